This is an optimization exercise on Yosys and OpenROAD, whose aim is a short achievable clock period and few clock cycles, not a production implementation. RTL that was checked went through simulation tests only; none was proved equivalent to the original. Runs are listed by start time; runs that overlapped did not see each other's results, and the first one shown may already differ from the original design. The series may have gaps, and a smaller design here may also do less where the tests do not look. For runs 1, 4 to 7, 13 and 16 to 20, only the layout was checked, not whether the RTL still works. Power is estimated from default activity; no workload was simulated.

===== design.v =====
module vixen_top (
    input  logic                clk,
    input  logic                rst_n,
    output logic                mem_en,
    output logic                mem_wr,
    output logic                mem_wide,
    output logic [16-1:0] mem_addr,
    output logic [16-1:0] mem_din,
    input  logic [16-1:0] mem_dout
);
    logic [15:0] rf [0:14];              
    logic        fn, fz, fc, fv;
    logic        halted;                 
    logic        jwait;                  
    logic        skipp;                  
    logic        bus_fetch;              
    logic        bus_ld;                 
    logic [3:0]  bus_rt;
    logic [15:0] fpc;                    
    logic        ret_v;                  
    logic [15:0] ret_npc;                
    logic        ldd_v;                  
    logic [3:0]  ldd_rt;
    logic        ldd_wide;
    logic [1:0]  qcnt;
    logic [15:0] q_i  [0:2];
    logic [15:0] q_npc [0:2];
    logic        e_v;
    logic [15:0] e_npc, e_imm, e_tgt;
    logic [15:0] opA, opB, opBx;         
    logic [3:0]  e_rd, e_sh;
    logic [4:0]  e_off;
    logic        c_sum, c_movb, c_mvn, c_and, c_orr, c_eor, c_bic, c_shl, c_shr, c_imm;
    logic        c_cin_fc, c_cin_one;
    logic        c_wr, c_wnz, c_wc, c_wv;
    logic        c_ld, c_st, c_wide, c_br, c_bl, c_brd, c_pr, c_halt;
    logic        d_fq, d_v;
    logic [15:0] d_i, d_npc;
    assign d_fq  = qcnt != 2'd0;
    assign d_v   = d_fq | ret_v;
    assign d_i   = d_fq ? q_i[0] : mem_dout;
    assign d_npc = d_fq ? q_npc[0] : ret_npc;
    logic [15:0] ld_val;
    assign ld_val = ldd_wide ? mem_dout : {8'h00, mem_dout[15:8]};
    logic [4:0] d_op5;
    logic       d_alu, d_alu_ok, d_addi, d_sys, d_pr, d_nop, d_ld, d_st, d_movl, d_movh, d_br;
    logic       d_sub;
    assign d_op5 = d_i[12:8];
    assign d_alu = d_i[15:13] == 3'b000;
    always_comb begin
        case (d_op5)
            5'b00000, 5'b00001, 5'b00010, 5'b00011, 5'b00100, 5'b00101,
            5'b01100, 5'b01101, 5'b10100, 5'b10101, 5'b10110, 5'b10111,
            5'b11001, 5'b11010: d_alu_ok = 1'b1;
            default:            d_alu_ok = 1'b0;
        endcase
    end
    assign d_addi = d_i[15:13] == 3'b001 && d_i[3:0] != 4'hF;
    assign d_sys  = d_i[15:13] == 3'b001 && d_i[3:0] == 4'hF;
    assign d_pr   = d_sys && d_op5 == 5'b11111 && d_i[7:5] != 3'b111;
    assign d_nop  = d_i == 16'h3FEF;
    assign d_ld   = d_i[15:14] == 2'b01;
    assign d_st   = d_i[15:14] == 2'b10;
    assign d_movl = d_i[15:12] == 4'hC;
    assign d_movh = d_i[15:12] == 4'hD;
    assign d_br   = d_i[15:13] == 3'b111;
    assign d_sub  = d_alu && (d_op5 == 5'b00011 || d_op5 == 5'b00101 || d_op5 == 5'b01101);
    logic n_sum, n_movb, n_mvn, n_and, n_orr, n_eor, n_bic, n_shl, n_shr, n_imm;
    logic n_cin_fc, n_cin_one, n_wr, n_wnz, n_wc, n_wv, n_halt;
    always_comb begin
        n_sum = 1'b0; n_movb = 1'b0; n_mvn = 1'b0; n_and = 1'b0; n_orr = 1'b0;
        n_eor = 1'b0; n_bic = 1'b0; n_shl = 1'b0; n_shr = 1'b0; n_imm = 1'b0;
        n_cin_fc = 1'b0; n_cin_one = 1'b0;
        n_wr = 1'b0; n_wnz = 1'b0; n_wc = 1'b0; n_wv = 1'b0;
        n_halt = (d_sys && !d_pr && !d_nop) || (d_alu && !d_alu_ok);
        if (d_alu) begin
            case (d_op5)
                5'b00000: n_movb = 1'b1;
                5'b00001: n_mvn  = 1'b1;
                5'b01100, 5'b10111: n_and = 1'b1;
                5'b10100: n_orr  = 1'b1;
                5'b10101: n_eor  = 1'b1;
                5'b10110: n_bic  = 1'b1;
                5'b11001: n_shl  = 1'b1;
                5'b11010: n_shr  = 1'b1;
                default:  n_sum  = 1'b1;
            endcase
            n_cin_fc  = d_op5 == 5'b00010 || d_op5 == 5'b00011;
            n_cin_one = d_op5 == 5'b00101 || d_op5 == 5'b01101;
            if (d_alu_ok) begin
                n_wr  = !(d_op5 == 5'b01101 || d_op5 == 5'b10111);
                n_wnz = !(d_op5 == 5'b00000 || d_op5 == 5'b00001);
                n_wv  = d_op5 == 5'b00010 || d_op5 == 5'b00011 || d_op5 == 5'b00100 ||
                        d_op5 == 5'b00101 || d_op5 == 5'b01101;
                n_wc  = n_wv || d_op5 == 5'b11001 || d_op5 == 5'b11010;
            end
        end else if (d_addi) begin
            n_sum = 1'b1;
            n_wr = 1'b1; n_wnz = 1'b1; n_wc = 1'b1; n_wv = 1'b1;
        end else if (d_movl || d_movh) begin
            n_imm = 1'b1;
            n_wr  = 1'b1;
        end
    end
    function automatic logic [13:0] conds(input logic n, input logic z, input logic c, input logic v);
        conds = {z | (n ^ v), ~z & ~(n ^ v), n ^ v, ~(n ^ v), ~c | z, c & ~z,
                 ~v, v, ~n, n, ~c, c, ~z, z};
    endfunction
    logic [13:0] cond_vec, c_csel;
    logic        cond_true;
    assign cond_true = |(cond_vec & c_csel);
    logic        e_cin;
    logic [15:0] ag, ap, cy;
    logic [15:0] sum;
    logic        sum_c;
    assign e_cin = (c_cin_fc & fc) | c_cin_one;
    always_comb begin
        logic [15:0] g, p;
        g = opA & opBx;
        p = opA ^ opBx;
        g[0] = g[0] | (p[0] & e_cin);
        for (int l = 0; l < 4; l++) begin
            logic [15:0] g2, p2;
            g2 = g; p2 = p;
            for (int i = 0; i < 16; i++) begin
                if ((i >> l) & 1) begin
                    int j;
                    j = ((i >> l) << l) - 1;
                    g2[i] = g[i] | (p[i] & g[j]);
                    p2[i] = p[i] & p[j];
                end
            end
            g = g2; p = p2;
        end
        ag = g;                  
        ap = opA ^ opBx;
    end
    assign cy    = {ag[14:0], e_cin};
    assign sum   = ap ^ cy;
    assign sum_c = ag[15];
    logic z_sum;
    assign z_sum = &(ap ~^ {opA[14:0] | opBx[14:0], e_cin});
    logic [15:0] shl, shr;
    logic        shl_c, shr_c;
    assign {shl_c, shl} = {1'b0, opA} << e_sh;
    assign {shr, shr_c} = {opA, 1'b0} >> e_sh;
    logic [15:0] res_o, res;
    logic        res_c, res_n, res_z, res_v;
    assign res_o = ({16{c_movb}} & opB)  | ({16{c_mvn}} & ~opB) |
                   ({16{c_and}}  & (opA & opB)) | ({16{c_orr}} & (opA | opB)) |
                   ({16{c_eor}}  & (opA ^ opB)) | ({16{c_bic}} & (opA & ~opB)) |
                   ({16{c_shl}}  & shl) | ({16{c_shr}} & shr) | ({16{c_imm}} & e_imm);
    assign res   = res_o | ({16{c_sum}} & sum);
    assign res_c = (c_sum & sum_c) | (c_shl & shl_c) | (c_shr & shr_c);
    assign res_n = res[15];
    assign res_z = c_sum ? z_sum : res_o == 16'd0;
    assign res_v = res_n ^ opA[15] ^ opBx[15] ^ res_c;
    logic fn_n, fz_n, fc_n, fv_n;
    assign fn_n = e_v && c_wnz ? res_n : fn;
    assign fz_n = e_v && c_wnz ? res_z : fz;
    assign fc_n = e_v && c_wc  ? res_c : fc;
    assign fv_n = e_v && c_wv  ? res_v : fv;
    logic e_we, e_jmp, e_ld15, e_prfalse, e_halting;
    assign e_we      = e_v && c_wr && e_rd != 4'hF;
    assign e_jmp     = e_v && c_wr && e_rd == 4'hF;
    assign e_ld15    = e_v && c_ld && e_rd == 4'hF;
    assign e_prfalse = e_v && c_pr && !cond_true;
    assign e_halting = e_v && c_halt;
    logic [15:0] ls_addr;
    assign ls_addr = opB + {11'd0, e_off};
    logic ld15_jump;
    assign ld15_jump = ldd_v && ldd_rt == 4'hF;
    logic        redirect;
    logic [15:0] tgt;
    always_comb begin
        redirect = 1'b0;
        tgt      = {ld_val[15:1], 1'b0};
        if (ld15_jump) begin
            redirect = 1'b1;
        end else if (e_v && c_br && !c_brd) begin
            redirect = 1'b1;
            tgt      = e_tgt;
        end else if (e_jmp) begin
            redirect = 1'b1;
            tgt      = {res[15:1], 1'b0};
        end
    end
    logic haz, kill, block, adv, consumed;
    logic haz_q;
    assign haz_q = (e_v && c_ld && (q_i[0][3:0] == e_rd || q_i[0][7:4] == e_rd ||
                                    (q_i[0][15:12] == 4'hF && e_rd == 4'hE)))
                 || (bus_ld && (q_i[0][3:0] == bus_rt || q_i[0][7:4] == bus_rt));
    assign haz = d_fq ? haz_q : ((e_v && c_ld) || bus_ld);
    assign kill     = e_prfalse || skipp;
    assign block    = redirect || e_ld15 || jwait || e_halting || halted;
    assign adv      = d_v && !kill && !haz && !block;
    assign consumed = d_v && (adv || kill);
    logic        dred;
    logic [15:0] d_tgt;
    assign dred  = adv && d_br && !(e_v && (c_ld || c_st));
    logic [15:0] tgt_f, tgt_q;
    assign tgt_f = ret_npc + {{3{mem_dout[11]}}, mem_dout[11:0], 1'b0};
    assign tgt_q = q_npc[0] + {{3{q_i[0][11]}}, q_i[0][11:0], 1'b0};
    assign d_tgt = d_fq ? tgt_q : tgt_f;
    logic [15:0] rfa_f, rfb_f, rfa_q, rfb_q, va, vb;
    logic [3:0]  fa_i, fb_i, qa_i, qb_i;
    assign fa_i = mem_dout[3:0];
    assign fb_i = mem_dout[7:4];
    assign qa_i = q_i[0][3:0];
    assign qb_i = q_i[0][7:4];
    assign rfa_f = fa_i == 4'hF ? d_npc : rf[fa_i];
    assign rfb_f = fb_i == 4'hF ? d_npc : rf[fb_i];
    assign rfa_q = qa_i == 4'hF ? d_npc : rf[qa_i];
    assign rfb_q = qb_i == 4'hF ? d_npc : rf[qb_i];
    logic fwe_a, fwe_b, fwl_a, fwl_b;
    assign fwe_a = e_we && d_i[3:0] == e_rd;
    assign fwe_b = e_we && d_i[7:4] == e_rd;
    assign fwl_a = ldd_v && d_i[3:0] == ldd_rt;
    assign fwl_b = ldd_v && d_i[7:4] == ldd_rt;
    always_comb begin
        va = d_fq ? rfa_q : rfa_f;
        vb = d_fq ? rfb_q : rfb_f;
        if (fwl_a && d_i[3:0] != 4'hF) va = ld_val;
        if (fwl_b && d_i[7:4] != 4'hF) vb = ld_val;
        if (fwe_a) va = res;
        if (fwe_b) vb = res;
    end
    logic [1:0] cnt_next;
    logic       cons_sure, fetch_ok, pop;
    logic [1:0] cnt_in;
    logic [2:0] cnt_fl;
    assign cnt_in    = qcnt + {1'b0, ret_v};                     
    assign cnt_fl    = {1'b0, cnt_in} + {2'b0, bus_fetch};
    assign cnt_next  = consumed ? cnt_in - 2'd1 : cnt_in;
    assign cons_sure = d_v && (kill || !((e_v && c_ld) || bus_ld));
    assign fetch_ok  = cons_sure ? cnt_fl <= 3'd3 : cnt_fl <= 3'd2;
    assign pop       = consumed && d_fq;
    always_ff @(posedge clk) begin
        e_npc  <= d_npc;
        e_tgt  <= d_tgt;
        e_imm  <= d_movh ? {d_i[11:4], 8'h00} : {8'h00, d_i[11:4]};
        e_rd   <= d_i[3:0];
        e_sh   <= d_i[7:4];
        for (int k = 0; k < 14; k++) c_csel[k] <= d_i[7:4] == 4'(k);
        e_off  <= d_i[12:8];
        opA    <= va;
        opB    <= vb;
        opBx   <= d_addi ? {{7{d_i[12]}}, d_i[12:4]} : (d_sub ? ~vb : vb);
        c_sum <= n_sum; c_movb <= n_movb; c_mvn <= n_mvn; c_and <= n_and; c_orr <= n_orr;
        c_eor <= n_eor; c_bic <= n_bic; c_shl <= n_shl; c_shr <= n_shr; c_imm <= n_imm;
        c_cin_fc <= n_cin_fc; c_cin_one <= n_cin_one;
        c_wr <= n_wr; c_wnz <= n_wnz; c_wc <= n_wc; c_wv <= n_wv;
        c_ld <= d_ld; c_st <= d_st; c_wide <= d_i[13];
        c_br <= d_br; c_bl <= d_i[12]; c_brd <= dred;
        c_pr <= d_pr; c_halt <= n_halt;
        ret_npc  <= mem_addr + 16'd2;
        ldd_rt   <= bus_rt;
        ldd_wide <= mem_wide;
        for (int i = 0; i < 3; i++) begin
            if (pop ? (i + 1 >= qcnt) : (i == qcnt)) begin
                q_i[i]  <= mem_dout;
                q_npc[i] <= ret_npc;
            end else if (pop) begin
                q_i[i]  <= q_i[i < 2 ? i + 1 : 2];
                q_npc[i] <= q_npc[i < 2 ? i + 1 : 2];
            end
        end
    end
    always_ff @(posedge clk) begin
        if (!rst_n) begin
            for (int i = 0; i < 15; i++) rf[i] <= 16'd0;
            fn <= 1'b0; fz <= 1'b0; fc <= 1'b0; fv <= 1'b0;
            cond_vec <= conds(1'b0, 1'b0, 1'b0, 1'b0);
        end else begin
            cond_vec <= conds(fn_n, fz_n, fc_n, fv_n);
            if (ldd_v && ldd_rt != 4'hF && !(e_we && e_rd == ldd_rt))
                rf[ldd_rt] <= ld_val;
            if (e_v && c_br && c_bl)
                rf[14] <= e_npc;
            if (e_we)
                rf[e_rd] <= res;
            fn <= fn_n; fz <= fz_n; fc <= fc_n; fv <= fv_n;
        end
    end
    always_ff @(posedge clk) begin
        if (!rst_n) begin
            halted    <= 1'b0;
            jwait     <= 1'b0;
            skipp     <= 1'b0;
            mem_en    <= 1'b1;           
            mem_wr    <= 1'b0;
            mem_wide  <= 1'b1;
            mem_addr  <= 16'h0000;
            bus_fetch <= 1'b1;
            bus_ld    <= 1'b0;
            bus_rt    <= 4'd0;
            fpc       <= 16'h0000;
            ret_v     <= 1'b0;
            ldd_v     <= 1'b0;
            qcnt      <= 2'd0;
            e_v       <= 1'b0;
        end else begin
            if (e_halting) halted <= 1'b1;
            if (redirect)
                skipp <= 1'b0;
            else if (e_prfalse && !d_v)
                skipp <= 1'b1;
            else if (skipp && d_v)
                skipp <= 1'b0;
            ret_v <= bus_fetch && !redirect && !e_ld15 && !dred;
            ldd_v <= bus_ld;
            e_v   <= adv;
            if (redirect || e_ld15 || dred)
                qcnt <= 2'd0;
            else
                qcnt <= cnt_next;
            if (e_ld15) jwait <= 1'b1;
            else if (ld15_jump) jwait <= 1'b0;
            bus_fetch <= 1'b0;
            bus_ld    <= 1'b0;
            mem_wr    <= 1'b0;
            mem_en    <= 1'b0;
            if (halted || e_halting) begin
                mem_en <= 1'b0;
            end else if (redirect) begin
                mem_en    <= 1'b1;
                mem_wide  <= 1'b1;
                mem_addr  <= tgt;
                fpc       <= tgt;
                bus_fetch <= 1'b1;
            end else if (dred) begin
                mem_en    <= 1'b1;
                mem_wide  <= 1'b1;
                mem_addr  <= d_tgt;
                fpc       <= d_tgt;
                bus_fetch <= 1'b1;
            end else if (e_v && (c_ld || c_st)) begin
                mem_en   <= 1'b1;
                mem_wr   <= c_st;
                mem_wide <= c_wide;
                mem_addr <= ls_addr;
                bus_ld   <= c_ld;
                bus_rt   <= e_rd;
            end else if (!jwait && fetch_ok) begin
                mem_en    <= 1'b1;
                mem_wide  <= 1'b1;
                mem_addr  <= fpc + 16'd2;
                fpc       <= fpc + 16'd2;
                bus_fetch <= 1'b1;
            end
        end
    end
    always_ff @(posedge clk) begin
        mem_din <= opA;
    end
endmodule

===== run.sh =====
#!/bin/bash
# synth_recipe.tcl (not shown) runs the flow's synth.tcl, then flattens the netlist and writes it again
# the make line also repeats each setting of config.mk as NAME=value (left out here)
make -C /OpenROAD-flow-scripts/flow DESIGN_CONFIG=/design/flow/config.mk WORK_HOME=/design/flow/orfs CLKGATE_MAP_FILE= SYNTH_SCRIPT=/design/flow/synth_recipe.tcl finish

===== config.mk =====
export PLATFORM = sky130hd
export DESIGN_NAME = vixen_top
export DESIGN_NICKNAME = vixen_top
export VERILOG_FILES = /design/flow/design.v
export SDC_FILE = /design/flow/constraint.sdc
export NUM_CORES = 4
export LEC_CHECK = 0
export ABC_CLOCK_PERIOD_IN_PS = 2500
export CAP_MARGIN = 30
export CORE_MARGIN = 2
export CORE_UTILIZATION = 40
export SETUP_SLACK_MARGIN = 5
export SLEW_MARGIN = 30

===== constraint.sdc =====
create_clock -name core_clock -period 8.0 [get_ports {clk}]
set_input_delay 1.6000 -clock core_clock [delete_from_list [all_inputs] [get_ports {clk}]]
set_output_delay 1.6000 -clock core_clock [all_outputs]
set_load 0.01 [all_outputs]

==> impl_metrics.py, run 1 <==
metrics = {
    "drt": {
        "drt_iter0_drc": 5855,
        "wirelength_um": 177000,
        "via_per_inst": 7.03,
        "via_count": 34925,
        "drc": 0,
        "antenna_left": 0,
        "drt_first_pass_iters": 9,
        "wl_per_cell_um": 35.7,
    },
    "cts": {
        "cts_tree": "built",
        "clk_latency_ns": 0.66,
        "clockBufferDepth": 3,
        "cts_root_buf": "clkbuf_16",
        "clock_sinks": 605,
        "clk_pin_slew_ns": 0.07,
        "ctsHoldBuffers": 0,
        "htree_levels": 3,
        "cts-buffers-inserted": 67,
    },
    "worst_setup_path": {
        "cp_slowest_cell": "a311oi_2",
        "crit_required_ns": 8.54,
        "crit_family": "compound AO/OA/AOI/OAI gates",
        "path_class": "flip-flop to flip-flop",
        "crit_buf_inv": 1,
        "cp_max_fo": 12,
        "path_cells": "inv_1 > ha_1 > a21oi_1 > o21ai_1 > nor3_2 > a211oi_4 > a311oi_2 > xnor2_2 > xnor2_4 > or2_2 > o2111a_1",
        "cp-start-kind": "flip-flop",
        "max_stage_delay_ns": 0.59,
        "crit_arrival_ns": 4.37,
        "endpoint_kind": "flip-flop",
    },
    "floorplanning": {
        "die_w_um": 312,
        "core_um2": 94600,
        "pin_count": 53,
        "die_y_um": 312,
        "dieArea_um2": 97600,
        "core.rowCount": 113,
        "start_util": 0.402,
    },
    "synthesis": {
        "syn_inst": 3352,
        "avgSynthCellArea_um2": 11.4,
        "yosysUniqueCellTypes": 86,
        "synth_compound_area_frac": 0.140,
        "async_reset_ff_frac": 0,
        "yosys_warnings": 3,
        "synth-edff-count": 352,
        "yosys.area_share.simple": 0.0871,
        "yosysMostFrequentCell": "edfxtp_1",
        "synthMuxAreaShare": 0.244,
        "synthTopCellsByArea": "edfxtp_1, mux4_2, dfxtp_1",
        "synthesis.area_um2": 38100,
        "synth_common_cells": "edfxtp_1, mux4_2, nand2_1, dfxtp_1, o22ai_1",
        "ys_ff_latch": 605,
        "netlist.area_leader.share": 0.278,
        "yosys.area_share.adder": 0.0440,
        "ys.flop_type": "edfxtp_1",
        "synth_xor_area_frac": 0.0308,
        "synth-seq-area-share": 0.411,
        "synth_comb_area_leader": "multiplexers",
        "yosysTopAreaCell": "edfxtp_1",
    },
    "timing": {
        "hold_viol_final": 0,
        "setup_viol": 0,
        "period_needed_ns": 3.83,
        "grt_setup_unrepaired": "yes",
        "maxSlewHeadroom": 0.255,
        "final_max_slew_viol_count": 0,
        "fmax_ghz": 0.261,
        "period_share": 0.479,
        "finalSetupTns_ns": 0,
        "finClkSkew_ns": 0.0329,
        "worst_pin_slew_ns": 1.12,
    },
    "global_route": {
        "grt_pass1_vias": 31898,
        "grt_max_degree": 70,
        "grtUsageTotal": 0.348,
        "grt_pass1_wl_um": 242000,
        "overflow": 0,
        "antenna_found_initial": 5,
    },
    "final_layout": {
        "nNetsFinal": 3800,
        "drive_above_1_share": 0.393,
        "synthToLayoutAreaGrowth_pct": 32.9,
        "finish.utilization": 0.535,
    },
    "place": {
        "hpwl_um": 108000,
        "gp_congestion": 1.02,
        "io_buffers": 52,
    },
    "run_status": {
        "status": "no timing/DRC/antenna violations",
    },
    "pwr": {
        "ir_drop_mv": 0.244,
        "cellLeakagePower_nw": 19.0,
        "power.density_nw_per_um2": 400,
    },
    "job": {
        "maxCapViolCount": 0,
    },
    "min_path": {
        "hold_class": "flip-flop to flip-flop",
    },
}
-- power breakdown --
| group | total, W | switching, W | internal [W] |
|---|---|---|---|
| Sequential | 0.00532 | 0.00113 | 0.00419 |
| Combinational | 0.0117 | 0.00647 | 0.00521 |
| Clock | 0.00324 | 0.00141 | 0.00183 |
-- routing by layer --
layer / global-route usage / wire (µm) / up-vias
met5: 0.00725 / 368 / -
met4: 0.222 / 15500 / 16
met3: 0.140 / 28100 / 801
met2: 0.486 / 72000 / 3178
met1: 0.446 / 61500 / 17235
li1: - / - / 13695
-- sequential cells by signal (all words and copies together) (netlist names), 5 cells and up, named ones only --
name and cells:
ret_npc 16, rf 256, fpc 16, c_csel 14
opB 16, e_tgt 16, opBx 16, q_i 48
q_npc 48, e_off 5, cond_vec 14, e_npc 15
mem_din 16, opA 16, mem_addr 16, e_imm 16
-- layout by cell type, fill, tap and decap left out, types with 24 or more instances in the layout --
cell type / instances
a21oi_1: 99
a31oi_1: 25
buf_12: 82
buf_16: 42
buf_4: 207
buf_6: 77
clkbuf_16: 76
dfxtp_1: 207
dfxtp_2: 24
dlygate4sd2_1: 32
edfxtp_1: 352
ha_1: 105
inv_1: 114
mux2_2: 93
mux2i_1: 112
mux4_2: 304
nand2_1: 229
nand2b_1: 26
nand3_1: 43
nand4_1: 29
nor2_1: 171
nor3_1: 24
o21ai_0: 90
o21ai_1: 59
o22ai_1: 139
o22ai_2: 95
xnor2_1: 49
xor2_1: 71
-- kinds of logic after synthesis --
logic type / after synthesis
DFF: 605
other: 1
xor gates and xnor gates: 134
buffers and inverters: 416
and+or+nand+nor: 715
AOI/OAI and AO/OA: 818
muxes: 534
adders and majority gates: 129
-- path summary, 6_finish.rpt --
kind | start | slack (ns) | to | cells past startpoint
worst min-delay path | bus_rt[3]$_SDFFE_PN0P_ | 0.42 | ldd_rt[3]$_DFF_P_ | 0
worst max-delay path | opA[9]$_DFF_P_ | 4.17 | cond_vec[12]$_SDFF_PN1_ | 11
worst min register to register | bus_rt[3]$_SDFFE_PN0P_ | 0.42 | ldd_rt[3]$_DFF_P_ | 0
worst max register to register | opA[9]$_DFF_P_ | 4.17 | cond_vec[12]$_SDFF_PN1_ | 11
-- stage by stage --
stage / setup slack (ns) / power (W) / cells / hold slack [ns] / area, µm²
floorplan: 4.10 / 0.0102 / 3367 / 0.384 / 39300
global placement: 2.76 / 0.0132 / 4482 / 0.397 / 40500
detailed placement: 2.72 / 0.0133 / 4491 / 0.399 / 40700
CTS: 4.37 / 0.0188 / 4878 / 0.408 / 48700
global route: 4.10 / 0.0207 / 4969 / 0.425 / 50600
finish: 4.17 / 0.0202 / 4971 / 0.418 / 50600
-- cell type report --
cell class	instances	area (µm²)
clock inverter	36	399
timing repair buffer	480	6230
sequential	605	15700
antenna	3	7.51
tap	1265	1580
inverter	140	592
multi-input combinational	2358	24200
timing repair inverter	1	6.26
clock buffer	83	1830
fill	7779	44000
-- timing repair --
action	CTS	global route
gates resized for setup	657	189
endpoints found under the setup margin	828	561
setup buffers	226	79
cloned	42	10
pin swaps	181	112
==> inputs of run 2 (changes only) <==
--- a/design.v
+++ b/design.v
@@ -28,7 +28,7 @@
     logic        e_v;
     logic [15:0] e_npc, e_imm, e_tgt;
     logic [15:0] opA, opB, opBx;         
-    logic [3:0]  e_rd, e_sh;
+    logic [3:0]  e_rd, e_sh, e_cond;
     logic [4:0]  e_off;
     logic        c_sum, c_movb, c_mvn, c_and, c_orr, c_eor, c_bic, c_shl, c_shr, c_imm;
     logic        c_cin_fc, c_cin_one;
@@ -102,13 +102,25 @@
             n_wr  = 1'b1;
         end
     end
-    function automatic logic [13:0] conds(input logic n, input logic z, input logic c, input logic v);
-        conds = {z | (n ^ v), ~z & ~(n ^ v), n ^ v, ~(n ^ v), ~c | z, c & ~z,
-                 ~v, v, ~n, n, ~c, c, ~z, z};
-    endfunction
-    logic [13:0] cond_vec, c_csel;
-    logic        cond_true;
-    assign cond_true = |(cond_vec & c_csel);
+    logic cond_true;
+    always_comb begin
+        case (e_cond)
+            4'h0:    cond_true = fz;
+            4'h1:    cond_true = ~fz;
+            4'h2:    cond_true = fc;
+            4'h3:    cond_true = ~fc;
+            4'h4:    cond_true = fn;
+            4'h5:    cond_true = ~fn;
+            4'h6:    cond_true = fv;
+            4'h7:    cond_true = ~fv;
+            4'h8:    cond_true = fc & ~fz;
+            4'h9:    cond_true = ~fc | fz;
+            4'ha:    cond_true = ~(fn ^ fv);
+            4'hb:    cond_true = fn ^ fv;
+            4'hc:    cond_true = ~fz & ~(fn ^ fv);
+            default: cond_true = fz | (fn ^ fv);
+        endcase
+    end
     logic        e_cin;
     logic [15:0] ag, ap, cy;
     logic [15:0] sum;
@@ -155,11 +167,6 @@
     assign res_n = res[15];
     assign res_z = c_sum ? z_sum : res_o == 16'd0;
     assign res_v = res_n ^ opA[15] ^ opBx[15] ^ res_c;
-    logic fn_n, fz_n, fc_n, fv_n;
-    assign fn_n = e_v && c_wnz ? res_n : fn;
-    assign fz_n = e_v && c_wnz ? res_z : fz;
-    assign fc_n = e_v && c_wc  ? res_c : fc;
-    assign fv_n = e_v && c_wv  ? res_v : fv;
     logic e_we, e_jmp, e_ld15, e_prfalse, e_halting;
     assign e_we      = e_v && c_wr && e_rd != 4'hF;
     assign e_jmp     = e_v && c_wr && e_rd == 4'hF;
@@ -186,11 +193,9 @@
         end
     end
     logic haz, kill, block, adv, consumed;
-    logic haz_q;
-    assign haz_q = (e_v && c_ld && (q_i[0][3:0] == e_rd || q_i[0][7:4] == e_rd ||
-                                    (q_i[0][15:12] == 4'hF && e_rd == 4'hE)))
-                 || (bus_ld && (q_i[0][3:0] == bus_rt || q_i[0][7:4] == bus_rt));
-    assign haz = d_fq ? haz_q : ((e_v && c_ld) || bus_ld);
+    assign haz = (e_v && c_ld && (d_i[3:0] == e_rd || d_i[7:4] == e_rd ||
+                                  (d_br && d_i[12] && e_rd == 4'hE)))
+               || (bus_ld && (d_i[3:0] == bus_rt || d_i[7:4] == bus_rt));
     assign kill     = e_prfalse || skipp;
     assign block    = redirect || e_ld15 || jwait || e_halting || halted;
     assign adv      = d_v && !kill && !haz && !block;
@@ -227,13 +232,9 @@
     end
     logic [1:0] cnt_next;
     logic       cons_sure, fetch_ok, pop;
-    logic [1:0] cnt_in;
-    logic [2:0] cnt_fl;
-    assign cnt_in    = qcnt + {1'b0, ret_v};                     
-    assign cnt_fl    = {1'b0, cnt_in} + {2'b0, bus_fetch};
-    assign cnt_next  = consumed ? cnt_in - 2'd1 : cnt_in;
+    assign cnt_next  = qcnt + {1'b0, ret_v} - {1'b0, consumed};
     assign cons_sure = d_v && (kill || !((e_v && c_ld) || bus_ld));
-    assign fetch_ok  = cons_sure ? cnt_fl <= 3'd3 : cnt_fl <= 3'd2;
+    assign fetch_ok  = ({1'b0, qcnt} + {2'b0, ret_v} + {2'b0, bus_fetch} + 3'd1 - {2'b0, cons_sure}) <= 3'd3;
     assign pop       = consumed && d_fq;
     always_ff @(posedge clk) begin
         e_npc  <= d_npc;
@@ -241,7 +242,7 @@
         e_imm  <= d_movh ? {d_i[11:4], 8'h00} : {8'h00, d_i[11:4]};
         e_rd   <= d_i[3:0];
         e_sh   <= d_i[7:4];
-        for (int k = 0; k < 14; k++) c_csel[k] <= d_i[7:4] == 4'(k);
+        e_cond <= d_i[7:4];
         e_off  <= d_i[12:8];
         opA    <= va;
         opB    <= vb;
@@ -270,16 +271,16 @@
         if (!rst_n) begin
             for (int i = 0; i < 15; i++) rf[i] <= 16'd0;
             fn <= 1'b0; fz <= 1'b0; fc <= 1'b0; fv <= 1'b0;
-            cond_vec <= conds(1'b0, 1'b0, 1'b0, 1'b0);
         end else begin
-            cond_vec <= conds(fn_n, fz_n, fc_n, fv_n);
             if (ldd_v && ldd_rt != 4'hF && !(e_we && e_rd == ldd_rt))
                 rf[ldd_rt] <= ld_val;
             if (e_v && c_br && c_bl)
                 rf[14] <= e_npc;
             if (e_we)
                 rf[e_rd] <= res;
-            fn <= fn_n; fz <= fz_n; fc <= fc_n; fv <= fv_n;
+            if (e_v && c_wnz) begin fn <= res_n; fz <= res_z; end
+            if (e_v && c_wc) fc <= res_c;
+            if (e_v && c_wv) fv <= res_v;
         end
     end
     always_ff @(posedge clk) begin
--- a/config.mk
+++ b/config.mk
@@ -6,8 +6,8 @@
 export NUM_CORES = 4
 export LEC_CHECK = 0
 export ABC_CLOCK_PERIOD_IN_PS = 2500
-export CAP_MARGIN = 30
+export CAP_MARGIN = 20
 export CORE_MARGIN = 2
 export CORE_UTILIZATION = 40
 export SETUP_SLACK_MARGIN = 5
-export SLEW_MARGIN = 30
+export SLEW_MARGIN = 20
==> run 2 against run 1 <==
Still clean on timing, DRC and antenna. Synthesized cell count fell by 0.42%. Total power grew 2.3%. Via count up 0.12%. Worst hold slack lost 0.0056 ns. Core utilization is 0.65 points higher. Critical path type is now input pin to flip-flop. Largest cell class unchanged.
==> impl_metrics.py, run 2 <==
metrics = {
    "run_status": {
        "status": "no timing/DRC/antenna violations",
    },
    "final_layout": {
        "layout_common_cells": "edfxtp_1, mux4_2, nand2_1, dfxtp_1, o22ai_1",
        "nNetsFinal": 3794,
        "synthToLayoutAreaGrowth_pct": 33.7,
        "largest_reg_flops": 256,
        "final_cells": 4958,
        "drive_above_1_share": 0.389,
        "fillers": 7574,
        "top_regs": "rf: 256 flops, q_i: 48 flops, q_npc: 48 flops",
        "finish.utilization": 0.541,
        "layout_commonest_cell": "edfxtp_1",
        "top_register": "rf",
    },
    "synthesis": {
        "synthesis.area_um2": 37800,
        "yosysTopAreaCell": "edfxtp_1",
        "yosysUniqueCellTypes": 100,
        "ys.flop_type": "edfxtp_1",
        "synth_compound_area_frac": 0.148,
        "synth_common_cells": "edfxtp_1, mux4_2, nand2_1, o22ai_1, dfxtp_1",
        "yosys_warnings": 3,
        "avgSynthCellArea_um2": 11.3,
        "synth-edff-count": 352,
        "async_reset_ff_frac": 0,
        "ys_ff_latch": 581,
        "synth_comb_area_leader": "multiplexers",
        "synthMuxAreaShare": 0.247,
        "yosys.area_share.adder": 0.0450,
        "synth_xor_area_frac": 0.0255,
        "syn_inst": 3338,
        "netlist.area_leader.share": 0.279,
        "synthTopCellsByArea": "edfxtp_1, mux4_2, dfxtp_1",
        "synth-seq-area-share": 0.401,
        "yosys.area_share.simple": 0.0869,
        "yosysMostFrequentCell": "edfxtp_1",
    },
    "pwr": {
        "ir_drop_mv": 0.205,
        "cellLeakagePower_nw": 19.0,
        "power.density_nw_per_um2": 409,
        "p_total_w": 0.0207,
    },
    "drt": {
        "wl_per_cell_um": 35.2,
        "drt_first_pass_iters": 7,
        "wl_met2_um": 73600,
        "wl_met1_um": 60900,
        "via_count": 34968,
        "drt_iter0_drc": 5831,
        "wirelength_um": 175000,
        "top_layer_used": "met5",
        "wl_met3_um": 26900,
        "antenna_left": 0,
        "via_per_inst": 7.05,
        "drc": 0,
    },
    "worst_setup_path": {
        "endpoint_kind": "flip-flop",
        "cp_max_fo": 5,
        "cp_slowest_cell": "o211ai_1",
        "crit_buf_inv": 4,
        "crit_arrival_ns": 4.27,
        "crit_family": "compound AO/OA/AOI/OAI gates",
        "cp-start-kind": "input pin",
        "path_class": "input pin to flip-flop",
        "crit_required_ns": 8.46,
        "max_stage_delay_ns": 0.93,
        "path_cells": "buf_12 > buf_16 > buf_12 > mux4_2 > mux4_2 > inv_4 > o22ai_4 > o211ai_1 > o21ai_1",
    },
    "floorplanning": {
        "pin_count": 53,
        "start_util": 0.405,
        "core_um2": 93500,
        "dieArea_um2": 97000,
        "die_w_um": 312,
        "die_y_um": 312,
        "core.rowCount": 112,
    },
    "timing": {
        "period_share": 0.476,
        "maxSlewHeadroom": 0.0829,
        "finClkSkew_ns": 0.0311,
        "worst_pin_slew_ns": 1.37,
        "setup_viol": 0,
        "final_max_slew_viol_count": 0,
        "fmax_ghz": 0.262,
        "period_needed_ns": 3.81,
        "grt_setup_unrepaired": "yes",
        "finalSetupTns_ns": 0,
        "hold_viol_final": 0,
    },
    "cts": {
        "clk_pin_slew_ns": 0.06,
        "htree_levels": 3,
        "clock_sinks": 581,
        "clk_latency_ns": 0.65,
        "cts_root_buf": "clkbuf_16",
        "clockBufferDepth": 3,
        "cts-buffers-inserted": 71,
        "cts_tree": "built",
    },
    "job": {
        "maxCapViolCount": 0,
    },
    "place": {
        "gp_congestion": 0.969,
        "placedCellCount": 4463,
        "hpwl_um": 96900,
        "io_buffers": 52,
    },
    "global_route": {
        "grt_pass1_wl_um": 242000,
        "overflow": 0,
        "grt_pass1_vias": 32694,
        "grt_max_degree": 66,
        "grtUsageTotal": 0.344,
        "antenna_found_initial": 4,
    },
    "min_path": {
        "hold_class": "flip-flop to flip-flop",
    },
}
==> run 2: cell types whose count changed in the layout (fill, tap and decap cells not counted), sizes merged, moves of 15 or more <==
cell    delta
dfxtp     -24
nand2     +21
mux2      -16
o22a      -15
a311oi    +15
inv       +17
xor2      -44
xnor2     +20
o21ai     +15
o211ai    +21
==> run 2: report_power, final <==
part           leakage, nW  total (W)  internal [W]  switching [W]
combinational         12.3     0.0121       0.00544        0.00664
sequential            5.51    0.00518       0.00411        0.00107
clock                 1.17    0.00344       0.00202        0.00142
total                 19.0     0.0207        0.0116        0.00913
==> run 2: final cells by class <==
cell class,instances,area [µm²],area share
inverters,152,637,0.0126
diodes,3,7.51,0.000148
multi-input cells,2364,24300,0.481
flip-flops and latches,581,15300,0.302
repair buffers,474,6390,0.126
clock buffers,91,1990,0.0393
clock inverters,37,412,0.00814
well taps,1254,1570,0.0310
repair inverters,2,18.8,0.000371
==> run 2: cell families (layout without fill, tap and decap cells) <==
logic type,count (synthesis),count (layout)
AO/OA/AOI/OAI,852,862
AND/OR/NAND/NOR,712,723
flip-flops,581,581
multiplexers,521,523
buffers and inverters,431,756
adder cells (fa/ha/maj),130,130
XOR/XNOR,110,110
other,1,19
==> run 2: per-stage QoR <==
stage               setup slack [ns]  cell area (µm²)  hold slack (ns)
floorplan                       3.85            39200            0.329
detailed placement              2.14            40100            0.402
global placement                2.20            40100            0.415
finish                          4.19            50600            0.412
CTS                             4.45            48400            0.401
global route                    4.25            50600            0.407
==> run 2: routing by layer <==
layer	vias to the layer above	global-route usage
met5	-	0
met4	4	0.211
met3	832	0.133
met2	3168	0.490
met1	17217	0.438
li1	13747	-
==> run 2: final timing paths <==
kind / from / end / slack [ns] / cells after the start
setup / recovery: mem_dout[0] / opA[13]$_DFF_P_ / 4.19 / 9
hold / removal: mem_wide$_SDFFE_PN1P_ / ldd_wide$_DFF_P_ / 0.41 / 0
setup reg to reg: flip-flop / opA[13]$_DFF_P_ / 4.33 / 7
hold reg to reg: mem_wide$_SDFFE_PN1P_ / ldd_wide$_DFF_P_ / 0.41 / 0
==> run 2: timing repair <==
action                     in CTS  in global routing
cloned                         70                  6
setup endpoints to repair     822                659
gates resized for setup       627                287
setup buffers                 201                 85
hold buffers                    0                  0
pin swaps                     163                108
Testbench counts for the RTL of run 2, summed over its fixed seeds: cycles 57,154.
==> inputs of run 3 (changes only) <==
--- a/design.v
+++ b/design.v
@@ -13,6 +13,10 @@
     logic        halted;                 
     logic        jwait;                  
     logic        skipp;                  
+    logic        jpend;                  
+    logic        wb_v;                   
+    logic [3:0]  wb_rd;
+    logic [15:0] wb_val;                 
     logic        bus_fetch;              
     logic        bus_ld;                 
     logic [3:0]  bus_rt;
@@ -28,7 +32,7 @@
     logic        e_v;
     logic [15:0] e_npc, e_imm, e_tgt;
     logic [15:0] opA, opB, opBx;         
-    logic [3:0]  e_rd, e_sh, e_cond;
+    logic [3:0]  e_rd, e_sh;
     logic [4:0]  e_off;
     logic        c_sum, c_movb, c_mvn, c_and, c_orr, c_eor, c_bic, c_shl, c_shr, c_imm;
     logic        c_cin_fc, c_cin_one;
@@ -102,25 +106,13 @@
             n_wr  = 1'b1;
         end
     end
-    logic cond_true;
-    always_comb begin
-        case (e_cond)
-            4'h0:    cond_true = fz;
-            4'h1:    cond_true = ~fz;
-            4'h2:    cond_true = fc;
-            4'h3:    cond_true = ~fc;
-            4'h4:    cond_true = fn;
-            4'h5:    cond_true = ~fn;
-            4'h6:    cond_true = fv;
-            4'h7:    cond_true = ~fv;
-            4'h8:    cond_true = fc & ~fz;
-            4'h9:    cond_true = ~fc | fz;
-            4'ha:    cond_true = ~(fn ^ fv);
-            4'hb:    cond_true = fn ^ fv;
-            4'hc:    cond_true = ~fz & ~(fn ^ fv);
-            default: cond_true = fz | (fn ^ fv);
-        endcase
-    end
+    function automatic logic [13:0] conds(input logic n, input logic z, input logic c, input logic v);
+        conds = {z | (n ^ v), ~z & ~(n ^ v), n ^ v, ~(n ^ v), ~c | z, c & ~z,
+                 ~v, v, ~n, n, ~c, c, ~z, z};
+    endfunction
+    logic [13:0] cond_vec, c_csel;
+    logic        cond_true;
+    assign cond_true = |(cond_vec & c_csel);
     logic        e_cin;
     logic [15:0] ag, ap, cy;
     logic [15:0] sum;
@@ -167,10 +159,19 @@
     assign res_n = res[15];
     assign res_z = c_sum ? z_sum : res_o == 16'd0;
     assign res_v = res_n ^ opA[15] ^ opBx[15] ^ res_c;
+    logic fn_n, fz_n, fc_n, fv_n;
+    assign fn_n = e_v && c_wnz ? res_n : fn;
+    assign fz_n = e_v && c_wnz ? res_z : fz;
+    assign fc_n = e_v && c_wc  ? res_c : fc;
+    assign fv_n = e_v && c_wv  ? res_v : fv;
     logic e_we, e_jmp, e_ld15, e_prfalse, e_halting;
     assign e_we      = e_v && c_wr && e_rd != 4'hF;
     assign e_jmp     = e_v && c_wr && e_rd == 4'hF;
     assign e_ld15    = e_v && c_ld && e_rd == 4'hF;
+    logic e_jfast, e_jslow, e_hold;
+    assign e_jfast   = e_jmp && (c_movb || c_imm);
+    assign e_jslow   = e_jmp && !(c_movb || c_imm);
+    assign e_hold    = e_ld15 || e_jslow;
     assign e_prfalse = e_v && c_pr && !cond_true;
     assign e_halting = e_v && c_halt;
     logic [15:0] ls_addr;
@@ -184,20 +185,25 @@
         tgt      = {ld_val[15:1], 1'b0};
         if (ld15_jump) begin
             redirect = 1'b1;
+        end else if (jpend) begin
+            redirect = 1'b1;
+            tgt      = {wb_val[15:1], 1'b0};
         end else if (e_v && c_br && !c_brd) begin
             redirect = 1'b1;
             tgt      = e_tgt;
-        end else if (e_jmp) begin
+        end else if (e_jfast) begin
             redirect = 1'b1;
-            tgt      = {res[15:1], 1'b0};
+            tgt      = c_imm ? {e_imm[15:1], 1'b0} : {opB[15:1], 1'b0};
         end
     end
     logic haz, kill, block, adv, consumed;
-    assign haz = (e_v && c_ld && (d_i[3:0] == e_rd || d_i[7:4] == e_rd ||
-                                  (d_br && d_i[12] && e_rd == 4'hE)))
-               || (bus_ld && (d_i[3:0] == bus_rt || d_i[7:4] == bus_rt));
+    logic haz_q;
+    assign haz_q = (e_v && c_ld && (q_i[0][3:0] == e_rd || q_i[0][7:4] == e_rd ||
+                                    (q_i[0][15:12] == 4'hF && e_rd == 4'hE)))
+                 || (bus_ld && (q_i[0][3:0] == bus_rt || q_i[0][7:4] == bus_rt));
+    assign haz = d_fq ? haz_q : ((e_v && c_ld) || bus_ld);
     assign kill     = e_prfalse || skipp;
-    assign block    = redirect || e_ld15 || jwait || e_halting || halted;
+    assign block    = redirect || e_hold || jwait || e_halting || halted;
     assign adv      = d_v && !kill && !haz && !block;
     assign consumed = d_v && (adv || kill);
     logic        dred;
@@ -217,9 +223,11 @@
     assign rfb_f = fb_i == 4'hF ? d_npc : rf[fb_i];
     assign rfa_q = qa_i == 4'hF ? d_npc : rf[qa_i];
     assign rfb_q = qb_i == 4'hF ? d_npc : rf[qb_i];
-    logic fwe_a, fwe_b, fwl_a, fwl_b;
+    logic fwe_a, fwe_b, fwl_a, fwl_b, fww_a, fww_b;
     assign fwe_a = e_we && d_i[3:0] == e_rd;
     assign fwe_b = e_we && d_i[7:4] == e_rd;
+    assign fww_a = wb_v && d_i[3:0] == wb_rd;
+    assign fww_b = wb_v && d_i[7:4] == wb_rd;
     assign fwl_a = ldd_v && d_i[3:0] == ldd_rt;
     assign fwl_b = ldd_v && d_i[7:4] == ldd_rt;
     always_comb begin
@@ -227,22 +235,30 @@
         vb = d_fq ? rfb_q : rfb_f;
         if (fwl_a && d_i[3:0] != 4'hF) va = ld_val;
         if (fwl_b && d_i[7:4] != 4'hF) vb = ld_val;
+        if (fww_a) va = wb_val;
+        if (fww_b) vb = wb_val;
         if (fwe_a) va = res;
         if (fwe_b) vb = res;
     end
     logic [1:0] cnt_next;
     logic       cons_sure, fetch_ok, pop;
-    assign cnt_next  = qcnt + {1'b0, ret_v} - {1'b0, consumed};
+    logic [1:0] cnt_in;
+    logic [2:0] cnt_fl;
+    assign cnt_in    = qcnt + {1'b0, ret_v};                     
+    assign cnt_fl    = {1'b0, cnt_in} + {2'b0, bus_fetch};
+    assign cnt_next  = consumed ? cnt_in - 2'd1 : cnt_in;
     assign cons_sure = d_v && (kill || !((e_v && c_ld) || bus_ld));
-    assign fetch_ok  = ({1'b0, qcnt} + {2'b0, ret_v} + {2'b0, bus_fetch} + 3'd1 - {2'b0, cons_sure}) <= 3'd3;
+    assign fetch_ok  = cons_sure ? cnt_fl <= 3'd3 : cnt_fl <= 3'd2;
     assign pop       = consumed && d_fq;
     always_ff @(posedge clk) begin
         e_npc  <= d_npc;
+        wb_val <= res;
+        wb_rd  <= e_rd;
         e_tgt  <= d_tgt;
         e_imm  <= d_movh ? {d_i[11:4], 8'h00} : {8'h00, d_i[11:4]};
         e_rd   <= d_i[3:0];
         e_sh   <= d_i[7:4];
-        e_cond <= d_i[7:4];
+        for (int k = 0; k < 14; k++) c_csel[k] <= d_i[7:4] == 4'(k);
         e_off  <= d_i[12:8];
         opA    <= va;
         opB    <= vb;
@@ -271,16 +287,16 @@
         if (!rst_n) begin
             for (int i = 0; i < 15; i++) rf[i] <= 16'd0;
             fn <= 1'b0; fz <= 1'b0; fc <= 1'b0; fv <= 1'b0;
+            cond_vec <= conds(1'b0, 1'b0, 1'b0, 1'b0);
         end else begin
-            if (ldd_v && ldd_rt != 4'hF && !(e_we && e_rd == ldd_rt))
+            cond_vec <= conds(fn_n, fz_n, fc_n, fv_n);
+            if (ldd_v && ldd_rt != 4'hF)
                 rf[ldd_rt] <= ld_val;
+            if (wb_v)
+                rf[wb_rd] <= wb_val;
             if (e_v && c_br && c_bl)
                 rf[14] <= e_npc;
-            if (e_we)
-                rf[e_rd] <= res;
-            if (e_v && c_wnz) begin fn <= res_n; fz <= res_z; end
-            if (e_v && c_wc) fc <= res_c;
-            if (e_v && c_wv) fv <= res_v;
+            fn <= fn_n; fz <= fz_n; fc <= fc_n; fv <= fv_n;
         end
     end
     always_ff @(posedge clk) begin
@@ -300,6 +316,8 @@
             ldd_v     <= 1'b0;
             qcnt      <= 2'd0;
             e_v       <= 1'b0;
+            wb_v      <= 1'b0;
+            jpend     <= 1'b0;
         end else begin
             if (e_halting) halted <= 1'b1;
             if (redirect)
@@ -308,10 +326,12 @@
                 skipp <= 1'b1;
             else if (skipp && d_v)
                 skipp <= 1'b0;
-            ret_v <= bus_fetch && !redirect && !e_ld15 && !dred;
+            ret_v <= bus_fetch && !redirect && !e_hold && !dred;
             ldd_v <= bus_ld;
             e_v   <= adv;
-            if (redirect || e_ld15 || dred)
+            wb_v  <= e_we;
+            jpend <= e_jslow;
+            if (redirect || e_hold || dred)
                 qcnt <= 2'd0;
             else
                 qcnt <= cnt_next;
@@ -342,7 +362,7 @@
                 mem_addr <= ls_addr;
                 bus_ld   <= c_ld;
                 bus_rt   <= e_rd;
-            end else if (!jwait && fetch_ok) begin
+            end else if (!jwait && !e_jslow && fetch_ok) begin
                 mem_en    <= 1'b1;
                 mem_wide  <= 1'b1;
                 mem_addr  <= fpc + 16'd2;
--- a/config.mk
+++ b/config.mk
@@ -6,8 +6,8 @@
 export NUM_CORES = 4
 export LEC_CHECK = 0
 export ABC_CLOCK_PERIOD_IN_PS = 2500
-export CAP_MARGIN = 20
+export CAP_MARGIN = 30
 export CORE_MARGIN = 2
 export CORE_UTILIZATION = 40
 export SETUP_SLACK_MARGIN = 5
-export SLEW_MARGIN = 20
+export SLEW_MARGIN = 30
==> run 3 against run 2 <==
Die area up 6.6%. Clock skew increased by 0.0047 ns. Clock-buffer cell count down 7. Total power is 5.4% lower. Critical endpoint is now opBx[10]$_DFF_P_. Core utilization is 2.7 points lower. Global-route usage shrank 0.31 points. Flip-flop and latch count increased by 46. Synthesized cell count rose by 14%. Non-clock buffer count down 33. Critical path depth grew 2. Final cell count grew 8.4%. Clock power about the same.
==> impl_metrics.py, run 3 <==
metrics = {
    "timing": {
        "hold_viol_final": 0,
        "finClkSkew_ns": 0.0359,
        "setup_viol": 0,
        "period_needed_ns": 3.58,
        "fmax_ghz": 0.279,
        "finalSetupTns_ns": 0,
        "grt_setup_unrepaired": "yes",
        "final_max_slew_viol_count": 0,
        "fin_hold_ws_ns": 0.394,
        "maxSlewHeadroom": 0.212,
        "setup_ws_ns": 4.42,
        "worst_pin_slew_ns": 1.18,
        "period_share": 0.447,
    },
    "cts": {
        "clockBufferDepth": 3,
        "htree_levels": 3,
        "clock_sinks": 627,
        "ctsHoldBuffers": 0,
        "clk_pin_slew_ns": 0.06,
        "clk_latency_ns": 0.67,
        "cts_root_buf": "clkbuf_16",
        "cts_tree": "built",
        "cts-buffers-inserted": 74,
    },
    "floorplanning": {
        "start_util": 0.404,
        "die_w_um": 322,
        "core.rowCount": 116,
        "pin_count": 53,
        "die_y_um": 322,
        "core_um2": 100000,
        "dieArea_um2": 103000,
    },
    "final_layout": {
        "multi_input_area_um2": 25300,
        "top_register": "rf",
        "top_regs": "rf: 256 flops, q_i: 48 flops, q_npc: 48 flops",
        "nNetsFinal": 4163,
        "n_antenna_cell": 0,
        "largest_reg_flops": 256,
        "regArea_um2": 16200,
        "layout_common_cells": "nand2_1, edfxtp_1, mux4_2, o21ai_0, buf_4",
        "synthToLayoutAreaGrowth_pct": 27.3,
        "fin_area_um2": 51400,
        "layout_commonest_cell": "nand2_1",
        "fillers": 8492,
        "drive_above_1_share": 0.342,
    },
    "place": {
        "io_buffers": 52,
        "gp_congestion": 0.980,
        "hpwl_um": 109000,
        "place_area_um2": 42800,
        "pre_cts_slack_ns": 2.26,
    },
    "global_route": {
        "grt_pass1_wl_um": 252000,
        "overflow": 0,
        "antenna_found_initial": 6,
        "grt_max_degree": 65,
        "grtUsageTotal": 0.341,
        "grt_pass1_vias": 33871,
    },
    "synthesis": {
        "synthTopCellsByArea": "edfxtp_1, mux4_2, dfxtp_1",
        "avgSynthCellArea_um2": 10.6,
        "synthesis.area_um2": 40400,
        "yosysTopAreaCell": "edfxtp_1",
        "yosys_warnings": 3,
        "synth-seq-area-share": 0.398,
        "yosysMostFrequentCell": "nand2_1",
        "async_reset_ff_frac": 0,
        "syn_inst": 3808,
        "netlist.area_leader.share": 0.262,
        "synth-edff-count": 352,
        "ys_ff_latch": 627,
        "yosysUniqueCellTypes": 87,
        "synth_common_cells": "nand2_1, o21ai_0, edfxtp_1, mux4_2, dfxtp_1",
        "ys.flop_type": "edfxtp_1",
    },
    "worst_setup_path": {
        "cp_slowest_cell": "or4_4",
        "crit_buf_inv": 2,
        "crit_family": "simple AND/OR/NAND/NOR gates",
        "crit_arrival_ns": 4.12,
        "path_cells": "buf_16 > or3b_4 > and2_4 > xnor2_4 > or4_4 > and2_4 > buf_6 > a2111oi_4 > a21o_1 > xnor2_1 > o21ai_1",
        "cp-start-kind": "input pin",
        "cp_max_fo": 8,
        "cpMostUsedCell": "and2_4",
        "max_stage_delay_ns": 0.60,
        "crit_required_ns": 8.54,
        "path_class": "input pin to flip-flop",
        "endpoint_kind": "flip-flop",
    },
    "pwr": {
        "clockPowerShare": 0.177,
        "power_frac_seq": 0.283,
        "p_total_w": 0.0196,
        "cellLeakagePower_nw": 19.2,
        "swShare": 0.440,
        "ir_drop_mv": 0.395,
        "p_switching_w": 0.00861,
        "power.density_nw_per_um2": 381,
        "power.internal_w": 0.0110,
        "power_frac_comb": 0.540,
    },
    "drt": {
        "via_per_inst": 6.84,
        "wl_per_cell_um": 33.9,
        "antenna_left": 0,
        "via_count": 36755,
        "drc": 0,
        "drt_iter0_drc": 6522,
        "wirelength_um": 182000,
        "drt_first_pass_iters": 8,
    },
    "run_status": {
        "status": "no timing/DRC/antenna violations",
    },
    "job": {
        "maxCapViolCount": 0,
    },
    "min_path": {
        "hold_class": "flip-flop to flip-flop",
    },
}
==> run 3: cell count changes in the layout (fill, tap and decap cells not counted), moves of 48 or more <==
cell / before / now
o22ai_2: 65 / 1
o22ai_1: 183 / 7
o21ai_1: 51 / 105
nand2_1: 249 / 486
nor2_1: 136 / 184
o21ai_0: 99 / 283
mux2_2: 29 / 102
buf_4: 180 / 234
==> run 3: final timing paths <==
| check | cells past startpoint | slack, ns | start | endpoint |
|---|---|---|---|---|
| min reg2reg | 0 | 0.39 | mem_addr[0]$_SDFFE_PN0P_ | ret_npc[0]$_DFF_P_ |
| min | 0 | 0.39 | mem_addr[0]$_SDFFE_PN0P_ | ret_npc[0]$_DFF_P_ |
| max reg2reg | 14 | 4.49 | cond_vec[2]$_SDFF_PN0_ | opBx[8]$_DFF_P_ |
| max | 11 | 4.42 | mem_dout[7] | opBx[10]$_DFF_P_ |
==> run 3: cell type report <==
cell class	count	area share
flip-flops and latches	627	0.315
clock inverters	50	0.00823
well taps	1298	0.0316
repair buffers	441	0.104
inverters	127	0.0101
multi-input cells	2745	0.493
clock buffers	84	0.0384
==> run 3: metrics by stage <==
| stage | std cells | util |
|---|---|---|
| after floorplan | 3808 | - |
| final | 5372 | 0.514 |
| after CTS | 5276 | 0.495 |
| after global placement | 4924 | 0.427 |
| after detailed placement | 4928 | 0.428 |
| after global routing | 5372 | 0.514 |
==> run 3: timing repair <==
action | CTS | global route
endpoints found under the setup margin | 868 | 335
setup buffers | 178 | 90
gates resized for setup | 506 | 222
pin swaps | 112 | 155
cloned | 36 | 6
==> run 3: cells by family (layout without fill, tap and decap cells) <==
family / Yosys count / count (layout) / share of synthesized area
AOI/OAI and AO/OA: 919 / 920 / 0.143
xor gates and xnor gates: 127 / 127 / 0.0276
adders and majority gates: 129 / 129 / 0.0415
buffers and inverters: 444 / 702 / 0.0430
DFF: 627 / 627 / 0.398
muxes: 540 / 542 / 0.233
and+or+nand+nor: 1022 / 1027 / 0.114
==> run 3: worst register-to-register path, cell delays in order (launching register included) <==
cell	delay, ns
dfxtp_4	0.36
a21oi_4	0.07
fa_2	0.39
fa_2	0.35
nand2b_4	0.16
a21oi_4	0.16
o21a_1	0.17
o21a_1	0.15
o21ai_2	0.07
nor2b_4	0.14
fa_2	0.46
o21bai_4	0.36
a21o_1	0.30
xnor2_1	0.16
o21ai_1	0.09
==> run 3: power by group through the flow <==
stage / Combinational, W / Clock, W / Sequential (W)
2_1_floorplan: 0.00581 / 0 / 0.00483
3_3_place_gp: 0.00776 / 0 / 0.00564
3_5_place_dp: 0.00782 / 0 / 0.00563
4_1_cts: 0.00928 / 0.00347 / 0.00547
5_1_grt: 0.0110 / 0.00359 / 0.00556
6_report: 0.0106 / 0.00347 / 0.00554
==> run 3: per-layer routing <==
layer,track usage,up-vias,part of all wire
met2,0.488,3210,0.42
met1,0.447,17900,0.36
met5,0,-,0.00029
met3,0.116,788,0.15
met4,0.198,8,0.074
li1,-,14849,-
Testbench counts for the RTL of run 3, summed over its fixed seeds: cycles 57,462.
==> inputs of run 4 (changes only) <==
--- a/design.v
+++ b/design.v
@@ -223,22 +223,25 @@
     assign rfb_f = fb_i == 4'hF ? d_npc : rf[fb_i];
     assign rfa_q = qa_i == 4'hF ? d_npc : rf[qa_i];
     assign rfb_q = qb_i == 4'hF ? d_npc : rf[qb_i];
-    logic fwe_a, fwe_b, fwl_a, fwl_b, fww_a, fww_b;
-    assign fwe_a = e_we && d_i[3:0] == e_rd;
-    assign fwe_b = e_we && d_i[7:4] == e_rd;
-    assign fww_a = wb_v && d_i[3:0] == wb_rd;
-    assign fww_b = wb_v && d_i[7:4] == wb_rd;
-    assign fwl_a = ldd_v && d_i[3:0] == ldd_rt;
-    assign fwl_b = ldd_v && d_i[7:4] == ldd_rt;
+    function automatic logic [2:0] hits(input logic [3:0] k);
+        hits = {e_we && k == e_rd, wb_v && k == wb_rd, ldd_v && k == ldd_rt && k != 4'hF};
+    endfunction
+    logic [2:0] h_fa, h_fb, h_qa, h_qb, h_a, h_b;
+    assign h_fa = hits(fa_i);
+    assign h_fb = hits(fb_i);
+    assign h_qa = hits(qa_i);
+    assign h_qb = hits(qb_i);
+    assign h_a  = d_fq ? h_qa : h_fa;
+    assign h_b  = d_fq ? h_qb : h_fb;
     always_comb begin
         va = d_fq ? rfa_q : rfa_f;
         vb = d_fq ? rfb_q : rfb_f;
-        if (fwl_a && d_i[3:0] != 4'hF) va = ld_val;
-        if (fwl_b && d_i[7:4] != 4'hF) vb = ld_val;
-        if (fww_a) va = wb_val;
-        if (fww_b) vb = wb_val;
-        if (fwe_a) va = res;
-        if (fwe_b) vb = res;
+        if (h_a[0]) va = ld_val;
+        if (h_b[0]) vb = ld_val;
+        if (h_a[1]) va = wb_val;
+        if (h_b[1]) vb = wb_val;
+        if (h_a[2]) va = res;
+        if (h_b[2]) vb = res;
     end
     logic [1:0] cnt_next;
     logic       cons_sure, fetch_ok, pop;
==> run 4 against run 3 <==
Synthesized cell count decreased by 0.74%. Global-route usage down 0.99 points. First-iteration DRC count shrank 4.7%. Combinational power shrank 8%. Register-to-register slack better by 0.13 ns. Final cell count down 1.1%. Sequential share of layout area is 0.66 points higher. Clock power grew 7.8%.
==> impl_metrics.py, run 4 <==
metrics = {
    "drt": {
        "wl_per_cell_um": 33.3,
        "via_per_inst": 6.82,
        "via_count": 36267,
        "wirelength_um": 177000,
        "drc": 0,
        "drt_iter0_drc": 6217,
        "drt_first_pass_iters": 7,
        "antenna_left": 0,
    },
    "timing": {
        "final_max_slew_viol_count": 0,
        "worst_pin_slew_ns": 1.07,
        "period_share": 0.437,
        "finalSetupTns_ns": 0,
        "finClkSkew_ns": 0.0366,
        "period_needed_ns": 3.50,
        "grt_setup_unrepaired": "yes",
        "fmax_ghz": 0.286,
        "maxSlewHeadroom": 0.288,
        "hold_viol_final": 0,
        "setup_viol": 0,
    },
    "final_layout": {
        "final_cells": 5314,
        "layout_commonest_cell": "nand2_1",
        "nNetsFinal": 4104,
        "fin_area_um2": 50400,
        "layout_common_cells": "nand2_1, edfxtp_1, mux4_2, o21ai_0, buf_4",
        "synthToLayoutAreaGrowth_pct": 24.7,
        "finish.utilization": 0.504,
        "top_register": "rf",
        "top_regs": "rf: 256 flops, q_i: 48 flops, q_npc: 48 flops",
        "drive_above_1_share": 0.323,
        "largest_reg_flops": 256,
    },
    "synthesis": {
        "syn_inst": 3780,
        "synth_common_cells": "nand2_1, o21ai_0, edfxtp_1, mux4_2, dfxtp_1",
        "synthTopCellsByArea": "edfxtp_1, mux4_2, dfxtp_1",
        "netlist.area_leader.share": 0.261,
        "synth-seq-area-share": 0.398,
        "yosys_warnings": 3,
        "ys_ff_latch": 627,
        "yosysUniqueCellTypes": 99,
        "async_reset_ff_frac": 0,
        "avgSynthCellArea_um2": 10.7,
        "synthesis.area_um2": 40400,
        "yosysTopAreaCell": "edfxtp_1",
        "ys.flop_type": "edfxtp_1",
        "yosysMostFrequentCell": "nand2_1",
        "synth-edff-count": 352,
    },
    "min_path": {
        "min_from": "mem_wide$_SDFFE_PN1P_",
        "hold_class": "flip-flop to flip-flop",
    },
    "pwr": {
        "p_total_w": 0.0191,
        "cellLeakagePower_nw": 18.6,
        "ir_drop_mv": 0.211,
        "power.density_nw_per_um2": 379,
    },
    "worst_setup_path": {
        "crit_start": "mem_dout[4]",
        "path_class": "input pin to flip-flop",
        "crit_family": "compound AO/OA/AOI/OAI gates",
        "cp-start-kind": "input pin",
        "crit_buf_inv": 4,
        "crit_required_ns": 8.51,
        "endpoint_kind": "flip-flop",
        "max_stage_delay_ns": 0.48,
        "cp_max_fo": 10,
        "crit_arrival_ns": 4.01,
        "path_cells": "buf_16 > buf_16 > buf_12 > nand2b_4 > buf_12 > o22a_1 > mux4_2 > o21ai_2 > o211ai_1 > and3_1 > a211o_1 > nor3_2 > a211oi_2",
        "cp_slowest_cell": "mux4_2",
    },
    "place": {
        "io_buffers": 52,
        "placedCellCount": 4896,
        "gp_congestion": 0.962,
        "place_area_um2": 42400,
        "hpwl_um": 107000,
    },
    "cts": {
        "ctsHoldBuffers": 0,
        "htree_levels": 3,
        "cts_root_buf": "clkbuf_16",
        "clockBufferDepth": 3,
        "cts-buffers-inserted": 72,
        "clk_pin_slew_ns": 0.06,
        "clk_latency_ns": 0.67,
        "clock_sinks": 627,
        "cts_tree": "built",
    },
    "global_route": {
        "grt_max_degree": 54,
        "grtUsageTotal": 0.331,
        "grt_pass1_wl_um": 245000,
        "grt_pass1_vias": 33561,
        "overflow": 0,
        "antenna_found_initial": 7,
    },
    "floorplanning": {
        "pin_count": 53,
        "start_util": 0.404,
        "core.rowCount": 116,
        "die_w_um": 322,
        "die_y_um": 322,
        "core_um2": 100000,
        "dieArea_um2": 104000,
    },
    "run_status": {
        "status": "no timing/DRC/antenna violations",
    },
    "job": {
        "maxCapViolCount": 0,
    },
}
run 4: cell count changes after synthesis, sizes merged, moves of 18 or more:
cell / previous run / this run
a2111oi: 23 / 1
inv: 123 / 97
xnor2: 68 / 100
clkbuf: 248 / 222
buf: 69 / 104
nor2: 206 / 176
mux2i: 121 / 142
xor2: 59 / 41
o21ai: 421 / 442
nand2: 503 / 463
a31oi: 19 / 39
a211oi: 58 / 33
run 4: layout make-up:
| cell class | instances | area [µm²] |
|---|---|---|
| diodes | 2 | 5.00 |
| flip-flops and latches | 627 | 16200 |
| inverters | 102 | 410 |
| repair buffers | 425 | 4880 |
| multi-input cells | 2728 | 24700 |
| well taps | 1298 | 1620 |
| clock inverters | 42 | 653 |
| fillers | 8692 | 49700 |
| clock buffers | 89 | 1960 |
| repair inverters | 1 | 8.76 |
run 4: metrics by stage:
step / hold WS (ns) / worst slack (ns)
floorplan: 0.326 / 4.11
global placement: 0.360 / 2.67
detailed placement: 0.362 / 2.60
CTS: 0.372 / 4.60
global route: 0.381 / 4.49
finish: 0.370 / 4.50
run 4: worst paths after layout:
check / end / slack (ns) / cells after the start
max: opBx[10]$_DFF_P_ / 4.50 / 13
min: ldd_wide$_DFF_P_ / 0.37 / 0
max reg2reg: opBx[1]$_DFF_P_ / 4.62 / 9
min reg2reg: ldd_wide$_DFF_P_ / 0.37 / 0
run 4: report_power, final:
part	total (W)	switching, W	internal, W
clock network	0.00374	0.00147	0.00227
logic	0.00972	0.00536	0.00436
registers	0.00563	0.00128	0.00435
total	0.0191	0.00811	0.0110
run 4: kinds of logic (layout without fill, tap and decap cells):
| logic type | count (synthesis) | count (layout) | share of synthesized area |
|---|---|---|---|
| xor+xnor | 141 | 141 | 0.0305 |
| compound gates | 931 | 933 | 0.142 |
| flops | 627 | 627 | 0.398 |
| simple gates | 972 | 973 | 0.110 |
| buf+inv | 428 | 659 | 0.0444 |
| other cells | 0 | 2 | 0 |
| mux | 552 | 552 | 0.235 |
| fa+ha+maj | 129 | 129 | 0.0414 |
run 4: worst reg2reg max path, cell delays in order (launching register included):
cell and delay [ns]:
dfxtp_4 0.65, buf_8 0.40, mux4_2 0.46, mux4_2 0.50, mux2_2 0.31, a221oi_4 0.33, a211oi_2 0.06, a221o_1 0.30
xnor2_1 0.15, mux2i_1 0.08
run 4: repair_timing:
action | CTS | global route
gates resized for setup | 484 | 216
setup buffers | 153 | 102
setup endpoints to repair | 794 | 385
cloned | 24 | 5
pin swaps | 103 | 130
run 4: per-layer routing:
metal  routed length, µm  track usage
met3               26200        0.120
met4               14600        0.228
met5                  59            0
met1               63400        0.420
met2               72700        0.467
==> inputs of run 5 (changes only) <==
--- a/design.v
+++ b/design.v
@@ -14,6 +14,8 @@
     logic        jwait;                  
     logic        skipp;                  
     logic        jpend;                  
+    logic        st_v;                   
+    logic [15:0] st_addr, st_data;
     logic        wb_v;                   
     logic [3:0]  wb_rd;
     logic [15:0] wb_val;                 
@@ -164,18 +166,20 @@
     assign fz_n = e_v && c_wnz ? res_z : fz;
     assign fc_n = e_v && c_wc  ? res_c : fc;
     assign fv_n = e_v && c_wv  ? res_v : fv;
+    logic [15:0] ls_addr;
+    assign ls_addr = opB + {11'd0, e_off};
     logic e_we, e_jmp, e_ld15, e_prfalse, e_halting;
     assign e_we      = e_v && c_wr && e_rd != 4'hF;
     assign e_jmp     = e_v && c_wr && e_rd == 4'hF;
-    assign e_ld15    = e_v && c_ld && e_rd == 4'hF;
+    logic e_ldfwd;
+    assign e_ldfwd   = e_v && c_ld && e_rd == 4'hF && c_wide && st_v && ls_addr == st_addr;
+    assign e_ld15    = e_v && c_ld && e_rd == 4'hF && !e_ldfwd;
     logic e_jfast, e_jslow, e_hold;
     assign e_jfast   = e_jmp && (c_movb || c_imm);
     assign e_jslow   = e_jmp && !(c_movb || c_imm);
     assign e_hold    = e_ld15 || e_jslow;
     assign e_prfalse = e_v && c_pr && !cond_true;
     assign e_halting = e_v && c_halt;
-    logic [15:0] ls_addr;
-    assign ls_addr = opB + {11'd0, e_off};
     logic ld15_jump;
     assign ld15_jump = ldd_v && ldd_rt == 4'hF;
     logic        redirect;
@@ -191,7 +195,10 @@
         end else if (e_v && c_br && !c_brd) begin
             redirect = 1'b1;
             tgt      = e_tgt;
-        end else if (e_jfast) begin
+        end else if (e_ldfwd) begin
+            redirect = 1'b1;
+            tgt      = {st_data[15:1], 1'b0};
+        end else if (e_jfast && !c_brd) begin
             redirect = 1'b1;
             tgt      = c_imm ? {e_imm[15:1], 1'b0} : {opB[15:1], 1'b0};
         end
@@ -208,7 +215,10 @@
     assign consumed = d_v && (adv || kill);
     logic        dred;
     logic [15:0] d_tgt;
-    assign dred  = adv && d_br && !(e_v && (c_ld || c_st));
+    logic d_ret, r14_busy;
+    assign d_ret    = d_i == 16'h00EF;
+    assign r14_busy = (e_we && e_rd == 4'hE) || (wb_v && wb_rd == 4'hE) || (ldd_v && ldd_rt == 4'hE);
+    assign dred  = adv && (d_br || (d_ret && !r14_busy)) && !(e_v && (c_ld || c_st));
     logic [15:0] tgt_f, tgt_q;
     assign tgt_f = ret_npc + {{3{mem_dout[11]}}, mem_dout[11:0], 1'b0};
     assign tgt_q = q_npc[0] + {{3{q_i[0][11]}}, q_i[0][11:0], 1'b0};
@@ -321,6 +331,7 @@
             e_v       <= 1'b0;
             wb_v      <= 1'b0;
             jpend     <= 1'b0;
+            st_v      <= 1'b0;
         end else begin
             if (e_halting) halted <= 1'b1;
             if (redirect)
@@ -334,6 +345,11 @@
             e_v   <= adv;
             wb_v  <= e_we;
             jpend <= e_jslow;
+            if (e_v && c_st) begin
+                st_v    <= c_wide;
+                st_addr <= ls_addr;
+                st_data <= opA;
+            end
             if (redirect || e_hold || dred)
                 qcnt <= 2'd0;
             else
@@ -355,8 +371,8 @@
             end else if (dred) begin
                 mem_en    <= 1'b1;
                 mem_wide  <= 1'b1;
-                mem_addr  <= d_tgt;
-                fpc       <= d_tgt;
+                mem_addr  <= d_br ? d_tgt : {rf[14][15:1], 1'b0};
+                fpc       <= d_br ? d_tgt : {rf[14][15:1], 1'b0};
                 bus_fetch <= 1'b1;
             end else if (e_v && (c_ld || c_st)) begin
                 mem_en   <= 1'b1;
==> run 5 against run 4 <==
Still clean on timing, DRC and antenna. Clock-buffer cell count increased by 7. Sequential share of layout area down 0.93 points. First-iteration DRC count rose by 7.3%. Routed wire length grew 8.7%. Global-route usage grew 0.91 points. Combinational power increased by 14%. Sequential power increased by 5.5%. Total power is 9.4% higher. Critical endpoint is now q_i[0][13]$_DFFE_PN_.
==> impl_metrics.py, run 5 <==
metrics = {
    "synthesis": {
        "yosysUniqueCellTypes": 94,
        "ys_ff_latch": 659,
        "synth-edff-count": 383,
        "synthMuxAreaShare": 0.224,
        "ys.flop_type": "edfxtp_1",
        "yosys_warnings": 3,
        "yosysMostFrequentCell": "nand2_1",
        "synth-seq-area-share": 0.398,
        "syn_inst": 4122,
        "synth_common_cells": "nand2_1, o21ai_0, edfxtp_1, mux4_2, dfxtp_1",
        "async_reset_ff_frac": 0,
        "netlist.area_leader.share": 0.269,
        "synth_xor_area_frac": 0.0347,
        "synth_comb_area_leader": "multiplexers",
        "yosysTopAreaCell": "edfxtp_1",
        "synthesis.area_um2": 42700,
        "synth_compound_area_frac": 0.137,
        "synthTopCellsByArea": "edfxtp_1, mux4_2, dfxtp_1",
        "yosys.area_share.simple": 0.122,
        "yosys.area_share.adder": 0.0392,
        "avgSynthCellArea_um2": 10.4,
    },
    "floorplanning": {
        "start_util": 0.405,
        "core.rowCount": 119,
        "dieArea_um2": 109000,
        "core_um2": 106000,
        "die_y_um": 331,
        "die_w_um": 331,
        "pin_count": 53,
    },
    "drt": {
        "via_count": 39245,
        "drt_iter0_drc": 6673,
        "drt_first_pass_iters": 8,
        "wl_per_cell_um": 33.2,
        "antenna_left": 0,
        "wirelength_um": 192000,
        "via_per_inst": 6.78,
        "drc": 0,
    },
    "final_layout": {
        "layout_common_cells": "nand2_1, edfxtp_1, mux4_2, buf_4, o21ai_0",
        "top_register": "rf",
        "multi_input_area_um2": 27300,
        "drive_above_1_share": 0.333,
        "largest_reg_flops": 256,
        "layout_commonest_cell": "nand2_1",
        "fin_area_um2": 54900,
        "regArea_um2": 17100,
        "top_regs": "rf: 256 flops, q_i: 48 flops, q_npc: 48 flops",
        "fillers": 8890,
        "synthToLayoutAreaGrowth_pct": 28.4,
        "nNetsFinal": 4476,
    },
    "place": {
        "hpwl_um": 118000,
        "place_area_um2": 45400,
        "io_buffers": 52,
        "gp_congestion": 0.992,
    },
    "timing": {
        "period_needed_ns": 4.28,
        "fin_hold_ws_ns": 0.384,
        "setup_viol": 0,
        "fmax_ghz": 0.234,
        "final_max_slew_viol_count": 0,
        "hold_viol_final": 0,
        "finalSetupTns_ns": 0,
        "grt_setup_unrepaired": "yes",
        "maxSlewHeadroom": 0.260,
        "worst_pin_slew_ns": 1.11,
        "period_share": 0.535,
        "finClkSkew_ns": 0.0358,
    },
    "worst_setup_path": {
        "cp.depth": 17,
        "path_class": "flip-flop to flip-flop",
        "r2r_end": "q_i[0][13]$_DFFE_PN_",
        "cp-start-kind": "flip-flop",
        "cp_slowest_cell": "or4_4",
        "crit_buf_inv": 4,
        "r2r_cells": 17,
        "crit_end": "q_i[0][13]$_DFFE_PN_",
        "crit_family": "simple AND/OR/NAND/NOR gates",
        "path_cells": "ha_4 > inv_2 > fa_2 > nand2b_4 > a21oi_4 > buf_6 > o21ai_4 > nand3b_1 > o211ai_1 > or4_4 > nor4b_4 > o31ai_2 > buf_6 > or2_4 > buf_12 > nand2_8 > mux2_4",
        "cpMostUsedCell": "buf_6",
        "endpoint_kind": "flip-flop",
        "crit_required_ns": 8.41,
        "max_stage_delay_ns": 0.52,
        "r2r_slack_ns": 3.72,
        "crit_start": "e_off[0]$_DFF_P_",
        "crit_arrival_ns": 4.68,
        "r2r_start": "e_off[0]$_DFF_P_",
        "cp_max_fo": 7,
    },
    "cts": {
        "cts-buffers-inserted": 76,
        "clockBufferDepth": 3,
        "clock_sinks": 659,
        "cts_tree": "built",
        "clk_latency_ns": 0.68,
        "clk_pin_slew_ns": 0.06,
        "cts_root_buf": "clkbuf_16",
        "htree_levels": 3,
    },
    "pwr": {
        "cellLeakagePower_nw": 20.6,
        "p_switching_w": 0.00925,
        "ir_drop_mv": 0.242,
        "power.density_nw_per_um2": 381,
        "power.internal_w": 0.0116,
        "clockPowerShare": 0.186,
        "power_frac_comb": 0.529,
        "swShare": 0.443,
        "power_frac_seq": 0.284,
    },
    "global_route": {
        "overflow": 0,
        "grt_pass1_vias": 36493,
        "grt_pass1_wl_um": 266000,
        "grt_max_degree": 53,
        "antenna_found_initial": 7,
        "grtUsageTotal": 0.340,
    },
    "min_path": {
        "hold_class": "flip-flop to flip-flop",
        "hold_depth": 0,
    },
    "job": {
        "maxCapViolCount": 0,
    },
    "run_status": {
        "status": "no timing/DRC/antenna violations",
    },
}
==> run 5: cell families after synthesis <==
group                    count (synthesis)
AND/OR/NAND/NOR                       1164
AO/OA/AOI/OAI                          960
flip-flops                             659
multiplexers                           568
buffers and inverters                  476
XOR/XNOR                               166
adder cells (fa/ha/maj)                129
==> run 5: worst min path at each step <==
stage                                from               end  slack [ns]
floorplan                 e_rd[0]$_DFF_P_  wb_rd[0]$_DFF_P_        0.33
global placement    mem_wide$_SDFFE_PN1P_  ldd_wide$_DFF_P_        0.38
detailed placement  mem_wide$_SDFFE_PN1P_  ldd_wide$_DFF_P_        0.37
CTS                 mem_wide$_SDFFE_PN1P_  ldd_wide$_DFF_P_        0.38
global route        mem_wide$_SDFFE_PN1P_  ldd_wide$_DFF_P_        0.39
finish              mem_wide$_SDFFE_PN1P_  ldd_wide$_DFF_P_        0.38
==> run 5: per-stage QoR <==
| stage | power [W] | utilization | std cells | worst slack, ns |
|---|---|---|---|---|
| 6_report | 0.0209 | 0.520 | 5786 | 3.72 |
| 5_1_grt | 0.0215 | 0.520 | 5782 | 3.65 |
| 4_1_cts | 0.0197 | 0.501 | 5676 | 3.78 |
| 3_5_place_dp | 0.0144 | 0.430 | 5309 | 2.18 |
| 3_3_place_gp | 0.0144 | 0.429 | 5303 | 2.16 |
| 2_1_floorplan | 0.0115 | - | 4122 | 4.01 |
==> run 5: cell type report <==
cell class | instances | area share
Multi-Input combinational cell | 3004 | 0.497
Clock inverter | 43 | 0.0114
Timing Repair Buffer | 468 | 0.100
Clock buffer | 96 | 0.0381
Sequential cell | 659 | 0.312
Antenna cell | 5 | 0.000228
Inverter | 120 | 0.00883
Tap cell | 1391 | 0.0317
==> run 5: power groups by stage <==
| stage | clock network (W) | registers, W | logic (W) |
|---|---|---|---|
| 6_report | 0.00389 | 0.00594 | 0.0111 |
| 2_1_floorplan | 0 | 0.00503 | 0.00642 |
| 3_5_place_dp | 0 | 0.00590 | 0.00848 |
| 3_3_place_gp | 0 | 0.00591 | 0.00845 |
| 4_1_cts | 0.00389 | 0.00584 | 0.00998 |
| 5_1_grt | 0.00402 | 0.00595 | 0.0115 |
==> run 5: repair_timing <==
action                                  CTS  global route
setup buffers                           187            96
hold buffers                              0             0
resized for setup                       565           236
endpoints found under the setup margin  842           393
gates cloned                             41             7
pin swaps                               151           125
==> run 5: layer usage <==
layer	vias up	track usage	wire, µm
met5	-	0	204
met4	8	0.191	13300
met3	766	0.117	29700
met2	3391	0.469	77500
met1	19150	0.463	71700
li1	15930	-	-
==> inputs of run 6 (changes only) <==
--- a/design.v
+++ b/design.v
@@ -243,6 +243,15 @@
     assign h_qb = hits(qb_i);
     assign h_a  = d_fq ? h_qa : h_fa;
     assign h_b  = d_fq ? h_qb : h_fb;
+    logic [15:0] vbx, vbx_early, subm;
+    assign subm = {16{d_sub}};
+    always_comb begin
+        vbx_early = (d_fq ? rfb_q : rfb_f) ^ subm;
+        if (h_b[0]) vbx_early = ld_val ^ subm;
+        if (h_b[1]) vbx_early = wb_val ^ subm;
+        if (d_addi) vbx_early = {{7{d_i[12]}}, d_i[12:4]};
+        vbx = (h_b[2] && !d_addi) ? (d_sub ? ~res : res) : vbx_early;
+    end
     always_comb begin
         va = d_fq ? rfa_q : rfa_f;
         vb = d_fq ? rfb_q : rfb_f;
@@ -263,6 +272,36 @@
     assign cons_sure = d_v && (kill || !((e_v && c_ld) || bus_ld));
     assign fetch_ok  = cons_sure ? cnt_fl <= 3'd3 : cnt_fl <= 3'd2;
     assign pop       = consumed && d_fq;
+    logic        n_en, n_bwr, n_wide, n_fetch, n_ld, use_tf;
+    logic [3:0]  n_rt;
+    logic [15:0] n_addr, n_fpc;
+    always_comb begin
+        n_en    = 1'b0;
+        n_bwr   = 1'b0;
+        n_wide  = mem_wide;
+        n_fetch = 1'b0;
+        n_ld    = 1'b0;
+        n_rt    = bus_rt;
+        n_addr  = mem_addr;
+        n_fpc   = fpc;
+        if (halted || e_halting) begin
+            n_en = 1'b0;
+        end else if (redirect) begin
+            n_en = 1'b1; n_wide = 1'b1; n_fetch = 1'b1;
+            n_addr = tgt; n_fpc = tgt;
+        end else if (dred) begin
+            n_en = 1'b1; n_wide = 1'b1; n_fetch = 1'b1;
+            n_addr = d_br ? tgt_q : {rf[14][15:1], 1'b0};
+            n_fpc  = n_addr;
+        end else if (e_v && (c_ld || c_st)) begin
+            n_en = 1'b1; n_bwr = c_st; n_wide = c_wide; n_ld = c_ld; n_rt = e_rd;
+            n_addr = ls_addr;
+        end else if (!jwait && !e_jslow && fetch_ok) begin
+            n_en = 1'b1; n_wide = 1'b1; n_fetch = 1'b1;
+            n_addr = fpc + 16'd2; n_fpc = n_addr;
+        end
+    end
+    assign use_tf = !(halted || e_halting) && !redirect && dred && d_br && !d_fq;
     always_ff @(posedge clk) begin
         e_npc  <= d_npc;
         wb_val <= res;
@@ -275,7 +314,7 @@
         e_off  <= d_i[12:8];
         opA    <= va;
         opB    <= vb;
-        opBx   <= d_addi ? {{7{d_i[12]}}, d_i[12:4]} : (d_sub ? ~vb : vb);
+        opBx   <= vbx;
         c_sum <= n_sum; c_movb <= n_movb; c_mvn <= n_mvn; c_and <= n_and; c_orr <= n_orr;
         c_eor <= n_eor; c_bic <= n_bic; c_shl <= n_shl; c_shr <= n_shr; c_imm <= n_imm;
         c_cin_fc <= n_cin_fc; c_cin_one <= n_cin_one;
@@ -356,38 +395,14 @@
                 qcnt <= cnt_next;
             if (e_ld15) jwait <= 1'b1;
             else if (ld15_jump) jwait <= 1'b0;
-            bus_fetch <= 1'b0;
-            bus_ld    <= 1'b0;
-            mem_wr    <= 1'b0;
-            mem_en    <= 1'b0;
-            if (halted || e_halting) begin
-                mem_en <= 1'b0;
-            end else if (redirect) begin
-                mem_en    <= 1'b1;
-                mem_wide  <= 1'b1;
-                mem_addr  <= tgt;
-                fpc       <= tgt;
-                bus_fetch <= 1'b1;
-            end else if (dred) begin
-                mem_en    <= 1'b1;
-                mem_wide  <= 1'b1;
-                mem_addr  <= d_br ? d_tgt : {rf[14][15:1], 1'b0};
-                fpc       <= d_br ? d_tgt : {rf[14][15:1], 1'b0};
-                bus_fetch <= 1'b1;
-            end else if (e_v && (c_ld || c_st)) begin
-                mem_en   <= 1'b1;
-                mem_wr   <= c_st;
-                mem_wide <= c_wide;
-                mem_addr <= ls_addr;
-                bus_ld   <= c_ld;
-                bus_rt   <= e_rd;
-            end else if (!jwait && !e_jslow && fetch_ok) begin
-                mem_en    <= 1'b1;
-                mem_wide  <= 1'b1;
-                mem_addr  <= fpc + 16'd2;
-                fpc       <= fpc + 16'd2;
-                bus_fetch <= 1'b1;
-            end
+            bus_fetch <= n_fetch;
+            bus_ld    <= n_ld;
+            bus_rt    <= n_rt;
+            mem_wr    <= n_bwr;
+            mem_en    <= n_en;
+            mem_wide  <= n_wide;
+            mem_addr  <= use_tf ? tgt_f : n_addr;
+            fpc       <= use_tf ? tgt_f : n_fpc;
         end
     end
     always_ff @(posedge clk) begin
==> run 6 against run 5 <==
Sequential share of layout area grew 0.49 points. Clock power shrank 7.2%. Clock-buffer cell count grew 3. Highest routed layer unchanged. Setup slack gained 0.26 ns. Worst hold slack gained 0.017 ns. Still clean. Final area shrank 1.4%. Register-to-register slack gained 0.26 ns. Synthesized area shrank 0.91%. Total power shrank 1.4%. Via count shrank 1.6%. Critical path depth shrank 3. Global-route usage grew 0.86 points.
==> impl_metrics.py, run 6 <==
metrics = {
    "final_layout": {
        "layout_commonest_cell": "nand2_1",
        "layout_common_cells": "nand2_1, edfxtp_1, mux4_2, o21ai_0, buf_4",
        "nNetsFinal": 4443,
        "top_register": "rf",
        "synthToLayoutAreaGrowth_pct": 27.7,
        "top_regs": "rf: 256 flops, q_i: 48 flops, q_npc: 48 flops",
        "fillers": 9099,
        "drive_above_1_share": 0.336,
        "largest_reg_flops": 256,
    },
    "timing": {
        "finClkSkew_ns": 0.0417,
        "grt_setup_unrepaired": "yes",
        "worst_pin_slew_ns": 1.08,
        "final_max_slew_viol_count": 0,
        "hold_viol_final": 0,
        "finalSetupTns_ns": 0,
        "setup_viol": 0,
        "fmax_ghz": 0.249,
        "setup_ws_ns": 3.99,
        "maxSlewHeadroom": 0.276,
        "period_share": 0.502,
        "period_needed_ns": 4.01,
    },
    "floorplanning": {
        "core.rowCount": 119,
        "dieArea_um2": 108000,
        "die_w_um": 329,
        "die_y_um": 329,
        "core_um2": 105000,
        "pin_count": 53,
        "start_util": 0.403,
    },
    "cts": {
        "clk_latency_ns": 0.69,
        "cts-buffers-inserted": 76,
        "clock_sinks": 659,
        "ctsHoldBuffers": 0,
        "htree_levels": 3,
        "cts_tree": "built",
        "clockBufferDepth": 3,
        "cts_root_buf": "clkbuf_16",
        "clk_pin_slew_ns": 0.06,
    },
    "global_route": {
        "grtUsageTotal": 0.348,
        "grt_max_degree": 76,
        "grt_pass1_vias": 35710,
        "overflow": 0,
        "antenna_found_initial": 9,
        "gr-usage-met1": 0.427,
        "busiest_layer": "met2",
        "globalRouteMet2Util": 0.519,
        "grt_pass1_wl_um": 270000,
        "use_met3": 0.115,
    },
    "drt": {
        "wirelength_um": 193000,
        "drc": 0,
        "antenna_left": 0,
        "via_count": 38609,
        "wl_per_cell_um": 33.7,
        "drt_first_pass_iters": 8,
        "drt_iter0_drc": 6246,
        "via_per_inst": 6.71,
    },
    "worst_setup_path": {
        "r2r_start": "opB[0]$_DFF_P_",
        "path_class": "flip-flop to flip-flop",
        "crit_required_ns": 8.43,
        "r2r_slack_ns": 3.99,
        "cp_max_fo": 8,
        "crit_buf_inv": 1,
        "max_stage_delay_ns": 0.57,
        "r2r_end": "q_npc[1][1]$_DFFE_PP_",
        "endpoint_kind": "flip-flop",
        "crit_family": "simple AND/OR/NAND/NOR gates",
        "cp_slowest_cell": "fa_2",
        "crit_start": "opB[0]$_DFF_P_",
        "cp-start-kind": "flip-flop",
        "r2r_cells": 14,
        "cpMostUsedCell": "mux2_4",
        "crit_arrival_ns": 4.44,
        "path_cells": "ha_4 > inv_2 > fa_2 > xnor2_1 > nor2_1 > nand4_1 > or3_4 > nor4_4 > nand4_4 > and2_4 > a21oi_4 > nor2_4 > mux2_4 > mux2_4",
    },
    "place": {
        "io_buffers": 52,
        "hpwl_um": 118000,
        "gp_congestion": 1.01,
        "pre_cts_slack_ns": 1.82,
    },
    "run_status": {
        "status": "no timing/DRC/antenna violations",
    },
    "min_path": {
        "hold_class": "flip-flop to flip-flop",
        "min_from": "mem_addr[0]$_SDFFE_PN0P_",
        "min_to": "ret_npc[0]$_DFF_P_",
        "hold_depth": 0,
    },
    "synthesis": {
        "synthTopCellsByArea": "edfxtp_1, mux4_2, dfxtp_1",
        "yosys_warnings": 3,
        "avgSynthCellArea_um2": 10.4,
        "synth-edff-count": 383,
        "synth_common_cells": "nand2_1, o21ai_0, edfxtp_1, mux4_2, dfxtp_1",
        "netlist.area_leader.share": 0.272,
        "yosysUniqueCellTypes": 92,
        "yosysTopAreaCell": "edfxtp_1",
        "async_reset_ff_frac": 0,
        "yosysMostFrequentCell": "nand2_1",
        "ys.flop_type": "edfxtp_1",
        "syn_inst": 4068,
        "ys_ff_latch": 659,
        "synthesis.area_um2": 42300,
        "synth-seq-area-share": 0.402,
    },
    "job": {
        "maxCapViolCount": 0,
    },
    "pwr": {
        "ir_drop_mv": 0.248,
        "power.density_nw_per_um2": 381,
        "cellLeakagePower_nw": 20.3,
    },
}
## run 6: area by class of cell
cell class,count,area [µm²],area share
flip-flops and latches,659,17200,0.317
diodes,5,12.5,0.000231
well taps,1391,1740,0.0322
clock buffers,99,2090,0.0387
clock inverters,37,398,0.00736
repair buffers,480,5730,0.106
multi-input cells,2956,26400,0.489
inverters,123,514,0.00951
## run 6: how the worst max path moves through the flow
stage | to | depth (start not counted)
after CTS | q_i[1][13]$_DFFE_PP_ | 14
final | q_npc[1][1]$_DFFE_PP_ | 14
after floorplan | fpc[6]$_SDFFE_PN0P_ | 12
after detailed placement | fpc[14]$_SDFFE_PN0P_ | 13
after global placement | fpc[14]$_SDFFE_PN0P_ | 13
after global routing | fpc[1]$_SDFFE_PN0P_ | 16
## run 6: stage by stage
step	instance area, µm²	hold WS, ns	std cells	power [W]	util
6_report	54100	0.401	5750	0.0206	0.514
4_1_cts	52400	0.396	5661	0.0195	0.499
5_1_grt	54100	0.402	5745	0.0212	0.514
3_3_place_gp	44600	0.415	5251	0.0141	0.424
3_5_place_dp	44700	0.405	5255	0.0142	0.425
2_1_floorplan	43600	0.332	4068	0.0111	-
## run 6: report_power, final
| part | total (W) | leakage (nW) | internal [W] | switching [W] |
|---|---|---|---|---|
| registers | 0.00595 | 6.16 | 0.00458 | 0.00136 |
| logic | 0.0110 | 12.9 | 0.00481 | 0.00622 |
| clock network | 0.00361 | 1.21 | 0.00202 | 0.00159 |
## run 6: kinds of logic after synthesis
| family | synth area share |
|---|---|
| and+or+nand+nor | 0.118 |
| AOI/OAI and AO/OA | 0.135 |
| DFF | 0.402 |
| muxes | 0.226 |
| buffers and inverters | 0.0438 |
| adders and majority gates | 0.0395 |
| xor gates and xnor gates | 0.0361 |
## run 6: what timing repair did
action                     4_1_cts  5_1_grt
pin swaps                      167      149
setup buffers                  230       79
gates cloned                    40        4
resized for setup              637      186
setup endpoints to repair      848      379
## run 6: metal layers
layer  routed length (µm)  vias to the layer above
met1                67700                    18869
li1                     -                    15653
met4                17600                        8
met5                   87                        -
met3                25300                      898
met2                82800                     3181
==> inputs of run 7 (changes only) <==
--- a/design.v
+++ b/design.v
@@ -15,7 +15,9 @@
     logic        skipp;                  
     logic        jpend;                  
     logic        st_v;                   
-    logic [15:0] st_addr, st_data;
+    logic [3:0]  st_rb;                  
+    logic [4:0]  st_off;
+    logic [15:0] st_data;
     logic        wb_v;                   
     logic [3:0]  wb_rd;
     logic [15:0] wb_val;                 
@@ -108,8 +110,9 @@
             n_wr  = 1'b1;
         end
     end
-    function automatic logic [13:0] conds(input logic n, input logic z, input logic c, input logic v);
-        conds = {z | (n ^ v), ~z & ~(n ^ v), n ^ v, ~(n ^ v), ~c | z, c & ~z,
+    function automatic logic [13:0] conds(input logic n, input logic z, input logic c, input logic v,
+                                          input logic nv);
+        conds = {z | nv, ~z & ~nv, nv, ~nv, ~c | z, c & ~z,
                  ~v, v, ~n, n, ~c, c, ~z, z};
     endfunction
     logic [13:0] cond_vec, c_csel;
@@ -166,14 +169,18 @@
     assign fz_n = e_v && c_wnz ? res_z : fz;
     assign fc_n = e_v && c_wc  ? res_c : fc;
     assign fv_n = e_v && c_wv  ? res_v : fv;
+    logic nv_n;
+    assign nv_n = !(e_v && c_wnz) ? fn ^ fv :
+                  c_wv            ? opA[15] ^ opBx[15] ^ sum_c :
+                                    res_n ^ fv;
     logic [15:0] ls_addr;
     assign ls_addr = opB + {11'd0, e_off};
     logic e_we, e_jmp, e_ld15, e_prfalse, e_halting;
     assign e_we      = e_v && c_wr && e_rd != 4'hF;
     assign e_jmp     = e_v && c_wr && e_rd == 4'hF;
-    logic e_ldfwd;
-    assign e_ldfwd   = e_v && c_ld && e_rd == 4'hF && c_wide && st_v && ls_addr == st_addr;
-    assign e_ld15    = e_v && c_ld && e_rd == 4'hF && !e_ldfwd;
+    logic fwd_hit;
+    assign fwd_hit   = c_wide && st_v && e_sh == st_rb && e_off == st_off;
+    assign e_ld15    = e_v && c_ld && e_rd == 4'hF;
     logic e_jfast, e_jslow, e_hold;
     assign e_jfast   = e_jmp && (c_movb || c_imm);
     assign e_jslow   = e_jmp && !(c_movb || c_imm);
@@ -195,10 +202,7 @@
         end else if (e_v && c_br && !c_brd) begin
             redirect = 1'b1;
             tgt      = e_tgt;
-        end else if (e_ldfwd) begin
-            redirect = 1'b1;
-            tgt      = {st_data[15:1], 1'b0};
-        end else if (e_jfast && !c_brd) begin
+        end else if (e_jfast) begin
             redirect = 1'b1;
             tgt      = c_imm ? {e_imm[15:1], 1'b0} : {opB[15:1], 1'b0};
         end
@@ -215,10 +219,7 @@
     assign consumed = d_v && (adv || kill);
     logic        dred;
     logic [15:0] d_tgt;
-    logic d_ret, r14_busy;
-    assign d_ret    = d_i == 16'h00EF;
-    assign r14_busy = (e_we && e_rd == 4'hE) || (wb_v && wb_rd == 4'hE) || (ldd_v && ldd_rt == 4'hE);
-    assign dred  = adv && (d_br || (d_ret && !r14_busy)) && !(e_v && (c_ld || c_st));
+    assign dred  = adv && d_br && !(e_v && (c_ld || c_st));
     logic [15:0] tgt_f, tgt_q;
     assign tgt_f = ret_npc + {{3{mem_dout[11]}}, mem_dout[11:0], 1'b0};
     assign tgt_q = q_npc[0] + {{3{q_i[0][11]}}, q_i[0][11:0], 1'b0};
@@ -243,24 +244,31 @@
     assign h_qb = hits(qb_i);
     assign h_a  = d_fq ? h_qa : h_fa;
     assign h_b  = d_fq ? h_qb : h_fb;
-    logic [15:0] vbx, vbx_early, subm;
-    assign subm = {16{d_sub}};
+    logic s_ea, s_wa, s_la, s_qa, s_fa, s_eb, s_wb, s_lb, s_qb, s_fb;
     always_comb begin
-        vbx_early = (d_fq ? rfb_q : rfb_f) ^ subm;
-        if (h_b[0]) vbx_early = ld_val ^ subm;
-        if (h_b[1]) vbx_early = wb_val ^ subm;
-        if (d_addi) vbx_early = {{7{d_i[12]}}, d_i[12:4]};
-        vbx = (h_b[2] && !d_addi) ? (d_sub ? ~res : res) : vbx_early;
+        s_ea = d_fq ? h_qa[2] : h_fa[2];
+        s_wa = d_fq ? (!h_qa[2] && h_qa[1]) : (!h_fa[2] && h_fa[1]);
+        s_la = d_fq ? (!h_qa[2] && !h_qa[1] && h_qa[0]) : (!h_fa[2] && !h_fa[1] && h_fa[0]);
+        s_qa = d_fq && h_qa == 3'b000;
+        s_fa = !d_fq && h_fa == 3'b000;
+        s_eb = d_fq ? h_qb[2] : h_fb[2];
+        s_wb = d_fq ? (!h_qb[2] && h_qb[1]) : (!h_fb[2] && h_fb[1]);
+        s_lb = d_fq ? (!h_qb[2] && !h_qb[1] && h_qb[0]) : (!h_fb[2] && !h_fb[1] && h_fb[0]);
+        s_qb = d_fq && h_qb == 3'b000;
+        s_fb = !d_fq && h_fb == 3'b000;
     end
+    logic [15:0] vbx, subm, immx;
+    assign subm = {16{d_sub}};
+    assign immx = {{7{d_i[12]}}, d_i[12:4]};
     always_comb begin
-        va = d_fq ? rfa_q : rfa_f;
-        vb = d_fq ? rfb_q : rfb_f;
-        if (h_a[0]) va = ld_val;
-        if (h_b[0]) vb = ld_val;
-        if (h_a[1]) va = wb_val;
-        if (h_b[1]) vb = wb_val;
-        if (h_a[2]) va = res;
-        if (h_b[2]) vb = res;
+        va  = ({16{s_ea}} & res) | ({16{s_wa}} & wb_val) | ({16{s_la}} & ld_val) |
+              ({16{s_qa}} & rfa_q) | ({16{s_fa}} & rfa_f);
+        vb  = ({16{s_eb}} & res) | ({16{s_wb}} & wb_val) | ({16{s_lb}} & ld_val) |
+              ({16{s_qb}} & rfb_q) | ({16{s_fb}} & rfb_f);
+        vbx = d_addi ? immx :
+              (({16{s_eb}} & (res ^ subm)) | ({16{s_wb}} & (wb_val ^ subm)) |
+               ({16{s_lb}} & (ld_val ^ subm)) | ({16{s_qb}} & (rfb_q ^ subm)) |
+               ({16{s_fb}} & (rfb_f ^ subm)));
     end
     logic [1:0] cnt_next;
     logic       cons_sure, fetch_ok, pop;
@@ -273,35 +281,43 @@
     assign fetch_ok  = cons_sure ? cnt_fl <= 3'd3 : cnt_fl <= 3'd2;
     assign pop       = consumed && d_fq;
     logic        n_en, n_bwr, n_wide, n_fetch, n_ld, use_tf;
+    logic        b_en, b_bwr, b_wide, b_fetch, b_ld;
     logic [3:0]  n_rt;
-    logic [15:0] n_addr, n_fpc;
+    logic [15:0] n_addr, n_fpc, b_addr, b_fpc, dq_tgt;
     always_comb begin
-        n_en    = 1'b0;
-        n_bwr   = 1'b0;
-        n_wide  = mem_wide;
-        n_fetch = 1'b0;
-        n_ld    = 1'b0;
+        b_en    = 1'b0;
+        b_bwr   = 1'b0;
+        b_wide  = mem_wide;
+        b_fetch = 1'b0;
+        b_ld    = 1'b0;
         n_rt    = bus_rt;
-        n_addr  = mem_addr;
-        n_fpc   = fpc;
+        b_addr  = mem_addr;
+        b_fpc   = fpc;
         if (halted || e_halting) begin
-            n_en = 1'b0;
+            b_en = 1'b0;
         end else if (redirect) begin
-            n_en = 1'b1; n_wide = 1'b1; n_fetch = 1'b1;
-            n_addr = tgt; n_fpc = tgt;
-        end else if (dred) begin
-            n_en = 1'b1; n_wide = 1'b1; n_fetch = 1'b1;
-            n_addr = d_br ? tgt_q : {rf[14][15:1], 1'b0};
-            n_fpc  = n_addr;
+            b_en = 1'b1; b_wide = 1'b1; b_fetch = 1'b1;
+            b_addr = tgt; b_fpc = tgt;
+        end else if (e_ld15 && fwd_hit) begin
+            b_en = 1'b1; b_wide = 1'b1; b_fetch = 1'b1;
+            b_addr = {st_data[15:1], 1'b0}; b_fpc = b_addr;
         end else if (e_v && (c_ld || c_st)) begin
-            n_en = 1'b1; n_bwr = c_st; n_wide = c_wide; n_ld = c_ld; n_rt = e_rd;
-            n_addr = ls_addr;
+            b_en = 1'b1; b_bwr = c_st; b_wide = c_wide; b_ld = c_ld; n_rt = e_rd;
+            b_addr = ls_addr;
         end else if (!jwait && !e_jslow && fetch_ok) begin
-            n_en = 1'b1; n_wide = 1'b1; n_fetch = 1'b1;
-            n_addr = fpc + 16'd2; n_fpc = n_addr;
+            b_en = 1'b1; b_wide = 1'b1; b_fetch = 1'b1;
+            b_addr = fpc + 16'd2; b_fpc = b_addr;
         end
     end
-    assign use_tf = !(halted || e_halting) && !redirect && dred && d_br && !d_fq;
+    assign dq_tgt  = tgt_q;
+    assign n_en    = dred | b_en;
+    assign n_bwr   = !dred & b_bwr;
+    assign n_wide  = dred | b_wide;
+    assign n_fetch = dred | b_fetch;
+    assign n_ld    = !dred & b_ld;
+    assign n_addr  = dred ? dq_tgt : b_addr;
+    assign n_fpc   = dred ? dq_tgt : b_fpc;
+    assign use_tf  = dred && d_br && !d_fq;
     always_ff @(posedge clk) begin
         e_npc  <= d_npc;
         wb_val <= res;
@@ -339,9 +355,9 @@
         if (!rst_n) begin
             for (int i = 0; i < 15; i++) rf[i] <= 16'd0;
             fn <= 1'b0; fz <= 1'b0; fc <= 1'b0; fv <= 1'b0;
-            cond_vec <= conds(1'b0, 1'b0, 1'b0, 1'b0);
+            cond_vec <= conds(1'b0, 1'b0, 1'b0, 1'b0, 1'b0);
         end else begin
-            cond_vec <= conds(fn_n, fz_n, fc_n, fv_n);
+            cond_vec <= conds(fn_n, fz_n, fc_n, fv_n, nv_n);
             if (ldd_v && ldd_rt != 4'hF)
                 rf[ldd_rt] <= ld_val;
             if (wb_v)
@@ -385,15 +401,18 @@
             wb_v  <= e_we;
             jpend <= e_jslow;
             if (e_v && c_st) begin
-                st_v    <= c_wide;
-                st_addr <= ls_addr;
+                st_v    <= c_wide && e_sh != 4'hF;
+                st_rb   <= e_sh;
+                st_off  <= e_off;
                 st_data <= opA;
+            end else if (e_v && (((c_wr || c_ld) && e_rd == st_rb) || (c_br && c_bl && st_rb == 4'hE))) begin
+                st_v    <= 1'b0;
             end
             if (redirect || e_hold || dred)
                 qcnt <= 2'd0;
             else
                 qcnt <= cnt_next;
-            if (e_ld15) jwait <= 1'b1;
+            if (e_ld15 && !fwd_hit) jwait <= 1'b1;
             else if (ld15_jump) jwait <= 1'b0;
             bus_fetch <= n_fetch;
             bus_ld    <= n_ld;
==> run 7 against run 6 <==
Routed wire length rose by 4.1%. Via count increased by 4.1%. Setup slack gained 0.63 ns. Critical endpoint is now fpc[13]$_SDFFE_PN0P_.
==> impl_metrics.py, run 7 <==
metrics = {
    "floorplanning": {
        "die_w_um": 329,
        "dieArea_um2": 108000,
        "pin_count": 53,
        "core_um2": 105000,
        "start_util": 0.402,
        "die_y_um": 329,
        "core.rowCount": 119,
    },
    "synthesis": {
        "yosys_warnings": 3,
        "avgSynthCellArea_um2": 10.4,
        "synthTopCellsByArea": "edfxtp_1, mux4_2, dfxtp_1",
        "ys.flop_type": "edfxtp_1",
        "yosysMostFrequentCell": "nand2_1",
        "netlist.area_leader.share": 0.267,
        "yosysUniqueCellTypes": 102,
        "synth-seq-area-share": 0.398,
        "synth_common_cells": "nand2_1, o21ai_0, edfxtp_1, mux4_2, dfxtp_1",
        "synthesis.area_um2": 42300,
        "async_reset_ff_frac": 0,
        "synth-edff-count": 376,
        "yosysTopAreaCell": "edfxtp_1",
        "ys_ff_latch": 652,
        "syn_inst": 4077,
    },
    "timing": {
        "period_share": 0.424,
        "fmax_ghz": 0.295,
        "finClkSkew_ns": 0.0300,
        "grt_setup_unrepaired": "yes",
        "finalSetupTns_ns": 0,
        "period_needed_ns": 3.39,
        "hold_viol_final": 0,
        "maxSlewHeadroom": 0.267,
        "setup_viol": 0,
        "worst_pin_slew_ns": 1.10,
        "final_max_slew_viol_count": 0,
    },
    "global_route": {
        "grt_max_degree": 65,
        "grt_pass1_vias": 36746,
        "grtUsageTotal": 0.350,
        "overflow": 0,
        "antenna_found_initial": 8,
        "grt_pass1_wl_um": 273000,
    },
    "drt": {
        "drt_iter0_drc": 7195,
        "drc": 0,
        "wl_per_cell_um": 34.5,
        "antenna_left": 0,
        "wirelength_um": 201000,
        "via_per_inst": 6.89,
        "drt_first_pass_iters": 9,
        "via_count": 40210,
    },
    "pwr": {
        "p_total_w": 0.0207,
        "ir_drop_mv": 0.347,
        "cellLeakagePower_nw": 20.5,
        "power.density_nw_per_um2": 379,
    },
    "min_path": {
        "hold_class": "flip-flop to flip-flop",
    },
    "cts": {
        "cts-buffers-inserted": 76,
        "cts_root_buf": "clkbuf_16",
        "ctsHoldBuffers": 0,
        "clockBufferDepth": 3,
        "clk_pin_slew_ns": 0.06,
        "cts_tree": "built",
        "htree_levels": 3,
        "clock_sinks": 652,
        "clk_latency_ns": 0.68,
    },
    "worst_setup_path": {
        "cp-start-kind": "input pin",
        "endpoint_kind": "flip-flop",
        "crit_required_ns": 8.57,
        "crit_arrival_ns": 3.96,
        "cp_max_fo": 3,
        "r2r_slack_ns": 4.67,
        "path_class": "input pin to flip-flop",
    },
    "final_layout": {
        "layout_common_cells": "nand2_1, edfxtp_1, o21ai_0, buf_4, mux4_2",
        "nNetsFinal": 4530,
        "finish.utilization": 0.520,
        "fillers": 9034,
        "layout_commonest_cell": "nand2_1",
        "drive_above_1_share": 0.337,
        "multi_input_area_um2": 26300,
        "fin_area_um2": 54700,
        "top_regs": "rf: 256 flops, q_i: 48 flops, q_npc: 48 flops",
        "synthToLayoutAreaGrowth_pct": 29.3,
        "top_register": "rf",
        "largest_reg_flops": 256,
        "regArea_um2": 17000,
    },
    "place": {
        "hpwl_um": 123000,
        "gp_congestion": 0.966,
        "place_area_um2": 44800,
        "io_buffers": 52,
    },
    "job": {
        "maxCapViolCount": 0,
    },
    "run_status": {
        "status": "no timing/DRC/antenna violations",
    },
}
[run 7: per-layer routing]
metal	routed length (µm)	GRT usage	vias to the layer above
met1	69900	0.442	19514
met3	30400	0.122	945
li1	-	-	16108
met5	48	0.00304	-
met4	17400	0.225	4
met2	83600	0.509	3639
[run 7: repair_timing]
item,CTS,global route
setup endpoints to repair,883,491
cloned,32,19
pin swaps,131,147
hold endpoints to repair,0,0
setup buffers,246,117
gates resized for setup,513,273
[run 7: layout make-up]
cell class,count,area share
inverters,129,0.00986
diodes,2,0.0000915
flip-flops and latches,652,0.310
repair buffers,559,0.120
clock buffers,93,0.0373
clock inverters,48,0.00936
multi-input cells,2965,0.481
well taps,1391,0.0318
[run 7: critical path, cell delays in order]
cell,delay (ns)
buf_16,0.09
ha_4,0.13
inv_2,0.03
fa_2,0.34
nor2b_2,0.15
o31a_1,0.19
o211ai_1,0.15
a31oi_2,0.27
xor2_1,0.14
or4_4,0.50
nor3b_2,0.17
o21a_1,0.18
[run 7: where the power goes]
part | internal, W | switching (W)
combinational | 0.00490 | 0.00645
sequential | 0.00452 | 0.00120
clock | 0.00206 | 0.00158
total | 0.0115 | 0.00922
[run 7: cells by family (layout without fill, tap and decap cells)]
group,after synthesis,count (layout),share of synthesized area
mux,511,512,0.206
flops,652,652,0.398
xor+xnor,145,145,0.0300
buf+inv,468,829,0.0457
compound gates,1033,1034,0.159
other cells,0,2,0
simple gates,1139,1145,0.121
fa+ha+maj,129,129,0.0396
[run 7: through the flow]
step | cells | hold slack (ns) | setup WS, ns
floorplan | 4077 | 0.326 | 4.03
global placement | 5279 | 0.389 | 2.96
detailed placement | 5282 | 0.388 | 2.86
CTS | 5701 | 0.395 | 4.65
global route | 5837 | 0.394 | 4.58
finish | 5839 | 0.388 | 4.61
[run 7: worst paths after layout]
check	to	cells after the start	start
min	ret_npc[0]$_DFF_P_	0	mem_addr[0]$_SDFFE_PN0P_
max	fpc[13]$_SDFFE_PN0P_	12	mem_dout[0]
min reg2reg	ret_npc[0]$_DFF_P_	0	mem_addr[0]$_SDFFE_PN0P_
max reg2reg	opBx[9]$_DFF_P_	14	opA[1]$_DFF_P_
==> inputs of run 8 (changes only) <==
--- a/design.v
+++ b/design.v
@@ -110,9 +110,8 @@
             n_wr  = 1'b1;
         end
     end
-    function automatic logic [13:0] conds(input logic n, input logic z, input logic c, input logic v,
-                                          input logic nv);
-        conds = {z | nv, ~z & ~nv, nv, ~nv, ~c | z, c & ~z,
+    function automatic logic [13:0] conds(input logic n, input logic z, input logic c, input logic v);
+        conds = {z | (n ^ v), ~z & ~(n ^ v), n ^ v, ~(n ^ v), ~c | z, c & ~z,
                  ~v, v, ~n, n, ~c, c, ~z, z};
     endfunction
     logic [13:0] cond_vec, c_csel;
@@ -169,10 +168,6 @@
     assign fz_n = e_v && c_wnz ? res_z : fz;
     assign fc_n = e_v && c_wc  ? res_c : fc;
     assign fv_n = e_v && c_wv  ? res_v : fv;
-    logic nv_n;
-    assign nv_n = !(e_v && c_wnz) ? fn ^ fv :
-                  c_wv            ? opA[15] ^ opBx[15] ^ sum_c :
-                                    res_n ^ fv;
     logic [15:0] ls_addr;
     assign ls_addr = opB + {11'd0, e_off};
     logic e_we, e_jmp, e_ld15, e_prfalse, e_halting;
@@ -355,9 +350,9 @@
         if (!rst_n) begin
             for (int i = 0; i < 15; i++) rf[i] <= 16'd0;
             fn <= 1'b0; fz <= 1'b0; fc <= 1'b0; fv <= 1'b0;
-            cond_vec <= conds(1'b0, 1'b0, 1'b0, 1'b0, 1'b0);
+            cond_vec <= conds(1'b0, 1'b0, 1'b0, 1'b0);
         end else begin
-            cond_vec <= conds(fn_n, fz_n, fc_n, fv_n, nv_n);
+            cond_vec <= conds(fn_n, fz_n, fc_n, fv_n);
             if (ldd_v && ldd_rt != 4'hF)
                 rf[ldd_rt] <= ld_val;
             if (wb_v)
==> run 8 against run 7 <==
First-iteration DRC count decreased by 9.4%. Non-clock buffer count is 80 lower. Via count fell by 4.7%. Flip-flop and latch count unchanged. Critical path type unchanged. Critical endpoint is now opBx[3]$_DFF_P_.
==> impl_metrics.py, run 8 <==
metrics = {
    "floorplanning": {
        "core.rowCount": 118,
        "start_util": 0.404,
        "pin_count": 53,
        "core_um2": 104000,
        "die_w_um": 327,
        "dieArea_um2": 107000,
        "die_y_um": 327,
    },
    "place": {
        "gp_congestion": 0.977,
        "hpwl_um": 116000,
        "io_buffers": 52,
    },
    "worst_setup_path": {
        "crit_start": "mem_dout[6]",
        "cp-start-kind": "input pin",
        "path_class": "input pin to flip-flop",
        "r2r_start": "opA[0]$_DFF_P_",
        "cp_max_fo": 9,
        "crit_arrival_ns": 3.87,
        "crit_required_ns": 8.54,
        "endpoint_kind": "flip-flop",
    },
    "synthesis": {
        "synth-seq-area-share": 0.402,
        "yosysTopAreaCell": "edfxtp_1",
        "netlist.area_leader.share": 0.270,
        "syn_inst": 4029,
        "synthTopCellsByArea": "edfxtp_1, mux4_2, dfxtp_1",
        "synth-edff-count": 376,
        "ys.flop_type": "edfxtp_1",
        "yosys_warnings": 3,
        "avgSynthCellArea_um2": 10.4,
        "yosysUniqueCellTypes": 83,
        "ys_ff_latch": 652,
        "synth_common_cells": "nand2_1, o21ai_0, edfxtp_1, mux4_2, dfxtp_1",
        "synthesis.area_um2": 41800,
        "yosysMostFrequentCell": "nand2_1",
        "async_reset_ff_frac": 0,
    },
    "final_layout": {
        "layout_common_cells": "nand2_1, edfxtp_1, o21ai_0, mux4_2, buf_4",
        "nNetsFinal": 4402,
        "drive_above_1_share": 0.330,
        "top_register": "rf",
        "fillers": 9050,
        "layout_commonest_cell": "nand2_1",
        "largest_reg_flops": 256,
        "top_regs": "rf: 256 flops, q_i: 48 flops, q_npc: 48 flops",
        "synthToLayoutAreaGrowth_pct": 27.8,
    },
    "cts": {
        "clockBufferDepth": 3,
        "clock_sinks": 652,
        "htree_levels": 3,
        "clk_pin_slew_ns": 0.06,
        "clk_latency_ns": 0.70,
        "cts_root_buf": "clkbuf_16",
        "ctsHoldBuffers": 0,
        "cts-buffers-inserted": 76,
        "cts_tree": "built",
    },
    "drt": {
        "via_per_inst": 6.72,
        "wirelength_um": 189000,
        "drt_first_pass_iters": 9,
        "wl_per_cell_um": 33.2,
        "via_count": 38313,
        "drt_iter0_drc": 6519,
        "antenna_left": 0,
        "drc": 0,
    },
    "timing": {
        "hold_viol_final": 0,
        "final_max_slew_viol_count": 0,
        "worst_pin_slew_ns": 1.13,
        "finalSetupTns_ns": 0,
        "period_needed_ns": 3.33,
        "maxSlewHeadroom": 0.245,
        "fmax_ghz": 0.300,
        "grt_setup_unrepaired": "yes",
        "fin_hold_ws_ns": 0.386,
        "finClkSkew_ns": 0.0444,
        "setup_viol": 0,
        "period_share": 0.416,
    },
    "global_route": {
        "grt_max_degree": 65,
        "grt_pass1_wl_um": 261000,
        "grtUsageTotal": 0.338,
        "overflow": 0,
        "grt_pass1_vias": 35527,
        "antenna_found_initial": 7,
    },
    "pwr": {
        "ir_drop_mv": 0.289,
        "power.density_nw_per_um2": 372,
        "cellLeakagePower_nw": 19.9,
        "p_total_w": 0.0199,
    },
    "min_path": {
        "hold_class": "flip-flop to flip-flop",
        "min_from": "bus_rt[1]$_SDFFE_PN0P_",
    },
    "job": {
        "maxCapViolCount": 0,
    },
    "run_status": {
        "status": "no timing/DRC/antenna violations",
    },
}
run 8: cell count changes after synthesis, moves of 15 or more:
cell | before | now
a21oi_1 | 145 | 203
inv_1 | 119 | 136
nand2_1 | 562 | 496
nor2_1 | 211 | 262
nor3_1 | 72 | 57
o21ai_0 | 414 | 395
run 8: worst paths after layout:
kind	slack, ns	to	depth (start not counted)
setup / recovery	4.67	opBx[3]$_DFF_P_	12
hold / removal	0.39	ldd_rt[1]$_DFF_P_	0
setup reg to reg	4.71	cond_vec[13]$_SDFF_PN0_	14
hold reg to reg	0.39	ldd_rt[1]$_DFF_P_	0
run 8: where the power goes:
group	switching [W]	internal (W)	leakage, nW	total, W
Sequential	0.00123	0.00452	6.10	0.00574
Combinational	0.00590	0.00459	12.6	0.0105
Clock	0.00156	0.00212	1.26	0.00368
run 8: per-layer routing:
layer  track usage  wire, µm  vias to the layer above
met4         0.200     13700                        4
met3         0.104     27900                      708
met2         0.495     79600                     3216
met1         0.441     68100                    18736
met5       0.00222        27                        -
li1              -         -                    15649
run 8: cell type report:
class                      instances  area [µm²]  area share
antenna                            2        5.00   0.0000936
tap                             1380        1730      0.0323
clock inverter                    36         389     0.00728
inverter                         141         564      0.0106
multi-input combinational       2905       26100       0.488
sequential                       652       16900       0.317
timing repair buffer             479        5580       0.104
clock buffer                     103        2180      0.0408
run 8: repair_timing:
item                                    in CTS  in global routing
resized for setup                          473                303
cloned                                      29                 15
endpoints found under the setup margin     862                356
pin swaps                                   99                118
setup buffers                              175                105
run 8: stage by stage:
stage                     instance area, µm²  cells   util  worst slack, ns
after detailed placement               44500   5233  0.429             2.91
after global routing                   53500   5697  0.516             4.60
after CTS                              50900   5576  0.491             4.74
after floorplan                        43400   4029      -             4.27
final                                  53500   5698  0.516             4.67
after global placement                 44400   5230  0.429             2.97
run 8: cells by family (layout without fill, tap and decap cells):
family	count (synthesis)	count (layout)	synth area share
flip-flops	652	652	0.402
adder cells (fa/ha/maj)	129	129	0.0400
XOR/XNOR	148	148	0.0310
AND/OR/NAND/NOR	1079	1081	0.114
AO/OA/AOI/OAI	1009	1011	0.151
other	0	2	0
multiplexers	536	536	0.217
buffers and inverters	476	759	0.0454
run 8: worst max-delay path, stage by stage:
cell and delay [ns]:
buf_16 0.12, buf_4 0.16, nor2b_4 0.28, buf_6 0.23
a221oi_1 0.14, o21ai_2 0.10, o21ai_0 0.13, a21oi_2 0.34
o221ai_4 0.13, a221o_1 0.33, o221ai_2 0.20, o21ai_1 0.10
Testbench counts for the RTL of run 8, summed over its fixed seeds: cycles 55,810.
==> inputs of run 9 (changes only) <==
--- a/config.mk
+++ b/config.mk
@@ -9,5 +9,6 @@
 export CAP_MARGIN = 30
 export CORE_MARGIN = 2
 export CORE_UTILIZATION = 40
+export PLACE_DENSITY = 0.72
 export SETUP_SLACK_MARGIN = 5
 export SLEW_MARGIN = 30
==> run 9 against run 8 <==
First-iteration DRC count increased by 26%. Setup slack got worse by 0.17 ns. Via count rose by 4.6%. Synthesized cell count stayed put. Clock skew up 0.0034 ns. Critical path depth rose by 2. Clock-buffer cell count is 6 lower. Global-route usage down 1.3 points. Routed wire length is 1.3% lower. Register-to-register slack about the same. Sequential share of layout area is 0.15 points higher. Largest power group unchanged.
==> impl_metrics.py, run 9 <==
metrics = {
    "synthesis": {
        "synth_comb_area_leader": "multiplexers",
        "ys.flop_type": "edfxtp_1",
        "synthesis.area_um2": 41800,
        "synth_compound_area_frac": 0.151,
        "yosysMostFrequentCell": "nand2_1",
        "yosys.area_share.adder": 0.0400,
        "yosysUniqueCellTypes": 83,
        "synthTopCellsByArea": "edfxtp_1, mux4_2, dfxtp_1",
        "synth_common_cells": "nand2_1, o21ai_0, edfxtp_1, mux4_2, dfxtp_1",
        "yosys_warnings": 3,
        "avgSynthCellArea_um2": 10.4,
        "ys_ff_latch": 652,
        "yosys.area_share.simple": 0.114,
        "synth-edff-count": 376,
        "yosysTopAreaCell": "edfxtp_1",
        "netlist.area_leader.share": 0.270,
        "synthMuxAreaShare": 0.217,
        "syn_inst": 4029,
        "async_reset_ff_frac": 0,
        "synth_xor_area_frac": 0.0310,
        "synth-seq-area-share": 0.402,
    },
    "floorplanning": {
        "pin_count": 53,
        "start_util": 0.404,
        "core_um2": 104000,
        "core.rowCount": 118,
        "die_y_um": 327,
        "die_w_um": 327,
        "dieArea_um2": 107000,
    },
    "cts": {
        "clk_pin_slew_ns": 0.06,
        "ctsHoldBuffers": 0,
        "cts-buffers-inserted": 74,
        "cts_root_buf": "clkbuf_16",
        "clockBufferDepth": 3,
        "clk_latency_ns": 0.70,
        "htree_levels": 3,
        "clock_sinks": 652,
        "cts_tree": "built",
    },
    "drt": {
        "via_count": 40094,
        "drt_iter0_drc": 8191,
        "drc": 0,
        "via_per_inst": 7.03,
        "antenna_left": 0,
        "drt_first_pass_iters": 13,
        "wirelength_um": 187000,
        "wl_per_cell_um": 32.8,
    },
    "timing": {
        "grt_setup_unrepaired": "yes",
        "final_max_slew_viol_count": 0,
        "finalSetupTns_ns": 0,
        "setup_viol": 0,
        "period_needed_ns": 3.50,
        "period_share": 0.437,
        "maxSlewHeadroom": 0.170,
        "finClkSkew_ns": 0.0478,
        "worst_pin_slew_ns": 1.24,
        "fmax_ghz": 0.286,
        "hold_viol_final": 0,
    },
    "place": {
        "placedCellCount": 5219,
        "io_buffers": 52,
        "hpwl_um": 113000,
        "gp_congestion": 0.999,
    },
    "pwr": {
        "cellLeakagePower_nw": 19.8,
        "power_frac_seq": 0.291,
        "swShare": 0.439,
        "power_frac_comb": 0.517,
        "clockPowerShare": 0.191,
        "power.internal_w": 0.0112,
        "power.density_nw_per_um2": 374,
        "p_switching_w": 0.00876,
        "ir_drop_mv": 0.253,
    },
    "min_path": {
        "min_to": "ldd_rt[3]$_DFF_P_",
        "hold_depth": 0,
        "hold_class": "flip-flop to flip-flop",
        "min_from": "bus_rt[3]$_SDFFE_PN0P_",
    },
    "final_layout": {
        "multi_input_area_um2": 25800,
        "regArea_um2": 17000,
        "top_regs": "rf: 256 flops, q_i: 48 flops, q_npc: 48 flops",
        "final_cells": 5705,
        "layout_common_cells": "nand2_1, edfxtp_1, buf_4, o21ai_0, mux4_2",
        "top_register": "rf",
        "fillers": 8556,
        "layout_commonest_cell": "nand2_1",
        "drive_above_1_share": 0.328,
        "synthToLayoutAreaGrowth_pct": 27.3,
        "nNetsFinal": 4408,
        "largest_reg_flops": 256,
        "finish.utilization": 0.514,
    },
    "worst_setup_path": {
        "cp_max_fo": 7,
        "path_class": "input pin to flip-flop",
        "r2r_slack_ns": 4.70,
        "r2r_cells": 13,
        "crit_arrival_ns": 4.04,
        "r2r_end": "opBx[0]$_DFF_P_",
        "r2r_start": "q_i[0][4]$_DFFE_PN_",
        "cp-start-kind": "input pin",
        "endpoint_kind": "flip-flop",
        "crit_required_ns": 8.54,
    },
    "job": {
        "maxCapViolCount": 0,
    },
    "global_route": {
        "grt_pass1_wl_um": 256000,
        "grt_pass1_vias": 37028,
        "grtUsageTotal": 0.326,
        "grt_max_degree": 65,
        "antenna_found_initial": 9,
        "overflow": 0,
    },
    "run_status": {
        "status": "no timing/DRC/antenna violations",
    },
}
## run 9: power by group through the flow
stage,combinational [W],sequential (W),clock [W]
floorplan,0.00588,0.00495,0
global placement,0.00761,0.00581,0
detailed placement,0.00772,0.00583,0
CTS,0.00889,0.00567,0.00374
global route,0.0107,0.00581,0.00391
finish,0.0103,0.00581,0.00382
## run 9: cells by family (layout without fill, tap and decap cells)
kind of cell,after synthesis,after routing
AND/OR/NAND/NOR,1079,1081
AO/OA/AOI/OAI,1009,1010
flip-flops,652,652
multiplexers,536,536
buffers and inverters,476,766
XOR/XNOR,148,148
adder cells (fa/ha/maj),129,129
other,0,3
## run 9: metal layers
metal  global-route usage  up-vias  wire [µm]
met1                0.397    18976      61600
met3                0.139     1306      30800
met4                0.237       14      19100
li1                     -    15672          -
met2                0.460     4126      75400
met5                    0        -        110
## run 9: worst max-delay path by stage
stage	start	endpoint	slack, ns	depth (start not counted)
after floorplan	mem_dout[1]	fpc[11]$_SDFFE_PN0P_	4.27	14
after global routing	mem_dout[6]	opBx[0]$_DFF_P_	4.48	14
after CTS	mem_dout[5]	opBx[7]$_DFF_P_	4.71	11
after detailed placement	mem_dout[2]	opA[11]$_DFF_P_	2.76	8
final	mem_dout[6]	opBx[0]$_DFF_P_	4.50	14
after global placement	mem_dout[2]	opA[11]$_DFF_P_	2.83	8
## run 9: layout make-up
type                            count  area share
Multi-Input combinational cell   2904       0.484
Sequential cell                   652       0.318
Timing Repair Buffer              488       0.103
Clock buffer                       97      0.0401
Tap cell                         1380      0.0324
Inverter                          141      0.0112
Clock inverter                     40      0.0101
Antenna cell                        3    0.000141
## run 9: per-stage QoR
stage	total power, W	hold slack (ns)	area, µm²	setup WS, ns
4_1_cts	0.0183	0.404	51000	4.71
3_5_place_dp	0.0135	0.388	44400	2.76
3_3_place_gp	0.0134	0.387	44300	2.83
2_1_floorplan	0.0108	0.326	43400	4.27
5_1_grt	0.0204	0.412	53300	4.48
6_report	0.0199	0.403	53300	4.50
## run 9: what timing repair did
item / 4_1_cts / 5_1_grt
gates resized for setup: 455 / 238
pin swaps: 112 / 135
endpoints found under the setup margin: 777 / 264
cloned: 25 / 14
setup buffers: 190 / 116
## run 9: worst max-delay path, cell delays in order
cell and delay [ns]:
buf_12 0.09, buf_16 0.16, and2_4 0.31, and3_4 0.24
nor4_2 0.04, and3_4 0.21, buf_6 0.12, a22o_4 0.31
buf_6 0.14, buf_8 0.12, a221oi_4 0.32, o32ai_2 0.12
o21ai_1 0.16, o21ai_1 0.09
==> inputs of run 10 (changes only) <==
--- a/config.mk
+++ b/config.mk
@@ -9,6 +9,6 @@
 export CAP_MARGIN = 30
 export CORE_MARGIN = 2
 export CORE_UTILIZATION = 40
-export PLACE_DENSITY = 0.72
+export GPL_ROUTABILITY_DRIVEN = 0
 export SETUP_SLACK_MARGIN = 5
 export SLEW_MARGIN = 30
==> run 10 against run 9 <==
Maximum frequency rose by 4.3%. Flip-flop and latch count did not move. First-iteration DRC count down 17%. Critical path depth shrank 6. Global-route usage is 0.89 points higher. Synthesized cell count did not move. Worst hold slack lost 0.016 ns. Total power up 0.48%. Highest routed layer unchanged. Sequential share of layout area down 0.19 points. Clock power down 7.9%. Die area unchanged. Final cell count increased by 0.26%.
==> impl_metrics.py, run 10 <==
metrics = {
    "final_layout": {
        "nNetsFinal": 4421,
        "top_register": "rf",
        "drive_above_1_share": 0.331,
        "layout_common_cells": "nand2_1, edfxtp_1, mux4_2, o21ai_0, buf_4",
        "top_regs": "rf: 256 flops, q_i: 48 flops, q_npc: 48 flops",
        "layout_commonest_cell": "nand2_1",
        "synthToLayoutAreaGrowth_pct": 27.9,
        "largest_reg_flops": 256,
    },
    "pwr": {
        "p_switching_w": 0.00879,
        "ir_drop_mv": 0.282,
        "power_frac_seq": 0.287,
        "clockPowerShare": 0.176,
        "swShare": 0.439,
        "power_frac_comb": 0.538,
        "power.internal_w": 0.0113,
        "power.density_nw_per_um2": 374,
        "cellLeakagePower_nw": 20.0,
    },
    "floorplanning": {
        "dieArea_um2": 107000,
        "die_y_um": 327,
        "core.rowCount": 118,
        "start_util": 0.404,
        "core_um2": 104000,
        "die_w_um": 327,
        "pin_count": 53,
    },
    "timing": {
        "fin_hold_ws_ns": 0.387,
        "maxSlewHeadroom": 0.234,
        "period_share": 0.419,
        "finalSetupTns_ns": 0,
        "final_max_slew_viol_count": 0,
        "setup_viol": 0,
        "hold_viol_final": 0,
        "finClkSkew_ns": 0.0291,
        "worst_pin_slew_ns": 1.15,
        "fmax_ghz": 0.298,
        "grt_setup_unrepaired": "yes",
        "period_needed_ns": 3.35,
    },
    "worst_setup_path": {
        "crit_arrival_ns": 3.87,
        "max_stage_delay_ns": 0.47,
        "cp-start-kind": "input pin",
        "cp_slowest_cell": "a2111oi_4",
        "r2r_slack_ns": 4.71,
        "crit_start": "mem_dout[7]",
        "crit_buf_inv": 2,
        "crit_end": "opBx[5]$_DFF_P_",
        "r2r_end": "opBx[3]$_DFF_P_",
        "r2r_start": "e_v$_SDFF_PN0_",
        "path_cells": "buf_6 > buf_8 > nand3_4 > o211ai_1 > o22ai_4 > a2111oi_4 > xnor2_1 > o21ai_1",
        "r2r_cells": 11,
        "cp.depth": 8,
        "path_class": "input pin to flip-flop",
        "cp_max_fo": 32,
        "crit_family": "compound AO/OA/AOI/OAI gates",
        "endpoint_kind": "flip-flop",
        "crit_required_ns": 8.52,
    },
    "synthesis": {
        "ys_ff_latch": 652,
        "syn_inst": 4029,
        "synth_common_cells": "nand2_1, o21ai_0, edfxtp_1, mux4_2, dfxtp_1",
        "synthTopCellsByArea": "edfxtp_1, mux4_2, dfxtp_1",
        "ys.flop_type": "edfxtp_1",
        "yosysUniqueCellTypes": 83,
        "yosysMostFrequentCell": "nand2_1",
        "yosysTopAreaCell": "edfxtp_1",
        "yosys_warnings": 3,
        "synth-edff-count": 376,
        "synth-seq-area-share": 0.402,
        "netlist.area_leader.share": 0.270,
        "async_reset_ff_frac": 0,
        "avgSynthCellArea_um2": 10.4,
        "synthesis.area_um2": 41800,
    },
    "global_route": {
        "grt_pass1_vias": 35708,
        "antenna_found_initial": 10,
        "grt_pass1_wl_um": 260000,
        "grt_max_degree": 65,
        "busiest_layer": "met2",
        "globalRouteMet2Util": 0.487,
        "grtUsageTotal": 0.335,
        "overflow": 0,
        "gr-usage-met1": 0.418,
        "use_met3": 0.125,
    },
    "run_status": {
        "status": "no timing/DRC/antenna violations",
    },
    "cts": {
        "clock_sinks": 652,
        "clk_pin_slew_ns": 0.06,
        "cts-buffers-inserted": 75,
        "cts_tree": "built",
        "cts_root_buf": "clkbuf_16",
        "clk_latency_ns": 0.67,
        "ctsHoldBuffers": 0,
        "htree_levels": 3,
        "clockBufferDepth": 3,
    },
    "min_path": {
        "hold_depth": 0,
        "hold_class": "flip-flop to flip-flop",
    },
    "place": {
        "hpwl_um": 115000,
        "io_buffers": 52,
    },
    "drt": {
        "wl_per_cell_um": 33.3,
        "drt_iter0_drc": 6762,
        "antenna_left": 0,
        "wirelength_um": 190000,
        "drc": 0,
        "drt_first_pass_iters": 7,
        "via_count": 38878,
        "via_per_inst": 6.80,
    },
    "job": {
        "maxCapViolCount": 0,
    },
}
==> run 10: cells by family after synthesis <==
group,synth area share
XOR/XNOR,0.0310
multiplexers,0.217
buffers and inverters,0.0454
flip-flops,0.402
AND/OR/NAND/NOR,0.114
AO/OA/AOI/OAI,0.151
adder cells (fa/ha/maj),0.0400
==> run 10: area by class of cell <==
cell class | instances | area [µm²]
fillers | 9032 | 50100
multi-input cells | 2908 | 26200
flip-flops and latches | 652 | 16900
repair buffers | 496 | 5670
clock buffers | 102 | 2060
well taps | 1380 | 1730
inverters | 141 | 586
clock inverters | 37 | 348
diodes | 4 | 10.0
==> run 10: routing by layer <==
metal | part of all wire | wire length [µm]
met1 | 0.35 | 66500
met5 | 0.00036 | 69
met2 | 0.41 | 78800
met4 | 0.085 | 16200
met3 | 0.15 | 28800
==> run 10: metrics by stage <==
step,std cells,area [µm²],setup slack (ns),utilization,total power [W]
global route,5717,53500,4.60,0.516,0.0206
finish,5720,53500,4.65,0.517,0.0200
CTS,5586,50900,4.75,0.491,0.0184
detailed placement,5224,44400,2.71,0.428,0.0136
floorplan,4029,43400,4.27,-,0.0108
global placement,5224,44400,2.78,0.428,0.0135
==> run 10: worst min-delay path by stage <==
stage / from / end
after CTS: bus_rt[3]$_SDFFE_PN0P_ / ldd_rt[3]$_DFF_P_
final: mem_addr[0]$_SDFFE_PN0P_ / ret_npc[0]$_DFF_P_
after global placement: mem_addr[0]$_SDFFE_PN0P_ / ret_npc[0]$_DFF_P_
after global routing: mem_addr[0]$_SDFFE_PN0P_ / ret_npc[0]$_DFF_P_
after floorplan: e_rd[0]$_DFF_P_ / wb_rd[0]$_DFF_P_
after detailed placement: mem_addr[0]$_SDFFE_PN0P_ / ret_npc[0]$_DFF_P_
==> run 10: repair_timing <==
item / 4_1_cts / 5_1_grt
setup buffers: 196 / 113
resized for setup: 486 / 314
pin swaps: 100 / 108
endpoints found under the setup margin: 913 / 386
gates cloned: 27 / 17
==> run 10: power by group through the flow <==
stage	clock, W	combinational [W]	sequential (W)
after CTS	0.00351	0.00926	0.00563
after floorplan	0	0.00588	0.00495
after global routing	0.00363	0.0112	0.00576
after global placement	0	0.00776	0.00578
after detailed placement	0	0.00783	0.00579
final	0.00352	0.0108	0.00574
==> run 10: worst register-to-register path: stages, from the launching register on <==
cell and delay (ns):
dfxtp_1 0.33, buf_4 0.28, and2_1 0.24, nand2_1 0.27, o21ai_1 0.47, nor2_1 0.26, a22oi_2 0.41, clkbuf_16 0.24
o221ai_2 0.09, a221o_1 0.32, o221ai_2 0.17, o21ai_1 0.08
==> inputs of run 11 (changes only) <==
--- a/design.v
+++ b/design.v
@@ -24,6 +24,7 @@
     logic        bus_fetch;              
     logic        bus_ld;                 
     logic [3:0]  bus_rt;
+    logic [15:0] lastf;                  
     logic [15:0] fpc;                    
     logic        ret_v;                  
     logic [15:0] ret_npc;                
@@ -278,7 +279,8 @@
     logic        n_en, n_bwr, n_wide, n_fetch, n_ld, use_tf;
     logic        b_en, b_bwr, b_wide, b_fetch, b_ld;
     logic [3:0]  n_rt;
-    logic [15:0] n_addr, n_fpc, b_addr, b_fpc, dq_tgt;
+    logic [15:0] n_addr, b_addr, dq_tgt;
+    assign fpc = bus_fetch ? mem_addr : lastf;
     always_comb begin
         b_en    = 1'b0;
         b_bwr   = 1'b0;
@@ -287,21 +289,20 @@
         b_ld    = 1'b0;
         n_rt    = bus_rt;
         b_addr  = mem_addr;
-        b_fpc   = fpc;
         if (halted || e_halting) begin
             b_en = 1'b0;
         end else if (redirect) begin
             b_en = 1'b1; b_wide = 1'b1; b_fetch = 1'b1;
-            b_addr = tgt; b_fpc = tgt;
+            b_addr = tgt;
         end else if (e_ld15 && fwd_hit) begin
             b_en = 1'b1; b_wide = 1'b1; b_fetch = 1'b1;
-            b_addr = {st_data[15:1], 1'b0}; b_fpc = b_addr;
+            b_addr = {st_data[15:1], 1'b0};
         end else if (e_v && (c_ld || c_st)) begin
             b_en = 1'b1; b_bwr = c_st; b_wide = c_wide; b_ld = c_ld; n_rt = e_rd;
             b_addr = ls_addr;
         end else if (!jwait && !e_jslow && fetch_ok) begin
             b_en = 1'b1; b_wide = 1'b1; b_fetch = 1'b1;
-            b_addr = fpc + 16'd2; b_fpc = b_addr;
+            b_addr = fpc + 16'd2;
         end
     end
     assign dq_tgt  = tgt_q;
@@ -311,7 +312,6 @@
     assign n_fetch = dred | b_fetch;
     assign n_ld    = !dred & b_ld;
     assign n_addr  = dred ? dq_tgt : b_addr;
-    assign n_fpc   = dred ? dq_tgt : b_fpc;
     assign use_tf  = dred && d_br && !d_fq;
     always_ff @(posedge clk) begin
         e_npc  <= d_npc;
@@ -374,7 +374,7 @@
             bus_fetch <= 1'b1;
             bus_ld    <= 1'b0;
             bus_rt    <= 4'd0;
-            fpc       <= 16'h0000;
+            lastf     <= 16'h0000;
             ret_v     <= 1'b0;
             ldd_v     <= 1'b0;
             qcnt      <= 2'd0;
@@ -416,7 +416,7 @@
             mem_en    <= n_en;
             mem_wide  <= n_wide;
             mem_addr  <= use_tf ? tgt_f : n_addr;
-            fpc       <= use_tf ? tgt_f : n_fpc;
+            lastf     <= fpc;
         end
     end
     always_ff @(posedge clk) begin
--- a/config.mk
+++ b/config.mk
@@ -9,6 +9,5 @@
 export CAP_MARGIN = 30
 export CORE_MARGIN = 2
 export CORE_UTILIZATION = 40
-export GPL_ROUTABILITY_DRIVEN = 0
 export SETUP_SLACK_MARGIN = 5
 export SLEW_MARGIN = 30
==> run 11 against run 10 <==
Still clean on timing, DRC and antenna. Clock skew hardly changed. Total power is 3.6% lower. Critical path depth is 3 higher. Critical endpoint is now opBx[7]$_DFF_P_.
==> impl_metrics.py, run 11 <==
metrics = {
    "pwr": {
        "ir_drop_mv": 0.316,
        "power.density_nw_per_um2": 365,
        "cellLeakagePower_nw": 19.7,
        "p_total_w": 0.0193,
    },
    "cts": {
        "htree_levels": 3,
        "clock_sinks": 652,
        "clk_latency_ns": 0.66,
        "ctsHoldBuffers": 0,
        "cts_root_buf": "clkbuf_16",
        "clockBufferDepth": 3,
        "clk_pin_slew_ns": 0.06,
        "cts-buffers-inserted": 73,
        "cts_tree": "built",
    },
    "drt": {
        "drt_first_pass_iters": 8,
        "wl_met2_um": 78900,
        "via_per_inst": 6.76,
        "antenna_left": 0,
        "via_count": 37693,
        "wl_met3_um": 26100,
        "drt_iter0_drc": 6146,
        "wl_per_cell_um": 33.3,
        "top_layer_used": "met5",
        "drc": 0,
        "wl_met1_um": 66400,
        "wirelength_um": 186000,
    },
    "final_layout": {
        "nNetsFinal": 4282,
        "layout_common_cells": "nand2_1, edfxtp_1, buf_4, mux4_2, o21ai_0",
        "top_register": "rf",
        "layout_commonest_cell": "nand2_1",
        "top_regs": "rf: 256 flops, q_i: 48 flops, q_npc: 48 flops",
        "synthToLayoutAreaGrowth_pct": 26.4,
        "largest_reg_flops": 256,
        "drive_above_1_share": 0.333,
        "n_antenna_cell": 0,
    },
    "worst_setup_path": {
        "r2r_start": "opA[0]$_DFF_P_",
        "crit_buf_inv": 3,
        "max_stage_delay_ns": 0.39,
        "crit_required_ns": 8.53,
        "cp_max_fo": 6,
        "cp_slowest_cell": "a221oi_2",
        "crit_arrival_ns": 3.78,
        "crit_family": "compound AO/OA/AOI/OAI gates",
        "cp-start-kind": "input pin",
        "r2r_cells": 14,
        "path_class": "input pin to flip-flop",
        "r2r_end": "cond_vec[12]$_SDFF_PN1_",
        "path_cells": "buf_16 > buf_8 > buf_16 > mux2i_1 > a221oi_2 > o21a_1 > a221oi_2 > a221o_1 > a221oi_4 > xnor2_1 > o21ai_1",
        "endpoint_kind": "flip-flop",
        "r2r_slack_ns": 4.75,
    },
    "job": {
        "maxCapViolCount": 0,
    },
    "synthesis": {
        "synth-edff-count": 376,
        "netlist.area_leader.share": 0.270,
        "avgSynthCellArea_um2": 10.8,
        "synthTopCellsByArea": "edfxtp_1, mux4_2, dfxtp_1",
        "ys.flop_type": "edfxtp_1",
        "synth-seq-area-share": 0.402,
        "async_reset_ff_frac": 0,
        "yosysMostFrequentCell": "nand2_1",
        "syn_inst": 3869,
        "synth_common_cells": "nand2_1, edfxtp_1, o21ai_0, mux4_2, dfxtp_1",
        "yosysTopAreaCell": "edfxtp_1",
        "yosys_warnings": 3,
        "ys_ff_latch": 652,
        "synthesis.area_um2": 41800,
        "yosysUniqueCellTypes": 105,
    },
    "min_path": {
        "hold_depth": 0,
        "min_from": "mem_wide$_SDFF_PN1_",
        "min_to": "ldd_wide$_DFF_P_",
        "hold_class": "flip-flop to flip-flop",
    },
    "run_status": {
        "status": "no timing/DRC/antenna violations",
    },
    "global_route": {
        "grt_pass1_wl_um": 256000,
        "grt_max_degree": 65,
        "grt_pass1_vias": 34951,
        "grtUsageTotal": 0.330,
        "overflow": 0,
        "antenna_found_initial": 4,
    },
    "floorplanning": {
        "core.rowCount": 118,
        "pin_count": 53,
        "die_w_um": 327,
        "die_y_um": 327,
        "core_um2": 104000,
        "dieArea_um2": 107000,
        "start_util": 0.404,
    },
    "place": {
        "io_buffers": 52,
        "hpwl_um": 116000,
        "pre_cts_slack_ns": 2.79,
        "gp_congestion": 0.973,
    },
    "timing": {
        "finClkSkew_ns": 0.0288,
        "setup_viol": 0,
        "setup_ws_ns": 4.75,
        "grt_setup_unrepaired": "yes",
        "finalSetupTns_ns": 0,
        "fmax_ghz": 0.307,
        "hold_viol_final": 0,
        "worst_pin_slew_ns": 1.05,
        "period_share": 0.407,
        "period_needed_ns": 3.25,
        "final_max_slew_viol_count": 0,
        "maxSlewHeadroom": 0.278,
    },
}
-- run 11: changes by cell type after synthesis, moves of 21 or more --
cell | previous run | this run
o22ai_1 | 22 | 79
o21ai_1 | 4 | 25
a21oi_1 | 203 | 132
nand2_1 | 496 | 432
nor2b_1 | 17 | 51
o21ai_0 | 395 | 306
nor2_1 | 262 | 214
clkbuf_1 | 231 | 205
-- run 11: repair_timing --
item	in CTS	in global routing
gates resized for setup	487	199
pin swaps	128	111
endpoints found under the setup margin	708	256
setup buffers	226	96
gates cloned	30	9
-- run 11: worst max path at each step --
stage / end / startpoint / slack, ns / depth (start not counted)
final: opBx[7]$_DFF_P_ / mem_dout[4] / 4.75 / 11
after global routing: cond_vec[12]$_SDFF_PN1_ / opA[0]$_DFF_P_ / 4.68 / 14
after CTS: cond_vec[12]$_SDFF_PN1_ / opA[0]$_DFF_P_ / 4.78 / 14
after detailed placement: opBx[8]$_DFF_P_ / mem_dout[6] / 2.79 / 11
after global placement: opBx[8]$_DFF_P_ / mem_dout[6] / 2.92 / 11
after floorplan: mem_addr[15]$_SDFFE_PN0P_ / mem_dout[1] / 4.33 / 14
-- run 11: layout make-up --
type | instances | area [µm²]
clock buffer | 103 | 2170
clock inverter | 30 | 327
fill | 9042 | 50800
inverter | 123 | 492
multi-input combinational | 2765 | 25200
sequential | 652 | 17000
tap | 1380 | 1730
timing repair buffer | 520 | 5950
-- run 11: layer usage --
metal,track usage,vias to the layer above
met5,0,-
met4,0.195,8
met3,0.114,782
met2,0.484,3129
met1,0.423,18463
li1,-,15311
-- run 11: per-stage QoR --
step | std cells | instance area (µm²) | util | hold slack (ns)
floorplan | 3869 | 42900 | - | 0.332
global placement | 5076 | 44100 | 0.425 | 0.406
detailed placement | 5077 | 44200 | 0.426 | 0.399
CTS | 5466 | 51100 | 0.493 | 0.398
global route | 5573 | 52900 | 0.510 | 0.406
finish | 5573 | 52900 | 0.510 | 0.403
-- run 11: worst register-to-register path: stages (launching register included) --
cell and delay (ns):
dfxtp_4 0.40, inv_4 0.06, fa_2 0.36, fa_2 0.37, nand2b_4 0.17, a21oi_4 0.14
o211a_1 0.21, o2111ai_2 0.14, a211o_1 0.32, nand4_1 0.17, o21ai_2 0.09, nor2b_1 0.14
inv_1 0.08, a311o_1 0.32, and3_1 0.16
-- run 11: power by group --
part	internal, W	leakage, nW	switching (W)
Clock	0.00209	1.22	0.00149
Combinational	0.00443	12.3	0.00573
Sequential	0.00452	6.10	0.00106
-- run 11: cell families after synthesis --
logic type / count (synthesis) / share of synthesized area
xor+xnor: 162 / 0.0341
compound gates: 928 / 0.145
fa+ha+maj: 129 / 0.0400
flops: 652 / 0.402
buf+inv: 454 / 0.0467
simple gates: 1003 / 0.111
mux: 541 / 0.221
Testbench counts for the RTL of run 11, summed over its fixed seeds: cycles 55,810.
==> inputs of run 12 (changes only) <==
--- a/config.mk
+++ b/config.mk
@@ -5,7 +5,7 @@
 export SDC_FILE = /design/flow/constraint.sdc
 export NUM_CORES = 4
 export LEC_CHECK = 0
-export ABC_CLOCK_PERIOD_IN_PS = 2500
+export ABC_CLOCK_PERIOD_IN_PS = 3300
 export CAP_MARGIN = 30
 export CORE_MARGIN = 2
 export CORE_UTILIZATION = 40
==> run 12 against run 11 <==
Still clean. Combinational power hardly changed. Sequential share of layout area unchanged. Core utilization stayed put. Clock power about the same. Global-route usage unchanged. Worst hold slack stayed put. Largest power group unchanged. Highest routed layer unchanged.
==> impl_metrics.py, run 12 <==
metrics = {
    "drt": {
        "wl_met2_um": 78900,
        "wl_per_cell_um": 33.3,
        "drc": 0,
        "via_per_inst": 6.76,
        "wl_met3_um": 26100,
        "top_layer_used": "met5",
        "wl_met1_um": 66400,
        "drt_iter0_drc": 6146,
        "via_count": 37693,
        "drt_first_pass_iters": 8,
        "antenna_left": 0,
        "wirelength_um": 186000,
    },
    "timing": {
        "final_max_slew_viol_count": 0,
        "worst_pin_slew_ns": 1.05,
        "period_needed_ns": 3.25,
        "finClkSkew_ns": 0.0288,
        "setup_ws_ns": 4.75,
        "setup_viol": 0,
        "finalSetupTns_ns": 0,
        "grt_setup_unrepaired": "yes",
        "hold_viol_final": 0,
        "period_share": 0.407,
        "fmax_ghz": 0.307,
        "maxSlewHeadroom": 0.278,
    },
    "run_status": {
        "status": "no timing/DRC/antenna violations",
    },
    "floorplanning": {
        "start_util": 0.404,
        "die_y_um": 327,
        "die_w_um": 327,
        "dieArea_um2": 107000,
        "core.rowCount": 118,
        "pin_count": 53,
        "core_um2": 104000,
    },
    "worst_setup_path": {
        "r2r_start": "opA[0]$_DFF_P_",
        "cp-start-kind": "input pin",
        "crit_arrival_ns": 3.78,
        "cp_slowest_cell": "a221oi_2",
        "crit_required_ns": 8.53,
        "path_class": "input pin to flip-flop",
        "cp_max_fo": 6,
        "crit_buf_inv": 3,
        "r2r_cells": 14,
        "r2r_end": "cond_vec[12]$_SDFF_PN1_",
        "r2r_slack_ns": 4.75,
        "max_stage_delay_ns": 0.39,
        "endpoint_kind": "flip-flop",
        "path_cells": "buf_16 > buf_8 > buf_16 > mux2i_1 > a221oi_2 > o21a_1 > a221oi_2 > a221o_1 > a221oi_4 > xnor2_1 > o21ai_1",
        "crit_family": "compound AO/OA/AOI/OAI gates",
    },
    "cts": {
        "cts_root_buf": "clkbuf_16",
        "clockBufferDepth": 3,
        "htree_levels": 3,
        "clock_sinks": 652,
        "cts_tree": "built",
        "cts-buffers-inserted": 73,
        "clk_latency_ns": 0.66,
        "clk_pin_slew_ns": 0.06,
    },
    "min_path": {
        "min_to": "ldd_wide$_DFF_P_",
        "hold_depth": 0,
        "min_from": "mem_wide$_SDFF_PN1_",
        "hold_class": "flip-flop to flip-flop",
    },
    "final_layout": {
        "largest_reg_flops": 256,
        "regArea_um2": 17000,
        "fillers": 9042,
        "n_antenna_cell": 0,
        "top_regs": "rf: 256 flops, q_i: 48 flops, q_npc: 48 flops",
        "synthToLayoutAreaGrowth_pct": 26.4,
        "layout_common_cells": "nand2_1, edfxtp_1, buf_4, mux4_2, o21ai_0",
        "top_register": "rf",
        "layout_commonest_cell": "nand2_1",
        "drive_above_1_share": 0.333,
        "multi_input_area_um2": 25200,
        "nNetsFinal": 4282,
    },
    "synthesis": {
        "yosysMostFrequentCell": "nand2_1",
        "yosysTopAreaCell": "edfxtp_1",
        "synthesis.area_um2": 41800,
        "yosys_warnings": 3,
        "yosysUniqueCellTypes": 105,
        "synth_common_cells": "nand2_1, edfxtp_1, o21ai_0, mux4_2, dfxtp_1",
        "synth-seq-area-share": 0.402,
        "ys_ff_latch": 652,
        "ys.flop_type": "edfxtp_1",
        "avgSynthCellArea_um2": 10.8,
        "synthTopCellsByArea": "edfxtp_1, mux4_2, dfxtp_1",
        "netlist.area_leader.share": 0.270,
        "syn_inst": 3869,
        "async_reset_ff_frac": 0,
        "synth-edff-count": 376,
    },
    "place": {
        "pre_cts_slack_ns": 2.79,
        "gp_congestion": 0.973,
        "io_buffers": 52,
        "hpwl_um": 116000,
    },
    "global_route": {
        "antenna_found_initial": 4,
        "grt_max_degree": 65,
        "grtUsageTotal": 0.330,
        "overflow": 0,
        "grt_pass1_wl_um": 256000,
        "grt_pass1_vias": 34951,
    },
    "job": {
        "maxCapViolCount": 0,
    },
    "pwr": {
        "cellLeakagePower_nw": 19.7,
        "ir_drop_mv": 0.316,
        "power.density_nw_per_um2": 365,
    },
}
[run 12: cell counts after synthesis]
No cell type changed its count.
[run 12: area by class of cell]
class / instances / share of cell area
Timing Repair Buffer: 520 / 0.112
Tap cell: 1380 / 0.0327
Multi-Input combinational cell: 2765 / 0.477
Inverter: 123 / 0.00930
Sequential cell: 652 / 0.321
Clock inverter: 30 / 0.00618
Clock buffer: 103 / 0.0410
[run 12: metal layers]
metal  up-vias  GRT usage
li1      15311          -
met1     18463      0.423
met2      3129      0.484
met3       782      0.114
met4         8      0.195
met5         -          0
[run 12: timing repair]
| action | 4_1_cts | 5_1_grt |
|---|---|---|
| endpoints found under the setup margin | 708 | 256 |
| setup buffers | 226 | 96 |
| hold buffers | 0 | 0 |
| gates cloned | 30 | 9 |
| pin swaps | 128 | 111 |
| gates resized for setup | 487 | 199 |
[run 12: stage by stage]
stage          utilization  cell area [µm²]  std cells  hold slack (ns)  power [W]
6_report             0.510            52900       5573            0.403     0.0193
5_1_grt              0.510            52900       5573            0.406     0.0199
4_1_cts              0.493            51100       5466            0.398     0.0182
3_5_place_dp         0.426            44200       5077            0.399     0.0137
3_3_place_gp         0.425            44100       5076            0.406     0.0136
2_1_floorplan            -            42900       3869            0.332     0.0109
[run 12: cell families (layout without fill, tap and decap cells)]
logic type,Yosys count,in the layout,share of synthesized area
adders and majority gates,129,129,0.0400
buffers and inverters,454,776,0.0467
muxes,541,541,0.221
and+or+nand+nor,1003,1004,0.111
AOI/OAI and AO/OA,928,929,0.145
xor gates and xnor gates,162,162,0.0341
DFF,652,652,0.402
[run 12: how the worst max path moves through the flow]
stage	from	end	slack, ns	cells past startpoint
finish	mem_dout[4]	opBx[7]$_DFF_P_	4.75	11
global placement	mem_dout[6]	opBx[8]$_DFF_P_	2.92	11
CTS	opA[0]$_DFF_P_	cond_vec[12]$_SDFF_PN1_	4.78	14
detailed placement	mem_dout[6]	opBx[8]$_DFF_P_	2.79	11
floorplan	mem_dout[1]	mem_addr[15]$_SDFFE_PN0P_	4.33	14
global route	opA[0]$_DFF_P_	cond_vec[12]$_SDFF_PN1_	4.68	14
[run 12: where the power goes]
| part | internal [W] | switching [W] |
|---|---|---|
| sequential | 0.00452 | 0.00106 |
| clock | 0.00209 | 0.00149 |
| combinational | 0.00443 | 0.00573 |
| total | 0.0110 | 0.00828 |
==> inputs of run 13 (changes only) <==
--- a/design.v
+++ b/design.v
@@ -230,6 +230,16 @@
     assign rfb_f = fb_i == 4'hF ? d_npc : rf[fb_i];
     assign rfa_q = qa_i == 4'hF ? d_npc : rf[qa_i];
     assign rfb_q = qb_i == 4'hF ? d_npc : rf[qb_i];
+    logic        sub_f;
+    logic [15:0] rfxs [0:15];
+    logic [15:0] rfbx_f;
+    assign sub_f = mem_dout[15:13] == 3'b000 &&
+                   (mem_dout[12:8] == 5'b00011 || mem_dout[12:8] == 5'b00101 || mem_dout[12:8] == 5'b01101);
+    always_comb begin
+        for (int k = 0; k < 15; k++) rfxs[k] = rf[k] ^ {16{sub_f}};
+        rfxs[15] = d_npc ^ {16{sub_f}};
+    end
+    assign rfbx_f = rfxs[fb_i];
     function automatic logic [2:0] hits(input logic [3:0] k);
         hits = {e_we && k == e_rd, wb_v && k == wb_rd, ldd_v && k == ldd_rt && k != 4'hF};
     endfunction
@@ -264,7 +274,7 @@
         vbx = d_addi ? immx :
               (({16{s_eb}} & (res ^ subm)) | ({16{s_wb}} & (wb_val ^ subm)) |
                ({16{s_lb}} & (ld_val ^ subm)) | ({16{s_qb}} & (rfb_q ^ subm)) |
-               ({16{s_fb}} & (rfb_f ^ subm)));
+               ({16{s_fb}} & rfbx_f));
     end
     logic [1:0] cnt_next;
     logic       cons_sure, fetch_ok, pop;
--- a/config.mk
+++ b/config.mk
@@ -5,7 +5,7 @@
 export SDC_FILE = /design/flow/constraint.sdc
 export NUM_CORES = 4
 export LEC_CHECK = 0
-export ABC_CLOCK_PERIOD_IN_PS = 3300
+export ABC_CLOCK_PERIOD_IN_PS = 2500
 export CAP_MARGIN = 30
 export CORE_MARGIN = 2
 export CORE_UTILIZATION = 40
==> run 13 against run 12 <==
Clock power up 5%. Non-clock buffer count fell by 20. Register-to-register slack lost 0.20 ns. Global-route usage grew 0.47 points. Final area up 0.26%. Combinational power barely moved. Via count up 0.60%. Routed wire length down 0.33%. Flip-flop and latch count unchanged. Total power grew 1.4%. Critical path depth decreased by 1. Setup slack worse by 0.20 ns. Largest cell class unchanged. Largest power group unchanged.
==> impl_metrics.py, run 13 <==
metrics = {
    "min_path": {
        "hold_depth": 0,
        "min_from": "mem_wide$_SDFF_PN1_",
        "min_to": "ldd_wide$_DFF_P_",
        "hold_class": "flip-flop to flip-flop",
    },
    "timing": {
        "finClkSkew_ns": 0.0283,
        "period_needed_ns": 3.45,
        "hold_viol_final": 0,
        "setup_ws_ns": 4.55,
        "fmax_ghz": 0.290,
        "maxSlewHeadroom": 0.298,
        "final_max_slew_viol_count": 0,
        "grt_setup_unrepaired": "yes",
        "finalSetupTns_ns": 0,
        "worst_pin_slew_ns": 1.03,
        "setup_viol": 0,
        "fin_hold_ws_ns": 0.397,
        "period_share": 0.431,
    },
    "final_layout": {
        "synthToLayoutAreaGrowth_pct": 28.1,
        "largest_reg_flops": 256,
        "fillers": 8875,
        "finish.utilization": 0.519,
        "layout_commonest_cell": "nand2_1",
        "top_regs": "rf: 256 flops, q_i: 48 flops, q_npc: 48 flops",
        "layout_common_cells": "nand2_1, edfxtp_1, o21ai_0, buf_4, mux4_2",
        "top_register": "rf",
        "nNetsFinal": 4368,
        "drive_above_1_share": 0.331,
    },
    "cts": {
        "clockBufferDepth": 3,
        "cts-buffers-inserted": 75,
        "cts_tree": "built",
        "htree_levels": 3,
        "clock_sinks": 652,
        "clk_pin_slew_ns": 0.06,
        "clk_latency_ns": 0.68,
        "cts_root_buf": "clkbuf_16",
    },
    "synthesis": {
        "synthesis.area_um2": 41400,
        "synth-seq-area-share": 0.406,
        "yosysTopAreaCell": "edfxtp_1",
        "yosysUniqueCellTypes": 83,
        "avgSynthCellArea_um2": 10.5,
        "synth_common_cells": "nand2_1, edfxtp_1, o21ai_0, dfxtp_1, mux4_2",
        "netlist.area_leader.share": 0.273,
        "yosys_warnings": 4,
        "synth-edff-count": 376,
        "ys_ff_latch": 652,
        "synthTopCellsByArea": "edfxtp_1, mux4_2, dfxtp_1",
        "yosysMostFrequentCell": "nand2_1",
        "syn_inst": 3958,
        "async_reset_ff_frac": 0,
        "ys.flop_type": "edfxtp_1",
    },
    "worst_setup_path": {
        "cp_max_fo": 7,
        "r2r_start": "wb_rd[2]$_DFF_P_",
        "crit_arrival_ns": 3.99,
        "r2r_end": "opBx[2]$_DFF_P_",
        "crit_required_ns": 8.54,
        "cp-start-kind": "flip-flop",
        "r2r_slack_ns": 4.55,
        "r2r_cells": 10,
        "path_class": "flip-flop to flip-flop",
        "endpoint_kind": "flip-flop",
    },
    "drt": {
        "via_count": 37918,
        "drt_iter0_drc": 5862,
        "drt_first_pass_iters": 8,
        "wl_per_cell_um": 32.7,
        "wirelength_um": 185000,
        "antenna_left": 0,
        "via_per_inst": 6.71,
        "drc": 0,
    },
    "pwr": {
        "power.density_nw_per_um2": 370,
        "p_total_w": 0.0196,
        "ir_drop_mv": 0.197,
        "cellLeakagePower_nw": 19.8,
    },
    "global_route": {
        "grt_pass1_wl_um": 260000,
        "grtUsageTotal": 0.335,
        "grt_pass1_vias": 35461,
        "overflow": 0,
        "grt_max_degree": 45,
        "antenna_found_initial": 5,
    },
    "floorplanning": {
        "core.rowCount": 117,
        "dieArea_um2": 106000,
        "core_um2": 102000,
        "die_w_um": 326,
        "pin_count": 53,
        "start_util": 0.405,
        "die_y_um": 326,
    },
    "place": {
        "gp_congestion": 0.974,
        "hpwl_um": 122000,
        "pre_cts_slack_ns": 2.62,
        "io_buffers": 52,
    },
    "job": {
        "maxCapViolCount": 0,
    },
    "run_status": {
        "status": "no timing/DRC/antenna violations",
    },
}
run 13: cell types whose count changed after synthesis, sizes merged, moves of 17 or more:
cell    change
a22oi      +59
nand2      +54
o22ai      -54
buf        -49
mux2i      -49
a21oi      +48
o21ai      +39
clkbuf     +38
mux4       -31
a222oi     +27
nor3       +24
xnor2      +23
o211ai     -18
mux2       +17
run 13: report_power, final:
group,internal [W],total [W],switching [W]
Combinational,0.00442,0.0102,0.00575
Sequential,0.00452,0.00567,0.00115
Clock,0.00219,0.00375,0.00157
Total,0.0111,0.0196,0.00847
run 13: area by class of cell:
cell class	instances	area, µm²	area share
diodes	3	7.51	0.000142
clock buffers	99	2250	0.0424
clock inverters	39	399	0.00753
inverters	131	532	0.0100
multi-input cells	2859	25600	0.482
flip-flops and latches	652	17000	0.321
well taps	1368	1710	0.0323
repair buffers	500	5540	0.104
repair inverters	2	12.5	0.000236
run 13: cell families (layout without fill, tap and decap cells):
kind of cell,Yosys count,after routing,synth area share
AO/OA/AOI/OAI,993,996,0.155
XOR/XNOR,192,192,0.0406
adder cells (fa/ha/maj),129,129,0.0405
buffers and inverters,451,771,0.0431
flip-flops,652,652,0.406
multiplexers,478,478,0.198
other,0,3,0
AND/OR/NAND/NOR,1063,1064,0.116
run 13: worst max path at each step:
stage	startpoint	to	slack, ns	depth (start not counted)
floorplan	mem_dout[1]	mem_addr[9]$_SDFFE_PN0P_	4.16	15
global placement	mem_dout[11]	opBx[11]$_DFF_P_	2.75	12
detailed placement	mem_dout[11]	opBx[13]$_DFF_P_	2.62	12
CTS	opA[0]$_DFF_P_	opBx[9]$_DFF_P_	4.61	15
global route	wb_rd[2]$_DFF_P_	opBx[2]$_DFF_P_	4.44	10
finish	wb_rd[2]$_DFF_P_	opBx[2]$_DFF_P_	4.55	10
run 13: what timing repair did:
| item | CTS | global route |
|---|---|---|
| endpoints found under the setup margin | 725 | 303 |
| hold buffers | 0 | 0 |
| resized for setup | 532 | 245 |
| setup buffers | 248 | 74 |
| hold endpoints to repair | 0 | 0 |
| gates cloned | 23 | 5 |
| pin swaps | 157 | 133 |
run 13: stage by stage:
step / std cells / instance area [µm²]
global route: 5650 / 53000
global placement: 5162 / 44100
CTS: 5571 / 51300
detailed placement: 5162 / 44200
finish: 5653 / 53000
floorplan: 3958 / 43000
run 13: critical path: stages, from the launching register on:
cell,delay (ns)
dfxtp_1,0.64
xnor2_1,0.20
nand3_1,0.13
nor3_2,0.65
nor2b_1,0.25
a22o_4,0.34
buf_12,0.14
a222oi_1,0.37
nand2b_1,0.11
a222oi_1,0.36
a21oi_1,0.12
run 13: per-layer routing:
layer / vias to the layer above / wire length [µm] / global-route usage
met5: - / 53 / 0
met4: 8 / 12900 / 0.195
met3: 697 / 24700 / 0.0994
met2: 3023 / 78800 / 0.491
met1: 18576 / 68600 / 0.440
li1: 15614 / - / -
==> inputs of run 14 (changes only) <==
--- a/design.v
+++ b/design.v
@@ -230,16 +230,6 @@
     assign rfb_f = fb_i == 4'hF ? d_npc : rf[fb_i];
     assign rfa_q = qa_i == 4'hF ? d_npc : rf[qa_i];
     assign rfb_q = qb_i == 4'hF ? d_npc : rf[qb_i];
-    logic        sub_f;
-    logic [15:0] rfxs [0:15];
-    logic [15:0] rfbx_f;
-    assign sub_f = mem_dout[15:13] == 3'b000 &&
-                   (mem_dout[12:8] == 5'b00011 || mem_dout[12:8] == 5'b00101 || mem_dout[12:8] == 5'b01101);
-    always_comb begin
-        for (int k = 0; k < 15; k++) rfxs[k] = rf[k] ^ {16{sub_f}};
-        rfxs[15] = d_npc ^ {16{sub_f}};
-    end
-    assign rfbx_f = rfxs[fb_i];
     function automatic logic [2:0] hits(input logic [3:0] k);
         hits = {e_we && k == e_rd, wb_v && k == wb_rd, ldd_v && k == ldd_rt && k != 4'hF};
     endfunction
@@ -274,7 +264,7 @@
         vbx = d_addi ? immx :
               (({16{s_eb}} & (res ^ subm)) | ({16{s_wb}} & (wb_val ^ subm)) |
                ({16{s_lb}} & (ld_val ^ subm)) | ({16{s_qb}} & (rfb_q ^ subm)) |
-               ({16{s_fb}} & rfbx_f));
+               ({16{s_fb}} & (rfb_f ^ subm)));
     end
     logic [1:0] cnt_next;
     logic       cons_sure, fetch_ok, pop;
--- a/config.mk
+++ b/config.mk
@@ -9,5 +9,5 @@
 export CAP_MARGIN = 30
 export CORE_MARGIN = 2
 export CORE_UTILIZATION = 40
-export SETUP_SLACK_MARGIN = 5
+export SETUP_SLACK_MARGIN = 4.75
 export SLEW_MARGIN = 30
==> run 14 against run 13 <==
Synthesized cell count fell by 2.2%. Non-clock buffer count fell by 154. Global-route usage decreased by 2.3 points. Critical path depth increased by 7. Routed wire length decreased by 5.8%. Clock power is 7.7% lower. Maximum frequency fell by 0.72%. Worst hold slack improved by 0.0040 ns. Largest power group unchanged.
==> impl_metrics.py, run 14 <==
metrics = {
    "timing": {
        "maxSlewHeadroom": 0.242,
        "hold_viol_final": 0,
        "worst_pin_slew_ns": 1.13,
        "finClkSkew_ns": 0.0328,
        "final_max_slew_viol_count": 0,
        "period_needed_ns": 3.48,
        "finalSetupTns_ns": 0,
        "period_share": 0.434,
        "fin_hold_ws_ns": 0.401,
        "setup_viol": 0,
        "grt_setup_unrepaired": "yes",
        "fmax_ghz": 0.288,
    },
    "synthesis": {
        "synthTopCellsByArea": "edfxtp_1, mux4_2, dfxtp_1",
        "yosys.area_share.simple": 0.111,
        "yosysMostFrequentCell": "nand2_1",
        "ys_ff_latch": 652,
        "ys.flop_type": "edfxtp_1",
        "yosysUniqueCellTypes": 105,
        "avgSynthCellArea_um2": 10.8,
        "synth_xor_area_frac": 0.0341,
        "synth-edff-count": 376,
        "synth-seq-area-share": 0.402,
        "netlist.area_leader.share": 0.270,
        "synthMuxAreaShare": 0.221,
        "yosysTopAreaCell": "edfxtp_1",
        "yosys.area_share.adder": 0.0400,
        "syn_inst": 3869,
        "synthesis.area_um2": 41800,
        "synth_common_cells": "nand2_1, edfxtp_1, o21ai_0, mux4_2, dfxtp_1",
        "synth_comb_area_leader": "multiplexers",
        "yosys_warnings": 3,
        "synth_compound_area_frac": 0.145,
        "async_reset_ff_frac": 0,
    },
    "worst_setup_path": {
        "cp_max_fo": 2,
        "crit_arrival_ns": 4.02,
        "path_class": "flip-flop to flip-flop",
        "cp-start-kind": "flip-flop",
        "endpoint_kind": "flip-flop",
        "crit_required_ns": 8.54,
    },
    "final_layout": {
        "layout_common_cells": "nand2_1, edfxtp_1, mux4_2, o21ai_0, buf_4",
        "top_regs": "rf: 256 flops, q_i: 48 flops, q_npc: 48 flops",
        "top_register": "rf",
        "layout_commonest_cell": "nand2_1",
        "synthToLayoutAreaGrowth_pct": 18.5,
        "finish.utilization": 0.478,
        "nNetsFinal": 4108,
        "drive_above_1_share": 0.267,
        "largest_reg_flops": 256,
    },
    "run_status": {
        "status": "no timing/DRC/antenna violations",
    },
    "floorplanning": {
        "dieArea_um2": 107000,
        "pin_count": 53,
        "start_util": 0.404,
        "die_w_um": 327,
        "die_y_um": 327,
        "core.rowCount": 118,
        "core_um2": 104000,
    },
    "place": {
        "gp_congestion": 0.980,
        "hpwl_um": 117000,
        "io_buffers": 52,
    },
    "global_route": {
        "grt_max_degree": 65,
        "grt_pass1_vias": 33629,
        "antenna_found_initial": 4,
        "grtUsageTotal": 0.312,
        "grt_pass1_wl_um": 244000,
        "overflow": 0,
    },
    "pwr": {
        "power.density_nw_per_um2": 368,
        "cellLeakagePower_nw": 18.2,
        "ir_drop_mv": 0.285,
    },
    "cts": {
        "clk_latency_ns": 0.66,
        "cts_tree": "built",
        "ctsHoldBuffers": 0,
        "htree_levels": 3,
        "clk_pin_slew_ns": 0.06,
        "clockBufferDepth": 3,
        "cts-buffers-inserted": 73,
        "cts_root_buf": "clkbuf_16",
        "clock_sinks": 652,
    },
    "drt": {
        "wl_per_cell_um": 32.3,
        "via_per_inst": 6.70,
        "wirelength_um": 174000,
        "via_count": 36161,
        "antenna_left": 0,
        "drt_first_pass_iters": 7,
        "drt_iter0_drc": 5330,
        "drc": 0,
    },
    "job": {
        "maxCapViolCount": 0,
    },
    "min_path": {
        "hold_class": "flip-flop to flip-flop",
    },
}
[run 14: timing repair]
| action | in CTS | in global routing |
|---|---|---|
| setup endpoints to repair | 501 | 155 |
| pin swaps | 22 | 71 |
| cloned | 10 | 9 |
| setup buffers | 88 | 85 |
| gates resized for setup | 235 | 150 |
[run 14: worst max-delay path, cell delays in order (launching register included)]
cell	delay (ns)
dfxtp_4	0.39
inv_4	0.05
fa_2	0.37
fa_2	0.36
nand2b_4	0.17
a21oi_4	0.13
o211a_1	0.25
o2111ai_2	0.18
nand4_1	0.20
nand4_1	0.26
o21ai_1	0.20
nor2b_1	0.08
buf_4	0.13
buf_4	0.12
buf_4	0.12
buf_4	0.12
buf_4	0.12
buf_4	0.12
[run 14: path summary, 6_finish.rpt]
check | from | endpoint | slack (ns) | cells past startpoint
setup / recovery | opA[0]$_DFF_P_ | cond_vec[4]$_SDFF_PN0_ | 4.52 | 17
hold / removal | mem_wide$_SDFF_PN1_ | ldd_wide$_DFF_P_ | 0.40 | 0
setup reg to reg | opA[0]$_DFF_P_ | cond_vec[4]$_SDFF_PN0_ | 4.52 | 17
hold reg to reg | mem_wide$_SDFF_PN1_ | ldd_wide$_DFF_P_ | 0.40 | 0
[run 14: power breakdown]
part / total (W) / internal (W) / switching (W)
Clock: 0.00346 / 0.00198 / 0.00148
Sequential: 0.00563 / 0.00451 / 0.00112
Combinational: 0.00916 / 0.00388 / 0.00528
[run 14: metal layers]
layer,vias up,share of wire,GRT usage
met1,17856,0.37,0.412
met3,527,0.13,0.0924
met5,-,0.00056,0.00488
met4,4,0.058,0.142
met2,2797,0.44,0.473
li1,14977,-,-
[run 14: through the flow]
stage	std cells	power (W)	area (µm²)	worst slack (ns)
after global placement	5072	0.0135	43700	2.83
after detailed placement	5073	0.0135	43800	2.91
final	5401	0.0182	49500	4.52
after CTS	5304	0.0174	48000	4.56
after global routing	5399	0.0189	49500	4.45
after floorplan	3869	0.0108	42400	4.33
[run 14: cell families (layout without fill, tap and decap cells)]
family	Yosys count	count (layout)
other cells	0	2
mux	541	541
buf+inv	454	602
simple gates	1003	1004
xor+xnor	162	162
fa+ha+maj	129	129
compound gates	928	929
flops	652	652
[run 14: cell type report]
class / count / area [µm²]
inverter: 123 / 490
timing repair buffer: 346 / 3660
clock buffer: 96 / 2060
antenna: 2 / 5.00
multi-input combinational: 2765 / 24300
sequential: 652 / 16900
clock inverter: 37 / 348
tap: 1380 / 1730
fill: 9344 / 54100
Testbench counts for the RTL of run 14, summed over its fixed seeds: cycles 55,810.
==> inputs of run 15 (changes only) <==
--- a/config.mk
+++ b/config.mk
@@ -8,6 +8,7 @@
 export ABC_CLOCK_PERIOD_IN_PS = 2500
 export CAP_MARGIN = 30
 export CORE_MARGIN = 2
-export CORE_UTILIZATION = 40
-export SETUP_SLACK_MARGIN = 4.75
+export CORE_UTILIZATION = 50
+export PLACE_DENSITY = 0.65
+export SETUP_SLACK_MARGIN = 5
 export SLEW_MARGIN = 30
==> run 15 against run 14 <==
Worst hold slack improved by 0.028 ns. Still clean. Critical path type unchanged. Largest power group unchanged. Sequential power increased by 1%. Setup slack improved by 0.094 ns. Core utilization is 15 points higher. Maximum frequency increased by 2.8%. Flip-flop and latch count unchanged. Critical endpoint is now opA[2]$_DFF_P_. Clock-buffer cell count is 2 lower. Final area up 5.0%. Final cell count shrank 3.6%. Clock skew fell by 0.0028 ns.
==> impl_metrics.py, run 15 <==
metrics = {
    "run_status": {
        "status": "no timing/DRC/antenna violations",
    },
    "global_route": {
        "grt_max_degree": 65,
        "grt_pass1_wl_um": 249000,
        "antenna_found_initial": 3,
        "overflow": 0,
        "grt_pass1_vias": 34812,
        "grtUsageTotal": 0.402,
    },
    "synthesis": {
        "synthMuxAreaShare": 0.221,
        "yosysTopAreaCell": "edfxtp_1",
        "synth_common_cells": "nand2_1, edfxtp_1, o21ai_0, mux4_2, dfxtp_1",
        "yosysUniqueCellTypes": 105,
        "async_reset_ff_frac": 0,
        "ys_ff_latch": 652,
        "synth_compound_area_frac": 0.145,
        "syn_inst": 3869,
        "yosys.area_share.simple": 0.111,
        "synth_xor_area_frac": 0.0341,
        "synthTopCellsByArea": "edfxtp_1, mux4_2, dfxtp_1",
        "synth-seq-area-share": 0.402,
        "ys.flop_type": "edfxtp_1",
        "synthesis.area_um2": 41800,
        "avgSynthCellArea_um2": 10.8,
        "netlist.area_leader.share": 0.270,
        "synth-edff-count": 376,
        "yosys_warnings": 3,
        "yosysMostFrequentCell": "nand2_1",
        "yosys.area_share.adder": 0.0400,
        "synth_comb_area_leader": "multiplexers",
    },
    "place": {
        "io_buffers": 52,
        "hpwl_um": 114000,
        "gp_congestion": 1.01,
    },
    "timing": {
        "finalSetupTns_ns": 0,
        "final_max_slew_viol_count": 0,
        "worst_pin_slew_ns": 1.14,
        "fmax_ghz": 0.296,
        "maxSlewHeadroom": 0.235,
        "period_share": 0.423,
        "setup_viol": 0,
        "grt_setup_unrepaired": "yes",
        "hold_viol_final": 0,
        "period_needed_ns": 3.38,
        "finClkSkew_ns": 0.0300,
    },
    "pwr": {
        "p_switching_w": 0.00826,
        "power.density_nw_per_um2": 370,
        "cellLeakagePower_nw": 19.5,
        "swShare": 0.429,
        "ir_drop_mv": 0.302,
        "power_frac_comb": 0.515,
        "power.internal_w": 0.0110,
        "clockPowerShare": 0.189,
        "power_frac_seq": 0.296,
    },
    "worst_setup_path": {
        "max_stage_delay_ns": 0.87,
        "cp-start-kind": "flip-flop",
        "cp_max_fo": 28,
        "crit_arrival_ns": 3.91,
        "path_class": "flip-flop to flip-flop",
        "endpoint_kind": "flip-flop",
        "cp_slowest_cell": "nand2b_1",
        "crit_family": "simple AND/OR/NAND/NOR gates",
        "crit_required_ns": 8.53,
        "path_cells": "buf_4 > buf_4 > nand4_1 > buf_4 > nand3_1 > nor3_1 > nand2b_1 > o22ai_1 > a211o_1",
        "cpMostUsedCell": "buf_4",
        "crit_buf_inv": 3,
    },
    "cts": {
        "cts_tree": "built",
        "clk_latency_ns": 0.65,
        "clk_pin_slew_ns": 0.06,
        "cts_root_buf": "clkbuf_16",
        "cts-buffers-inserted": 77,
        "htree_levels": 3,
        "clockBufferDepth": 3,
        "ctsHoldBuffers": 0,
        "clock_sinks": 652,
    },
    "drt": {
        "wl_per_cell_um": 34.3,
        "via_per_inst": 7.18,
        "wirelength_um": 179000,
        "drt_first_pass_iters": 8,
        "antenna_left": 0,
        "drt_iter0_drc": 6030,
        "drc": 0,
        "via_count": 37400,
    },
    "floorplanning": {
        "dieArea_um2": 86000,
        "start_util": 0.502,
        "die_w_um": 293,
        "pin_count": 53,
        "die_y_um": 293,
        "core.rowCount": 106,
        "core_um2": 83300,
    },
    "final_layout": {
        "nNetsFinal": 4216,
        "finish.utilization": 0.625,
        "largest_reg_flops": 256,
        "synthToLayoutAreaGrowth_pct": 24.4,
        "top_register": "rf",
        "layout_commonest_cell": "nand2_1",
        "drive_above_1_share": 0.325,
        "layout_common_cells": "nand2_1, edfxtp_1, mux4_2, o21ai_0, buf_4",
        "top_regs": "rf: 256 flops, q_i: 48 flops, q_npc: 48 flops",
    },
    "job": {
        "maxCapViolCount": 0,
    },
    "min_path": {
        "hold_class": "flip-flop to flip-flop",
    },
}
-- run 15: changes by cell type in the layout (fill, tap and decap cells not counted), sizes merged, moves of 3 or more --
cell | before | now
clkdlybuf4s50 | 28 | 0
clkbuf | 109 | 101
inv | 120 | 115
dlygate4sd2 | 6 | 34
dlymetal6s2s | 4 | 0
bufbuf | 8 | 15
clkdlybuf4s15 | 0 | 3
bufinv | 5 | 8
clkinvlp | 5 | 12
buf | 287 | 389
-- run 15: layout make-up --
| class | count | area, µm² |
|---|---|---|
| timing repair buffer | 448 | 5310 |
| clock inverter | 42 | 452 |
| clock buffer | 94 | 2100 |
| inverter | 123 | 523 |
| tap | 1080 | 1350 |
| multi-input combinational | 2767 | 25300 |
| sequential | 652 | 17000 |
| fill | 6452 | 31300 |
| antenna | 1 | 2.50 |
-- run 15: worst reg2reg max path, stage by stage, from the launching register on --
cell and delay, ns:
edfxtp_1 0.39, buf_4 0.18, buf_4 0.16, nand4_1 0.09, buf_4 0.34, nand3_1 0.17
nor3_1 0.44, nand2b_1 0.87, o22ai_1 0.27, a211o_1 0.33
-- run 15: through the flow --
stage | instances | hold WS [ns] | total power, W | area (µm²) | worst slack, ns
2_1_floorplan | 3869 | 0.332 | 0.0109 | 42900 | 4.33
3_3_place_gp | 4760 | 0.408 | 0.0135 | 43600 | 2.94
3_5_place_dp | 4765 | 0.409 | 0.0136 | 43700 | 2.94
4_1_cts | 5105 | 0.412 | 0.0181 | 50100 | 4.76
5_1_grt | 5206 | 0.433 | 0.0198 | 52000 | 4.57
6_report | 5207 | 0.429 | 0.0193 | 52000 | 4.62
-- run 15: power by group through the flow --
stage / clock (W) / combinational (W) / sequential, W
after floorplan: 0 / 0.00593 / 0.00496
after global placement: 0 / 0.00776 / 0.00575
after detailed placement: 0 / 0.00783 / 0.00576
after CTS: 0.00364 / 0.00882 / 0.00560
after global routing: 0.00377 / 0.0103 / 0.00570
final: 0.00365 / 0.00991 / 0.00569
-- run 15: worst paths after layout --
check	startpoint	to	slack [ns]	depth (start not counted)
max reg2reg	q_i[0][3]$_DFFE_PN_	opA[2]$_DFF_P_	4.62	9
max	q_i[0][3]$_DFFE_PN_	opA[2]$_DFF_P_	4.62	9
min	mem_wide$_SDFF_PN1_	ldd_wide$_DFF_P_	0.43	0
min reg2reg	mem_wide$_SDFF_PN1_	ldd_wide$_DFF_P_	0.43	0
-- run 15: per-layer routing --
layer	routed length, µm	vias to the layer above	global-route usage
met3	25500	771	0.122
met2	76200	3241	0.595
met4	13300	10	0.230
met1	63400	18177	0.524
li1	-	15201	-
met5	255	-	0.00681
-- run 15: repair_timing --
item / in CTS / in global routing
gates cloned: 29 / 9
pin swaps: 107 / 89
gates resized for setup: 480 / 237
setup buffers: 175 / 90
endpoints found under the setup margin: 760 / 313
-- run 15: cells by family (layout without fill, tap and decap cells) --
kind of cell / Yosys count / count (layout)
buf+inv: 454 / 707
compound gates: 928 / 929
fa+ha+maj: 129 / 129
flops: 652 / 652
simple gates: 1003 / 1006
other cells: 0 / 1
xor+xnor: 162 / 162
mux: 541 / 541
==> inputs of run 16 (changes only) <==
--- a/design.v
+++ b/design.v
@@ -34,6 +34,7 @@
     logic [1:0]  qcnt;
     logic [15:0] q_i  [0:2];
     logic [15:0] q_npc [0:2];
+    logic [15:0] q_tgt [0:2];            
     logic        e_v;
     logic [15:0] e_npc, e_imm, e_tgt;
     logic [15:0] opA, opB, opBx;         
@@ -115,9 +116,9 @@
         conds = {z | (n ^ v), ~z & ~(n ^ v), n ^ v, ~(n ^ v), ~c | z, c & ~z,
                  ~v, v, ~n, n, ~c, c, ~z, z};
     endfunction
-    logic [13:0] cond_vec, c_csel;
+    logic [13:0] c_csel;
     logic        cond_true;
-    assign cond_true = |(cond_vec & c_csel);
+    assign cond_true = |(conds(fn, fz, fc, fv) & c_csel);
     logic        e_cin;
     logic [15:0] ag, ap, cy;
     logic [15:0] sum;
@@ -218,7 +219,7 @@
     assign dred  = adv && d_br && !(e_v && (c_ld || c_st));
     logic [15:0] tgt_f, tgt_q;
     assign tgt_f = ret_npc + {{3{mem_dout[11]}}, mem_dout[11:0], 1'b0};
-    assign tgt_q = q_npc[0] + {{3{q_i[0][11]}}, q_i[0][11:0], 1'b0};
+    assign tgt_q = q_tgt[0];
     assign d_tgt = d_fq ? tgt_q : tgt_f;
     logic [15:0] rfa_f, rfb_f, rfa_q, rfb_q, va, vb;
     logic [3:0]  fa_i, fb_i, qa_i, qb_i;
@@ -340,9 +341,11 @@
             if (pop ? (i + 1 >= qcnt) : (i == qcnt)) begin
                 q_i[i]  <= mem_dout;
                 q_npc[i] <= ret_npc;
+                q_tgt[i] <= tgt_f;
             end else if (pop) begin
                 q_i[i]  <= q_i[i < 2 ? i + 1 : 2];
                 q_npc[i] <= q_npc[i < 2 ? i + 1 : 2];
+                q_tgt[i] <= q_tgt[i < 2 ? i + 1 : 2];
             end
         end
     end
@@ -350,9 +353,7 @@
         if (!rst_n) begin
             for (int i = 0; i < 15; i++) rf[i] <= 16'd0;
             fn <= 1'b0; fz <= 1'b0; fc <= 1'b0; fv <= 1'b0;
-            cond_vec <= conds(1'b0, 1'b0, 1'b0, 1'b0);
         end else begin
-            cond_vec <= conds(fn_n, fz_n, fc_n, fv_n);
             if (ldd_v && ldd_rt != 4'hF)
                 rf[ldd_rt] <= ld_val;
             if (wb_v)
--- a/config.mk
+++ b/config.mk
@@ -8,7 +8,6 @@
 export ABC_CLOCK_PERIOD_IN_PS = 2500
 export CAP_MARGIN = 30
 export CORE_MARGIN = 2
-export CORE_UTILIZATION = 50
-export PLACE_DENSITY = 0.65
+export CORE_UTILIZATION = 40
 export SETUP_SLACK_MARGIN = 5
 export SLEW_MARGIN = 30
==> run 16 against run 15 <==
Register-to-register slack got worse by 0.02 ns. First-iteration DRC count is 12% lower. Worst hold slack got worse by 0.036 ns. Flip-flop and latch count increased by 35. Setup slack worse by 0.015 ns. Die area increased by 27%. Clock-buffer cell count up 5. Via count increased by 1.9%. Total power up 4.0%. Global-route usage shrank 8.1 points. Final area is 2.3% higher.
==> impl_metrics.py, run 16 <==
metrics = {
    "run_status": {
        "status": "no timing/DRC/antenna violations",
    },
    "place": {
        "io_buffers": 52,
        "hpwl_um": 117000,
        "gp_congestion": 0.970,
        "pre_cts_slack_ns": 3.16,
        "placedCellCount": 5319,
        "place_area_um2": 44800,
    },
    "synthesis": {
        "netlist.area_leader.share": 0.297,
        "async_reset_ff_frac": 0,
        "avgSynthCellArea_um2": 10.3,
        "synthTopCellsByArea": "edfxtp_1, mux4_2, dfxtp_1",
        "synth_common_cells": "nand2_1, edfxtp_1, o21ai_0, mux4_2, dfxtp_1",
        "yosysUniqueCellTypes": 95,
        "synth-edff-count": 421,
        "ys_ff_latch": 687,
        "yosysTopAreaCell": "edfxtp_1",
        "syn_inst": 4127,
        "synthesis.area_um2": 42600,
        "yosysMostFrequentCell": "nand2_1",
        "yosys_warnings": 4,
        "ys.flop_type": "edfxtp_1",
        "synth-seq-area-share": 0.422,
    },
    "timing": {
        "finalSetupTns_ns": 0,
        "setup_ws_ns": 4.60,
        "worst_pin_slew_ns": 1.07,
        "grt_setup_unrepaired": "yes",
        "final_max_slew_viol_count": 0,
        "maxSlewHeadroom": 0.288,
        "period_share": 0.425,
        "hold_viol_final": 0,
        "finClkSkew_ns": 0.0248,
        "fmax_ghz": 0.294,
        "period_needed_ns": 3.40,
        "fin_hold_ws_ns": 0.393,
        "setup_viol": 0,
    },
    "cts": {
        "clk_pin_slew_ns": 0.06,
        "cts-buffers-inserted": 79,
        "htree_levels": 3,
        "cts_tree": "built",
        "clk_latency_ns": 0.67,
        "clock_sinks": 687,
        "ctsHoldBuffers": 0,
        "clockBufferDepth": 3,
        "cts_root_buf": "clkbuf_16",
    },
    "worst_setup_path": {
        "crit_arrival_ns": 3.97,
        "r2r_cells": 13,
        "endpoint_kind": "flip-flop",
        "r2r_start": "opA[0]$_DFF_P_",
        "cp-start-kind": "flip-flop",
        "r2r_slack_ns": 4.60,
        "crit_required_ns": 8.58,
        "cp_max_fo": 6,
        "path_class": "flip-flop to flip-flop",
        "r2r_end": "fv$_SDFFE_PN0P_",
    },
    "floorplanning": {
        "dieArea_um2": 109000,
        "die_y_um": 330,
        "start_util": 0.404,
        "die_w_um": 330,
        "pin_count": 53,
        "core_um2": 105000,
        "core.rowCount": 119,
    },
    "final_layout": {
        "top_register": "rf",
        "drive_above_1_share": 0.305,
        "final_cells": 5777,
        "fillers": 9258,
        "layout_commonest_cell": "nand2_1",
        "fin_area_um2": 53200,
        "multi_input_area_um2": 25200,
        "nNetsFinal": 4450,
        "largest_reg_flops": 256,
        "top_regs": "rf: 256 flops, q_i: 48 flops, q_tgt: 48 flops",
        "synthToLayoutAreaGrowth_pct": 24.9,
        "regArea_um2": 18100,
        "layout_common_cells": "nand2_1, edfxtp_1, o21ai_0, mux4_2, buf_4",
    },
    "pwr": {
        "power.density_nw_per_um2": 376,
        "cellLeakagePower_nw": 19.9,
        "ir_drop_mv": 0.215,
    },
    "min_path": {
        "hold_depth": 0,
        "min_from": "mem_wide$_SDFF_PN1_",
        "hold_class": "flip-flop to flip-flop",
        "min_to": "ldd_wide$_DFF_P_",
    },
    "drt": {
        "drt_first_pass_iters": 11,
        "via_count": 38103,
        "antenna_left": 0,
        "wirelength_um": 181000,
        "drc": 0,
        "drt_iter0_drc": 5326,
        "wl_per_cell_um": 31.3,
        "via_per_inst": 6.60,
    },
    "global_route": {
        "grtUsageTotal": 0.321,
        "gr-usage-met1": 0.421,
        "use_met3": 0.0986,
        "grt_max_degree": 65,
        "busiest_layer": "met2",
        "grt_pass1_vias": 35700,
        "globalRouteMet2Util": 0.471,
        "antenna_found_initial": 5,
        "grt_pass1_wl_um": 255000,
        "overflow": 0,
    },
    "job": {
        "maxCapViolCount": 0,
    },
}
==> run 16: cell count changes in the layout (fill, tap and decap cells not counted), moves of 13 or more <==
cell	delta
nor2_1	+32
ha_1	-13
xnor2_1	-25
nand2_1	+287
nor2b_1	-33
o211ai_1	-18
a21oi_2	+16
edfxtp_1	+45
o21ai_0	+53
o22ai_1	-41
mux2_4	-21
a21oi_1	+45
buf_4	+33
buf_6	-16
==> run 16: what timing repair did <==
action,CTS,global route
setup endpoints to repair,865,518
resized for setup,495,190
pin swaps,115,92
setup buffers,206,70
cloned,28,5
==> run 16: kinds of logic after synthesis <==
group | Yosys count | synth area share
AO/OA/AOI/OAI | 957 | 0.141
XOR/XNOR | 150 | 0.0308
adder cells (fa/ha/maj) | 114 | 0.0347
buffers and inverters | 470 | 0.0451
flip-flops | 687 | 0.422
multiplexers | 483 | 0.199
AND/OR/NAND/NOR | 1266 | 0.128
==> run 16: stage by stage <==
step / util / total power [W]
final: 0.505 / 0.0200
after global routing: 0.505 / 0.0207
after CTS: 0.491 / 0.0190
after detailed placement: 0.425 / 0.0138
after global placement: 0.425 / 0.0137
after floorplan: - / 0.0110
==> run 16: final cells by class <==
class | count | share of cell area
clock inverter | 49 | 0.0104
clock buffer | 99 | 0.0411
inverter | 126 | 0.00938
antenna | 1 | 0.0000470
timing repair buffer | 449 | 0.0930
sequential | 687 | 0.340
multi-input combinational | 2975 | 0.473
tap | 1391 | 0.0327
==> run 16: worst max path at each step <==
stage	from	to	slack, ns	depth (start not counted)
2_1_floorplan	mem_dout[4]	opBx[4]$_DFF_P_	4.35	11
3_5_place_dp	mem_dout[9]	opBx[2]$_DFF_P_	3.16	12
3_3_place_gp	mem_dout[9]	opBx[1]$_DFF_P_	3.20	12
6_report	opA[0]$_DFF_P_	fv$_SDFFE_PN0P_	4.60	13
4_1_cts	opA[0]$_DFF_P_	opBx[2]$_DFF_P_	4.65	12
5_1_grt	opA[0]$_DFF_P_	opBx[2]$_DFF_P_	4.58	12
==> run 16: critical path, cell delays in order, from the launching register on <==
cell and delay (ns):
dfxtp_4 0.42, clkinvlp_4 0.16, fa_2 0.39, fa_2 0.39
nor2b_4 0.17, o31ai_4 0.08, buf_6 0.13, a211o_1 0.34
a21oi_2 0.25, nor3_2 0.08, xnor2_1 0.12, a21o_2 0.31
xnor2_4 0.19, a311oi_1 0.25
==> run 16: report_power, final <==
part           switching, W  internal [W]  leakage [nW]  total (W)
clock               0.00164       0.00220          1.35    0.00384
combinational       0.00579       0.00424          12.1     0.0100
sequential          0.00125       0.00491          6.46    0.00616
total               0.00868        0.0114          19.9     0.0200
==> run 16: routing by layer <==
layer	vias to the layer above	wire, µm
met2	3058	76900
li1	15770	-
met4	6	13300
met1	18569	65700
met5	-	71
met3	700	25000
==> inputs of run 17 (changes only) <==
--- a/design.v
+++ b/design.v
@@ -34,7 +34,6 @@
     logic [1:0]  qcnt;
     logic [15:0] q_i  [0:2];
     logic [15:0] q_npc [0:2];
-    logic [15:0] q_tgt [0:2];            
     logic        e_v;
     logic [15:0] e_npc, e_imm, e_tgt;
     logic [15:0] opA, opB, opBx;         
@@ -116,9 +115,10 @@
         conds = {z | (n ^ v), ~z & ~(n ^ v), n ^ v, ~(n ^ v), ~c | z, c & ~z,
                  ~v, v, ~n, n, ~c, c, ~z, z};
     endfunction
-    logic [13:0] c_csel;
+    logic [13:0] cond_vec, c_csel;
     logic        cond_true;
-    assign cond_true = |(conds(fn, fz, fc, fv) & c_csel);
+    always_comb for (int k = 0; k < 14; k++) c_csel[k] = e_sh == 4'(k);    
+    assign cond_true = |(cond_vec & c_csel);
     logic        e_cin;
     logic [15:0] ag, ap, cy;
     logic [15:0] sum;
@@ -219,7 +219,7 @@
     assign dred  = adv && d_br && !(e_v && (c_ld || c_st));
     logic [15:0] tgt_f, tgt_q;
     assign tgt_f = ret_npc + {{3{mem_dout[11]}}, mem_dout[11:0], 1'b0};
-    assign tgt_q = q_tgt[0];
+    assign tgt_q = q_npc[0] + {{3{q_i[0][11]}}, q_i[0][11:0], 1'b0};
     assign d_tgt = d_fq ? tgt_q : tgt_f;
     logic [15:0] rfa_f, rfb_f, rfa_q, rfb_q, va, vb;
     logic [3:0]  fa_i, fb_i, qa_i, qb_i;
@@ -322,7 +322,6 @@
         e_imm  <= d_movh ? {d_i[11:4], 8'h00} : {8'h00, d_i[11:4]};
         e_rd   <= d_i[3:0];
         e_sh   <= d_i[7:4];
-        for (int k = 0; k < 14; k++) c_csel[k] <= d_i[7:4] == 4'(k);
         e_off  <= d_i[12:8];
         opA    <= va;
         opB    <= vb;
@@ -341,11 +340,9 @@
             if (pop ? (i + 1 >= qcnt) : (i == qcnt)) begin
                 q_i[i]  <= mem_dout;
                 q_npc[i] <= ret_npc;
-                q_tgt[i] <= tgt_f;
             end else if (pop) begin
                 q_i[i]  <= q_i[i < 2 ? i + 1 : 2];
                 q_npc[i] <= q_npc[i < 2 ? i + 1 : 2];
-                q_tgt[i] <= q_tgt[i < 2 ? i + 1 : 2];
             end
         end
     end
@@ -353,7 +350,9 @@
         if (!rst_n) begin
             for (int i = 0; i < 15; i++) rf[i] <= 16'd0;
             fn <= 1'b0; fz <= 1'b0; fc <= 1'b0; fv <= 1'b0;
+            cond_vec <= conds(1'b0, 1'b0, 1'b0, 1'b0);
         end else begin
+            cond_vec <= conds(fn_n, fz_n, fc_n, fv_n);
             if (ldd_v && ldd_rt != 4'hF)
                 rf[ldd_rt] <= ld_val;
             if (wb_v)
==> run 17 against run 16 <==
Clock skew increased by 0.012 ns. Maximum frequency is 1.9% higher. Synthesized cell count fell by 4.2%. Clock power fell by 9.4%. Via count up 0.35%. Final cell count fell by 2.2%. Critical path type is now input pin to flip-flop.
==> impl_metrics.py, run 17 <==
metrics = {
    "worst_setup_path": {
        "crit_start": "mem_dout[5]",
        "crit_required_ns": 8.51,
        "path_class": "input pin to flip-flop",
        "r2r_slack_ns": 4.74,
        "endpoint_kind": "flip-flop",
        "crit_arrival_ns": 3.84,
        "r2r_cells": 11,
        "r2r_end": "cond_vec[11]$_SDFF_PN0_",
        "r2r_start": "e_sh[1]$_DFF_P_",
        "cp-start-kind": "input pin",
        "cp_max_fo": 5,
        "crit_end": "opBx[1]$_DFF_P_",
    },
    "cts": {
        "clock_sinks": 638,
        "cts_root_buf": "clkbuf_16",
        "clockBufferDepth": 3,
        "clk_pin_slew_ns": 0.06,
        "htree_levels": 3,
        "clk_latency_ns": 0.67,
        "ctsHoldBuffers": 0,
        "cts_tree": "built",
        "cts-buffers-inserted": 74,
    },
    "synthesis": {
        "yosysTopAreaCell": "edfxtp_1",
        "netlist.area_leader.share": 0.272,
        "synth-edff-count": 376,
        "synthesis.area_um2": 41500,
        "yosys_warnings": 3,
        "avgSynthCellArea_um2": 10.5,
        "synth_compound_area_frac": 0.148,
        "synth_comb_area_leader": "multiplexers",
        "async_reset_ff_frac": 0,
        "yosys.area_share.simple": 0.114,
        "ys_ff_latch": 638,
        "syn_inst": 3953,
        "synthTopCellsByArea": "edfxtp_1, mux4_2, dfxtp_1",
        "synth_common_cells": "nand2_1, o21ai_0, edfxtp_1, mux4_2, nor2_1",
        "yosysMostFrequentCell": "nand2_1",
        "yosysUniqueCellTypes": 87,
        "synthMuxAreaShare": 0.222,
        "yosys.area_share.adder": 0.0403,
        "synth-seq-area-share": 0.398,
        "synth_xor_area_frac": 0.0331,
        "ys.flop_type": "edfxtp_1",
    },
    "drt": {
        "drt_iter0_drc": 6577,
        "wl_per_cell_um": 33.4,
        "via_per_inst": 6.77,
        "wirelength_um": 189000,
        "via_count": 38236,
        "drt_first_pass_iters": 8,
        "antenna_left": 0,
        "drc": 0,
    },
    "run_status": {
        "status": "no timing/DRC/antenna violations",
    },
    "final_layout": {
        "drive_above_1_share": 0.340,
        "layout_commonest_cell": "nand2_1",
        "nNetsFinal": 4359,
        "layout_common_cells": "nand2_1, edfxtp_1, mux4_2, buf_4, o21ai_0",
        "top_register": "rf",
        "largest_reg_flops": 256,
        "final_cells": 5652,
        "top_regs": "rf: 256 flops, q_i: 48 flops, q_npc: 48 flops",
        "synthToLayoutAreaGrowth_pct": 29.0,
    },
    "timing": {
        "fmax_ghz": 0.300,
        "setup_viol": 0,
        "grt_setup_unrepaired": "yes",
        "hold_viol_final": 0,
        "maxSlewHeadroom": 0.257,
        "period_needed_ns": 3.33,
        "worst_pin_slew_ns": 1.11,
        "finClkSkew_ns": 0.0363,
        "finalSetupTns_ns": 0,
        "final_max_slew_viol_count": 0,
        "period_share": 0.417,
    },
    "global_route": {
        "grtUsageTotal": 0.338,
        "grt_pass1_vias": 35421,
        "grt_pass1_wl_um": 261000,
        "antenna_found_initial": 7,
        "grt_max_degree": 61,
        "overflow": 0,
    },
    "floorplanning": {
        "die_w_um": 326,
        "core_um2": 103000,
        "pin_count": 53,
        "dieArea_um2": 106000,
        "core.rowCount": 118,
        "start_util": 0.402,
        "die_y_um": 326,
    },
    "pwr": {
        "ir_drop_mv": 0.223,
        "power_frac_seq": 0.283,
        "power_frac_comb": 0.543,
        "power.density_nw_per_um2": 374,
        "clockPowerShare": 0.174,
        "power.internal_w": 0.0113,
        "cellLeakagePower_nw": 20.1,
        "swShare": 0.434,
        "p_switching_w": 0.00868,
    },
    "job": {
        "maxCapViolCount": 0,
    },
    "place": {
        "gp_congestion": 0.974,
        "hpwl_um": 113000,
        "io_buffers": 52,
        "placedCellCount": 5148,
    },
    "min_path": {
        "hold_class": "flip-flop to flip-flop",
    },
}
## run 17: cell count changes after synthesis, sizes merged, moves of 23 or more
cell and delta:
edfxtp -45, clkbuf +23, nand2 -227, buf -31, mux2 +27, a21oi -33
## run 17: stage by stage
stage,hold slack [ns],setup WS [ns],power (W),util,instance area [µm²]
after floorplan,0.326,4.30,0.0107,-,42700
after global placement,0.394,2.99,0.0135,0.424,43800
after detailed placement,0.399,2.93,0.0136,0.425,43800
after global routing,0.406,4.66,0.0206,0.519,53500
after CTS,0.399,4.72,0.0186,0.498,51400
final,0.396,4.67,0.0200,0.519,53600
## run 17: metal layers
| metal | global-route usage | up-vias | part of all wire |
|---|---|---|---|
| met3 | 0.107 | 782 | 0.14 |
| met5 | 0 | - | 0.00090 |
| met4 | 0.207 | 6 | 0.078 |
| li1 | - | 15547 | - |
| met1 | 0.433 | 18654 | 0.36 |
| met2 | 0.500 | 3247 | 0.43 |
## run 17: cell type report
type | instances | area [µm²]
antenna | 1 | 2.50
clock buffer | 100 | 2090
clock inverter | 35 | 318
fill | 8759 | 49700
inverter | 124 | 508
multi-input combinational | 2860 | 26000
sequential | 638 | 16700
tap | 1380 | 1730
timing repair buffer | 514 | 6140
## run 17: worst min-delay path by stage
| stage | depth (start not counted) | from | slack [ns] | endpoint |
|---|---|---|---|---|
| floorplan | 0 | e_rd[0]$_DFF_P_ | 0.33 | wb_rd[0]$_DFF_P_ |
| detailed placement | 0 | bus_rt[2]$_SDFFE_PN0P_ | 0.40 | ldd_rt[2]$_DFF_P_ |
| finish | 0 | bus_rt[1]$_SDFFE_PN0P_ | 0.40 | ldd_rt[1]$_DFF_P_ |
| CTS | 0 | bus_rt[2]$_SDFFE_PN0P_ | 0.40 | ldd_rt[2]$_DFF_P_ |
| global route | 0 | bus_rt[2]$_SDFFE_PN0P_ | 0.41 | ldd_rt[2]$_DFF_P_ |
| global placement | 0 | bus_rt[2]$_SDFFE_PN0P_ | 0.39 | ldd_rt[2]$_DFF_P_ |
## run 17: power by group through the flow
stage / combinational, W / clock, W / sequential, W
final: 0.0109 / 0.00348 / 0.00567
after global routing: 0.0113 / 0.00362 / 0.00570
after CTS: 0.00954 / 0.00348 / 0.00559
after detailed placement: 0.00779 / 0 / 0.00576
after global placement: 0.00772 / 0 / 0.00576
after floorplan: 0.00586 / 0 / 0.00488
## run 17: worst max-delay path, cell delays in order
cell and delay, ns:
buf_12 0.10, buf_12 0.13, buf_12 0.13, buf_12 0.12, nor2b_4 0.20, buf_6 0.14
clkbuf_16 0.14, a221oi_2 0.06, o21ai_1 0.11, o21ai_1 0.10, a21oi_2 0.30, o221ai_2 0.14
a221o_1 0.29, o221ai_1 0.18, o21ai_1 0.09
## run 17: timing repair
item,CTS,global route
resized for setup,605,244
gates cloned,38,11
setup buffers,224,95
pin swaps,132,132
setup endpoints to repair,775,316
## run 17: logic make-up after synthesis
kind of cell,after synthesis
simple gates,1067
compound gates,965
fa+ha+maj,129
xor+xnor,157
mux,537
flops,638
buf+inv,460
==> inputs of run 18 (changes only) <==
--- a/design.v
+++ b/design.v
@@ -32,8 +32,8 @@
     logic [3:0]  ldd_rt;
     logic        ldd_wide;
     logic [1:0]  qcnt;
-    logic [15:0] q_i  [0:2];
-    logic [15:0] q_npc [0:2];
+    logic [15:0] q_i  [0:1];
+    logic [15:0] q_npc [0:1];
     logic        e_v;
     logic [15:0] e_npc, e_imm, e_tgt;
     logic [15:0] opA, opB, opBx;         
@@ -275,7 +275,7 @@
     assign cnt_fl    = {1'b0, cnt_in} + {2'b0, bus_fetch};
     assign cnt_next  = consumed ? cnt_in - 2'd1 : cnt_in;
     assign cons_sure = d_v && (kill || !((e_v && c_ld) || bus_ld));
-    assign fetch_ok  = cons_sure ? cnt_fl <= 3'd3 : cnt_fl <= 3'd2;
+    assign fetch_ok  = consumed ? cnt_fl <= 3'd2 : cnt_fl <= 3'd1;     
     assign pop       = consumed && d_fq;
     logic        n_en, n_bwr, n_wide, n_fetch, n_ld, use_tf;
     logic        b_en, b_bwr, b_wide, b_fetch, b_ld;
@@ -336,13 +336,13 @@
         ret_npc  <= mem_addr + 16'd2;
         ldd_rt   <= bus_rt;
         ldd_wide <= mem_wide;
-        for (int i = 0; i < 3; i++) begin
+        for (int i = 0; i < 2; i++) begin
             if (pop ? (i + 1 >= qcnt) : (i == qcnt)) begin
                 q_i[i]  <= mem_dout;
                 q_npc[i] <= ret_npc;
             end else if (pop) begin
-                q_i[i]  <= q_i[i < 2 ? i + 1 : 2];
-                q_npc[i] <= q_npc[i < 2 ? i + 1 : 2];
+                q_i[i]  <= q_i[1];
+                q_npc[i] <= q_npc[1];
             end
         end
     end
==> run 18 against run 17 <==
Still clean on timing, DRC and antenna. Routed wire length is 3.3% lower. Sequential power is 8.1% lower. Via count is 3.2% lower. Setup slack worse by 0.19 ns. Final cell count is 5.1% lower. Synthesized cell count is 4.1% lower. Flip-flop and latch count is 32 lower. First-iteration DRC count is 2.1% lower. Clock power is 7.2% lower. Sequential share of layout area is 0.19 points lower. Critical endpoint is now cond_vec[13]$_SDFF_PN0_. Largest power group unchanged.
==> impl_metrics.py, run 18 <==
metrics = {
    "worst_setup_path": {
        "crit_start": "opA[15]$_DFF_P_",
        "cp_slowest_cell": "a2111oi_4",
        "cp_max_fo": 4,
        "crit_required_ns": 8.53,
        "r2r_slack_ns": 4.48,
        "path_cells": "inv_4 > ha_4 > a222oi_1 > nand4_1 > a2111oi_4 > o41ai_4 > or3_4 > xnor3_2 > o211a_1 > o31a_1",
        "crit_family": "compound AO/OA/AOI/OAI gates",
        "r2r_end": "cond_vec[13]$_SDFF_PN0_",
        "endpoint_kind": "flip-flop",
        "crit_buf_inv": 1,
        "r2r_start": "opA[15]$_DFF_P_",
        "crit_arrival_ns": 4.05,
        "cp-start-kind": "flip-flop",
        "r2r_cells": 10,
        "max_stage_delay_ns": 0.51,
        "path_class": "flip-flop to flip-flop",
    },
    "final_layout": {
        "top_register": "rf",
        "drive_above_1_share": 0.337,
        "largest_reg_flops": 256,
        "multi_input_area_um2": 24900,
        "synthToLayoutAreaGrowth_pct": 27.0,
        "regArea_um2": 15700,
        "top_regs": "rf: 256 flops, q_i: 32 flops, q_npc: 32 flops",
        "layout_common_cells": "nand2_1, edfxtp_1, mux4_2, o21ai_0, buf_4",
        "fillers": 8398,
        "layout_commonest_cell": "nand2_1",
        "nNetsFinal": 4167,
        "finish.utilization": 0.514,
    },
    "cts": {
        "cts_root_buf": "clkbuf_16",
        "ctsHoldBuffers": 0,
        "clock_sinks": 606,
        "cts-buffers-inserted": 70,
        "clk_pin_slew_ns": 0.07,
        "clk_latency_ns": 0.66,
        "cts_tree": "built",
        "htree_levels": 3,
        "clockBufferDepth": 3,
    },
    "synthesis": {
        "synth-edff-count": 344,
        "async_reset_ff_frac": 0,
        "yosys_warnings": 3,
        "synthesis.area_um2": 39900,
        "avgSynthCellArea_um2": 10.5,
        "ys_ff_latch": 606,
        "yosysTopAreaCell": "edfxtp_1",
        "ys.flop_type": "edfxtp_1",
        "synthTopCellsByArea": "edfxtp_1, mux4_2, dfxtp_1",
        "syn_inst": 3791,
        "netlist.area_leader.share": 0.259,
        "synth-seq-area-share": 0.391,
        "synth_common_cells": "nand2_1, o21ai_0, edfxtp_1, mux4_2, dfxtp_1",
        "yosysMostFrequentCell": "nand2_1",
        "yosysUniqueCellTypes": 90,
    },
    "drt": {
        "drt_first_pass_iters": 6,
        "wirelength_um": 183000,
        "antenna_left": 0,
        "via_per_inst": 6.90,
        "via_count": 37015,
        "drc": 0,
        "drt_iter0_drc": 6440,
        "wl_per_cell_um": 34.0,
    },
    "floorplanning": {
        "pin_count": 53,
        "core_um2": 98600,
        "core.rowCount": 115,
        "start_util": 0.405,
        "die_y_um": 320,
        "die_w_um": 320,
        "dieArea_um2": 102000,
    },
    "global_route": {
        "grt_pass1_wl_um": 253000,
        "grtUsageTotal": 0.340,
        "grt_pass1_vias": 34466,
        "grt_max_degree": 65,
        "overflow": 0,
        "antenna_found_initial": 9,
    },
    "min_path": {
        "min_from": "mem_wide$_SDFF_PN1_",
        "hold_depth": 0,
        "hold_class": "flip-flop to flip-flop",
        "min_to": "ldd_wide$_DFF_P_",
    },
    "timing": {
        "setup_viol": 0,
        "maxSlewHeadroom": 0.227,
        "period_share": 0.440,
        "period_needed_ns": 3.52,
        "finalSetupTns_ns": 0,
        "fmax_ghz": 0.284,
        "final_max_slew_viol_count": 0,
        "grt_setup_unrepaired": "yes",
        "finClkSkew_ns": 0.0389,
        "worst_pin_slew_ns": 1.16,
        "hold_viol_final": 0,
    },
    "place": {
        "gp_congestion": 0.951,
        "io_buffers": 52,
        "hpwl_um": 110000,
    },
    "pwr": {
        "cellLeakagePower_nw": 18.8,
        "ir_drop_mv": 0.231,
        "power.density_nw_per_um2": 363,
    },
    "run_status": {
        "status": "no timing/DRC/antenna violations",
    },
    "job": {
        "maxCapViolCount": 0,
    },
}
-- run 18: changes by cell type after synthesis, moves of 10 or more --
cell | before | now
o21a_1 | 22 | 11
inv_1 | 116 | 130
nor2b_1 | 19 | 29
xnor2_1 | 88 | 74
o21ai_0 | 403 | 371
o22ai_1 | 13 | 32
nor3_1 | 42 | 73
edfxtp_1 | 376 | 344
nor2_1 | 273 | 243
nand3_1 | 56 | 42
clkbuf_1 | 251 | 233
nand2_1 | 498 | 459
mux2i_1 | 148 | 135
-- run 18: worst max path at each step --
| stage | endpoint | slack (ns) | depth (start not counted) |
|---|---|---|---|
| CTS | cond_vec[13]$_SDFF_PN0_ | 4.52 | 12 |
| finish | cond_vec[13]$_SDFF_PN0_ | 4.48 | 10 |
| global placement | opBx[11]$_DFF_P_ | 2.36 | 10 |
| detailed placement | opA[15]$_DFF_P_ | 3.00 | 9 |
| floorplan | mem_addr[15]$_SDFFE_PN0P_ | 4.20 | 14 |
| global route | opBx[8]$_DFF_P_ | 4.44 | 15 |
-- run 18: stage by stage --
stage	std cells	hold slack [ns]	instance area, µm²	setup WS [ns]	total power (W)
finish	5364	0.388	50600	4.48	0.0184
global route	5362	0.420	50600	4.44	0.0189
CTS	5281	0.381	49200	4.52	0.0175
detailed placement	4897	0.377	42300	3.00	0.0130
global placement	4895	0.374	42200	2.36	0.0129
floorplan	3791	0.326	41200	4.20	0.0102
-- run 18: where the power goes --
part,internal [W],switching [W]
clock network,0.00180,0.00143
logic,0.00432,0.00562
registers,0.00411,0.00110
total,0.0102,0.00814
-- run 18: cell type report --
type                            instances  area share
Clock inverter                         33     0.00536
Antenna cell                            2   0.0000988
Clock buffer                           94      0.0382
Multi-Input combinational cell       2731       0.491
Inverter                              134      0.0109
Sequential cell                       606       0.310
Timing Repair Buffer                  477       0.113
Tap cell                             1287      0.0318
-- run 18: worst reg2reg max path, stage by stage (launching register included) --
cell and delay [ns]:
dfxtp_4 0.40, inv_4 0.06, ha_4 0.23, a222oi_1 0.32, nand4_1 0.30, a2111oi_4 0.51
o41ai_4 0.16, or3_4 0.46, xnor3_2 0.44, o211a_1 0.29, o31a_1 0.24
-- run 18: cell families after synthesis --
kind of cell    share of synthesized area
compound gates                      0.149
simple gates                        0.113
xor+xnor                           0.0320
buf+inv                            0.0459
fa+ha+maj                          0.0420
mux                                 0.227
flops                               0.391
-- run 18: what timing repair did --
action	in CTS	in global routing
setup endpoints to repair	789	383
setup buffers	219	70
cloned	38	10
gates resized for setup	505	157
pin swaps	115	86
-- run 18: metal layers --
layer | GRT usage | up-vias | part of all wire | wire (µm)
li1 | - | 14915 | - | -
met1 | 0.431 | 17971 | 0.35 | 64400
met2 | 0.499 | 3327 | 0.42 | 76900
met3 | 0.120 | 790 | 0.15 | 26800
met4 | 0.204 | 12 | 0.079 | 14400
met5 | 0 | - | 0.00046 | 84
==> inputs of run 19 (changes only) <==
--- a/design.v
+++ b/design.v
@@ -32,8 +32,8 @@
     logic [3:0]  ldd_rt;
     logic        ldd_wide;
     logic [1:0]  qcnt;
-    logic [15:0] q_i  [0:1];
-    logic [15:0] q_npc [0:1];
+    logic [15:0] q_i  [0:2];
+    logic [15:0] q_npc [0:2];
     logic        e_v;
     logic [15:0] e_npc, e_imm, e_tgt;
     logic [15:0] opA, opB, opBx;         
@@ -117,37 +117,36 @@
     endfunction
     logic [13:0] cond_vec, c_csel;
     logic        cond_true;
-    always_comb for (int k = 0; k < 14; k++) c_csel[k] = e_sh == 4'(k);    
     assign cond_true = |(cond_vec & c_csel);
     logic        e_cin;
-    logic [15:0] ag, ap, cy;
+    logic [15:0] ag, at, ap, cy;
     logic [15:0] sum;
     logic        sum_c;
     assign e_cin = (c_cin_fc & fc) | c_cin_one;
     always_comb begin
-        logic [15:0] g, p;
+        logic [15:0] g, t;
         g = opA & opBx;
-        p = opA ^ opBx;
-        g[0] = g[0] | (p[0] & e_cin);
+        t = opA | opBx;
         for (int l = 0; l < 4; l++) begin
-            logic [15:0] g2, p2;
-            g2 = g; p2 = p;
+            logic [15:0] g2, t2;
+            g2 = g; t2 = t;
             for (int i = 0; i < 16; i++) begin
                 if ((i >> l) & 1) begin
                     int j;
                     j = ((i >> l) << l) - 1;
-                    g2[i] = g[i] | (p[i] & g[j]);
-                    p2[i] = p[i] & p[j];
+                    g2[i] = g[i] | (t[i] & g[j]);
+                    t2[i] = t[i] & t[j];
                 end
             end
-            g = g2; p = p2;
+            g = g2; t = t2;
         end
         ag = g;                  
+        at = t;                  
         ap = opA ^ opBx;
     end
-    assign cy    = {ag[14:0], e_cin};
+    assign cy    = {ag[14:0] | (at[14:0] & {15{e_cin}}), e_cin};
     assign sum   = ap ^ cy;
-    assign sum_c = ag[15];
+    assign sum_c = ag[15] | (at[15] & e_cin);
     logic z_sum;
     assign z_sum = &(ap ~^ {opA[14:0] | opBx[14:0], e_cin});
     logic [15:0] shl, shr;
@@ -275,7 +274,7 @@
     assign cnt_fl    = {1'b0, cnt_in} + {2'b0, bus_fetch};
     assign cnt_next  = consumed ? cnt_in - 2'd1 : cnt_in;
     assign cons_sure = d_v && (kill || !((e_v && c_ld) || bus_ld));
-    assign fetch_ok  = consumed ? cnt_fl <= 3'd2 : cnt_fl <= 3'd1;     
+    assign fetch_ok  = cons_sure ? cnt_fl <= 3'd3 : cnt_fl <= 3'd2;
     assign pop       = consumed && d_fq;
     logic        n_en, n_bwr, n_wide, n_fetch, n_ld, use_tf;
     logic        b_en, b_bwr, b_wide, b_fetch, b_ld;
@@ -322,6 +321,7 @@
         e_imm  <= d_movh ? {d_i[11:4], 8'h00} : {8'h00, d_i[11:4]};
         e_rd   <= d_i[3:0];
         e_sh   <= d_i[7:4];
+        for (int k = 0; k < 14; k++) c_csel[k] <= d_i[7:4] == 4'(k);
         e_off  <= d_i[12:8];
         opA    <= va;
         opB    <= vb;
@@ -336,13 +336,13 @@
         ret_npc  <= mem_addr + 16'd2;
         ldd_rt   <= bus_rt;
         ldd_wide <= mem_wide;
-        for (int i = 0; i < 2; i++) begin
+        for (int i = 0; i < 3; i++) begin
             if (pop ? (i + 1 >= qcnt) : (i == qcnt)) begin
                 q_i[i]  <= mem_dout;
                 q_npc[i] <= ret_npc;
             end else if (pop) begin
-                q_i[i]  <= q_i[1];
-                q_npc[i] <= q_npc[1];
+                q_i[i]  <= q_i[i < 2 ? i + 1 : 2];
+                q_npc[i] <= q_npc[i < 2 ? i + 1 : 2];
             end
         end
     end
==> run 19 against run 18 <==
Synthesized cell count increased by 5.2%. Critical endpoint is now opA[7]$_DFF_P_. Critical path depth is 2 higher. Die area up 5.2%. Maximum frequency increased by 7.4%. Still clean. Largest cell class unchanged. First-iteration DRC count down 3.9%. Clock power increased by 9.9%. Final area increased by 5.5%.
==> impl_metrics.py, run 19 <==
metrics = {
    "worst_setup_path": {
        "max_stage_delay_ns": 0.54,
        "cp_slowest_cell": "mux4_2",
        "crit_required_ns": 8.54,
        "crit_buf_inv": 6,
        "cp_max_fo": 6,
        "crit_family": "multiplexers",
        "cp-start-kind": "input pin",
        "endpoint_kind": "flip-flop",
        "path_class": "input pin to flip-flop",
        "crit_arrival_ns": 3.82,
        "path_cells": "buf_16 > buf_6 > buf_8 > buf_16 > buf_12 > buf_12 > mux4_2 > mux4_2 > nand2_2 > o21ai_2 > a21oi_2 > o21ai_1",
    },
    "final_layout": {
        "finish.utilization": 0.515,
        "largest_reg_flops": 256,
        "drive_above_1_share": 0.347,
        "fillers": 8901,
        "layout_common_cells": "nand2_1, edfxtp_1, buf_4, mux4_2, o21ai_0",
        "top_register": "rf",
        "regArea_um2": 17000,
        "nNetsFinal": 4398,
        "multi_input_area_um2": 25800,
        "final_cells": 5693,
        "top_regs": "rf: 256 flops, q_i: 48 flops, q_npc: 48 flops",
        "synthToLayoutAreaGrowth_pct": 27.3,
        "layout_commonest_cell": "nand2_1",
    },
    "drt": {
        "drt_iter0_drc": 6188,
        "drt_first_pass_iters": 9,
        "wl_per_cell_um": 33.1,
        "via_per_inst": 6.73,
        "drc": 0,
        "via_count": 38291,
        "antenna_left": 0,
        "wirelength_um": 189000,
    },
    "synthesis": {
        "yosys_warnings": 3,
        "synthesis.area_um2": 42000,
        "synth-seq-area-share": 0.401,
        "avgSynthCellArea_um2": 10.5,
        "ys.flop_type": "edfxtp_1",
        "async_reset_ff_frac": 0,
        "ys_ff_latch": 652,
        "synth_common_cells": "nand2_1, o21ai_0, edfxtp_1, mux4_2, dfxtp_1",
        "netlist.area_leader.share": 0.269,
        "syn_inst": 3989,
        "synth-edff-count": 376,
        "yosysTopAreaCell": "edfxtp_1",
        "yosysUniqueCellTypes": 106,
        "yosysMostFrequentCell": "nand2_1",
        "synthTopCellsByArea": "edfxtp_1, mux4_2, dfxtp_1",
    },
    "cts": {
        "cts_root_buf": "clkbuf_16",
        "htree_levels": 3,
        "cts_tree": "built",
        "clk_pin_slew_ns": 0.06,
        "clk_latency_ns": 0.67,
        "cts-buffers-inserted": 75,
        "clockBufferDepth": 3,
        "clock_sinks": 652,
    },
    "timing": {
        "grt_setup_unrepaired": "yes",
        "fmax_ghz": 0.305,
        "setup_viol": 0,
        "setup_ws_ns": 4.72,
        "period_share": 0.410,
        "maxSlewHeadroom": 0.249,
        "fin_hold_ws_ns": 0.402,
        "finClkSkew_ns": 0.0360,
        "worst_pin_slew_ns": 1.12,
        "finalSetupTns_ns": 0,
        "period_needed_ns": 3.28,
        "final_max_slew_viol_count": 0,
        "hold_viol_final": 0,
    },
    "place": {
        "placedCellCount": 5179,
        "pre_cts_slack_ns": 2.73,
        "gp_congestion": 0.956,
        "io_buffers": 52,
        "hpwl_um": 117000,
    },
    "min_path": {
        "hold_class": "flip-flop to flip-flop",
    },
    "global_route": {
        "grt_pass1_vias": 35927,
        "antenna_found_initial": 6,
        "grt_max_degree": 60,
        "grt_pass1_wl_um": 264000,
        "overflow": 0,
        "grtUsageTotal": 0.339,
    },
    "floorplanning": {
        "die_w_um": 328,
        "die_y_um": 328,
        "core_um2": 104000,
        "dieArea_um2": 108000,
        "pin_count": 53,
        "start_util": 0.405,
        "core.rowCount": 118,
    },
    "pwr": {
        "ir_drop_mv": 0.228,
        "power.density_nw_per_um2": 362,
        "cellLeakagePower_nw": 20.0,
    },
    "job": {
        "maxCapViolCount": 0,
    },
    "run_status": {
        "status": "no timing/DRC/antenna violations",
    },
}
==> run 19: power breakdown <==
part	switching (W)	total, W	internal [W]
logic	0.00569	0.0101	0.00437
clock network	0.00154	0.00355	0.00202
registers	0.00122	0.00574	0.00451
total	0.00845	0.0194	0.0109
==> run 19: logic make-up (layout without fill, tap and decap cells) <==
family          Yosys count  after routing  share of synthesized area
simple gates           1055           1060                      0.113
mux                     542            543                      0.218
other cells               0              3                          0
fa+ha+maj               128            128                     0.0389
buf+inv                 480            795                     0.0487
compound gates          964            964                      0.146
flops                   652            652                      0.401
xor+xnor                168            168                     0.0350
==> run 19: cell type report <==
| type | instances | share of cell area |
|---|---|---|
| diodes | 3 | 0.000140 |
| clock buffers | 96 | 0.0381 |
| clock inverters | 39 | 0.00787 |
| inverters | 141 | 0.0110 |
| multi-input cells | 2863 | 0.483 |
| flip-flops and latches | 652 | 0.318 |
| well taps | 1380 | 0.0323 |
| repair buffers | 518 | 0.110 |
| repair inverters | 1 | 0.0000936 |
==> run 19: stage by stage <==
stage	total power (W)	instance area [µm²]
after floorplan	0.0107	43300
after global placement	0.0135	44200
after detailed placement	0.0136	44300
after CTS	0.0183	51600
after global routing	0.0199	53400
final	0.0194	53400
==> run 19: worst reg2reg max path, stage by stage (launching register included) <==
cell,delay [ns]
dfxtp_2,0.49
or2_4,0.29
buf_12,0.36
mux2i_2,0.85
o21ai_0,0.33
a211oi_1,0.30
o21ai_1,0.12
o311a_1,0.30
==> run 19: worst paths after layout <==
check,start,endpoint,slack (ns),cells after the start
worst max-delay path,mem_dout[0],opA[7]$_DFF_P_,4.72,12
worst min-delay path,mem_wide$_SDFF_PN1_,ldd_wide$_DFF_P_,0.40,0
worst max register to register,qcnt[1]$_SDFF_PP0_,opBx[6]$_DFF_P_,4.85,7
worst min register to register,mem_wide$_SDFF_PN1_,ldd_wide$_DFF_P_,0.40,0
==> run 19: timing repair <==
| action | CTS | global route |
|---|---|---|
| cloned | 36 | 6 |
| resized for setup | 545 | 221 |
| pin swaps | 113 | 122 |
| endpoints found under the hold margin | 0 | 0 |
| setup endpoints to repair | 858 | 242 |
| setup buffers | 242 | 92 |
| hold buffers | 0 | 0 |
==> run 19: per-layer routing <==
layer  share of wire  up-vias  track usage
li1                -    15639            -
met1            0.36    18667        0.429
met2            0.43     3186        0.504
met3            0.13      789        0.107
met4           0.078       10        0.212
met5         0.00030        -     0.000444
==> inputs of run 20 (changes only) <==
--- a/design.v
+++ b/design.v
@@ -226,8 +226,19 @@
     assign fb_i = mem_dout[7:4];
     assign qa_i = q_i[0][3:0];
     assign qb_i = q_i[0][7:4];
-    assign rfa_f = fa_i == 4'hF ? d_npc : rf[fa_i];
-    assign rfb_f = fb_i == 4'hF ? d_npc : rf[fb_i];
+    logic [15:0] dec_fa, dec_fb;
+    always_comb begin
+        for (int k = 0; k < 16; k++) begin
+            dec_fa[k] = fa_i == 4'(k);
+            dec_fb[k] = fb_i == 4'(k);
+        end
+        rfa_f = {16{dec_fa[15]}} & d_npc;
+        rfb_f = {16{dec_fb[15]}} & d_npc;
+        for (int k = 0; k < 15; k++) begin
+            rfa_f = rfa_f | ({16{dec_fa[k]}} & rf[k]);
+            rfb_f = rfb_f | ({16{dec_fb[k]}} & rf[k]);
+        end
+    end
     assign rfa_q = qa_i == 4'hF ? d_npc : rf[qa_i];
     assign rfb_q = qb_i == 4'hF ? d_npc : rf[qb_i];
     function automatic logic [2:0] hits(input logic [3:0] k);
==> run 20 against run 19 <==
Still clean. Clock skew increased by 0.0014 ns. Setup slack got worse by 0.17 ns. Sequential power decreased by 3%. First-iteration DRC count decreased by 0.52%. Critical path type unchanged.
==> impl_metrics.py, run 20 <==
metrics = {
    "place": {
        "gp_congestion": 1.03,
        "placedCellCount": 5284,
        "io_buffers": 52,
        "hpwl_um": 133000,
    },
    "worst_setup_path": {
        "cp_max_fo": 6,
        "crit_required_ns": 8.54,
        "endpoint_kind": "flip-flop",
        "crit_start": "mem_dout[4]",
        "path_class": "input pin to flip-flop",
        "r2r_start": "opA[4]$_DFF_P_",
        "cp-start-kind": "input pin",
        "crit_arrival_ns": 3.98,
    },
    "synthesis": {
        "synth_common_cells": "nand2_1, o21ai_0, edfxtp_1, dfxtp_1, clkbuf_1",
        "ys_ff_latch": 652,
        "ys.flop_type": "edfxtp_1",
        "yosysMostFrequentCell": "nand2_1",
        "yosysTopAreaCell": "edfxtp_1",
        "synthesis.area_um2": 40700,
        "netlist.area_leader.share": 0.278,
        "synth-seq-area-share": 0.413,
        "synth-edff-count": 376,
        "yosys_warnings": 3,
        "synthTopCellsByArea": "edfxtp_1, dfxtp_1, mux4_2",
        "yosysUniqueCellTypes": 88,
        "syn_inst": 4070,
        "avgSynthCellArea_um2": 9.99,
        "async_reset_ff_frac": 0,
    },
    "pwr": {
        "p_switching_w": 0.00834,
        "clockPowerShare": 0.186,
        "cellLeakagePower_nw": 19.8,
        "power.internal_w": 0.0108,
        "swShare": 0.436,
        "power_frac_comb": 0.522,
        "ir_drop_mv": 0.197,
        "power.density_nw_per_um2": 361,
        "power_frac_seq": 0.292,
    },
    "drt": {
        "drc": 0,
        "via_per_inst": 6.79,
        "antenna_left": 0,
        "drt_iter0_drc": 6156,
        "drt_first_pass_iters": 12,
        "wl_per_cell_um": 34.6,
        "via_count": 39359,
        "wirelength_um": 200000,
    },
    "cts": {
        "clock_sinks": 652,
        "cts-buffers-inserted": 75,
        "cts_root_buf": "clkbuf_16",
        "cts_tree": "built",
        "htree_levels": 3,
        "ctsHoldBuffers": 0,
        "clk_pin_slew_ns": 0.06,
        "clockBufferDepth": 3,
        "clk_latency_ns": 0.67,
    },
    "floorplanning": {
        "dieArea_um2": 104000,
        "pin_count": 53,
        "core.rowCount": 116,
        "core_um2": 100000,
        "die_w_um": 323,
        "start_util": 0.405,
        "die_y_um": 323,
    },
    "global_route": {
        "overflow": 0,
        "grt_max_degree": 65,
        "antenna_found_initial": 6,
        "grt_pass1_vias": 36607,
        "grt_pass1_wl_um": 278000,
        "grtUsageTotal": 0.373,
    },
    "final_layout": {
        "top_register": "rf",
        "layout_commonest_cell": "nand2_1",
        "layout_common_cells": "nand2_1, edfxtp_1, buf_4, dfxtp_1, o21ai_0",
        "drive_above_1_share": 0.325,
        "synthToLayoutAreaGrowth_pct": 30.2,
        "final_cells": 5798,
        "top_regs": "rf: 256 flops, q_i: 48 flops, q_npc: 48 flops",
        "largest_reg_flops": 256,
        "nNetsFinal": 4527,
    },
    "timing": {
        "final_max_slew_viol_count": 0,
        "grt_setup_unrepaired": "yes",
        "maxSlewHeadroom": 0.250,
        "setup_viol": 0,
        "finClkSkew_ns": 0.0374,
        "fmax_ghz": 0.290,
        "hold_viol_final": 0,
        "period_needed_ns": 3.44,
        "worst_pin_slew_ns": 1.12,
        "finalSetupTns_ns": 0,
        "period_share": 0.430,
    },
    "min_path": {
        "min_from": "bus_rt[3]$_SDFFE_PN0P_",
        "hold_class": "flip-flop to flip-flop",
    },
    "run_status": {
        "status": "no timing/DRC/antenna violations",
    },
    "job": {
        "maxCapViolCount": 0,
    },
}
[run 20: worst paths after layout]
path | to | slack [ns] | depth (start not counted)
worst max register to register | opBx[14]$_DFF_P_ | 4.62 | 12
worst min-delay path | ldd_rt[3]$_DFF_P_ | 0.41 | 0
worst max-delay path | opBx[13]$_DFF_P_ | 4.56 | 12
worst min register to register | ldd_rt[3]$_DFF_P_ | 0.41 | 0
[run 20: cell type report]
class,count,area [µm²]
clock buffers,99,2110
repair buffers,559,6020
well taps,1357,1700
clock inverters,36,358
diodes,2,5.00
inverters,144,611
fillers,8852,47500
flip-flops and latches,652,17000
multi-input cells,2949,25200
[run 20: through the flow]
step,hold WS (ns),total power [W],cell area (µm²),worst slack [ns],util
final,0.414,0.0191,53000,4.56,0.527
after CTS,0.412,0.0182,51200,4.69,0.510
after floorplan,0.329,0.0105,42400,4.27,-
after global routing,0.416,0.0197,53000,4.46,0.527
after global placement,0.399,0.0133,43700,3.00,0.435
after detailed placement,0.404,0.0134,43800,2.92,0.436
[run 20: routing by layer]
metal / GRT usage / vias up / wire length [µm]
li1: - / 16173 / -
met1: 0.487 / 19149 / 73900
met2: 0.549 / 3259 / 85200
met3: 0.116 / 772 / 27100
met4: 0.204 / 6 / 14300
met5: 0 / - / 49
[run 20: kinds of logic (layout without fill, tap and decap cells)]
group / after synthesis / in the layout / synth area share
AOI/OAI and AO/OA: 1159 / 1160 / 0.192
other: 0 / 2 / 0
and+or+nand+nor: 1115 / 1116 / 0.126
xor gates and xnor gates: 154 / 154 / 0.0332
adders and majority gates: 128 / 128 / 0.0401
muxes: 390 / 391 / 0.151
buffers and inverters: 472 / 838 / 0.0444
DFF: 652 / 652 / 0.413
[run 20: repair_timing]
action | 4_1_cts | 5_1_grt
setup buffers | 269 | 75
setup endpoints to repair | 808 | 348
gates cloned | 27 | 5
pin swaps | 170 | 184
resized for setup | 621 | 243
[run 20: critical path, stage by stage]
cell and delay [ns]:
buf_16 0.13, buf_12 0.14, nor2b_4 0.13, nor2b_4 0.15, buf_6 0.16, a222oi_1 0.41, o2111ai_2 0.21, nor3_4 0.31
o221ai_2 0.13, a221o_1 0.30, o211ai_1 0.19, o21ai_1 0.09
[run 20: power groups by stage]
stage	Clock, W	Sequential (W)	Combinational [W]
floorplan	0	0.00492	0.00555
detailed placement	0	0.00572	0.00766
CTS	0.00356	0.00551	0.00909
global placement	0	0.00572	0.00759
finish	0.00355	0.00558	0.00999
global route	0.00369	0.00560	0.0104

==> re-timing with driven ports <==
The flow's constraints put no driver on any port. The routed layouts listed below were extracted and timed again, unchanged, in two steps.
Step 1 sets driving cells, clkbuf_16 on the clock port and buf_2 on the other inputs (assumed; they add their load-dependent delay and slew).
Step 2 adds t to the input delays and takes it off the output delays; t is the mean of the earliest and latest rising clock arrival at the registers after step 1. Input paths then give back, and output paths get back, about the clock's delay inside the block.
a / b / c = no drivers / after step 1 / after step 2; a / b = the first two.
run | t (ns) | slack for setup (ns) | worst hold slack (ns) | slew at the worst register clock pin (ns) | pins driven straight from the clock port
run 1 | 0.712 | 4.167 / 4.167 / 3.632 | 0.418 / 0.418 / 0.418 | 0.07 / 0.07 | 1
run 2 | 0.701 | 4.189 / 3.991 / 3.290 | 0.412 / 0.412 / 0.412 | 0.07 / 0.07 | 1
run 3 | 0.728 | 4.421 / 4.138 / 3.410 | 0.394 / 0.394 / 0.394 | 0.07 / 0.07 | 1
run 4 | 0.730 | 4.502 / 4.310 / 3.580 | 0.370 / 0.370 / 0.370 | 0.07 / 0.07 | 1
run 5 | 0.732 | 3.724 / 3.724 / 3.308 | 0.384 / 0.384 / 0.384 | 0.07 / 0.07 | 1
run 6 | 0.736 | 3.985 / 3.985 / 3.334 | 0.401 / 0.401 / 0.401 | 0.07 / 0.07 | 1
run 7 | 0.734 | 4.611 / 4.416 / 3.681 | 0.388 / 0.388 / 0.388 | 0.07 / 0.07 | 1
run 8 | 0.751 | 4.672 / 4.493 / 3.742 | 0.386 / 0.386 / 0.386 | 0.07 / 0.07 | 1
run 9 | 0.754 | 4.505 / 4.520 / 3.767 | 0.403 / 0.403 / 0.403 | 0.07 / 0.07 | 1
run 10 | 0.736 | 4.648 / 4.528 / 3.793 | 0.387 / 0.387 / 0.387 | 0.07 / 0.07 | 1
run 11 | 0.708 | 4.745 / 4.526 / 3.817 | 0.403 / 0.403 / 0.403 | 0.07 / 0.07 | 1
run 12 | 0.708 | 4.745 / 4.526 / 3.817 | 0.403 / 0.403 / 0.403 | 0.07 / 0.07 | 1
run 13 | 0.737 | 4.550 / 4.550 / 3.887 | 0.397 / 0.397 / 0.397 | 0.07 / 0.07 | 1
run 14 | 0.719 | 4.525 / 4.525 / 3.827 | 0.401 / 0.401 / 0.401 | 0.07 / 0.07 | 1
run 15 | 0.708 | 4.618 / 4.524 / 3.816 | 0.429 / 0.429 / 0.429 | 0.07 / 0.07 | 1
run 16 | 0.732 | 4.603 / 4.578 / 3.847 | 0.393 / 0.393 / 0.393 | 0.07 / 0.07 | 1
run 17 | 0.722 | 4.666 / 4.506 / 3.783 | 0.396 / 0.396 / 0.396 | 0.07 / 0.07 | 1
run 18 | 0.703 | 4.481 / 4.462 / 3.759 | 0.388 / 0.388 / 0.388 | 0.07 / 0.07 | 1
run 19 | 0.728 | 4.724 / 4.520 / 3.792 | 0.402 / 0.402 / 0.402 | 0.07 / 0.07 | 1
run 20 | 0.720 | 4.556 / 4.426 / 3.706 | 0.414 / 0.414 / 0.414 | 0.08 / 0.08 | 1
After both steps every run listed still meets setup and hold. For run 3, which loses most, drivers alone change the setup slack by -0.283 ns; drivers and shift together by -1.011 ns.
